From an optimization exercise on the open Yosys and OpenROAD flow, aimed at small area and few clock cycles per item; shortcuts taken in it are not production practice.
At most, simulation tests tie the RTL to the original design; equivalence was not proved.
Order is by start time. A run may have started before the one above it ended, and the first run may already hold edits.
Some runs may be left out. An edit can pass the tests and still lose a function that they never use.
Function not checked in run 1: the RTL went through the layout flow alone.

==> design/flow/design.v <==
package swhsr_pkg;
    typedef enum logic [2:0] {
        PH_IDLE      = 3'd0,
        PH_LOW       = 3'd1,
        PH_HIGH      = 3'd2,
        PH_RESP_LOW  = 3'd3,
        PH_RESP_HIGH = 3'd4,
        PH_DATA_LOW  = 3'd5,
        PH_BIT_RISE  = 3'd6,
        PH_BIT_HIGH  = 3'd7
    } phase_t;
    typedef enum logic [1:0] {
        STATUS_OK       = 2'd0,
        STATUS_TIMEOUT  = 2'd1,
        STATUS_CHECKSUM = 2'd2
    } status_t;
    localparam logic [7:0] CFG_START_LOW    = 8'd0;
    localparam logic [7:0] CFG_RELEASE_HIGH = 8'd1;
    localparam logic [7:0] CFG_RESPONSE     = 8'd2;
    localparam logic [7:0] CFG_BIT_TIMEOUT  = 8'd3;
    localparam logic [7:0] CFG_THRESHOLD    = 8'd4;
    localparam logic [15:0] START_LOW_RESET    = 16'd18000;
    localparam logic [7:0]  RELEASE_HIGH_RESET = 8'd20;
    localparam logic [7:0]  RESPONSE_RESET     = 8'd100;
    localparam logic [7:0]  BIT_TIMEOUT_RESET  = 8'd120;
    localparam logic [7:0]  THRESHOLD_RESET    = 8'd50;
    localparam int unsigned FRAME_WIDTH = 40;
    localparam logic [5:0]  FRAME_BIT_COUNT = 6'd40;
    localparam logic [16:0] DIV10_MUL = 17'd52429;
    localparam int unsigned DIV10_SHIFT = 19;
    typedef struct packed {
        logic        drive_enable;
        logic        drive_level;
        logic        busy;
        logic        done;
        status_t     status;
        logic        ok;
        logic [15:0] hum_raw;
        logic        temp_sign;
        logic [14:0] temp_mag;
    } stage_t;
endpackage
import swhsr_pkg::*;
module single_wire_humidity_sensor_reader_top
(
    input  logic        clk,
    input  logic        rst_n,
    input  logic        in_valid,
    output logic        in_ready,
    input  logic        cmd,
    input  logic        line_level,
    input  logic        cfg_valid,
    output logic        cfg_ready,
    input  logic [7:0]  cfg_index,
    input  logic [15:0] cfg_data,
    output logic        out_valid,
    input  logic        out_ready,
    output logic        drive_enable,
    output logic        drive_level,
    output logic        busy_res,
    output logic        done_res,
    output logic [1:0]  status,
    output logic [12:0] humidity_pct,
    output logic signed [12:0] temperature_c
);
    logic [15:0] start_low_reg;
    logic [7:0]  release_high_reg;
    logic [7:0]  response_reg;
    logic [7:0]  bit_timeout_reg;
    logic [7:0]  threshold_reg;
    swhsr_pkg::phase_t                   phase_reg;
    swhsr_pkg::phase_t                   phase_next;
    logic [15:0]              cnt_reg, cnt_next;
    logic [5:0]               bit_idx_reg, bit_idx_next;
    logic [FRAME_WIDTH-1:0]   frame_reg, frame_next;
    logic        s1_valid_reg;
    swhsr_pkg::stage_t      s1_reg;
    swhsr_pkg::stage_t      s1_next;
    logic        out_valid_reg;
    logic        out_load;
    logic        in_accept;
    logic [15:0]            cnt_inc;
    logic [5:0]             idx_inc;
    logic                   bit_value;
    logic [FRAME_WIDTH-1:0] frame_shift;
    logic [7:0]             sum8;
    logic [32:0] hum_prod;
    logic [32:0] temp_prod;
    logic [12:0] hum_q;
    logic [12:0] temp_q;
    assign cfg_ready = 1'b1;
    always_ff @(posedge clk or negedge rst_n)
    begin
        if (!rst_n)
        begin
            start_low_reg    <= START_LOW_RESET;
            release_high_reg <= RELEASE_HIGH_RESET;
            response_reg     <= RESPONSE_RESET;
            bit_timeout_reg  <= BIT_TIMEOUT_RESET;
            threshold_reg    <= THRESHOLD_RESET;
        end
        else if (cfg_valid)
        begin
            unique case (cfg_index)
                CFG_START_LOW:    start_low_reg    <= cfg_data;
                CFG_RELEASE_HIGH: release_high_reg <= cfg_data[7:0];
                CFG_RESPONSE:     response_reg     <= cfg_data[7:0];
                CFG_BIT_TIMEOUT:  bit_timeout_reg  <= cfg_data[7:0];
                CFG_THRESHOLD:    threshold_reg    <= cfg_data[7:0];
                default:          ;
            endcase
        end
    end
    assign out_load  = !out_valid_reg || out_ready;
    assign in_ready  = !s1_valid_reg || out_load;
    assign in_accept = in_valid && in_ready;
    assign cnt_inc     = cnt_reg + 16'd1;
    assign idx_inc     = bit_idx_reg + 6'd1;
    assign bit_value   = (cnt_reg > {8'd0, threshold_reg});
    assign frame_shift = {frame_reg[FRAME_WIDTH-2:0], bit_value};
    assign sum8        = frame_shift[39:32] + frame_shift[31:24]
                       + frame_shift[23:16] + frame_shift[15:8];
    always_comb
    begin
        phase_next   = phase_reg;
        cnt_next     = cnt_reg;
        bit_idx_next = bit_idx_reg;
        frame_next   = frame_reg;
        s1_next      = '0;
        s1_next.status = STATUS_OK;
        if (cmd)
        begin
            if (phase_reg == PH_IDLE)
            begin
                phase_next   = PH_LOW;
                cnt_next     = '0;
                bit_idx_next = '0;
                frame_next   = '0;
            end
        end
        else
        begin
            unique case (phase_reg)
                PH_IDLE:
                begin
                    phase_next = PH_IDLE;
                end
                PH_LOW:
                begin
                    cnt_next = cnt_inc;
                    if (cnt_inc >= start_low_reg)
                    begin
                        phase_next = PH_HIGH;
                        cnt_next   = '0;
                    end
                end
                PH_HIGH:
                begin
                    cnt_next = cnt_inc;
                    if (cnt_inc >= {8'd0, release_high_reg})
                    begin
                        phase_next = PH_RESP_LOW;
                        cnt_next   = '0;
                    end
                end
                PH_RESP_LOW:
                begin
                    cnt_next = cnt_inc;
                    if (!line_level || cnt_inc >= {8'd0, response_reg})
                    begin
                        phase_next = PH_RESP_HIGH;
                        cnt_next   = '0;
                    end
                end
                PH_RESP_HIGH:
                begin
                    cnt_next = cnt_inc;
                    if (line_level || cnt_inc >= {8'd0, response_reg})
                    begin
                        phase_next = PH_DATA_LOW;
                        cnt_next   = '0;
                    end
                end
                PH_DATA_LOW:
                begin
                    cnt_next = cnt_inc;
                    if (!line_level || cnt_inc >= {8'd0, response_reg})
                    begin
                        phase_next = PH_BIT_RISE;
                        cnt_next   = '0;
                    end
                end
                PH_BIT_RISE:
                begin
                    if (line_level)
                    begin
                        phase_next = PH_BIT_HIGH;
                        cnt_next   = 16'd1;
                    end
                    else
                    begin
                        cnt_next = cnt_inc;
                        if (cnt_inc >= {8'd0, response_reg})
                        begin
                            phase_next = PH_BIT_HIGH;
                            cnt_next   = '0;
                        end
                    end
                end
                PH_BIT_HIGH:
                begin
                    if (line_level)
                    begin
                        cnt_next = cnt_inc;
                        if (cnt_inc > {8'd0, bit_timeout_reg})
                        begin
                            s1_next.done   = 1'b1;
                            s1_next.status = STATUS_TIMEOUT;
                            phase_next     = PH_IDLE;
                            cnt_next       = '0;
                        end
                    end
                    else
                    begin
                        frame_next   = frame_shift;
                        bit_idx_next = idx_inc;
                        cnt_next     = '0;
                        if (idx_inc >= FRAME_BIT_COUNT)
                        begin
                            s1_next.done = 1'b1;
                            phase_next   = PH_IDLE;
                            if (sum8 != frame_shift[7:0])
                            begin
                                s1_next.status = STATUS_CHECKSUM;
                            end
                            else
                            begin
                                s1_next.ok = 1'b1;
                            end
                        end
                        else
                        begin
                            phase_next = PH_BIT_RISE;
                        end
                    end
                end
                default:
                begin
                    phase_next = PH_IDLE;
                    cnt_next   = '0;
                end
            endcase
        end
        s1_next.hum_raw      = frame_shift[39:24];
        s1_next.temp_sign    = frame_shift[23];
        s1_next.temp_mag     = frame_shift[22:8];
        s1_next.drive_enable = (phase_next == PH_LOW) || (phase_next == PH_HIGH);
        s1_next.drive_level  = (phase_next == PH_HIGH);
        s1_next.busy         = (phase_next != PH_IDLE);
    end
    always_ff @(posedge clk or negedge rst_n)
    begin
        if (!rst_n)
        begin
            phase_reg   <= PH_IDLE;
            cnt_reg     <= '0;
            bit_idx_reg <= '0;
            frame_reg   <= '0;
        end
        else if (in_accept)
        begin
            phase_reg   <= phase_next;
            cnt_reg     <= cnt_next;
            bit_idx_reg <= bit_idx_next;
            frame_reg   <= frame_next;
        end
    end
    always_ff @(posedge clk or negedge rst_n)
    begin
        if (!rst_n)
        begin
            s1_valid_reg  <= 1'b0;
            out_valid_reg <= 1'b0;
        end
        else
        begin
            if (in_accept)
            begin
                s1_valid_reg <= 1'b1;
            end
            else if (out_load)
            begin
                s1_valid_reg <= 1'b0;
            end
            if (out_load)
            begin
                out_valid_reg <= s1_valid_reg;
            end
        end
    end
    always_ff @(posedge clk)
    begin
        if (in_accept)
        begin
            s1_reg <= s1_next;
        end
    end
    assign hum_prod  = {17'd0, s1_reg.hum_raw} * {16'd0, DIV10_MUL};
    assign temp_prod = {18'd0, s1_reg.temp_mag} * {16'd0, DIV10_MUL};
    assign hum_q     = hum_prod[DIV10_SHIFT+12:DIV10_SHIFT];
    assign temp_q    = temp_prod[DIV10_SHIFT+12:DIV10_SHIFT];
    always_ff @(posedge clk)
    begin
        if (out_load && s1_valid_reg)
        begin
            drive_enable <= s1_reg.drive_enable;
            drive_level  <= s1_reg.drive_level;
            busy_res     <= s1_reg.busy;
            done_res     <= s1_reg.done;
            status       <= s1_reg.status;
            if (s1_reg.ok)
            begin
                humidity_pct  <= hum_q;
                temperature_c <= s1_reg.temp_sign ? -$signed(temp_q) : $signed(temp_q);
            end
            else
            begin
                humidity_pct  <= '0;
                temperature_c <= '0;
            end
        end
    end
    assign out_valid = out_valid_reg;
endmodule
==> design/flow/run.sh <==
#!/bin/bash
# synth_recipe.tcl (not shown) runs the flow's synth.tcl, then flattens the netlist and writes it again
# the make line also repeats each setting of config.mk as NAME=value (left out here)
make -C /OpenROAD-flow-scripts/flow DESIGN_CONFIG=/design/flow/config.mk WORK_HOME=/design/flow/orfs CLKGATE_MAP_FILE= SYNTH_SCRIPT=/design/flow/synth_recipe.tcl finish
==> design/flow/config.mk <==
export PLATFORM = sky130hd
export DESIGN_NAME = single_wire_humidity_sensor_reader_top
export DESIGN_NICKNAME = single_wire_humidity_sensor_reader_top
export VERILOG_FILES = /design/flow/design.v
export SDC_FILE = /design/flow/constraint.sdc
export NUM_CORES = 4
export LEC_CHECK = 0
export CAP_MARGIN = 20
export CORE_MARGIN = 2
export CORE_UTILIZATION = 40
export SLEW_MARGIN = 20
==> design/flow/constraint.sdc <==
create_clock -name core_clock -period 8.0 [get_ports {clk}]
set_input_delay 1.6000 -clock core_clock [delete_from_list [all_inputs] [get_ports {clk}]]
set_output_delay 1.6000 -clock core_clock [all_outputs]
set_load 0.01 [all_outputs]
==> impl_metrics.py, run 1 <==
metrics = {
    "outcome": {
        "outcome": "finished clean",
    },
    "synth": {
        "synth_nets": 2210,
        "synth_seq_area_share_pct": 28.4,
        "synth_cell_type_count": 75,
        "ys_warn_count": 1,
        "synthCells": 1725,
        "ys_ff_latch": 185,
        "synth-edff-count": 71,
        "netlist_area_mm2": 0.0176,
        "synthArstFlopShare_pct": 61.6,
        "syn_avg_cell_area_um2": 10.2,
        "synth_ff_type": "dfrtp_1",
    },
    "setup_path": {
        "cp-endpoint": "temperature_c[6]",
        "critPathKind": "flip-flop to flip-flop",
        "cp-startpoint": "s1_reg[13]",
        "crit_fanout": 4,
        "reg2reg_to": "temperature_c[6]",
        "end_kind": "flip-flop",
        "r2r-start": "s1_reg[13]",
        "cpMaxStageDelayCell": "fa_1",
        "cp_top_family": "adder cells",
        "worstRegToRegCells": 27,
        "rrSetupSlack_ns": 1.35,
        "critPathMostFrequentCell": "inv_1",
        "required_ns": 8.17,
        "cp.arrival_ns": 6.82,
        "start_kind": "flip-flop",
        "cp_num_cells": 27,
        "cpPeakStageDelay_ns": 0.57,
        "critPathBufInv": 7,
    },
    "hold_path": {
        "hp-class": "flip-flop to flip-flop",
        "whs_path_depth": 0,
    },
    "clock_tree": {
        "numCtsBuffers": 17,
        "hold_buffers": 0,
        "cts_root_buf": "clkbuf_16",
        "clk_latency_ns": 0.45,
        "clock-sinks": 185,
        "clock_path_buffers": 2,
        "cts_resized": 0,
        "cts_tree": "done",
        "cts.htree.levels": 4,
        "cts_setup_buffers": 0,
        "clk_pin_slew_worst_paths_ns": 0.07,
    },
    "detailed_routing": {
        "wl_um": 36600,
        "vias": 11900,
        "dr_wl_met3_um": 1120,
        "first_pass_iters": 5,
        "via_per_inst": 5.03,
        "top_layer_used": "met5",
        "antenna_left": 0,
        "drc": 0,
        "wl_met1_um": 16900,
        "drt-wirelength-per-cell_um": 15.4,
        "drtIter0Drc": 568,
        "met2_length_um": 17800,
    },
    "sta": {
        "fin_crit_ns": 6.65,
        "finClkSkew_ns": 0.0158,
        "max_freq_mhz": 150,
        "period_share_pct": 83.1,
        "hold_viol_final": 0,
        "slew_violations": 0,
        "tightest_slew_ns": 1.08,
        "setup_viol": 0,
        "rsz0062_at_grt": "false",
        "final.setup.tns_ns": 0,
        "max_slew_margin_pct": 27.7,
    },
    "die": {
        "die_area_mm2": 0.0458,
        "initial_core_util_pct": 40.8,
        "core.rowCount": 76,
        "pin_count": 66,
        "die_y_um": 214,
        "fp.dieW_um": 214,
        "core_mm2": 0.0433,
    },
    "final_layout": {
        "drive_above_1_share_pct": 6.09,
        "diodes": 0,
        "fillers": 4131,
        "area_growth_pct": 10.7,
        "final_nets": 2263,
    },
    "place": {
        "gp_congestion": 0.861,
        "numPortBuffers": 64,
        "dpl.hpwl_um": 29800,
    },
    "grt": {
        "globalRouteOverflowTotal": 0,
        "grt_util_all_layers_pct": 16.6,
        "grt_pass1_vias": 12300,
        "grt_max_degree": 91,
        "antenna_found_initial": 1,
        "grt_first_pass_wirelength_um": 61700,
    },
    "job": {
        "maxCapViolations": 0,
    },
}
[area by class of cell]
cell class | instances | area (um^2) | area share (%)
timing repair buffer | 70 | 683 | 3.50
inverter | 282 | 1060 | 5.42
sequential | 185 | 5010 | 25.6
clock buffer | 21 | 482 | 2.47
clock inverter | 11 | 119 | 0.609
multi-input combinational | 1222 | 11400 | 58.6
tap | 585 | 732 | 3.75
[cell usage after synthesis, types with 5 or more instances]
| library cell | instances | area share [%] |
|---|---|---|
| a211oi_1 | 8 | 0.34 |
| a21o_1 | 35 | 1.5 |
| a21oi_1 | 52 | 1.5 |
| a22o_1 | 12 | 0.60 |
| a311oi_1 | 5 | 0.25 |
| a31oi_1 | 12 | 0.43 |
| and2_1 | 11 | 0.39 |
| and3_1 | 16 | 0.57 |
| and4_1 | 6 | 0.30 |
| clkbuf_1 | 32 | 0.68 |
| dfrtp_1 | 97 | 14 |
| dfstp_2 | 17 | 2.5 |
| edfxtp_1 | 71 | 12 |
| fa_1 | 148 | 17 |
| ha_1 | 306 | 22 |
| inv_1 | 281 | 6.0 |
| mux2_2 | 20 | 1.3 |
| mux2i_1 | 6 | 0.34 |
| nand2_1 | 153 | 3.3 |
| nand2b_1 | 15 | 0.53 |
| nand3_1 | 28 | 0.79 |
| nand4_1 | 13 | 0.46 |
| nor2_1 | 62 | 1.3 |
| nor2b_1 | 6 | 0.21 |
| nor3_1 | 23 | 0.65 |
| nor3b_1 | 5 | 0.21 |
| nor4_1 | 5 | 0.18 |
| o211ai_1 | 7 | 0.30 |
| o21a_1 | 10 | 0.43 |
| o21ai_0 | 98 | 2.8 |
| o22ai_1 | 5 | 0.18 |
| o31ai_1 | 6 | 0.26 |
| or2_2 | 9 | 0.32 |
| or3_1 | 5 | 0.18 |
| xnor2_1 | 49 | 2.4 |
| xor2_1 | 31 | 1.5 |
[cells in the final DEF, fill, tap and decap left out, drive strengths merged, types with 15 or more instances in the layout]
cell type and n:
mux2 20, nand2 154, inv 289, nand2b 15, nor3 23, fa 148
dfstp 17, edfxtp 71, xnor2 49, and3 16, dfrtp 97, nor2 62
a21oi 53, clkdlybuf4s50 63, xor2 31, o21ai 102, nand3 28, ha 306
clkbuf 21, a21o 35
[kinds of logic after synthesis]
| kind of cell | after synthesis | share of synthesized area (%) |
|---|---|---|
| other cells | 1 | 0.0213 |
| buf+inv | 318 | 6.81 |
| simple gates | 378 | 10.5 |
| fa+ha+maj | 454 | 38.5 |
| compound gates | 283 | 10.2 |
| flops | 185 | 28.4 |
| xor+xnor | 80 | 3.97 |
| mux | 26 | 1.62 |
[worst reg2reg max path: stages (launching register included)]
cell	delay, ns
edfxtp_1	0.41
inv_1	0.06
ha_1	0.27
inv_1	0.04
ha_1	0.34
a21o_1	0.24
fa_1	0.57
inv_1	0.08
fa_1	0.53
inv_1	0.05
fa_1	0.53
inv_1	0.06
fa_1	0.53
inv_1	0.04
ha_1	0.32
and4_1	0.21
and3_1	0.20
o211ai_1	0.09
nand3_1	0.12
xor2_1	0.19
inv_1	0.08
ha_1	0.16
o31ai_1	0.08
or2_2	0.33
o31ai_1	0.27
mux2_2	0.38
nor3_1	0.14
nor3_1	0.06
[routing by layer]
layer | GRT usage, % | up-vias
met5 | 0 | -
met4 | 4.73 | 2
met3 | 2.60 | 51
li1 | - | 5945
met2 | 28.3 | 181
met1 | 21.9 | 5767
[stage by stage]
step	hold WS (ns)	area [um^2]	std cells	utilization, %	setup slack [ns]
after floorplan	0.400	17600	1725	-	1.76
after global placement	0.404	18900	2344	43.7	1.46
final	0.424	19500	2376	45.1	1.35
after CTS	0.421	19500	2376	45.1	1.33
after global routing	0.430	19500	2376	45.1	0.970
after detailed placement	0.407	18900	2344	43.7	1.33
[worst min path at each step]
stage / startpoint / endpoint
floorplan: s1_reg[36] / busy_res
finish: s1_reg[34] / status[1]
global route: s1_reg[33] / status[0]
detailed placement: s1_reg[36] / busy_res
CTS: s1_reg[34] / status[1]
global placement: s1_reg[34] / status[1]
Power of run 1 is not shown: the default activity estimate is doubtful for this run.
==> inputs of run 2 (changes only) <==
==> design/flow/design.v (replaced) <==
package swhsr_pkg;
    typedef enum logic [2:0] {
        PH_IDLE      = 3'd0,
        PH_LOW       = 3'd1,
        PH_HIGH      = 3'd2,
        PH_RESP_LOW  = 3'd3,
        PH_RESP_HIGH = 3'd4,
        PH_DATA_LOW  = 3'd5,
        PH_BIT_RISE  = 3'd6,
        PH_BIT_HIGH  = 3'd7
    } phase_t;
    localparam logic [7:0] CFG_START_LOW    = 8'd0;
    localparam logic [7:0] CFG_RELEASE_HIGH = 8'd1;
    localparam logic [7:0] CFG_RESPONSE     = 8'd2;
    localparam logic [7:0] CFG_BIT_TIMEOUT  = 8'd3;
    localparam logic [7:0] CFG_THRESHOLD    = 8'd4;
    localparam logic [15:0] START_LOW_RESET    = 16'd18000;
    localparam logic [7:0]  RELEASE_HIGH_RESET = 8'd20;
    localparam logic [7:0]  RESPONSE_RESET     = 8'd100;
    localparam logic [7:0]  BIT_TIMEOUT_RESET  = 8'd120;
    localparam logic [7:0]  THRESHOLD_RESET    = 8'd50;
    localparam logic [5:0]  FRAME_BIT_COUNT = 6'd40;
endpackage
import swhsr_pkg::*;
module single_wire_humidity_sensor_reader_top
(
    input  logic        clk,
    input  logic        rst_n,
    input  logic        in_valid,
    output logic        in_ready,
    input  logic        cmd,
    input  logic        line_level,
    input  logic        cfg_valid,
    output logic        cfg_ready,
    input  logic [7:0]  cfg_index,
    input  logic [15:0] cfg_data,
    output logic        out_valid,
    input  logic        out_ready,
    output logic        drive_enable,
    output logic        drive_level,
    output logic        busy_res,
    output logic        done_res,
    output logic [1:0]  status,
    output logic [12:0] humidity_pct,
    output logic signed [12:0] temperature_c
);
    logic [15:0] start_low_reg;
    logic [7:0]  release_high_reg;
    logic [7:0]  response_reg;
    logic [7:0]  bit_timeout_reg;
    logic [7:0]  threshold_reg;
    swhsr_pkg::phase_t phase_reg;
    swhsr_pkg::phase_t phase_next;
    logic [15:0] cnt_reg, cnt_next;
    logic [5:0]  bit_idx_reg;
    logic        out_valid_reg;
    logic [12:0] hq_reg;      
    logic [11:0] tq_reg;      
    logic        sign_reg;    
    logic [3:0]  rem_reg;     
    logic [7:0]  acc_reg;     
    logic        mm_reg;      
    logic        ef_reg;      
    logic        to_reg;      
    logic        in_accept;
    logic [15:0] cnt_inc;
    logic        bit_value;
    logic        bit_ev;
    logic        last_bit;
    logic        timeout_ev;
    logic [3:0]  rem_in;
    logic [4:0]  div_t;
    logic        div_q;
    logic [3:0]  rem_new;
    logic [2:0]  bpos;
    logic [7:0]  acc_base;
    logic        ok;
    logic [12:0] tmag;
    assign cfg_ready = 1'b1;
    always_ff @(posedge clk or negedge rst_n)
    begin
        if (!rst_n)
        begin
            start_low_reg    <= START_LOW_RESET;
            release_high_reg <= RELEASE_HIGH_RESET;
            response_reg     <= RESPONSE_RESET;
            bit_timeout_reg  <= BIT_TIMEOUT_RESET;
            threshold_reg    <= THRESHOLD_RESET;
        end
        else if (cfg_valid)
        begin
            unique case (cfg_index)
                CFG_START_LOW:    start_low_reg    <= cfg_data;
                CFG_RELEASE_HIGH: release_high_reg <= cfg_data[7:0];
                CFG_RESPONSE:     response_reg     <= cfg_data[7:0];
                CFG_BIT_TIMEOUT:  bit_timeout_reg  <= cfg_data[7:0];
                CFG_THRESHOLD:    threshold_reg    <= cfg_data[7:0];
                default:          ;
            endcase
        end
    end
    assign in_ready  = !out_valid_reg || out_ready;
    assign in_accept = in_valid && in_ready;
    assign cnt_inc   = cnt_reg + 16'd1;
    assign bit_value = (cnt_reg[7:0] > threshold_reg);
    always_comb
    begin
        phase_next = phase_reg;
        cnt_next   = cnt_reg;
        bit_ev     = 1'b0;
        timeout_ev = 1'b0;
        if (cmd)
        begin
            if (phase_reg == PH_IDLE)
            begin
                phase_next = PH_LOW;
                cnt_next   = '0;
            end
        end
        else
        begin
            unique case (phase_reg)
                PH_IDLE:
                begin
                    phase_next = PH_IDLE;
                end
                PH_LOW:
                begin
                    cnt_next = cnt_inc;
                    if (cnt_inc >= start_low_reg)
                    begin
                        phase_next = PH_HIGH;
                        cnt_next   = '0;
                    end
                end
                PH_HIGH:
                begin
                    cnt_next = cnt_inc;
                    if (cnt_inc[8:0] >= {1'b0, release_high_reg})
                    begin
                        phase_next = PH_RESP_LOW;
                        cnt_next   = '0;
                    end
                end
                PH_RESP_LOW:
                begin
                    cnt_next = cnt_inc;
                    if (!line_level || cnt_inc[8:0] >= {1'b0, response_reg})
                    begin
                        phase_next = PH_RESP_HIGH;
                        cnt_next   = '0;
                    end
                end
                PH_RESP_HIGH:
                begin
                    cnt_next = cnt_inc;
                    if (line_level || cnt_inc[8:0] >= {1'b0, response_reg})
                    begin
                        phase_next = PH_DATA_LOW;
                        cnt_next   = '0;
                    end
                end
                PH_DATA_LOW:
                begin
                    cnt_next = cnt_inc;
                    if (!line_level || cnt_inc[8:0] >= {1'b0, response_reg})
                    begin
                        phase_next = PH_BIT_RISE;
                        cnt_next   = '0;
                    end
                end
                PH_BIT_RISE:
                begin
                    if (line_level)
                    begin
                        phase_next = PH_BIT_HIGH;
                        cnt_next   = 16'd1;
                    end
                    else
                    begin
                        cnt_next = cnt_inc;
                        if (cnt_inc[8:0] >= {1'b0, response_reg})
                        begin
                            phase_next = PH_BIT_HIGH;
                            cnt_next   = '0;
                        end
                    end
                end
                PH_BIT_HIGH:
                begin
                    if (line_level)
                    begin
                        cnt_next = cnt_inc;
                        if (cnt_inc[8:0] > {1'b0, bit_timeout_reg})
                        begin
                            timeout_ev = 1'b1;
                            phase_next = PH_IDLE;
                            cnt_next   = '0;
                        end
                    end
                    else
                    begin
                        bit_ev   = 1'b1;
                        cnt_next = '0;
                        if (last_bit)
                        begin
                            phase_next = PH_IDLE;
                        end
                        else
                        begin
                            phase_next = PH_BIT_RISE;
                        end
                    end
                end
                default:
                begin
                    phase_next = PH_IDLE;
                end
            endcase
        end
    end
    assign last_bit = bit_idx_reg[5] & bit_idx_reg[2] & bit_idx_reg[1] & bit_idx_reg[0];
    assign rem_in  = ((bit_idx_reg == 6'd0) || (bit_idx_reg == 6'd17)) ? 4'd0 : rem_reg;
    assign div_t   = {rem_in, bit_value};
    assign div_q   = (div_t >= 5'd10);
    assign rem_new = div_q ? 4'(div_t - 5'd10) : div_t[3:0];
    assign bpos     = bit_idx_reg[2:0];
    assign acc_base = (bit_idx_reg == 6'd0) ? 8'd0 : acc_reg;
    always_ff @(posedge clk or negedge rst_n)
    begin
        if (!rst_n)
        begin
            phase_reg     <= PH_IDLE;
            out_valid_reg <= 1'b0;
        end
        else
        begin
            if (in_accept)
            begin
                phase_reg <= phase_next;
            end
            out_valid_reg <= in_accept || (out_valid_reg && !out_ready);
        end
    end
    always_ff @(posedge clk)
    begin
        if (in_accept)
        begin
            cnt_reg <= cnt_next;
            ef_reg  <= bit_ev && last_bit;
            to_reg  <= timeout_ev;
            if (cmd && phase_reg == PH_IDLE)
            begin
                bit_idx_reg <= '0;
            end
            else if (bit_ev)
            begin
                bit_idx_reg <= bit_idx_reg + 6'd1;
                rem_reg     <= rem_new;
                if (!bit_idx_reg[5])
                begin
                    acc_reg <= acc_base + (8'(bit_value) << (3'd7 - bpos));
                    if (!bit_idx_reg[4])
                    begin
                        hq_reg <= {hq_reg[11:0], div_q};
                    end
                    else if (bit_idx_reg[3:0] == 4'd0)
                    begin
                        sign_reg <= bit_value;
                    end
                    else
                    begin
                        tq_reg <= {tq_reg[10:0], div_q};
                    end
                end
                else
                begin
                    mm_reg <= ((bpos == 3'd0) ? 1'b0 : mm_reg)
                            | (bit_value != acc_reg[3'd7 - bpos]);
                end
            end
        end
    end
    assign ok   = ef_reg && !mm_reg;
    assign tmag = {1'b0, tq_reg};
    assign out_valid     = out_valid_reg;
    assign drive_enable  = (phase_reg == PH_LOW) || (phase_reg == PH_HIGH);
    assign drive_level   = (phase_reg == PH_HIGH);
    assign busy_res      = (phase_reg != PH_IDLE);
    assign done_res      = ef_reg || to_reg;
    assign status        = {ef_reg && mm_reg, to_reg};
    assign humidity_pct  = ok ? hq_reg : 13'd0;
    assign temperature_c = ok ? (sign_reg ? -$signed(tmag) : $signed(tmag)) : 13'sd0;
endmodule
==> impl_metrics.py, run 2 <==
metrics = {
    "clock_tree": {
        "clk_latency_ns": 0.42,
        "cts_tree": "done",
        "hold_buffers": 0,
        "clock_path_buffers": 2,
        "numCtsBuffers": 17,
        "clk_pin_slew_worst_paths_ns": 0.05,
        "cts.htree.levels": 4,
        "cts_resized": 0,
        "clock-sinks": 115,
        "cts_root_buf": "clkbuf_16",
        "cts_setup_buffers": 0,
    },
    "synth": {
        "syn_avg_cell_area_um2": 10.5,
        "synthCells": 664,
        "synthArstFlopShare_pct": 45.2,
        "netlist_area_mm2": 0.00696,
        "yosys.cell_count.top_type": "inv_1",
        "synth.largest_area_cell": "edfxtp_1",
        "synth-edff-count": 63,
        "ys_warn_count": 1,
        "synth_common_cells": "inv_1, nand2_1, edfxtp_1, ha_1, o21ai_0",
        "synth_seq_area_share_pct": 46.2,
        "synth_ff_type": "edfxtp_1",
        "synthTopCellsByArea": "edfxtp_1, dfrtp_1, ha_1",
        "ys_ff_latch": 115,
        "synth_cell_type_count": 66,
        "yosys.area.top_type_share_pct": 27.2,
        "synth_nets": 759,
    },
    "grt": {
        "globalRouteOverflowTotal": 0,
        "use_met1_pct": 20.8,
        "grt_util_all_layers_pct": 17.3,
        "grt_busiest_layer": "met2",
        "met3_usage_pct": 4.21,
        "grt_max_degree": 53,
        "gr-usage-met2_pct": 30.6,
        "antenna_found_initial": 0,
        "grt_pass1_vias": 4873,
        "grt_first_pass_wirelength_um": 24600,
    },
    "die": {
        "initial_core_util_pct": 40.5,
        "core.rowCount": 48,
        "core_mm2": 0.0172,
        "die_y_um": 136,
        "die_area_mm2": 0.0185,
        "fp.dieW_um": 136,
        "pin_count": 66,
    },
    "sta": {
        "max_freq_mhz": 226,
        "max_slew_margin_pct": 39.2,
        "tightest_slew_ns": 0.908,
        "period_share_pct": 55.4,
        "finClkSkew_ns": 0.00974,
        "setup_viol": 0,
        "fin_crit_ns": 4.43,
        "hold_viol_final": 0,
        "slew_violations": 0,
        "final.setup.tns_ns": 0,
        "rsz0062_at_grt": "false",
    },
    "setup_path": {
        "required_ns": 6.40,
        "crit_fanout": 4,
        "critPathKind": "flip-flop to primary output",
        "path_cells": "or3_1 > or3b_2 > o31ai_1 > xor2_1 > nor2_1 > clkdlybuf4s50_1",
        "cp_top_family": "simple AND/OR/NAND/NOR gates",
        "start_kind": "flip-flop",
        "end_kind": "primary output",
        "critPathBufInv": 1,
        "cp.arrival_ns": 2.83,
        "cpPeakStageDelay_ns": 0.55,
        "cpMaxStageDelayCell": "clkdlybuf4s50_1",
    },
    "hold_path": {
        "hp-class": "flip-flop to flip-flop",
    },
    "final_layout": {
        "final_nets": 825,
        "diodes": 0,
        "final_cell_mix": "inv_1, nand2_1, ha_1, edfxtp_1, clkdlybuf4s50_1",
        "layout_commonest_cell": "inv_1",
        "drive_above_1_share_pct": 13.9,
        "area_growth_pct": 19.9,
    },
    "detailed_routing": {
        "antenna_left": 0,
        "wl_um": 14900,
        "vias": 4943,
        "drc": 0,
        "via_per_inst": 5.11,
        "drtIter0Drc": 246,
        "drt-wirelength-per-cell_um": 15.4,
        "first_pass_iters": 4,
    },
    "outcome": {
        "outcome": "finished clean",
    },
    "job": {
        "maxCapViolations": 0,
    },
    "place": {
        "dpl.hpwl_um": 11200,
        "numPortBuffers": 64,
        "gp_congestion": 0.803,
    },
}
## run 2: cell count changes after synthesis, moves of 16 or more
cell | before | now
ha_1 | 306 | 63
inv_1 | 281 | 68
fa_1 | 148 | 1
nand2_1 | 153 | 67
dfrtp_1 | 97 | 35
o21ai_0 | 98 | 45
a21oi_1 | 52 | 24
a21o_1 | 35 | 8
xnor2_1 | 49 | 25
nor2_1 | 62 | 40
xor2_1 | 31 | 12
nand3_1 | 28 | 11
nor3_1 | 23 | 6
clkbuf_1 | 32 | 16
## run 2: area by class of cell
class / count / area, um^2
multi-input combinational: 458 / 3390
sequential: 115 / 3210
tap: 225 / 282
timing repair buffer: 69 / 673
fill: 1587 / 8830
clock inverter: 13 / 93.8
inverter: 69 / 259
clock buffer: 19 / 433
## run 2: worst register-to-register path: cells and delay by family, from the launching register on
family	cells	cell delay, ns
xor+xnor	1	0.26
flops	1	0.46
compound gates	6	1.70
simple gates	5	1.12
fa+ha+maj	1	0.32
## run 2: final timing paths
kind	slack (ns)	cells after the start	to	startpoint
min in group asynchronous	1.29	2	start_low_reg[12]	rst_n
max	3.57	6	temperature_c[8]	tq_reg[3]
max reg2reg	4.02	13	cnt_reg[5]	cnt_reg[2]
max in group asynchronous	6.23	2	threshold_reg[0]	rst_n
min	0.44	0	hq_reg[4]	hq_reg[3]
min reg2reg	0.44	0	hq_reg[4]	hq_reg[3]
## run 2: kinds of logic (layout without fill, tap and decap cells)
family / after synthesis / in the layout / synth area share, %
xor gates and xnor gates: 38 / 38 / 5.05
muxes: 25 / 25 / 4.30
buffers and inverters: 91 / 170 / 5.30
AOI/OAI and AO/OA: 111 / 111 / 10.1
and+or+nand+nor: 219 / 219 / 17.4
adders and majority gates: 64 / 64 / 11.6
other: 1 / 1 / 0.0539
DFF: 115 / 115 / 46.2
## run 2: stage by stage
stage / setup slack, ns / hold WS, ns / instances / cell area, um^2 / utilization [%]
finish: 3.57 / 0.443 / 968 / 8340 / 48.6
global route: 3.41 / 0.469 / 968 / 8340 / 48.6
CTS: 3.50 / 0.450 / 968 / 8340 / 48.5
detailed placement: 3.52 / 0.426 / 936 / 7810 / 45.5
global placement: 3.63 / 0.434 / 936 / 7810 / 45.5
floorplan: 3.80 / 0.417 / 664 / 6960 / -
## run 2: layer usage
metal / share of wire (%) / wire [um]
met4: 1.2 / 185
met5: 0 / 0
met1: 45 / 6660
met3: 3.5 / 517
met2: 51 / 7580
Testbench counts for the RTL of run 2, summed over its fixed seeds: cycles 368,886, items 368,854.
Power of run 2 is not shown: the default activity estimate is doubtful for this run.
==> inputs of run 3 (changes only) <==
--- a/design/flow/design.v
+++ b/design/flow/design.v
@@ -46,2 +46,13 @@
 );
+    function automatic logic cmp_f;
+        input logic [15:0] a;
+        input logic [15:0] b;
+        input logic        cin;
+        integer i;
+        begin
+            cmp_f = cin;
+            for (i = 0; i < 16; i = i + 1)
+                cmp_f = (a[i] & ~b[i]) | ((a[i] | ~b[i]) & cmp_f);
+        end
+    endfunction
     logic [15:0] start_low_reg;
@@ -53,3 +64,4 @@
     swhsr_pkg::phase_t phase_next;
-    logic [15:0] cnt_reg, cnt_next;
+    logic [7:0]  cnt_lo_reg, cnt_lo_next;
+    logic [7:0]  cnt_hi_reg, cnt_hi_next;   
     logic [5:0]  bit_idx_reg;
@@ -60,3 +72,2 @@
     logic [3:0]  rem_reg;     
-    logic [7:0]  acc_reg;     
     logic        mm_reg;      
@@ -65,3 +76,7 @@
     logic        in_accept;
-    logic [15:0] cnt_inc;
+    logic        start;
+    logic [7:0]  inc_lo, inc_hi;
+    logic        inc_c, inc_c8;
+    logic [8:0]  inc9;
+    logic        ge_sl, ge_rh, ge_rsp, gt_bt;
     logic        bit_value;
@@ -70,2 +85,4 @@
     logic        timeout_ev;
+    logic [5:0]  idx_inc;
+    logic        idx_c;
     logic [3:0]  rem_in;
@@ -75,4 +92,6 @@
     logic [2:0]  bpos;
-    logic [7:0]  acc_base;
+    logic [7:0]  acc_sum;
+    logic        acc_c;
     logic        ok;
+    logic        neg_f;
     logic [12:0] tmag;
@@ -103,10 +122,31 @@
     assign in_accept = in_valid && in_ready;
-    assign cnt_inc   = cnt_reg + 16'd1;
-    assign bit_value = (cnt_reg[7:0] > threshold_reg);
+    assign start     = cmd && (phase_reg == PH_IDLE);
+    always_comb
+    begin
+        inc_c = 1'b1;
+        for (int i = 0; i < 8; i++)
+        begin
+            inc_lo[i] = cnt_lo_reg[i] ^ inc_c;
+            inc_c     = cnt_lo_reg[i] & inc_c;
+        end
+        inc_c8 = inc_c;
+        for (int i = 0; i < 8; i++)
+        begin
+            inc_hi[i] = cnt_hi_reg[i] ^ inc_c;
+            inc_c     = cnt_hi_reg[i] & inc_c;
+        end
+    end
+    assign inc9      = {inc_c8, inc_lo};
+    assign ge_sl     = cmp_f({inc_hi, inc_lo}, start_low_reg, 1'b1);
+    assign ge_rh     = cmp_f({7'd0, inc9}, {8'd0, release_high_reg}, 1'b1);
+    assign ge_rsp    = cmp_f({7'd0, inc9}, {8'd0, response_reg}, 1'b1);
+    assign gt_bt     = cmp_f({7'd0, inc9}, {8'd0, bit_timeout_reg}, 1'b0);
+    assign bit_value = cmp_f({8'd0, cnt_lo_reg}, {8'd0, threshold_reg}, 1'b0);
     always_comb
     begin
-        phase_next = phase_reg;
-        cnt_next   = cnt_reg;
-        bit_ev     = 1'b0;
-        timeout_ev = 1'b0;
+        phase_next  = phase_reg;
+        cnt_lo_next = cnt_lo_reg;
+        cnt_hi_next = cnt_hi_reg;
+        bit_ev      = 1'b0;
+        timeout_ev  = 1'b0;
         if (cmd)
@@ -115,4 +155,5 @@
             begin
-                phase_next = PH_LOW;
-                cnt_next   = '0;
+                phase_next  = PH_LOW;
+                cnt_lo_next = '0;
+                cnt_hi_next = '0;
             end
@@ -128,7 +169,9 @@
                 begin
-                    cnt_next = cnt_inc;
-                    if (cnt_inc >= start_low_reg)
-                    begin
-                        phase_next = PH_HIGH;
-                        cnt_next   = '0;
+                    cnt_lo_next = inc_lo;
+                    cnt_hi_next = inc_hi;
+                    if (ge_sl)
+                    begin
+                        phase_next  = PH_HIGH;
+                        cnt_lo_next = '0;
+                        cnt_hi_next = '0;
                     end
@@ -137,7 +180,7 @@
                 begin
-                    cnt_next = cnt_inc;
-                    if (cnt_inc[8:0] >= {1'b0, release_high_reg})
+                    cnt_lo_next = inc_lo;
+                    if (ge_rh)
                     begin
-                        phase_next = PH_RESP_LOW;
-                        cnt_next   = '0;
+                        phase_next  = PH_RESP_LOW;
+                        cnt_lo_next = '0;
                     end
@@ -146,7 +189,7 @@
                 begin
-                    cnt_next = cnt_inc;
-                    if (!line_level || cnt_inc[8:0] >= {1'b0, response_reg})
+                    cnt_lo_next = inc_lo;
+                    if (!line_level || ge_rsp)
                     begin
-                        phase_next = PH_RESP_HIGH;
-                        cnt_next   = '0;
+                        phase_next  = PH_RESP_HIGH;
+                        cnt_lo_next = '0;
                     end
@@ -155,7 +198,7 @@
                 begin
-                    cnt_next = cnt_inc;
-                    if (line_level || cnt_inc[8:0] >= {1'b0, response_reg})
+                    cnt_lo_next = inc_lo;
+                    if (line_level || ge_rsp)
                     begin
-                        phase_next = PH_DATA_LOW;
-                        cnt_next   = '0;
+                        phase_next  = PH_DATA_LOW;
+                        cnt_lo_next = '0;
                     end
@@ -164,7 +207,7 @@
                 begin
-                    cnt_next = cnt_inc;
-                    if (!line_level || cnt_inc[8:0] >= {1'b0, response_reg})
+                    cnt_lo_next = inc_lo;
+                    if (!line_level || ge_rsp)
                     begin
-                        phase_next = PH_BIT_RISE;
-                        cnt_next   = '0;
+                        phase_next  = PH_BIT_RISE;
+                        cnt_lo_next = '0;
                     end
@@ -175,4 +218,4 @@
                     begin
-                        phase_next = PH_BIT_HIGH;
-                        cnt_next   = 16'd1;
+                        phase_next  = PH_BIT_HIGH;
+                        cnt_lo_next = 8'd1;
                     end
@@ -180,7 +223,7 @@
                     begin
-                        cnt_next = cnt_inc;
-                        if (cnt_inc[8:0] >= {1'b0, response_reg})
+                        cnt_lo_next = inc_lo;
+                        if (ge_rsp)
                         begin
-                            phase_next = PH_BIT_HIGH;
-                            cnt_next   = '0;
+                            phase_next  = PH_BIT_HIGH;
+                            cnt_lo_next = '0;
                         end
@@ -192,8 +235,8 @@
                     begin
-                        cnt_next = cnt_inc;
-                        if (cnt_inc[8:0] > {1'b0, bit_timeout_reg})
+                        cnt_lo_next = inc_lo;
+                        if (gt_bt)
                         begin
-                            timeout_ev = 1'b1;
-                            phase_next = PH_IDLE;
-                            cnt_next   = '0;
+                            timeout_ev  = 1'b1;
+                            phase_next  = PH_IDLE;
+                            cnt_lo_next = '0;
                         end
@@ -202,4 +245,8 @@
                     begin
-                        bit_ev   = 1'b1;
-                        cnt_next = '0;
+                        bit_ev      = 1'b1;
+                        cnt_lo_next = '0;
+                        if (!bit_idx_reg[5])
+                        begin
+                            cnt_hi_next = acc_sum;
+                        end
                         if (last_bit)
@@ -222,8 +269,40 @@
     assign last_bit = bit_idx_reg[5] & bit_idx_reg[2] & bit_idx_reg[1] & bit_idx_reg[0];
-    assign rem_in  = ((bit_idx_reg == 6'd0) || (bit_idx_reg == 6'd17)) ? 4'd0 : rem_reg;
-    assign div_t   = {rem_in, bit_value};
-    assign div_q   = (div_t >= 5'd10);
-    assign rem_new = div_q ? 4'(div_t - 5'd10) : div_t[3:0];
-    assign bpos     = bit_idx_reg[2:0];
-    assign acc_base = (bit_idx_reg == 6'd0) ? 8'd0 : acc_reg;
+    always_comb
+    begin
+        idx_c = 1'b1;
+        for (int i = 0; i < 6; i++)
+        begin
+            idx_inc[i] = bit_idx_reg[i] ^ idx_c;
+            idx_c      = bit_idx_reg[i] & idx_c;
+        end
+    end
+    assign rem_in = ((bit_idx_reg == 6'd0) || (bit_idx_reg == 6'd17)) ? 4'd0 : rem_reg;
+    assign div_t  = {rem_in, bit_value};
+    always_comb
+    begin
+        unique case (div_t)
+            5'd10:   {div_q, rem_new} = {1'b1, 4'd0};
+            5'd11:   {div_q, rem_new} = {1'b1, 4'd1};
+            5'd12:   {div_q, rem_new} = {1'b1, 4'd2};
+            5'd13:   {div_q, rem_new} = {1'b1, 4'd3};
+            5'd14:   {div_q, rem_new} = {1'b1, 4'd4};
+            5'd15:   {div_q, rem_new} = {1'b1, 4'd5};
+            5'd16:   {div_q, rem_new} = {1'b1, 4'd6};
+            5'd17:   {div_q, rem_new} = {1'b1, 4'd7};
+            5'd18:   {div_q, rem_new} = {1'b1, 4'd8};
+            5'd19:   {div_q, rem_new} = {1'b1, 4'd9};
+            default: {div_q, rem_new} = {1'b0, div_t[3:0]};
+        endcase
+    end
+    assign bpos = bit_idx_reg[2:0];
+    always_comb
+    begin
+        acc_c = 1'b0;
+        for (int i = 0; i < 8; i++)
+        begin
+            acc_c      = acc_c | (bit_value && (bpos == 3'(7 - i)));
+            acc_sum[i] = cnt_hi_reg[i] ^ acc_c;
+            acc_c      = cnt_hi_reg[i] & acc_c;
+        end
+    end
     always_ff @(posedge clk or negedge rst_n)
@@ -248,6 +327,7 @@
         begin
-            cnt_reg <= cnt_next;
-            ef_reg  <= bit_ev && last_bit;
-            to_reg  <= timeout_ev;
-            if (cmd && phase_reg == PH_IDLE)
+            cnt_lo_reg <= cnt_lo_next;
+            cnt_hi_reg <= cnt_hi_next;
+            ef_reg     <= bit_ev && last_bit;
+            to_reg     <= timeout_ev;
+            if (start)
             begin
@@ -257,3 +337,3 @@
             begin
-                bit_idx_reg <= bit_idx_reg + 6'd1;
+                bit_idx_reg <= idx_inc;
                 rem_reg     <= rem_new;
@@ -261,3 +341,2 @@
                 begin
-                    acc_reg <= acc_base + (8'(bit_value) << (3'd7 - bpos));
                     if (!bit_idx_reg[4])
@@ -278,3 +357,3 @@
                     mm_reg <= ((bpos == 3'd0) ? 1'b0 : mm_reg)
-                            | (bit_value != acc_reg[3'd7 - bpos]);
+                            | (bit_value != cnt_hi_reg[3'd7 - bpos]);
                 end
@@ -283,4 +362,13 @@
     end
-    assign ok   = ef_reg && !mm_reg;
-    assign tmag = {1'b0, tq_reg};
+    assign ok = ef_reg && !mm_reg;
+    always_comb
+    begin
+        neg_f = 1'b0;
+        for (int i = 0; i < 12; i++)
+        begin
+            tmag[i] = ok & (tq_reg[i] ^ neg_f);
+            neg_f   = neg_f | (sign_reg & tq_reg[i]);
+        end
+        tmag[12] = ok & neg_f;
+    end
     assign out_valid     = out_valid_reg;
@@ -292,3 +380,3 @@
     assign humidity_pct  = ok ? hq_reg : 13'd0;
-    assign temperature_c = ok ? (sign_reg ? -$signed(tmag) : $signed(tmag)) : 13'sd0;
+    assign temperature_c = tmag;
 endmodule
--- a/design/flow/config.mk
+++ b/design/flow/config.mk
@@ -9,3 +9,4 @@
 export CORE_MARGIN = 2
-export CORE_UTILIZATION = 40
+export CORE_UTILIZATION = 60
+export CTS_BUF_LIST = sky130_fd_sc_hd__clkbuf_2 sky130_fd_sc_hd__clkbuf_4 sky130_fd_sc_hd__clkbuf_8
 export SLEW_MARGIN = 20
==> impl_metrics.py, run 3 <==
metrics = {
    "outcome": {
        "outcome": "finished clean",
    },
    "sta": {
        "hold_viol_final": 0,
        "finClkSkew_ns": 0.0121,
        "slew_violations": 0,
        "rsz0062_at_grt": "false",
        "tightest_slew_ns": 1.04,
        "final.setup.tns_ns": 0,
        "max_freq_mhz": 194,
        "max_slew_margin_pct": 30.7,
        "period_share_pct": 64.3,
        "setup_viol": 0,
        "fin_crit_ns": 5.15,
    },
    "synth": {
        "syn_avg_cell_area_um2": 10.7,
        "synthCells": 570,
        "netlist_area_mm2": 0.00612,
        "synthTopCellsByArea": "edfxtp_1, dfrtp_1, dfstp_2",
        "synth-edff-count": 55,
        "synth_nets": 632,
        "yosys.area.top_type_share_pct": 27.0,
        "synth_cell_type_count": 67,
        "yosys.cell_count.top_type": "edfxtp_1",
        "synthArstFlopShare_pct": 48.6,
        "synth_common_cells": "edfxtp_1, nand2_1, mux2_2, dfrtp_1, nor2_1",
        "synth_ff_type": "edfxtp_1",
        "ys_ff_latch": 107,
        "ys_warn_count": 1,
        "synth.largest_area_cell": "edfxtp_1",
        "synth_seq_area_share_pct": 48.6,
    },
    "hold_path": {
        "whs_path_depth": 0,
        "worstHoldStart": "hq_reg[8]",
        "hp-class": "flip-flop to flip-flop",
        "hold_end": "hq_reg[9]",
    },
    "die": {
        "initial_core_util_pct": 62.4,
        "fp.dieW_um": 105,
        "core.rowCount": 36,
        "die_y_um": 105,
        "core_mm2": 0.00982,
        "pin_count": 66,
        "die_area_mm2": 0.0110,
    },
    "grt": {
        "grt_first_pass_wirelength_um": 21800,
        "grt_util_all_layers_pct": 25.0,
        "grt_pass1_vias": 4495,
        "grt_max_degree": 53,
        "antenna_found_initial": 0,
        "globalRouteOverflowTotal": 0,
    },
    "setup_path": {
        "crit_fanout": 9,
        "cpPeakStageDelay_ns": 0.55,
        "worstRegToRegCells": 22,
        "required_ns": 8.22,
        "cpMaxStageDelayCell": "edfxtp_1",
        "cp.arrival_ns": 5.37,
        "path_cells": "ha_1 > ha_1 > ha_1 > ha_1 > ha_1 > ha_1 > ha_1 > ha_1 > ha_1 > ha_1 > ha_1 > ha_1 > ha_1 > ha_1 > xnor2_1 > o22ai_1 > a21oi_1 > o2111ai_1 > o22ai_2 > nor2_1 > or3_1 > a21oi_1",
        "critPathMostFrequentCell": "ha_1",
        "r2r-start": "cnt_lo_reg[0]",
        "critPathKind": "flip-flop to flip-flop",
        "reg2reg_to": "cnt_hi_reg[6]",
        "end_kind": "flip-flop",
        "critPathBufInv": 0,
        "start_kind": "flip-flop",
        "cp_top_family": "adder cells",
        "rrSetupSlack_ns": 2.85,
    },
    "clock_tree": {
        "cts.htree.levels": 3,
        "numCtsBuffers": 9,
        "cts_setup_buffers": 0,
        "cts_tree": "done",
        "clk_pin_slew_worst_paths_ns": 0.10,
        "cts_root_buf": "clkbuf_8",
        "clock_path_buffers": 2,
        "hold_buffers": 0,
        "clock-sinks": 107,
        "cts_resized": 0,
        "clk_latency_ns": 0.39,
    },
    "job": {
        "maxCapViolations": 0,
    },
    "detailed_routing": {
        "wl_um": 13300,
        "drt-wirelength-per-cell_um": 17.3,
        "drc": 0,
        "first_pass_iters": 5,
        "via_per_inst": 5.87,
        "drtIter0Drc": 229,
        "vias": 4505,
        "antenna_left": 0,
    },
    "final_layout": {
        "drive_above_1_share_pct": 14.0,
        "diodes": 0,
        "regArea_mm2": 0.00297,
        "multi_input_area_mm2": 0.00295,
        "final_cell_mix": "clkdlybuf4s50_1, edfxtp_1, nand2_1",
        "largest_reg_flops": 16,
        "fillers": 759,
        "final_nets": 691,
        "layout_commonest_cell": "clkdlybuf4s50_1",
        "area_growth_pct": 15.4,
    },
    "place": {
        "numPortBuffers": 64,
        "dpl.hpwl_um": 10100,
        "gp_congestion": 0.901,
    },
}
==> run 3: cell types whose count changed after synthesis, moves of 8 or more <==
cell	change
nor2b_1	+15
maj3_1	+10
mux2_2	+17
nand2b_1	+14
o21ai_0	-20
nand2_1	-20
edfxtp_1	-8
ha_1	-32
nor2b_4	-9
xnor2_1	-20
o211ai_1	+8
inv_1	-34
==> run 3: cells by family (layout without fill, tap and decap cells) <==
logic type | after synthesis | after routing | share of synthesized area [%]
and+or+nand+nor | 194 | 194 | 16.5
AOI/OAI and AO/OA | 117 | 117 | 13.2
DFF | 107 | 107 | 48.6
buffers and inverters | 52 | 116 | 3.39
adders and majority gates | 41 | 41 | 7.97
muxes | 41 | 41 | 7.84
xor gates and xnor gates | 17 | 17 | 2.43
other | 1 | 1 | 0.0612
==> run 3: worst max-delay path by stage <==
| stage | slack, ns | from | cells after the start | endpoint |
|---|---|---|---|---|
| floorplan | 3.47 | cnt_lo_reg[0] | 22 | cnt_lo_reg[1] |
| global placement | 3.06 | cnt_lo_reg[0] | 20 | cnt_hi_reg[6] |
| detailed placement | 2.96 | cnt_lo_reg[0] | 20 | cnt_hi_reg[6] |
| CTS | 2.90 | cnt_lo_reg[0] | 20 | cnt_hi_reg[6] |
| global route | 2.59 | cnt_lo_reg[0] | 22 | cnt_hi_reg[6] |
| finish | 2.85 | cnt_lo_reg[0] | 22 | cnt_hi_reg[6] |
==> run 3: area by class of cell <==
type                            count  share of cell area, %
Tap cell                          133                   2.35
Clock buffer                       11                   2.02
Sequential cell                   107                   42.1
Multi-Input combinational cell    411                   41.7
Inverter                           34                   1.80
Clock inverter                      5                  0.867
Timing Repair Buffer               66                   9.20
==> run 3: per-stage QoR <==
stage          setup slack [ns]  hold slack [ns]  area (um^2)  instances  utilization, %
5_1_grt                    2.59            0.473         7070        767            72.0
4_1_cts                    2.90            0.455         7070        767            72.0
6_report                   2.85            0.456         7070        767            72.0
2_1_floorplan              3.47            0.417         6120        570               -
3_3_place_gp               3.06            0.423         6870        751            69.9
3_5_place_dp               2.96            0.428         6870        751            69.9
==> run 3: per-layer routing <==
metal | track usage [%] | wire length (um)
met4 | 9.81 | 264
met2 | 46.6 | 7150
met5 | 0 | 0
met1 | 29.1 | 5380
met3 | 2.99 | 502
==> run 3: worst register-to-register path, stage by stage (launching register included) <==
cell,delay (ns)
edfxtp_1,0.55
ha_1,0.26
ha_1,0.17
ha_1,0.18
ha_1,0.18
ha_1,0.17
ha_1,0.18
ha_1,0.26
ha_1,0.21
ha_1,0.18
ha_1,0.18
ha_1,0.18
ha_1,0.18
ha_1,0.19
ha_1,0.23
xnor2_1,0.21
o22ai_1,0.14
a21oi_1,0.16
o2111ai_1,0.16
o22ai_2,0.32
nor2_1,0.19
or3_1,0.35
a21oi_1,0.17
Testbench counts for the RTL of run 3, summed over its fixed seeds: cycles 368,886, items 368,854.
Power of run 3 is not shown: the default activity estimate is doubtful for this run.
==> inputs of run 4 (changes only) <==
==> design/flow/flow/run.sh (new file) <==
#!/bin/bash
# The standard layout, with the port buffers made from the smallest buffer cell.
set -euo pipefail
bash standard.sh "BUFFER_PORTS_ARGS=-buffer_cell sky130_fd_sc_hd__buf_1" finish > standard_make.log 2>&1
==> design/flow/standard.sh (new file) <==
#!/bin/bash
# synth_recipe.tcl (not shown) runs the flow's synth.tcl, then flattens the netlist and writes it again
# the make line also repeats each setting of config.mk as NAME=value (left out here)
make -C /OpenROAD-flow-scripts/flow DESIGN_CONFIG=/design/flow/config.mk WORK_HOME=/design/flow/orfs CLKGATE_MAP_FILE= SYNTH_SCRIPT=/design/flow/synth_recipe.tcl "${@:-finish}"
removed: design/flow/run.sh
==> impl_metrics.py, run 4 <==
metrics = {
    "outcome": {
        "outcome": "finished clean",
    },
    "setup_path": {
        "cp.arrival_ns": 5.32,
        "required_ns": 8.21,
        "critPathMostFrequentCell": "ha_1",
        "path_cells": "ha_1 > ha_1 > ha_1 > ha_1 > ha_1 > ha_1 > ha_1 > ha_1 > ha_1 > ha_1 > ha_1 > ha_1 > ha_1 > ha_1 > xnor2_1 > o22ai_1 > a21oi_1 > o2111ai_1 > o22ai_2 > nor2_1 > or3_1 > a21oi_1",
        "start_kind": "flip-flop",
        "cp_top_family": "adder cells",
        "end_kind": "flip-flop",
        "cpPeakStageDelay_ns": 0.54,
        "critPathKind": "flip-flop to flip-flop",
        "crit_fanout": 9,
        "cpMaxStageDelayCell": "edfxtp_1",
        "critPathBufInv": 0,
    },
    "grt": {
        "grt_max_degree": 53,
        "antenna_found_initial": 0,
        "grt_pass1_vias": 4376,
        "grt_util_all_layers_pct": 24.0,
        "grt_first_pass_wirelength_um": 20900,
        "globalRouteOverflowTotal": 0,
    },
    "sta": {
        "max_freq_mhz": 196,
        "rsz0062_at_grt": "false",
        "max_slew_margin_pct": 34.7,
        "slew_violations": 0,
        "fin_hold_ws_ns": 0.451,
        "hold_viol_final": 0,
        "setup_viol": 0,
        "period_share_pct": 63.9,
        "final.setup.tns_ns": 0,
        "tightest_slew_ns": 0.975,
        "finClkSkew_ns": 0.00917,
        "fin_crit_ns": 5.11,
    },
    "synth": {
        "synthTopCellsByArea": "edfxtp_1, dfrtp_1, dfstp_2",
        "ys_warn_count": 1,
        "netlist_area_mm2": 0.00612,
        "synth_ff_type": "edfxtp_1",
        "synthArstFlopShare_pct": 48.6,
        "synth.largest_area_cell": "edfxtp_1",
        "yosys.area.top_type_share_pct": 27.0,
        "synth_seq_area_share_pct": 48.6,
        "syn_avg_cell_area_um2": 10.7,
        "synth_cell_type_count": 67,
        "synth-edff-count": 55,
        "synth_nets": 632,
        "ys_ff_latch": 107,
        "yosys.cell_count.top_type": "edfxtp_1",
        "synth_common_cells": "edfxtp_1, nand2_1, mux2_2, dfrtp_1, nor2_1",
        "synthCells": 570,
    },
    "clock_tree": {
        "cts_setup_buffers": 0,
        "clk_latency_ns": 0.37,
        "cts.htree.levels": 3,
        "hold_buffers": 0,
        "cts_tree": "done",
        "clk_pin_slew_worst_paths_ns": 0.09,
        "numCtsBuffers": 9,
        "clock_path_buffers": 2,
        "clock-sinks": 107,
        "cts_root_buf": "clkbuf_8",
        "cts_resized": 0,
    },
    "detailed_routing": {
        "drtIter0Drc": 213,
        "wl_um": 12800,
        "via_per_inst": 5.82,
        "top_layer_used": "met4",
        "wl_met1_um": 5320,
        "met2_length_um": 6740,
        "dr_wl_met3_um": 443,
        "vias": 4462,
        "first_pass_iters": 5,
        "drc": 0,
        "drt-wirelength-per-cell_um": 16.7,
        "antenna_left": 0,
    },
    "die": {
        "initial_core_util_pct": 62.4,
        "die_area_mm2": 0.0110,
        "core.rowCount": 36,
        "fp.dieW_um": 105,
        "core_mm2": 0.00982,
        "pin_count": 66,
        "die_y_um": 105,
    },
    "final_layout": {
        "largest_reg_flops": 16,
        "diodes": 0,
        "final_cell_mix": "buf_1, edfxtp_1, nand2_1",
        "final_nets": 691,
        "stdcell_count": 767,
        "drive_above_1_share_pct": 13.6,
        "layout_commonest_cell": "buf_1",
        "fillers": 812,
        "area_growth_pct": 8.56,
    },
    "place": {
        "dpl.hpwl_um": 9860,
        "numPlacedInstances": 751,
        "numPortBuffers": 64,
        "gp_congestion": 0.868,
    },
    "job": {
        "maxCapViolations": 0,
    },
    "hold_path": {
        "hp-class": "flip-flop to flip-flop",
    },
}
[run 4: cell types whose count changed in the layout (fill, tap and decap cells not counted), sizes merged]
cell	change
buf	+62
bufinv	-1
clkbuf	+1
clkdlybuf4s50	-63
clkinvlp	-1
clkinv	+2
[run 4: area by class of cell]
cell class	instances	area, um^2	share of cell area (%)
Inverter	34	128	1.92
Tap cell	133	166	2.50
Clock inverter	5	28.8	0.433
Sequential cell	107	2970	44.7
Clock buffer	11	139	2.09
Multi-Input combinational cell	411	2960	44.5
Timing Repair Buffer	66	256	3.86
[run 4: final timing paths]
| path | start | to | slack [ns] | depth (start not counted) |
|---|---|---|---|---|
| hold / removal | hq_reg[9] | hq_reg[10] | 0.45 | 0 |
| max in group asynchronous | rst_n | start_low_reg[13] | 6.21 | 2 |
| setup / recovery | cnt_lo_reg[0] | cnt_hi_reg[6] | 2.89 | 22 |
| setup reg to reg | cnt_lo_reg[0] | cnt_hi_reg[6] | 2.89 | 22 |
| min in group asynchronous | rst_n | release_high_reg[5] | 1.34 | 2 |
| hold reg to reg | hq_reg[9] | hq_reg[10] | 0.45 | 0 |
[run 4: cells by family after synthesis]
kind of cell / after synthesis / synth area share [%]
adders and majority gates: 41 / 7.97
muxes: 41 / 7.84
DFF: 107 / 48.6
and+or+nand+nor: 194 / 16.5
xor gates and xnor gates: 17 / 2.43
AOI/OAI and AO/OA: 117 / 13.2
other: 1 / 0.0612
buffers and inverters: 52 / 3.39
[run 4: through the flow]
stage	setup WS, ns	util [%]	area, um^2
2_1_floorplan	3.47	-	6120
3_3_place_gp	3.12	65.9	6470
3_5_place_dp	2.97	65.9	6470
4_1_cts	2.95	67.6	6640
5_1_grt	2.63	67.7	6650
6_report	2.89	67.7	6650
[run 4: metal layers]
layer / track usage (%) / up-vias
li1: - / 2178
met1: 27.9 / 2164
met2: 44.1 / 95
met3: 3.62 / 25
met4: 9.90 / 0
met5: 0 / -
Power of run 4 is not shown: the default activity estimate is doubtful for this run.
==> inputs of run 5 (changes only) <==
==> design/flow/flow/run.sh (replaced) <==
#!/bin/bash
# The standard layout, with the port buffers made from the smallest buffer cell
# and clock tree synthesis without dummy loads.
set -euo pipefail
bash standard.sh "BUFFER_PORTS_ARGS=-buffer_cell sky130_fd_sc_hd__buf_1" \
    "CTS_ARGS=-sink_clustering_enable -repair_clock_nets -dont_use_dummy_load -buf_list {sky130_fd_sc_hd__clkbuf_2 sky130_fd_sc_hd__clkbuf_4 sky130_fd_sc_hd__clkbuf_8}" \
    finish > standard_make.log 2>&1
==> impl_metrics.py, run 5 <==
metrics = {
    "final_layout": {
        "final_nets": 691,
        "stdcell_count": 760,
        "final_cell_mix": "buf_1, edfxtp_1, nand2_1",
        "diodes": 0,
        "layout_commonest_cell": "buf_1",
        "largest_reg_flops": 16,
        "drive_above_1_share_pct": 13.1,
        "area_growth_pct": 7.84,
        "fillers": 817,
    },
    "setup_path": {
        "required_ns": 8.19,
        "start_kind": "flip-flop",
        "path_cells": "ha_1 > ha_1 > ha_1 > ha_1 > ha_1 > ha_1 > ha_1 > ha_1 > ha_1 > ha_1 > ha_1 > ha_1 > ha_1 > ha_1 > xnor2_1 > o22ai_1 > a21oi_1 > o2111ai_1 > o22ai_2 > nor2_1 > or3_1 > a21oi_1",
        "cpPeakStageDelay_ns": 0.53,
        "critPathMostFrequentCell": "ha_1",
        "reg2reg_to": "cnt_hi_reg[6]",
        "end_kind": "flip-flop",
        "r2r-start": "cnt_lo_reg[0]",
        "cpMaxStageDelayCell": "edfxtp_1",
        "worstRegToRegCells": 22,
        "cp.arrival_ns": 5.27,
        "crit_fanout": 9,
        "rrSetupSlack_ns": 2.92,
        "critPathKind": "flip-flop to flip-flop",
    },
    "place": {
        "place_ws_ns": 2.97,
        "gp_congestion": 0.868,
        "numPlacedInstances": 751,
        "dpl.hpwl_um": 9860,
        "numPortBuffers": 64,
    },
    "detailed_routing": {
        "drt-wirelength-per-cell_um": 16.7,
        "via_per_inst": 5.86,
        "wl_um": 12700,
        "first_pass_iters": 5,
        "drtIter0Drc": 223,
        "vias": 4455,
        "antenna_left": 0,
        "drc": 0,
    },
    "sta": {
        "setup_viol": 0,
        "period_share_pct": 63.5,
        "hold_viol_final": 0,
        "fin_ws_ns": 2.92,
        "fin_crit_ns": 5.08,
        "slew_violations": 0,
        "final.setup.tns_ns": 0,
        "tightest_slew_ns": 0.973,
        "rsz0062_at_grt": "false",
        "max_freq_mhz": 197,
        "max_slew_margin_pct": 34.9,
        "finClkSkew_ns": 0.0241,
    },
    "synth": {
        "synth.largest_area_cell": "edfxtp_1",
        "synthCells": 570,
        "synth_ff_type": "edfxtp_1",
        "synth_seq_area_share_pct": 48.6,
        "synthTopCellsByArea": "edfxtp_1, dfrtp_1, dfstp_2",
        "synthArstFlopShare_pct": 48.6,
        "ys_ff_latch": 107,
        "synth-edff-count": 55,
        "syn_avg_cell_area_um2": 10.7,
        "ys_warn_count": 1,
        "yosys.cell_count.top_type": "edfxtp_1",
        "netlist_area_mm2": 0.00612,
        "yosys.area.top_type_share_pct": 27.0,
        "synth_nets": 632,
        "synth_common_cells": "edfxtp_1, nand2_1, mux2_2, dfrtp_1, nor2_1",
        "synth_cell_type_count": 67,
    },
    "grt": {
        "grt_max_degree": 53,
        "antenna_found_initial": 0,
        "grt_util_all_layers_pct": 24.0,
        "globalRouteOverflowTotal": 0,
        "grt_pass1_vias": 4370,
        "grt_first_pass_wirelength_um": 20900,
    },
    "die": {
        "fp.dieW_um": 105,
        "initial_core_util_pct": 62.4,
        "core.rowCount": 36,
        "die_y_um": 105,
        "core_mm2": 0.00982,
        "die_area_mm2": 0.0110,
        "pin_count": 66,
    },
    "clock_tree": {
        "clk_pin_slew_worst_paths_ns": 0.09,
        "cts_tree": "done",
        "clock_path_buffers": 2,
        "cts_resized": 0,
        "numCtsBuffers": 9,
        "cts.htree.levels": 3,
        "hold_buffers": 0,
        "cts_setup_buffers": 0,
        "cts_root_buf": "clkbuf_8",
        "clock-sinks": 107,
        "clk_latency_ns": 0.37,
    },
    "outcome": {
        "outcome": "finished clean",
    },
    "hold_path": {
        "whs_path_depth": 0,
        "hold_end": "hq_reg[10]",
        "worstHoldStart": "hq_reg[9]",
        "hp-class": "flip-flop to flip-flop",
    },
    "job": {
        "maxCapViolations": 0,
    },
}
[run 5: cell types whose count changed in the layout (fill, tap and decap cells not counted), sizes merged]
cell / change
clkbuf: -2
clkinv: -4
inv: -1
[run 5: how the worst max path moves through the flow]
stage                         end  slack [ns]          start
CTS                 cnt_hi_reg[6]        2.95  cnt_lo_reg[0]
detailed placement  cnt_lo_reg[5]        2.97  cnt_lo_reg[0]
floorplan           cnt_lo_reg[1]        3.47  cnt_lo_reg[0]
global route        cnt_hi_reg[6]        2.64  cnt_lo_reg[0]
finish              cnt_hi_reg[6]        2.92  cnt_lo_reg[0]
global placement    cnt_hi_reg[6]        3.12  cnt_lo_reg[0]
[run 5: cells by family after synthesis]
family / after synthesis / synth area share, %
AO/OA/AOI/OAI: 117 / 13.2
XOR/XNOR: 17 / 2.43
adder cells (fa/ha/maj): 41 / 7.97
buffers and inverters: 52 / 3.39
flip-flops: 107 / 48.6
multiplexers: 41 / 7.84
other: 1 / 0.0612
AND/OR/NAND/NOR: 194 / 16.5
[run 5: layer usage]
| metal | up-vias | global-route usage [%] | share of wire [%] |
|---|---|---|---|
| met5 | - | 0 | 0 |
| met4 | 0 | 9.90 | 2.3 |
| met3 | 19 | 3.62 | 3.4 |
| met2 | 82 | 43.9 | 53 |
| met1 | 2186 | 27.9 | 41 |
| li1 | 2168 | - | - |
[run 5: worst max-delay path, delay by kind of cell (launching register included)]
| kind | cells | cell delay (ns) |
|---|---|---|
| flops | 1 | 0.53 |
| simple gates | 2 | 0.52 |
| fa+ha+maj | 14 | 2.76 |
| compound gates | 5 | 0.91 |
| xor+xnor | 1 | 0.20 |
[run 5: area by class of cell]
cell class	instances	area (um^2)	share of cell area [%]
flip-flops and latches	107	2970	45.0
multi-input cells	411	2960	44.8
repair buffers	66	256	3.88
well taps	133	166	2.52
inverters	34	128	1.93
clock buffers	9	124	1.88
[run 5: per-stage QoR]
stage	area [um^2]	hold slack [ns]	utilization [%]
global placement	6470	0.424	65.9
finish	6610	0.449	67.3
detailed placement	6470	0.426	65.9
floorplan	6120	0.417	-
global route	6610	0.466	67.3
CTS	6600	0.448	67.2
Power of run 5 is not shown: the default activity estimate is doubtful for this run.
==> inputs of run 6 (changes only) <==
==> design/flow/flow/run.sh (replaced) <==
#!/bin/bash
# The standard layout with three changes:
#  - synthesis maps the logic with an area-oriented ABC script and leaves
#    adders to ABC (no extract_fa); registers, their cells and names are
#    those of the standard synthesis;
#  - the port buffers are the smallest buffer cell;
#  - clock tree synthesis inserts no dummy loads.
set -euo pipefail
here=$(pwd)
# Synthesis script: synth_recipe.tcl, sourcing a copy of ORFS's synth.tcl
# whose abc call uses flow/abc_area.script.
sed "s|log_cmd abc {\*}\$abc_args|log_cmd abc {*}[lreplace \$abc_args 1 1 $here/flow/abc_area.script]|" \
    "$FLOW_HOME/scripts/synth.tcl" > "$here/area_synth_core.tcl"
grep -q "abc_area.script" "$here/area_synth_core.tcl"
sed "s|source \$::env(SCRIPTS_DIR)/synth.tcl|source $here/area_synth_core.tcl|" \
    "$here/synth_recipe.tcl" > "$here/area_synth.tcl"
grep -q "area_synth_core.tcl" "$here/area_synth.tcl"
bash standard.sh \
    "SYNTH_SCRIPT=$here/area_synth.tcl" \
    "ADDER_MAP_FILE=" \
    "BUFFER_PORTS_ARGS=-buffer_cell sky130_fd_sc_hd__buf_1" \
    "CTS_ARGS=-sink_clustering_enable -repair_clock_nets -dont_use_dummy_load -buf_list {sky130_fd_sc_hd__clkbuf_2 sky130_fd_sc_hd__clkbuf_4 sky130_fd_sc_hd__clkbuf_8}" \
    finish > standard_make.log 2>&1
==> design/flow/flow/abc_area.script (new file) <==
strash
dch
amap
strash
dch
amap
topo
stime -c
dnsize -c
==> impl_metrics.py, run 6 <==
metrics = {
    "place": {
        "gp_congestion": 0.973,
        "dpl.hpwl_um": 9360,
        "numPortBuffers": 64,
    },
    "detailed_routing": {
        "drtIter0Drc": 333,
        "vias": 4691,
        "wl_um": 12300,
        "drc": 0,
        "first_pass_iters": 6,
        "via_per_inst": 6.04,
        "antenna_left": 0,
        "drt-wirelength-per-cell_um": 15.8,
    },
    "final_layout": {
        "drive_above_1_share_pct": 5.53,
        "fillers": 732,
        "largest_reg_flops": 16,
        "layout_commonest_cell": "nor2_1",
        "area_growth_pct": 10.2,
        "final_nets": 702,
        "diodes": 0,
        "finalCoreUtilization_pct": 68.5,
        "final_cell_mix": "nor2_1, clkinv_1, buf_1",
    },
    "die": {
        "core_mm2": 0.00876,
        "core.rowCount": 34,
        "fp.dieW_um": 99.3,
        "pin_count": 66,
        "die_y_um": 99.3,
        "die_area_mm2": 0.00985,
        "initial_core_util_pct": 62.1,
    },
    "synth": {
        "synth_ff_type": "edfxtp_1",
        "netlist_area_mm2": 0.00545,
        "synth-compound-area-share_pct": 21.8,
        "synth-simple-area-share_pct": 17.1,
        "synth_comb_area_leader": "compound AO/OA/AOI/OAI gates",
        "synth.largest_area_cell": "edfxtp_1",
        "synth-edff-count": 55,
        "synthCells": 589,
        "synthArstFlopShare_pct": 48.6,
        "synth_nets": 620,
        "ys_ff_latch": 107,
        "synth_common_cells": "nor2_1, clkinv_1, edfxtp_1, a21oi_1, nand2_1",
        "synthTopCellsByArea": "edfxtp_1, dfrtp_1, dfstp_2",
        "synth_xor_area_share_pct": 0,
        "muxShareOfSynthArea_pct": 0,
        "synth-adder-area-share_pct": 0,
        "syn_avg_cell_area_um2": 9.24,
        "yosys.cell_count.top_type": "nor2_1",
        "synth_seq_area_share_pct": 54.6,
        "ys_warn_count": 1,
        "synth_cell_type_count": 40,
        "yosys.area.top_type_share_pct": 30.3,
    },
    "setup_path": {
        "critPathBufInv": 4,
        "start_kind": "flip-flop",
        "cp.arrival_ns": 5.91,
        "crit_fanout": 10,
        "critPathKind": "flip-flop to flip-flop",
        "cp_top_family": "compound AO/OA/AOI/OAI gates",
        "cpPeakStageDelay_ns": 0.45,
        "cpMaxStageDelayCell": "a222oi_1",
        "end_kind": "flip-flop",
        "critPathMostFrequentCell": "nor2_1",
        "required_ns": 8.27,
    },
    "grt": {
        "grt_first_pass_wirelength_um": 20600,
        "grt_pass1_vias": 4326,
        "grt_busiest_layer": "met2",
        "antenna_found_initial": 0,
        "met3_usage_pct": 4.22,
        "gr-usage-met2_pct": 40.9,
        "globalRouteOverflowTotal": 0,
        "use_met1_pct": 37.8,
        "grt_util_all_layers_pct": 26.1,
        "grt_max_degree": 53,
    },
    "sta": {
        "max_slew_margin_pct": 31.8,
        "tightest_slew_ns": 1.02,
        "max_freq_mhz": 177,
        "setup_viol": 0,
        "slew_violations": 0,
        "final.setup.tns_ns": 0,
        "rsz0062_at_grt": "false",
        "fin_crit_ns": 5.64,
        "period_share_pct": 70.5,
        "finClkSkew_ns": 0.0236,
        "hold_viol_final": 0,
    },
    "job": {
        "maxCapViolations": 0,
    },
    "clock_tree": {
        "hold_buffers": 0,
        "numCtsBuffers": 9,
        "clk_latency_ns": 0.37,
        "cts_root_buf": "clkbuf_8",
        "cts_resized": 0,
        "clock_path_buffers": 2,
        "clock-sinks": 107,
        "cts_setup_buffers": 0,
        "cts_tree": "done",
        "clk_pin_slew_worst_paths_ns": 0.09,
        "cts.htree.levels": 3,
    },
    "outcome": {
        "outcome": "finished clean",
    },
    "hold_path": {
        "hp-class": "flip-flop to flip-flop",
    },
}
## run 6: cell count changes after synthesis, sizes merged, moves of 13 or more
cell	delta
clkinv	+88
nor2	+62
mux2	-36
inv	-34
o22ai	+32
ha	-31
and2	-29
a21oi	+21
nand2b	-19
clkbuf	-14
a221oi	+13
nor3	+13
## run 6: layout make-up
class                      count  area, um^2  area share (%)
clock buffer                   9         124            2.06
multi-input combinational    391        2120            35.4
timing repair buffer          74         317            5.27
tap                          108         135            2.25
inverter                      88         330            5.50
sequential                   107        2970            49.6
## run 6: per-stage QoR
step	worst slack [ns]	instances	cell area (um^2)	hold WS (ns)
final	2.36	777	6000	0.453
after global routing	1.53	777	6000	0.471
after CTS	2.46	777	6000	0.457
after detailed placement	2.54	768	5880	0.425
after global placement	2.81	768	5880	0.423
after floorplan	3.00	589	5450	0.418
## run 6: cells by family after synthesis
family | after synthesis
compound gates | 183
buf+inv | 91
flops | 107
other cells | 1
simple gates | 207
## run 6: metal layers
metal | vias up | routed length [um]
met5 | - | 0
met1 | 2148 | 5720
met2 | 220 | 5480
met4 | 0 | 249
li1 | 2289 | -
met3 | 34 | 846
## run 6: final timing paths
check | startpoint | to | slack [ns] | cells past startpoint
max | cnt_lo_reg[0] | phase_reg[1] | 2.36 | 33
min | hq_reg[2] | hq_reg[3] | 0.45 | 0
max reg2reg | cnt_lo_reg[0] | phase_reg[1] | 2.36 | 33
min reg2reg | hq_reg[2] | hq_reg[3] | 0.45 | 0
max in group asynchronous | rst_n | phase_reg[1] | 6.23 | 2
min in group asynchronous | rst_n | release_high_reg[3] | 1.34 | 2
## run 6: worst reg2reg max path, delay by kind of cell, from the launching register on
family	cells	cell delay, ns
compound gates	19	2.88
simple gates	10	1.39
buf+inv	4	0.84
flops	1	0.44
Power of run 6 is not shown: the default activity estimate is doubtful for this run.
==> inputs of run 7 (changes only) <==
--- a/design/flow/flow/run.sh
+++ b/design/flow/flow/run.sh
@@ -21,3 +21,3 @@
     "BUFFER_PORTS_ARGS=-buffer_cell sky130_fd_sc_hd__buf_1" \
-    "CTS_ARGS=-sink_clustering_enable -repair_clock_nets -dont_use_dummy_load -buf_list {sky130_fd_sc_hd__clkbuf_2 sky130_fd_sc_hd__clkbuf_4 sky130_fd_sc_hd__clkbuf_8}" \
+    "CTS_ARGS=-sink_clustering_enable -repair_clock_nets -dont_use_dummy_load -sink_clustering_size 60 -sink_clustering_max_diameter 300 -buf_list {sky130_fd_sc_hd__clkbuf_16}" \
     finish > standard_make.log 2>&1
==> impl_metrics.py, run 7 <==
metrics = {
    "clock_tree": {
        "cts_setup_buffers": 0,
        "clock-sinks": 107,
        "cts_tree": "done",
        "numCtsBuffers": 9,
        "cts.htree.levels": 3,
        "cts_root_buf": "clkbuf_16",
        "hold_buffers": 0,
        "cts_resized": 0,
        "clk_latency_ns": 0.34,
        "clock_path_buffers": 2,
        "clk_pin_slew_worst_paths_ns": 0.06,
    },
    "grt": {
        "globalRouteOverflowTotal": 0,
        "grt_first_pass_wirelength_um": 20900,
        "antenna_found_initial": 0,
        "grt_max_degree": 53,
        "grt_util_all_layers_pct": 26.5,
        "grt_pass1_vias": 4371,
    },
    "synth": {
        "yosys.cell_count.top_type": "nor2_1",
        "netlist_area_mm2": 0.00545,
        "syn_avg_cell_area_um2": 9.24,
        "synthArstFlopShare_pct": 48.6,
        "synthTopCellsByArea": "edfxtp_1, dfrtp_1, dfstp_2",
        "synth_common_cells": "nor2_1, clkinv_1, edfxtp_1, a21oi_1, nand2_1",
        "synth_cell_type_count": 40,
        "synth_nets": 620,
        "synth-edff-count": 55,
        "synth_ff_type": "edfxtp_1",
        "synth_seq_area_share_pct": 54.6,
        "ys_ff_latch": 107,
        "synthCells": 589,
        "ys_warn_count": 1,
        "synth.largest_area_cell": "edfxtp_1",
        "yosys.area.top_type_share_pct": 30.3,
    },
    "place": {
        "gp_congestion": 0.973,
        "numPortBuffers": 64,
        "dpl.hpwl_um": 9360,
    },
    "die": {
        "die_area_mm2": 0.00985,
        "core.rowCount": 34,
        "core_mm2": 0.00876,
        "initial_core_util_pct": 62.1,
        "die_y_um": 99.3,
        "fp.dieW_um": 99.3,
        "pin_count": 66,
    },
    "detailed_routing": {
        "drt-wirelength-per-cell_um": 16.0,
        "wl_um": 12400,
        "via_per_inst": 6.02,
        "first_pass_iters": 6,
        "drtIter0Drc": 324,
        "antenna_left": 0,
        "drc": 0,
        "vias": 4677,
    },
    "sta": {
        "max_freq_mhz": 176,
        "final.setup.tns_ns": 0,
        "period_share_pct": 71.1,
        "fin_crit_ns": 5.69,
        "rsz0062_at_grt": "false",
        "hold_viol_final": 0,
        "max_slew_margin_pct": 33.5,
        "setup_viol": 0,
        "slew_violations": 0,
        "finClkSkew_ns": 0.0155,
        "tightest_slew_ns": 0.994,
    },
    "final_layout": {
        "largest_reg_flops": 16,
        "drive_above_1_share_pct": 5.53,
        "diodes": 0,
        "final_cell_mix": "nor2_1, clkinv_1, buf_1",
        "area_growth_pct": 12.1,
        "finalCoreUtilization_pct": 69.6,
        "final_nets": 702,
        "layout_commonest_cell": "nor2_1",
    },
    "setup_path": {
        "start_kind": "flip-flop",
        "reg2reg_to": "phase_reg[1]",
        "end_kind": "flip-flop",
        "critPathKind": "flip-flop to flip-flop",
        "cpPeakStageDelay_ns": 0.44,
        "r2r-start": "cnt_lo_reg[0]",
        "cpMaxStageDelayCell": "edfxtp_1",
        "required_ns": 8.24,
        "worstRegToRegCells": 33,
        "cp.arrival_ns": 5.93,
        "crit_fanout": 10,
        "rrSetupSlack_ns": 2.31,
    },
    "hold_path": {
        "worstHoldStart": "hq_reg[2]",
        "hp-class": "flip-flop to flip-flop",
        "whs_path_depth": 0,
        "hold_end": "hq_reg[3]",
    },
    "outcome": {
        "outcome": "finished clean",
    },
    "job": {
        "maxCapViolations": 0,
    },
}
-- run 7: cell types whose count changed in the layout (fill, tap and decap cells not counted) --
| cell | previous run | this run |
|---|---|---|
| clkbuf_16 | 0 | 9 |
| clkbuf_8 | 9 | 0 |
-- run 7: through the flow --
stage | area (um^2) | hold WS (ns) | instances | setup WS [ns]
4_1_cts | 6100 | 0.451 | 777 | 2.39
6_report | 6100 | 0.447 | 777 | 2.31
5_1_grt | 6100 | 0.462 | 777 | 1.49
3_3_place_gp | 5880 | 0.423 | 768 | 2.81
2_1_floorplan | 5450 | 0.418 | 589 | 3.00
3_5_place_dp | 5880 | 0.425 | 768 | 2.54
-- run 7: logic make-up (layout without fill, tap and decap cells) --
logic type             Yosys count  in the layout  synth area share [%]
DFF                            107            107                  54.6
AOI/OAI and AO/OA              183            183                  21.8
and+or+nand+nor                207            207                  17.1
buffers and inverters           91            171                  6.41
other                            1              1                0.0689
-- run 7: area by class of cell --
class,count,area (um^2)
clock buffer,9,225
sequential,107,2970
tap,108,135
fill,719,2660
inverter,88,330
timing repair buffer,74,317
multi-input combinational,391,2120
-- run 7: critical path, delay by kind of cell, from the launching register on --
kind            cells  cell delay (ns)
buf+inv             4             0.83
compound gates     21             3.23
simple gates        8             1.10
flops               1             0.44
-- run 7: per-layer routing --
metal  vias up  share of wire (%)  global-route usage [%]
met5         -                  0                       0
met4         0                2.2                    9.59
met3        32                6.1                    4.57
met2       195                 45                    41.1
met1      2155                 47                    38.1
li1       2295                  -                       -
-- run 7: how the worst max path moves through the flow --
stage | depth (start not counted) | to | slack, ns | from
finish | 33 | phase_reg[1] | 2.31 | cnt_lo_reg[0]
global route | 33 | phase_reg[1] | 1.49 | cnt_lo_reg[0]
CTS | 33 | phase_reg[1] | 2.39 | cnt_lo_reg[0]
detailed placement | 33 | phase_reg[1] | 2.54 | cnt_lo_reg[0]
global placement | 33 | phase_reg[1] | 2.81 | cnt_lo_reg[0]
floorplan | 29 | cnt_lo_reg[2] | 3.00 | cnt_lo_reg[0]
Power of run 7 is not shown: the default activity estimate is doubtful for this run.
==> inputs of run 8 (changes only) <==
--- a/design/flow/flow/run.sh
+++ b/design/flow/flow/run.sh
@@ -21,3 +21,3 @@
     "BUFFER_PORTS_ARGS=-buffer_cell sky130_fd_sc_hd__buf_1" \
-    "CTS_ARGS=-sink_clustering_enable -repair_clock_nets -dont_use_dummy_load -sink_clustering_size 60 -sink_clustering_max_diameter 300 -buf_list {sky130_fd_sc_hd__clkbuf_16}" \
+    "CTS_ARGS=-repair_clock_nets -dont_use_dummy_load -buf_list {sky130_fd_sc_hd__clkbuf_16}" \
     finish > standard_make.log 2>&1
==> impl_metrics.py, run 8 <==
metrics = {
    "synth": {
        "yosys.area.top_type_share_pct": 30.3,
        "syn_avg_cell_area_um2": 9.24,
        "synthArstFlopShare_pct": 48.6,
        "synth_nets": 620,
        "ys_warn_count": 1,
        "synth_cell_type_count": 40,
        "synthCells": 589,
        "synth-edff-count": 55,
        "synth.largest_area_cell": "edfxtp_1",
        "synthTopCellsByArea": "edfxtp_1, dfrtp_1, dfstp_2",
        "synth_seq_area_share_pct": 54.6,
        "ys_ff_latch": 107,
        "synth_common_cells": "nor2_1, clkinv_1, edfxtp_1, a21oi_1, nand2_1",
        "netlist_area_mm2": 0.00545,
        "synth_ff_type": "edfxtp_1",
        "yosys.cell_count.top_type": "nor2_1",
    },
    "setup_path": {
        "end_kind": "flip-flop",
        "cp.arrival_ns": 5.93,
        "cpMaxStageDelayCell": "edfxtp_1",
        "critPathKind": "flip-flop to flip-flop",
        "start_kind": "flip-flop",
        "required_ns": 8.24,
        "r2r-start": "cnt_lo_reg[0]",
        "worstRegToRegCells": 33,
        "cp-startpoint": "cnt_lo_reg[0]",
        "crit_fanout": 10,
        "cpPeakStageDelay_ns": 0.44,
    },
    "detailed_routing": {
        "wl_met1_um": 5860,
        "met2_length_um": 5550,
        "wl_um": 12400,
        "drtIter0Drc": 324,
        "dr_wl_met3_um": 757,
        "top_layer_used": "met4",
        "first_pass_iters": 6,
        "drt-wirelength-per-cell_um": 16.0,
        "drc": 0,
        "antenna_left": 0,
        "vias": 4677,
        "via_per_inst": 6.02,
    },
    "sta": {
        "final.setup.tns_ns": 0,
        "hold_viol_final": 0,
        "period_share_pct": 71.1,
        "setup_viol": 0,
        "tightest_slew_ns": 0.994,
        "rsz0062_at_grt": "false",
        "max_slew_margin_pct": 33.5,
        "max_freq_mhz": 176,
        "finClkSkew_ns": 0.0155,
        "fin_hold_ws_ns": 0.447,
        "fin_crit_ns": 5.69,
        "slew_violations": 0,
    },
    "outcome": {
        "outcome": "finished clean",
    },
    "job": {
        "maxCapViolations": 0,
    },
    "final_layout": {
        "drive_above_1_share_pct": 5.53,
        "final_cell_mix": "nor2_1, clkinv_1, buf_1",
        "largest_reg_flops": 16,
        "final_nets": 702,
        "diodes": 0,
        "layout_commonest_cell": "nor2_1",
        "area_growth_pct": 12.1,
    },
    "clock_tree": {
        "cts.htree.levels": 3,
        "cts_resized": 0,
        "clk_latency_ns": 0.34,
        "clk_pin_slew_worst_paths_ns": 0.06,
        "numCtsBuffers": 9,
        "clock-sinks": 107,
        "cts_setup_buffers": 0,
        "hold_buffers": 0,
        "cts_tree": "done",
        "cts_root_buf": "clkbuf_16",
        "clock_path_buffers": 2,
    },
    "place": {
        "dpl.hpwl_um": 9360,
        "gp_congestion": 0.973,
        "numPortBuffers": 64,
    },
    "die": {
        "fp.dieW_um": 99.3,
        "pin_count": 66,
        "core_mm2": 0.00876,
        "die_area_mm2": 0.00985,
        "core.rowCount": 34,
        "die_y_um": 99.3,
        "initial_core_util_pct": 62.1,
    },
    "grt": {
        "grt_max_degree": 53,
        "grt_util_all_layers_pct": 26.5,
        "grt_pass1_vias": 4371,
        "antenna_found_initial": 0,
        "grt_first_pass_wirelength_um": 20900,
        "globalRouteOverflowTotal": 0,
    },
    "hold_path": {
        "whs_path_depth": 0,
        "hp-class": "flip-flop to flip-flop",
        "worstHoldStart": "hq_reg[2]",
    },
}
## run 8: worst max-delay path, delay by kind of cell (launching register included)
family	cells	cell delay (ns)
AO/OA/AOI/OAI	21	3.23
AND/OR/NAND/NOR	8	1.10
buffers and inverters	4	0.83
flip-flops	1	0.44
## run 8: layout make-up
cell class | count | area, um^2
Fill cell | 719 | 2660
Multi-Input combinational cell | 391 | 2120
Tap cell | 108 | 135
Timing Repair Buffer | 74 | 317
Clock buffer | 9 | 225
Inverter | 88 | 330
Sequential cell | 107 | 2970
## run 8: final timing paths
check                                       to  slack [ns]
max                               phase_reg[1]        2.31
min                                  hq_reg[3]        0.45
max reg2reg                       phase_reg[1]        2.31
min reg2reg                          hq_reg[3]        0.45
max in group asynchronous         phase_reg[1]        6.20
min in group asynchronous  release_high_reg[3]        1.37
## run 8: per-layer routing
layer	vias to the layer above	GRT usage [%]
li1	2295	-
met1	2155	38.1
met2	195	41.1
met3	32	4.57
met4	0	9.59
met5	-	0
## run 8: cell families (layout without fill, tap and decap cells)
family,after synthesis,in the layout,share of synthesized area [%]
compound gates,183,183,21.8
buf+inv,91,171,6.41
flops,107,107,54.6
other cells,1,1,0.0689
simple gates,207,207,17.1
## run 8: per-stage QoR
| step | utilization, % | worst slack (ns) | instances | cell area [um^2] |
|---|---|---|---|---|
| 3_5_place_dp | 67.1 | 2.54 | 768 | 5880 |
| 6_report | 69.6 | 2.31 | 777 | 6100 |
| 4_1_cts | 69.6 | 2.39 | 777 | 6100 |
| 3_3_place_gp | 67.1 | 2.81 | 768 | 5880 |
| 5_1_grt | 69.6 | 1.49 | 777 | 6100 |
| 2_1_floorplan | - | 3.00 | 589 | 5450 |
Power of run 8 is not shown: the default activity estimate is doubtful for this run.
==> inputs of run 9 (changes only) <==
--- a/design/flow/design.v
+++ b/design/flow/design.v
@@ -72,5 +72,3 @@
     logic [3:0]  rem_reg;     
-    logic        mm_reg;      
-    logic        ef_reg;      
-    logic        to_reg;      
+    logic        was_busy_reg;
     logic        in_accept;
@@ -84,3 +82,2 @@
     logic        last_bit;
-    logic        timeout_ev;
     logic [5:0]  idx_inc;
@@ -94,2 +91,5 @@
     logic        acc_c;
+    logic        ended;
+    logic        ef;
+    logic        sum_ok;
     logic        ok;
@@ -150,3 +150,2 @@
         bit_ev      = 1'b0;
-        timeout_ev  = 1'b0;
         if (cmd)
@@ -238,3 +237,2 @@
                         begin
-                            timeout_ev  = 1'b1;
                             phase_next  = PH_IDLE;
@@ -247,6 +245,3 @@
                         cnt_lo_next = '0;
-                        if (!bit_idx_reg[5])
-                        begin
-                            cnt_hi_next = acc_sum;
-                        end
+                        cnt_hi_next = acc_sum;
                         if (last_bit)
@@ -302,3 +297,3 @@
         begin
-            acc_c      = acc_c | (bit_value && (bpos == 3'(7 - i)));
+            acc_c      = acc_c | ((bit_value ^ bit_idx_reg[5]) && (bpos == 3'(7 - i)));
             acc_sum[i] = cnt_hi_reg[i] ^ acc_c;
@@ -329,4 +324,3 @@
             cnt_hi_reg <= cnt_hi_next;
-            ef_reg     <= bit_ev && last_bit;
-            to_reg     <= timeout_ev;
+            was_busy_reg <= (phase_reg != PH_IDLE);
             if (start)
@@ -354,7 +348,2 @@
                 end
-                else
-                begin
-                    mm_reg <= ((bpos == 3'd0) ? 1'b0 : mm_reg)
-                            | (bit_value != cnt_hi_reg[3'd7 - bpos]);
-                end
             end
@@ -362,3 +351,6 @@
     end
-    assign ok = ef_reg && !mm_reg;
+    assign ended  = was_busy_reg && (phase_reg == PH_IDLE);
+    assign ef     = ended && bit_idx_reg[5] && bit_idx_reg[3];
+    assign sum_ok = &cnt_hi_reg;
+    assign ok     = ef && sum_ok;
     always_comb
@@ -377,4 +369,4 @@
     assign busy_res      = (phase_reg != PH_IDLE);
-    assign done_res      = ef_reg || to_reg;
-    assign status        = {ef_reg && mm_reg, to_reg};
+    assign done_res      = ended;
+    assign status        = {ef && !sum_ok, ended && !ef};
     assign humidity_pct  = ok ? hq_reg : 13'd0;
--- a/design/flow/flow/run.sh
+++ b/design/flow/flow/run.sh
@@ -21,3 +21,3 @@
     "BUFFER_PORTS_ARGS=-buffer_cell sky130_fd_sc_hd__buf_1" \
-    "CTS_ARGS=-repair_clock_nets -dont_use_dummy_load -buf_list {sky130_fd_sc_hd__clkbuf_16}" \
+    "CTS_ARGS=-sink_clustering_enable -repair_clock_nets -dont_use_dummy_load -buf_list {sky130_fd_sc_hd__clkbuf_2 sky130_fd_sc_hd__clkbuf_4 sky130_fd_sc_hd__clkbuf_8}" \
     finish > standard_make.log 2>&1
==> impl_metrics.py, run 9 <==
metrics = {
    "sta": {
        "max_freq_mhz": 185,
        "fin_crit_ns": 5.39,
        "final.setup.tns_ns": 0,
        "setup_viol": 0,
        "finClkSkew_ns": 0.0214,
        "hold_viol_final": 0,
        "period_share_pct": 67.4,
        "rsz0062_at_grt": "false",
        "slew_violations": 0,
        "tightest_slew_ns": 1.02,
        "max_slew_margin_pct": 31.8,
    },
    "job": {
        "maxCapViolations": 0,
    },
    "clock_tree": {
        "clock-sinks": 105,
        "cts_tree": "done",
        "cts_resized": 0,
        "cts.htree.levels": 3,
        "hold_buffers": 0,
        "cts_setup_buffers": 0,
        "cts_root_buf": "clkbuf_8",
        "clock_path_buffers": 2,
        "clk_pin_slew_worst_paths_ns": 0.10,
        "numCtsBuffers": 9,
        "clk_latency_ns": 0.36,
    },
    "place": {
        "gp_congestion": 0.943,
        "numPortBuffers": 64,
        "dpl.hpwl_um": 8960,
        "post_dp_cell_area_mm2": 0.00574,
    },
    "synth": {
        "synth-edff-count": 53,
        "synth.largest_area_cell": "edfxtp_1",
        "syn_avg_cell_area_um2": 9.04,
        "synthCells": 591,
        "synth_cell_type_count": 39,
        "ys_warn_count": 1,
        "ys_ff_latch": 105,
        "yosys.area.top_type_share_pct": 29.8,
        "netlist_area_mm2": 0.00535,
        "synth_nets": 622,
        "synthTopCellsByArea": "edfxtp_1, dfrtp_1, dfstp_2",
        "synth_common_cells": "nor2_1, clkinv_1, edfxtp_1, nand2_1",
        "synthArstFlopShare_pct": 49.5,
        "synth_seq_area_share_pct": 54.5,
        "yosys.cell_count.top_type": "nor2_1",
        "synth_ff_type": "edfxtp_1",
    },
    "final_layout": {
        "stdcell_area_mm2": 0.00588,
        "largest_reg_flops": 16,
        "final_nets": 700,
        "drive_above_1_share_pct": 4.80,
        "layout_commonest_cell": "nor2_1",
        "area_growth_pct": 9.93,
        "fillers": 729,
        "final_cell_mix": "nor2_1, clkinv_1, buf_1",
        "diodes": 0,
    },
    "setup_path": {
        "rrSetupSlack_ns": 2.61,
        "required_ns": 8.20,
        "cpMaxStageDelayCell": "o21ai_0",
        "end_kind": "flip-flop",
        "critPathKind": "flip-flop to flip-flop",
        "start_kind": "flip-flop",
        "cp.arrival_ns": 5.60,
        "crit_fanout": 8,
        "cpPeakStageDelay_ns": 0.64,
    },
    "die": {
        "initial_core_util_pct": 61.6,
        "core.rowCount": 34,
        "die_y_um": 98.4,
        "fp.dieW_um": 98.4,
        "core_mm2": 0.00868,
        "pin_count": 66,
        "die_area_mm2": 0.00968,
    },
    "detailed_routing": {
        "antenna_left": 0,
        "drc": 0,
        "drt-wirelength-per-cell_um": 15.4,
        "vias": 4529,
        "drtIter0Drc": 338,
        "first_pass_iters": 5,
        "wl_um": 11900,
        "via_per_inst": 5.84,
    },
    "grt": {
        "globalRouteOverflowTotal": 0,
        "grt_max_degree": 53,
        "grt_pass1_vias": 4208,
        "antenna_found_initial": 0,
        "grt_util_all_layers_pct": 26.3,
        "grt_first_pass_wirelength_um": 20400,
    },
    "outcome": {
        "outcome": "finished clean",
    },
    "hold_path": {
        "hp-class": "flip-flop to flip-flop",
    },
}
## run 9: cell families (layout without fill, tap and decap cells)
group,count (synthesis),in the layout,share of synthesized area (%)
AO/OA/AOI/OAI,175,175,21.3
AND/OR/NAND/NOR,211,211,17.0
buffers and inverters,98,174,6.95
flip-flops,105,105,54.5
XOR/XNOR,1,1,0.164
other,1,1,0.0702
## run 9: routing by layer
layer	up-vias	track usage, %	wire length, um
met1	2111	39.3	5710
met3	12	4.01	619
li1	2250	-	-
met5	-	0	0
met4	0	7.06	149
met2	156	40.7	5440
## run 9: worst paths after layout
path                                     from             endpoint  depth (start not counted)
worst max register to register  cnt_lo_reg[0]        cnt_lo_reg[7]                         32
max in group asynchronous               rst_n         phase_reg[2]                          2
worst min-delay path                hq_reg[0]            hq_reg[1]                          0
worst max-delay path            cnt_lo_reg[0]        cnt_lo_reg[7]                         32
worst min register to register      hq_reg[0]            hq_reg[1]                          0
min in group asynchronous               rst_n  release_high_reg[0]                          2
## run 9: critical path: cells and delay by family, from the launching register on
family,cells,cell delay (ns)
DFF,1,0.44
and+or+nand+nor,7,0.83
AOI/OAI and AO/OA,22,3.43
buffers and inverters,3,0.56
## run 9: area by class of cell
| class | instances | area (um^2) | share of cell area, % |
|---|---|---|---|
| flip-flops and latches | 105 | 2910 | 49.6 |
| well taps | 108 | 135 | 2.30 |
| inverters | 96 | 360 | 6.13 |
| repair buffers | 69 | 283 | 4.81 |
| clock buffers | 9 | 124 | 2.11 |
| multi-input cells | 388 | 2060 | 35.1 |
## run 9: through the flow
| stage | instances | utilization (%) | worst slack [ns] | hold slack, ns |
|---|---|---|---|---|
| global placement | 765 | 66.1 | 2.85 | 0.422 |
| CTS | 774 | 67.6 | 2.56 | 0.443 |
| finish | 775 | 67.7 | 2.61 | 0.437 |
| floorplan | 591 | - | 3.47 | 0.418 |
| detailed placement | 765 | 66.1 | 2.62 | 0.437 |
| global route | 775 | 67.7 | 1.72 | 0.457 |
Testbench counts for the RTL of run 9, summed over its fixed seeds: cycles 368,886, items 368,854.
Power of run 9 is not shown: the default activity estimate is doubtful for this run.
==> inputs of run 10 (changes only) <==
--- a/design/flow/config.mk
+++ b/design/flow/config.mk
@@ -7,6 +7,6 @@
 export LEC_CHECK = 0
-export CAP_MARGIN = 20
+export CAP_MARGIN = 0
 export CORE_MARGIN = 2
-export CORE_UTILIZATION = 60
+export CORE_UTILIZATION = 70
 export CTS_BUF_LIST = sky130_fd_sc_hd__clkbuf_2 sky130_fd_sc_hd__clkbuf_4 sky130_fd_sc_hd__clkbuf_8
-export SLEW_MARGIN = 20
+export SLEW_MARGIN = 0
==> impl_metrics.py, run 10 <==
metrics = {
    "synth": {
        "ys_warn_count": 1,
        "synth-compound-area-share_pct": 21.3,
        "synth.largest_area_cell": "edfxtp_1",
        "synthArstFlopShare_pct": 49.5,
        "synth_cell_type_count": 39,
        "muxShareOfSynthArea_pct": 0,
        "synth_comb_area_leader": "compound AO/OA/AOI/OAI gates",
        "synthCells": 591,
        "synth_ff_type": "edfxtp_1",
        "synth_common_cells": "nor2_1, clkinv_1, edfxtp_1, nand2_1",
        "synth-adder-area-share_pct": 0,
        "yosys.cell_count.top_type": "nor2_1",
        "yosys.area.top_type_share_pct": 29.8,
        "synthTopCellsByArea": "edfxtp_1, dfrtp_1, dfstp_2",
        "synth_xor_area_share_pct": 0.164,
        "netlist_area_mm2": 0.00535,
        "synth_nets": 622,
        "synth-simple-area-share_pct": 17.0,
        "synth_seq_area_share_pct": 54.5,
        "syn_avg_cell_area_um2": 9.04,
        "ys_ff_latch": 105,
        "synth-edff-count": 53,
    },
    "setup_path": {
        "worstRegToRegCells": 32,
        "end_kind": "flip-flop",
        "critPathKind": "flip-flop to flip-flop",
        "cp.arrival_ns": 5.73,
        "rrSetupSlack_ns": 2.47,
        "required_ns": 8.20,
        "cpMaxStageDelayCell": "o21ai_0",
        "crit_fanout": 8,
        "start_kind": "flip-flop",
        "cpPeakStageDelay_ns": 0.68,
    },
    "clock_tree": {
        "cts_tree": "done",
        "clock_path_buffers": 2,
        "hold_buffers": 0,
        "numCtsBuffers": 9,
        "cts_resized": 0,
        "clk_pin_slew_worst_paths_ns": 0.09,
        "cts.htree.levels": 3,
        "clk_latency_ns": 0.36,
        "clock-sinks": 105,
        "cts_setup_buffers": 0,
        "cts_root_buf": "clkbuf_8",
    },
    "final_layout": {
        "largest_reg_flops": 16,
        "layout_commonest_cell": "nor2_1",
        "final_nets": 699,
        "diodes": 0,
        "final_cell_mix": "nor2_1, clkinv_1, buf_1",
        "drive_above_1_share_pct": 4.65,
        "area_growth_pct": 9.50,
        "fillers": 467,
    },
    "sta": {
        "max_slew_margin_pct": 34.7,
        "period_share_pct": 69.2,
        "rsz0062_at_grt": "false",
        "max_freq_mhz": 181,
        "fin_ws_ns": 2.47,
        "tightest_slew_ns": 0.976,
        "hold_viol_final": 0,
        "fin_crit_ns": 5.53,
        "slew_violations": 0,
        "finClkSkew_ns": 0.0205,
        "setup_viol": 0,
        "final.setup.tns_ns": 0,
    },
    "detailed_routing": {
        "vias": 4703,
        "drc": 0,
        "antenna_left": 0,
        "wl_um": 12700,
        "via_per_inst": 6.15,
        "drt-wirelength-per-cell_um": 16.6,
        "drtIter0Drc": 494,
        "first_pass_iters": 5,
    },
    "place": {
        "numPortBuffers": 64,
        "place_ws_ns": 2.60,
        "gp_congestion": 0.944,
        "dpl.hpwl_um": 9370,
    },
    "die": {
        "core_mm2": 0.00733,
        "die_area_mm2": 0.00835,
        "core.rowCount": 31,
        "initial_core_util_pct": 72.9,
        "pin_count": 66,
        "die_y_um": 91.4,
        "fp.dieW_um": 91.4,
    },
    "grt": {
        "globalRouteOverflowTotal": 0,
        "antenna_found_initial": 0,
        "grt_max_degree": 53,
        "grt_util_all_layers_pct": 31.4,
        "grt_pass1_vias": 4376,
        "grt_first_pass_wirelength_um": 20700,
    },
    "job": {
        "maxCapViolations": 0,
    },
    "hold_path": {
        "hp-class": "flip-flop to flip-flop",
        "whs_path_depth": 0,
    },
    "outcome": {
        "outcome": "finished clean",
    },
}
==> run 10: cell types whose count changed in the layout (fill, tap and decap cells not counted), sizes merged <==
| cell | change |
|---|---|
| buf | -1 |
==> run 10: cell type report <==
cell class,count,area (um^2),share of cell area (%)
inverter,96,360,6.16
clock buffer,9,124,2.12
timing repair buffer,68,272,4.64
sequential,105,2910,49.8
multi-input combinational,388,2060,35.2
tap,99,124,2.12
==> run 10: path summary, 6_finish.rpt <==
path	startpoint	end
setup / recovery	cnt_lo_reg[0]	cnt_lo_reg[1]
hold reg to reg	tq_reg[3]	tq_reg[4]
setup reg to reg	cnt_lo_reg[0]	cnt_lo_reg[1]
max in group asynchronous	rst_n	bit_timeout_reg[7]
min in group asynchronous	rst_n	start_low_reg[0]
hold / removal	tq_reg[3]	tq_reg[4]
==> run 10: stage by stage <==
stage	cells	hold slack [ns]	area, um^2	utilization [%]
final	765	0.455	5850	79.8
after CTS	765	0.453	5850	79.8
after global routing	765	0.468	5850	79.8
after global placement	756	0.424	5730	78.2
after detailed placement	756	0.430	5730	78.2
after floorplan	591	0.418	5350	-
==> run 10: cells by family after synthesis <==
| kind of cell | after synthesis |
|---|---|
| buf+inv | 98 |
| flops | 105 |
| other cells | 1 |
| simple gates | 211 |
| xor+xnor | 1 |
| compound gates | 175 |
==> run 10: worst max-delay path: cells and delay by family, from the launching register on <==
kind	cells	cell delay, ns
buffers and inverters	3	0.57
flip-flops	1	0.44
AO/OA/AOI/OAI	22	3.56
AND/OR/NAND/NOR	7	0.83
==> run 10: per-layer routing <==
| layer | vias up | track usage [%] | wire (um) | part of all wire [%] |
|---|---|---|---|---|
| li1 | 2251 | - | - | - |
| met1 | 2197 | 41.9 | 5500 | 43 |
| met2 | 233 | 50.9 | 6030 | 48 |
| met3 | 22 | 7.05 | 954 | 7.5 |
| met4 | 0 | 11.1 | 185 | 1.5 |
| met5 | - | 0 | 0 | 0 |
Power of run 10 is not shown: the default activity estimate is doubtful for this run.
==> inputs of run 11 (changes only) <==
--- a/design/flow/design.v
+++ b/design/flow/design.v
@@ -48,3 +48,3 @@
         input logic [15:0] a;
-        input logic [15:0] b;
+        input logic [15:0] b_n;
         input logic        cin;
@@ -54,10 +54,10 @@
             for (i = 0; i < 16; i = i + 1)
-                cmp_f = (a[i] & ~b[i]) | ((a[i] | ~b[i]) & cmp_f);
+                cmp_f = (a[i] & b_n[i]) | ((a[i] | b_n[i]) & cmp_f);
         end
     endfunction
-    logic [15:0] start_low_reg;
-    logic [7:0]  release_high_reg;
-    logic [7:0]  response_reg;
-    logic [7:0]  bit_timeout_reg;
-    logic [7:0]  threshold_reg;
+    logic [15:0] start_low_n;
+    logic [7:0]  release_high_n;
+    logic [7:0]  response_n;
+    logic [7:0]  bit_timeout_n;
+    logic [7:0]  threshold_n;
     swhsr_pkg::phase_t phase_reg;
@@ -102,7 +102,7 @@
         begin
-            start_low_reg    <= START_LOW_RESET;
-            release_high_reg <= RELEASE_HIGH_RESET;
-            response_reg     <= RESPONSE_RESET;
-            bit_timeout_reg  <= BIT_TIMEOUT_RESET;
-            threshold_reg    <= THRESHOLD_RESET;
+            start_low_n    <= ~START_LOW_RESET;
+            release_high_n <= ~RELEASE_HIGH_RESET;
+            response_n     <= ~RESPONSE_RESET;
+            bit_timeout_n  <= ~BIT_TIMEOUT_RESET;
+            threshold_n    <= ~THRESHOLD_RESET;
         end
@@ -111,7 +111,7 @@
             unique case (cfg_index)
-                CFG_START_LOW:    start_low_reg    <= cfg_data;
-                CFG_RELEASE_HIGH: release_high_reg <= cfg_data[7:0];
-                CFG_RESPONSE:     response_reg     <= cfg_data[7:0];
-                CFG_BIT_TIMEOUT:  bit_timeout_reg  <= cfg_data[7:0];
-                CFG_THRESHOLD:    threshold_reg    <= cfg_data[7:0];
+                CFG_START_LOW:    start_low_n    <= ~cfg_data;
+                CFG_RELEASE_HIGH: release_high_n <= ~cfg_data[7:0];
+                CFG_RESPONSE:     response_n     <= ~cfg_data[7:0];
+                CFG_BIT_TIMEOUT:  bit_timeout_n  <= ~cfg_data[7:0];
+                CFG_THRESHOLD:    threshold_n    <= ~cfg_data[7:0];
                 default:          ;
@@ -139,7 +139,7 @@
     assign inc9      = {inc_c8, inc_lo};
-    assign ge_sl     = cmp_f({inc_hi, inc_lo}, start_low_reg, 1'b1);
-    assign ge_rh     = cmp_f({7'd0, inc9}, {8'd0, release_high_reg}, 1'b1);
-    assign ge_rsp    = cmp_f({7'd0, inc9}, {8'd0, response_reg}, 1'b1);
-    assign gt_bt     = cmp_f({7'd0, inc9}, {8'd0, bit_timeout_reg}, 1'b0);
-    assign bit_value = cmp_f({8'd0, cnt_lo_reg}, {8'd0, threshold_reg}, 1'b0);
+    assign ge_sl     = cmp_f({inc_hi, inc_lo}, start_low_n, 1'b1);
+    assign ge_rh     = cmp_f({7'd0, inc9}, {8'hff, release_high_n}, 1'b1);
+    assign ge_rsp    = cmp_f({7'd0, inc9}, {8'hff, response_n}, 1'b1);
+    assign gt_bt     = cmp_f({7'd0, inc9}, {8'hff, bit_timeout_n}, 1'b0);
+    assign bit_value = cmp_f({8'd0, cnt_lo_reg}, {8'hff, threshold_n}, 1'b0);
     always_comb
--- a/design/flow/config.mk
+++ b/design/flow/config.mk
@@ -7,6 +7,6 @@
 export LEC_CHECK = 0
-export CAP_MARGIN = 0
+export CAP_MARGIN = 20
 export CORE_MARGIN = 2
-export CORE_UTILIZATION = 70
+export CORE_UTILIZATION = 60
 export CTS_BUF_LIST = sky130_fd_sc_hd__clkbuf_2 sky130_fd_sc_hd__clkbuf_4 sky130_fd_sc_hd__clkbuf_8
-export SLEW_MARGIN = 0
+export SLEW_MARGIN = 20
==> impl_metrics.py, run 11 <==
metrics = {
    "die": {
        "core_mm2": 0.00868,
        "die_area_mm2": 0.00964,
        "fp.dieW_um": 98.2,
        "pin_count": 66,
        "core.rowCount": 34,
        "die_y_um": 98.2,
        "initial_core_util_pct": 61.3,
    },
    "synth": {
        "muxShareOfSynthArea_pct": 0,
        "synth_nets": 614,
        "synth_cell_type_count": 40,
        "synth_ff_type": "edfxtp_1",
        "synth_xor_area_share_pct": 0.165,
        "synth-simple-area-share_pct": 17.0,
        "synthTopCellsByArea": "edfxtp_1, dfstp_2, dfrtp_1",
        "synth_common_cells": "nor2_1, clkinv_1, edfxtp_1, o21ai_0, nand2_1",
        "synth_comb_area_leader": "compound AO/OA/AOI/OAI gates",
        "yosys.area.top_type_share_pct": 29.9,
        "syn_avg_cell_area_um2": 9.13,
        "synthArstFlopShare_pct": 49.5,
        "synth-compound-area-share_pct": 21.3,
        "ys_ff_latch": 105,
        "ys_warn_count": 1,
        "synth-edff-count": 53,
        "synth.largest_area_cell": "edfxtp_1",
        "synth_seq_area_share_pct": 55.1,
        "yosys.cell_count.top_type": "nor2_1",
        "synthCells": 583,
        "netlist_area_mm2": 0.00532,
        "synth-adder-area-share_pct": 0,
    },
    "sta": {
        "hold_viol_final": 0,
        "tightest_slew_ns": 0.962,
        "fin_crit_ns": 5.90,
        "setup_viol": 0,
        "final.setup.tns_ns": 0,
        "slew_violations": 0,
        "period_share_pct": 73.7,
        "finClkSkew_ns": 0.0280,
        "rsz0062_at_grt": "false",
        "max_slew_margin_pct": 35.6,
        "max_freq_mhz": 170,
    },
    "clock_tree": {
        "numCtsBuffers": 9,
        "hold_buffers": 0,
        "clock-sinks": 105,
        "cts_tree": "done",
        "cts_root_buf": "clkbuf_8",
        "clk_pin_slew_worst_paths_ns": 0.09,
        "clock_path_buffers": 2,
        "cts_setup_buffers": 0,
        "cts_resized": 0,
        "cts.htree.levels": 3,
        "clk_latency_ns": 0.37,
    },
    "setup_path": {
        "worstRegToRegCells": 36,
        "cp.arrival_ns": 6.15,
        "start_kind": "flip-flop",
        "end_kind": "flip-flop",
        "reg2reg_to": "phase_reg[0]",
        "critPathKind": "flip-flop to flip-flop",
        "cpMaxStageDelayCell": "o21ai_0",
        "cpPeakStageDelay_ns": 0.73,
        "critPathMostFrequentCell": "nor2_1",
        "r2r-start": "cnt_lo_reg[0]",
        "rrSetupSlack_ns": 2.10,
        "crit_fanout": 9,
        "required_ns": 8.25,
    },
    "final_layout": {
        "multi_input_area_mm2": 0.00205,
        "drive_above_1_share_pct": 6.84,
        "regArea_mm2": 0.00293,
        "final_nets": 691,
        "layout_commonest_cell": "nor2_1",
        "final_cell_mix": "nor2_1, clkinv_1, buf_1",
        "area_growth_pct": 9.76,
        "fillers": 726,
        "largest_reg_flops": 16,
        "diodes": 0,
    },
    "grt": {
        "globalRouteOverflowTotal": 0,
        "grt_util_all_layers_pct": 26.4,
        "grt_max_degree": 53,
        "antenna_found_initial": 0,
        "grt_first_pass_wirelength_um": 20600,
        "grt_pass1_vias": 4337,
    },
    "hold_path": {
        "hold_end": "hq_reg[1]",
        "worstHoldStart": "hq_reg[0]",
        "whs_path_depth": 0,
        "hp-class": "flip-flop to flip-flop",
    },
    "place": {
        "gp_congestion": 0.948,
        "numPortBuffers": 64,
        "dpl.hpwl_um": 9210,
    },
    "detailed_routing": {
        "via_per_inst": 5.90,
        "antenna_left": 0,
        "drtIter0Drc": 345,
        "wl_um": 12300,
        "first_pass_iters": 5,
        "drt-wirelength-per-cell_um": 16.0,
        "vias": 4516,
        "drc": 0,
    },
    "job": {
        "maxCapViolations": 0,
    },
    "outcome": {
        "outcome": "finished clean",
    },
}
[run 11: cell count changes in the layout (fill, tap and decap cells not counted), sizes merged, moves of 9 or more]
| cell | before | now |
|---|---|---|
| o21ai | 35 | 50 |
| dfrtp | 35 | 21 |
| dfstp | 17 | 31 |
| o22ai | 32 | 42 |
| clkinv | 96 | 87 |
| nor2b | 17 | 26 |
| o21a | 10 | 1 |
[run 11: worst max-delay path: cells and delay by family (launching register included)]
kind,cells,cell delay [ns]
buffers and inverters,4,0.64
AND/OR/NAND/NOR,15,1.74
AO/OA/AOI/OAI,17,3.02
flip-flops,1,0.38
[run 11: through the flow]
step | cells | hold WS, ns | instance area [um^2] | setup slack (ns) | util (%)
final | 766 | 0.449 | 5840 | 2.10 | 67.3
after global routing | 766 | 0.451 | 5840 | 1.21 | 67.3
after CTS | 766 | 0.445 | 5840 | 2.14 | 67.3
after detailed placement | 757 | 0.433 | 5720 | 2.15 | 65.9
after global placement | 757 | 0.426 | 5720 | 2.37 | 65.9
after floorplan | 583 | 0.418 | 5320 | 3.22 | -
[run 11: cell type report]
class	count	share of cell area, %
Multi-Input combinational cell	389	35.1
Inverter	87	5.59
Sequential cell	105	50.2
Clock buffer	9	2.12
Tap cell	108	2.31
Timing Repair Buffer	68	4.65
[run 11: layer usage]
layer,wire length (um),track usage [%],up-vias
met2,5690,43.1,167
li1,-,-,2244
met4,143,7.06,0
met1,5620,37.2,2091
met3,839,4.58,14
met5,0,0,-
[run 11: how the worst max path moves through the flow]
stage | from | endpoint | cells past startpoint
final | cnt_lo_reg[0] | phase_reg[0] | 36
after global routing | cnt_lo_reg[0] | phase_reg[0] | 36
after CTS | cnt_lo_reg[0] | phase_reg[0] | 36
after detailed placement | cnt_lo_reg[0] | phase_reg[0] | 36
after global placement | cnt_lo_reg[0] | phase_reg[0] | 36
after floorplan | cnt_lo_reg[0] | phase_reg[0] | 36
[run 11: cell families (layout without fill, tap and decap cells)]
kind of cell,Yosys count,after routing
AND/OR/NAND/NOR,206,206
other,1,1
AO/OA/AOI/OAI,181,181
buffers and inverters,89,164
XOR/XNOR,1,1
flip-flops,105,105
Testbench counts for the RTL of run 11, summed over its fixed seeds: cycles 368,886, items 368,854.
Power of run 11 is not shown: the default activity estimate is doubtful for this run.
==> inputs of run 12 (changes only) <==
--- a/design/flow/design.v
+++ b/design/flow/design.v
@@ -62,2 +62,3 @@
     logic [7:0]  threshold_n;
+    logic        cfg_init;
     swhsr_pkg::phase_t phase_reg;
@@ -102,2 +103,13 @@
         begin
+            cfg_init <= 1'b1;
+        end
+        else
+        begin
+            cfg_init <= 1'b0;
+        end
+    end
+    always_ff @(posedge clk)
+    begin
+        if (cfg_init)
+        begin
             start_low_n    <= ~START_LOW_RESET;
==> impl_metrics.py, run 12 <==
metrics = {
    "clock_tree": {
        "cts_resized": 0,
        "hold_buffers": 0,
        "cts.htree.levels": 3,
        "clock_path_buffers": 2,
        "clk_latency_ns": 0.36,
        "clk_pin_slew_worst_paths_ns": 0.09,
        "clock-sinks": 106,
        "cts_setup_buffers": 0,
        "cts_root_buf": "clkbuf_8",
        "numCtsBuffers": 9,
        "cts_tree": "done",
    },
    "sta": {
        "setup_viol": 0,
        "final.setup.tns_ns": 0,
        "slew_violations": 0,
        "max_freq_mhz": 178,
        "rsz0062_at_grt": "false",
        "finClkSkew_ns": 0.0279,
        "tightest_slew_ns": 1.11,
        "hold_viol_final": 0,
        "max_slew_margin_pct": 25.4,
        "period_share_pct": 70.2,
        "fin_crit_ns": 5.62,
    },
    "detailed_routing": {
        "antenna_left": 0,
        "first_pass_iters": 5,
        "wl_um": 11900,
        "drtIter0Drc": 342,
        "vias": 4660,
        "drc": 0,
        "drt-wirelength-per-cell_um": 15.6,
        "via_per_inst": 6.08,
    },
    "synth": {
        "synthCells": 585,
        "synth_nets": 616,
        "synth_common_cells": "nor2_1, clkinv_1, edfxtp_1, dfxtp_1, o21ai_0",
        "ys_ff_latch": 106,
        "yosys.cell_count.top_type": "nor2_1",
        "netlist_area_mm2": 0.00519,
        "ys_warn_count": 1,
        "yosys.area.top_type_share_pct": 30.7,
        "synth_ff_type": "edfxtp_1",
        "synth.largest_area_cell": "edfxtp_1",
        "synthTopCellsByArea": "edfxtp_1, dfxtp_1, nor2_1",
        "syn_avg_cell_area_um2": 8.88,
        "synth_cell_type_count": 43,
        "synth-edff-count": 53,
        "synth_seq_area_share_pct": 51.6,
        "synthArstFlopShare_pct": 4.72,
    },
    "die": {
        "initial_core_util_pct": 62.6,
        "fp.dieW_um": 97.0,
        "pin_count": 66,
        "core.rowCount": 33,
        "die_y_um": 97.0,
        "core_mm2": 0.00830,
        "die_area_mm2": 0.00941,
    },
    "setup_path": {
        "critPathMostFrequentCell": "nor2_1",
        "end_kind": "flip-flop",
        "cp_top_family": "compound AO/OA/AOI/OAI gates",
        "required_ns": 8.20,
        "cpMaxStageDelayCell": "a21oi_1",
        "cpPeakStageDelay_ns": 0.50,
        "crit_fanout": 8,
        "critPathKind": "flip-flop to flip-flop",
        "critPathBufInv": 3,
        "cp.arrival_ns": 5.82,
        "start_kind": "flip-flop",
    },
    "place": {
        "dpl.hpwl_um": 8930,
        "post_dp_cell_area_mm2": 0.00559,
        "gp_congestion": 0.906,
        "numPortBuffers": 64,
    },
    "job": {
        "maxCapViolations": 0,
    },
    "grt": {
        "grt_pass1_vias": 4244,
        "globalRouteOverflowTotal": 0,
        "grt_util_all_layers_pct": 25.8,
        "antenna_found_initial": 0,
        "grt_max_degree": 31,
        "grt_first_pass_wirelength_um": 19900,
    },
    "final_layout": {
        "final_cell_mix": "nor2_1, clkinv_1, buf_1",
        "stdcell_area_mm2": 0.00572,
        "diodes": 0,
        "drive_above_1_share_pct": 2.42,
        "largest_reg_flops": 16,
        "layout_commonest_cell": "nor2_1",
        "final_nets": 694,
        "area_growth_pct": 10.2,
    },
    "outcome": {
        "outcome": "finished clean",
    },
    "hold_path": {
        "hp-class": "flip-flop to flip-flop",
    },
}
## run 12: metal layers
layer | track usage [%] | share of wire [%]
met4 | 7.91 | 1.5
met3 | 4.77 | 7.5
met5 | 0 | 0
met2 | 40.7 | 46
met1 | 36.5 | 45
## run 12: final timing paths
check | slack [ns] | to | startpoint | depth (start not counted)
setup / recovery | 2.38 | phase_reg[0] | cnt_lo_reg[0] | 31
hold / removal | 0.46 | hq_reg[10] | hq_reg[9] | 0
setup reg to reg | 2.38 | phase_reg[0] | cnt_lo_reg[0] | 31
hold reg to reg | 0.46 | hq_reg[10] | hq_reg[9] | 0
max in group asynchronous | 6.61 | cfg_init | rst_n | 1
min in group asynchronous | 1.09 | out_valid_reg | rst_n | 1
## run 12: area by class of cell
type | instances | area, um^2
clock buffers | 9 | 124
fillers | 722 | 2570
inverters | 92 | 345
multi-input cells | 385 | 2160
flip-flops and latches | 106 | 2680
well taps | 105 | 131
repair buffers | 69 | 282
## run 12: logic make-up (layout without fill, tap and decap cells)
group	Yosys count	after routing	synth area share, %
AND/OR/NAND/NOR	199	199	16.6
flip-flops	106	106	51.6
buffers and inverters	94	170	6.87
AO/OA/AOI/OAI	183	183	24.6
XOR/XNOR	1	1	0.169
other	2	2	0.145
## run 12: metrics by stage
| step | std cells | worst slack, ns | hold WS, ns | utilization, % |
|---|---|---|---|---|
| 2_1_floorplan | 585 | 3.49 | 0.418 | - |
| 3_3_place_gp | 756 | 2.80 | 0.423 | 67.3 |
| 3_5_place_dp | 756 | 2.46 | 0.431 | 67.3 |
| 4_1_cts | 765 | 2.41 | 0.451 | 68.8 |
| 5_1_grt | 766 | 1.61 | 0.462 | 69.0 |
| 6_report | 766 | 2.38 | 0.456 | 69.0 |
## run 12: worst reg2reg max path, delay by kind of cell (launching register included)
kind,cells,cell delay (ns)
AO/OA/AOI/OAI,20,3.21
flip-flops,1,0.47
AND/OR/NAND/NOR,8,1.20
buffers and inverters,3,0.58
Testbench counts for the RTL of run 12, summed over its fixed seeds: cycles 368,886, items 368,854.
Power of run 12 is not shown: the default activity estimate is doubtful for this run.
==> inputs of run 13 (changes only) <==
--- a/design/flow/design.v
+++ b/design/flow/design.v
@@ -285,3 +285,3 @@
     end
-    assign rem_in = ((bit_idx_reg == 6'd0) || (bit_idx_reg == 6'd17)) ? 4'd0 : rem_reg;
+    assign rem_in = rem_reg;
     assign div_t  = {rem_in, bit_value};
@@ -332,3 +332,10 @@
     begin
-        if (in_accept)
+        if (in_accept && start)
+        begin
+            cnt_lo_reg  <= '0;
+            cnt_hi_reg  <= '0;
+            bit_idx_reg <= '0;
+            rem_reg     <= '0;
+        end
+        else if (in_accept)
         begin
@@ -336,11 +343,16 @@
             cnt_hi_reg <= cnt_hi_next;
-            was_busy_reg <= (phase_reg != PH_IDLE);
-            if (start)
+            if (bit_ev)
             begin
-                bit_idx_reg <= '0;
+                bit_idx_reg <= idx_inc;
+                rem_reg     <= (bit_idx_reg == 6'd16) ? 4'd0 : rem_new;
             end
-            else if (bit_ev)
+        end
+    end
+    always_ff @(posedge clk)
+    begin
+        if (in_accept)
+        begin
+            was_busy_reg <= (phase_reg != PH_IDLE);
+            if (bit_ev)
             begin
-                bit_idx_reg <= idx_inc;
-                rem_reg     <= rem_new;
                 if (!bit_idx_reg[5])
==> design/flow/flow/abc_area.script (replaced) <==
strash
dch -f
amap -F 4 -A 8
strash
dch -f
amap -F 4 -A 8
strash
dch -f
amap -F 4 -A 8
topo
stime -c
dnsize -c
==> impl_metrics.py, run 13 <==
metrics = {
    "sta": {
        "slew_violations": 0,
        "fin_ws_ns": 2.34,
        "fin_crit_ns": 5.66,
        "max_slew_margin_pct": 30.8,
        "finClkSkew_ns": 0.0346,
        "setup_viol": 0,
        "max_freq_mhz": 177,
        "rsz0062_at_grt": "false",
        "hold_viol_final": 0,
        "tightest_slew_ns": 1.04,
        "final.setup.tns_ns": 0,
        "period_share_pct": 70.8,
    },
    "synth": {
        "syn_avg_cell_area_um2": 8.41,
        "yosys.area.top_type_share_pct": 29.5,
        "synth_ff_type": "dfxtp_1",
        "synthCells": 597,
        "netlist_area_mm2": 0.00502,
        "yosys.cell_count.top_type": "clkinv_1",
        "synth_cell_type_count": 40,
        "ys_ff_latch": 106,
        "synth_common_cells": "clkinv_1, dfxtp_1, nor2_1, o21ai_0, o221ai_1",
        "synthArstFlopShare_pct": 4.72,
        "synth_nets": 628,
        "ys_warn_count": 1,
        "synth.largest_area_cell": "dfxtp_1",
        "synth_seq_area_share_pct": 48.2,
        "synthTopCellsByArea": "dfxtp_1, edfxtp_1, clkinv_1",
        "synth-edff-count": 27,
    },
    "detailed_routing": {
        "antenna_left": 0,
        "first_pass_iters": 5,
        "drt-wirelength-per-cell_um": 14.9,
        "vias": 4688,
        "drc": 0,
        "drtIter0Drc": 218,
        "wl_um": 11600,
        "via_per_inst": 6.02,
    },
    "setup_path": {
        "cp_top_family": "compound AO/OA/AOI/OAI gates",
        "required_ns": 8.27,
        "crit_fanout": 7,
        "cpMaxStageDelayCell": "a222oi_1",
        "end_kind": "flip-flop",
        "critPathBufInv": 9,
        "critPathMostFrequentCell": "o21ai_0",
        "cp.arrival_ns": 5.93,
        "start_kind": "flip-flop",
        "cpPeakStageDelay_ns": 0.43,
        "critPathKind": "flip-flop to flip-flop",
    },
    "grt": {
        "grt_pass1_vias": 4051,
        "met3_usage_pct": 4.66,
        "grt_util_all_layers_pct": 26.5,
        "grt_max_degree": 39,
        "grt_first_pass_wirelength_um": 18800,
        "use_met1_pct": 36.3,
        "globalRouteOverflowTotal": 0,
        "gr-usage-met2_pct": 42.4,
        "grt_busiest_layer": "met2",
        "antenna_found_initial": 0,
    },
    "clock_tree": {
        "clk_pin_slew_worst_paths_ns": 0.11,
        "cts_tree": "done",
        "cts_resized": 0,
        "cts.htree.levels": 3,
        "cts_root_buf": "clkbuf_8",
        "clock-sinks": 106,
        "clock_path_buffers": 2,
        "clk_latency_ns": 0.37,
        "hold_buffers": 0,
        "numCtsBuffers": 9,
        "cts_setup_buffers": 0,
    },
    "die": {
        "die_area_mm2": 0.00912,
        "fp.dieW_um": 95.5,
        "core_mm2": 0.00818,
        "core.rowCount": 33,
        "initial_core_util_pct": 61.4,
        "die_y_um": 95.5,
        "pin_count": 66,
    },
    "place": {
        "dpl.hpwl_um": 8700,
        "gp_congestion": 0.846,
        "numPortBuffers": 64,
        "place_ws_ns": 2.49,
    },
    "final_layout": {
        "layout_commonest_cell": "clkinv_1",
        "final_nets": 707,
        "area_growth_pct": 10.9,
        "fillers": 699,
        "final_cell_mix": "clkinv_1, dfxtp_1, nor2_1",
        "largest_reg_flops": 16,
        "drive_above_1_share_pct": 2.82,
        "diodes": 0,
    },
    "job": {
        "maxCapViolations": 0,
    },
    "hold_path": {
        "hp-class": "flip-flop to flip-flop",
    },
    "outcome": {
        "outcome": "finished clean",
    },
}
[run 13: cell types whose count changed after synthesis, sizes merged, moves of 5 or more]
cell / delta
a211oi: -14
o221ai: +10
a31oi: -5
o22ai: +26
a221oi: -10
o21ai: +25
dfxtp: +26
clkinv: +22
nor2: -41
o311a: +8
edfxtp: -26
[run 13: cell type report]
cell class / count / area, um^2 / area share [%]
clock buffers: 9 / 124 / 2.22
multi-input cells: 376 / 2190 / 39.3
inverters: 114 / 428 / 7.69
well taps: 105 / 131 / 2.36
flip-flops and latches: 106 / 2420 / 43.4
repair buffers: 69 / 278 / 4.99
[run 13: worst register-to-register path: cells and delay by family, from the launching register on]
kind	cells	cell delay, ns
compound gates	18	2.56
buf+inv	9	1.24
flops	1	0.39
simple gates	9	1.37
[run 13: logic make-up (layout without fill, tap and decap cells)]
kind of cell / count (synthesis) / in the layout / synth area share [%]
DFF: 106 / 106 / 48.2
other: 2 / 2 / 0.150
AOI/OAI and AO/OA: 219 / 219 / 29.3
xor gates and xnor gates: 1 / 1 / 0.174
and+or+nand+nor: 154 / 154 / 13.5
buffers and inverters: 115 / 192 / 8.67
[run 13: through the flow]
stage / hold WS, ns / instance area, um^2 / util [%] / cells
finish: 0.424 / 5570 / 68.1 / 779
global route: 0.448 / 5570 / 68.1 / 779
detailed placement: 0.430 / 5440 / 66.5 / 770
floorplan: 0.418 / 5020 / - / 597
CTS: 0.430 / 5560 / 68.0 / 779
global placement: 0.423 / 5430 / 66.5 / 770
[run 13: final timing paths]
| kind | start | endpoint | slack, ns | depth (start not counted) |
|---|---|---|---|---|
| min in group asynchronous | rst_n | phase_reg[2] | 1.09 | 1 |
| max | cnt_lo_reg[0] | cnt_lo_reg[3] | 2.34 | 36 |
| min | hq_reg[1] | hq_reg[2] | 0.42 | 0 |
| min reg2reg | hq_reg[1] | hq_reg[2] | 0.42 | 0 |
| max reg2reg | cnt_lo_reg[0] | cnt_lo_reg[3] | 2.34 | 36 |
| max in group asynchronous | rst_n | cfg_init | 6.62 | 1 |
[run 13: metal layers]
metal / vias to the layer above / part of all wire (%)
met1: 2161 / 48
met4: 0 / 1.4
met5: - / 0
li1: 2364 / -
met2: 147 / 45
met3: 16 / 5.2
Testbench counts for the RTL of run 13, summed over its fixed seeds: cycles 368,886, items 368,854.
Power of run 13 is not shown: the default activity estimate is doubtful for this run.
==> inputs of run 14 (changes only) <==
--- a/design/flow/design.v
+++ b/design/flow/design.v
@@ -318,3 +318,2 @@
         begin
-            phase_reg     <= PH_IDLE;
             out_valid_reg <= 1'b0;
@@ -323,8 +322,15 @@
         begin
-            if (in_accept)
-            begin
-                phase_reg <= phase_next;
-            end
             out_valid_reg <= in_accept || (out_valid_reg && !out_ready);
         end
+    end
+    always_ff @(posedge clk)
+    begin
+        if (cfg_init)
+        begin
+            phase_reg <= PH_IDLE;
+        end
+        else if (in_accept)
+        begin
+            phase_reg <= phase_next;
+        end
     end
==> impl_metrics.py, run 14 <==
metrics = {
    "outcome": {
        "outcome": "finished clean",
    },
    "synth": {
        "synth-simple-area-share_pct": 13.7,
        "synth_ff_type": "dfxtp_1",
        "syn_avg_cell_area_um2": 8.43,
        "synthTopCellsByArea": "dfxtp_1, edfxtp_1, clkinv_1",
        "yosys.cell_count.top_type": "clkinv_1",
        "ys_warn_count": 1,
        "synth_xor_area_share_pct": 0,
        "synthArstFlopShare_pct": 1.89,
        "synth.largest_area_cell": "dfxtp_1",
        "synth-adder-area-share_pct": 0,
        "synth_comb_area_leader": "compound AO/OA/AOI/OAI gates",
        "synth_cell_type_count": 39,
        "ys_ff_latch": 106,
        "synth_nets": 622,
        "muxShareOfSynthArea_pct": 0,
        "synth_common_cells": "clkinv_1, dfxtp_1, nor2_1, o21ai_0, o221ai_1",
        "netlist_area_mm2": 0.00498,
        "synth-edff-count": 27,
        "synthCells": 591,
        "synth_seq_area_share_pct": 48.2,
        "yosys.area.top_type_share_pct": 30.9,
        "synth-compound-area-share_pct": 29.7,
    },
    "grt": {
        "grt_pass1_vias": 3950,
        "grt_max_degree": 38,
        "globalRouteOverflowTotal": 0,
        "grt_first_pass_wirelength_um": 18300,
        "met3_usage_pct": 4.27,
        "gr-usage-met2_pct": 42.8,
        "grt_util_all_layers_pct": 25.8,
        "antenna_found_initial": 0,
        "use_met1_pct": 34.9,
        "grt_busiest_layer": "met2",
    },
    "setup_path": {
        "cpPeakStageDelay_ns": 0.38,
        "r2r-start": "cnt_lo_reg[0]",
        "start_kind": "flip-flop",
        "cp-startpoint": "cnt_lo_reg[0]",
        "worstRegToRegCells": 40,
        "end_kind": "flip-flop",
        "cp.arrival_ns": 5.88,
        "required_ns": 8.27,
        "cpMaxStageDelayCell": "dfxtp_1",
        "critPathMostFrequentCell": "o21ai_0",
        "reg2reg_to": "phase_reg[1]",
        "crit_fanout": 10,
        "critPathKind": "flip-flop to flip-flop",
        "rrSetupSlack_ns": 2.39,
    },
    "clock_tree": {
        "clk_pin_slew_worst_paths_ns": 0.09,
        "numCtsBuffers": 9,
        "cts_root_buf": "clkbuf_8",
        "hold_buffers": 0,
        "cts_setup_buffers": 0,
        "cts_resized": 0,
        "clock-sinks": 106,
        "clock_path_buffers": 2,
        "cts.htree.levels": 3,
        "cts_tree": "done",
        "clk_latency_ns": 0.36,
    },
    "sta": {
        "finClkSkew_ns": 0.0224,
        "hold_viol_final": 0,
        "tightest_slew_ns": 1.07,
        "slew_violations": 0,
        "fin_hold_ws_ns": 0.448,
        "setup_viol": 0,
        "max_freq_mhz": 178,
        "fin_crit_ns": 5.61,
        "period_share_pct": 70.2,
        "max_slew_margin_pct": 28.3,
        "final.setup.tns_ns": 0,
        "rsz0062_at_grt": "false",
    },
    "job": {
        "maxCapViolations": 0,
    },
    "die": {
        "pin_count": 66,
        "core_mm2": 0.00813,
        "die_y_um": 95.2,
        "initial_core_util_pct": 61.3,
        "fp.dieW_um": 95.2,
        "core.rowCount": 33,
        "die_area_mm2": 0.00905,
    },
    "final_layout": {
        "drive_above_1_share_pct": 2.84,
        "finalCoreUtilization_pct": 68.0,
        "final_nets": 702,
        "area_growth_pct": 11.0,
        "layout_commonest_cell": "clkinv_1",
        "final_cell_mix": "clkinv_1, dfxtp_1, nor2_1",
        "largest_reg_flops": 16,
        "diodes": 0,
    },
    "detailed_routing": {
        "drc": 0,
        "antenna_left": 0,
        "drt-wirelength-per-cell_um": 14.6,
        "wl_um": 11300,
        "via_per_inst": 5.96,
        "vias": 4611,
        "first_pass_iters": 6,
        "drtIter0Drc": 187,
    },
    "hold_path": {
        "whs_path_depth": 0,
        "hold_end": "hq_reg[8]",
        "worstHoldStart": "hq_reg[7]",
        "hp-class": "flip-flop to flip-flop",
    },
    "place": {
        "numPortBuffers": 64,
        "gp_congestion": 0.914,
        "dpl.hpwl_um": 8600,
    },
}
[run 14: cell count changes after synthesis, sizes merged, moves of 3 or more]
cell    before  now
dfrtp        4    1
a211oi      11   19
o311a        8    0
o211ai       2    6
o32ai        5    1
o21a         2    8
clkinv     114  107
a221oi       4    7
o21ai       63   57
dfxtp       74   77
nand2       33   30
[run 14: through the flow]
step | instances | setup slack, ns | cell area [um^2]
detailed placement | 765 | 2.43 | 5410
CTS | 774 | 2.42 | 5530
finish | 774 | 2.39 | 5530
global route | 774 | 1.55 | 5530
global placement | 765 | 2.68 | 5410
floorplan | 591 | 3.16 | 4980
[run 14: worst max-delay path: cells and delay by family, from the launching register on]
kind	cells	cell delay [ns]
AO/OA/AOI/OAI	24	2.97
buffers and inverters	9	1.23
AND/OR/NAND/NOR	7	0.94
flip-flops	1	0.38
[run 14: cell families (layout without fill, tap and decap cells)]
group | Yosys count | count (layout)
AOI/OAI and AO/OA | 222 | 222
buffers and inverters | 108 | 186
DFF | 106 | 106
and+or+nand+nor | 153 | 153
other | 2 | 2
[run 14: layout make-up]
| cell class | instances | area (um^2) |
|---|---|---|
| fillers | 708 | 2600 |
| multi-input cells | 377 | 2190 |
| clock buffers | 9 | 124 |
| well taps | 105 | 131 |
| repair buffers | 70 | 285 |
| inverters | 107 | 402 |
| flip-flops and latches | 106 | 2400 |
[run 14: routing by layer]
layer / wire [um] / vias up
met3: 635 / 10
met5: 0 / -
li1: - / 2343
met4: 123 / 0
met2: 5260 / 143
met1: 5260 / 2115
[run 14: worst max-delay path by stage]
stage,endpoint,slack [ns],depth (start not counted)
6_report,phase_reg[1],2.39,40
5_1_grt,phase_reg[2],1.55,41
4_1_cts,phase_reg[1],2.42,40
3_5_place_dp,phase_reg[1],2.43,40
3_3_place_gp,phase_reg[2],2.68,41
2_1_floorplan,phase_reg[2],3.16,40
Testbench counts for the RTL of run 14, summed over its fixed seeds: cycles 368,886, items 368,854.
Power of run 14 is not shown: the default activity estimate is doubtful for this run.
==> inputs of run 15 (changes only) <==
--- a/design/flow/design.v
+++ b/design/flow/design.v
@@ -63,4 +63,6 @@
     logic        cfg_init;
-    swhsr_pkg::phase_t phase_reg;
-    swhsr_pkg::phase_t phase_next;
+    logic [2:0]  phase_reg;    
+    logic [2:0]  phase_next;
+    logic        adv;
+    logic        tick;
     logic [7:0]  cnt_lo_reg, cnt_lo_next;
@@ -73,3 +75,2 @@
     logic [3:0]  rem_reg;     
-    logic        was_busy_reg;
     logic        in_accept;
@@ -158,117 +159,53 @@
     begin
-        phase_next  = phase_reg;
-        cnt_lo_next = cnt_lo_reg;
-        cnt_hi_next = cnt_hi_reg;
-        bit_ev      = 1'b0;
-        if (cmd)
+        unique case (phase_reg)
+            PH_LOW:       adv = ge_sl;
+            PH_HIGH:      adv = ge_rh;
+            PH_RESP_LOW:  adv = !line_level || ge_rsp;
+            PH_RESP_HIGH: adv = line_level || ge_rsp;
+            PH_DATA_LOW:  adv = !line_level || ge_rsp;
+            PH_BIT_RISE:  adv = line_level || ge_rsp;
+            PH_BIT_HIGH:  adv = !line_level || gt_bt;
+            default:      adv = 1'b0;
+        endcase
+    end
+    assign tick   = !cmd && (phase_reg != PH_IDLE);
+    assign bit_ev = tick && (phase_reg == PH_BIT_HIGH) && !line_level;
+    always_comb
+    begin
+        phase_next = phase_reg;
+        if (start)
+        begin
+            phase_next = PH_LOW;
+        end
+        else if (tick && adv)
         begin
-            if (phase_reg == PH_IDLE)
+            if (phase_reg == PH_BIT_HIGH)
             begin
-                phase_next  = PH_LOW;
-                cnt_lo_next = '0;
-                cnt_hi_next = '0;
+                phase_next = (line_level || last_bit) ? PH_IDLE : PH_BIT_RISE;
+            end
+            else
+            begin
+                phase_next = phase_reg + 3'd1;
             end
         end
-        else
+    end
+    always_comb
+    begin
+        cnt_lo_next = cnt_lo_reg;
+        cnt_hi_next = cnt_hi_reg;
+        if (!cmd && phase_reg == PH_IDLE)
         begin
-            unique case (phase_reg)
-                PH_IDLE:
-                begin
-                    phase_next = PH_IDLE;
-                end
-                PH_LOW:
-                begin
-                    cnt_lo_next = inc_lo;
-                    cnt_hi_next = inc_hi;
-                    if (ge_sl)
-                    begin
-                        phase_next  = PH_HIGH;
-                        cnt_lo_next = '0;
-                        cnt_hi_next = '0;
-                    end
-                end
-                PH_HIGH:
-                begin
-                    cnt_lo_next = inc_lo;
-                    if (ge_rh)
-                    begin
-                        phase_next  = PH_RESP_LOW;
-                        cnt_lo_next = '0;
-                    end
-                end
-                PH_RESP_LOW:
-                begin
-                    cnt_lo_next = inc_lo;
-                    if (!line_level || ge_rsp)
-                    begin
-                        phase_next  = PH_RESP_HIGH;
-                        cnt_lo_next = '0;
-                    end
-                end
-                PH_RESP_HIGH:
-                begin
-                    cnt_lo_next = inc_lo;
-                    if (line_level || ge_rsp)
-                    begin
-                        phase_next  = PH_DATA_LOW;
-                        cnt_lo_next = '0;
-                    end
-                end
-                PH_DATA_LOW:
-                begin
-                    cnt_lo_next = inc_lo;
-                    if (!line_level || ge_rsp)
-                    begin
-                        phase_next  = PH_BIT_RISE;
-                        cnt_lo_next = '0;
-                    end
-                end
-                PH_BIT_RISE:
-                begin
-                    if (line_level)
-                    begin
-                        phase_next  = PH_BIT_HIGH;
-                        cnt_lo_next = 8'd1;
-                    end
-                    else
-                    begin
-                        cnt_lo_next = inc_lo;
-                        if (ge_rsp)
-                        begin
-                            phase_next  = PH_BIT_HIGH;
-                            cnt_lo_next = '0;
-                        end
-                    end
-                end
-                PH_BIT_HIGH:
-                begin
-                    if (line_level)
-                    begin
-                        cnt_lo_next = inc_lo;
-                        if (gt_bt)
-                        begin
-                            phase_next  = PH_IDLE;
-                            cnt_lo_next = '0;
-                        end
-                    end
-                    else
-                    begin
-                        bit_ev      = 1'b1;
-                        cnt_lo_next = '0;
-                        cnt_hi_next = acc_sum;
-                        if (last_bit)
-                        begin
-                            phase_next = PH_IDLE;
-                        end
-                        else
-                        begin
-                            phase_next = PH_BIT_RISE;
-                        end
-                    end
-                end
-                default:
-                begin
-                    phase_next = PH_IDLE;
-                end
-            endcase
+            cnt_lo_next = 8'd1;
+        end
+        if (tick)
+        begin
+            cnt_lo_next = adv ? {7'd0, (phase_reg == PH_BIT_RISE) && line_level} : inc_lo;
+            if (phase_reg == PH_LOW)
+            begin
+                cnt_hi_next = adv ? 8'd0 : inc_hi;
+            end
+            else if (bit_ev)
+            begin
+                cnt_hi_next = acc_sum;
+            end
         end
@@ -360,3 +297,2 @@
         begin
-            was_busy_reg <= (phase_reg != PH_IDLE);
             if (bit_ev)
@@ -381,3 +317,3 @@
     end
-    assign ended  = was_busy_reg && (phase_reg == PH_IDLE);
+    assign ended  = (phase_reg == PH_IDLE) && !cnt_lo_reg[0];
     assign ef     = ended && bit_idx_reg[5] && bit_idx_reg[3];
==> impl_metrics.py, run 15 <==
metrics = {
    "die": {
        "core_mm2": 0.00781,
        "initial_core_util_pct": 62.8,
        "pin_count": 66,
        "fp.dieW_um": 94.4,
        "core.rowCount": 32,
        "die_y_um": 94.4,
        "die_area_mm2": 0.00891,
    },
    "hold_path": {
        "hp-class": "flip-flop to flip-flop",
    },
    "detailed_routing": {
        "drtIter0Drc": 215,
        "wl_um": 11900,
        "vias": 4651,
        "via_per_inst": 6.05,
        "drt-wirelength-per-cell_um": 15.5,
        "antenna_left": 0,
        "first_pass_iters": 5,
        "drc": 0,
    },
    "place": {
        "numPortBuffers": 64,
        "gp_congestion": 0.978,
        "dpl.hpwl_um": 8820,
    },
    "sta": {
        "final.setup.tns_ns": 0,
        "max_freq_mhz": 200,
        "hold_viol_final": 0,
        "slew_violations": 0,
        "period_share_pct": 62.4,
        "fin_crit_ns": 5.00,
        "tightest_slew_ns": 1.06,
        "finClkSkew_ns": 0.0379,
        "max_slew_margin_pct": 29.0,
        "setup_viol": 0,
        "rsz0062_at_grt": "false",
    },
    "clock_tree": {
        "cts.htree.levels": 3,
        "clock_path_buffers": 2,
        "clock-sinks": 105,
        "clk_latency_ns": 0.37,
        "clk_pin_slew_worst_paths_ns": 0.11,
        "cts_resized": 0,
        "cts_root_buf": "clkbuf_8",
        "cts_setup_buffers": 0,
        "cts_tree": "done",
        "numCtsBuffers": 9,
        "hold_buffers": 0,
    },
    "final_layout": {
        "area_growth_pct": 10.9,
        "finalCoreUtilization_pct": 69.6,
        "final_cell_mix": "clkinv_1, nor2_1, dfxtp_1",
        "final_nets": 700,
        "largest_reg_flops": 16,
        "drive_above_1_share_pct": 2.70,
        "layout_commonest_cell": "clkinv_1",
        "diodes": 0,
    },
    "synth": {
        "synth_xor_area_share_pct": 0,
        "synth-adder-area-share_pct": 0,
        "ys_ff_latch": 105,
        "synth_nets": 622,
        "syn_avg_cell_area_um2": 8.29,
        "synth_common_cells": "clkinv_1, dfxtp_1, nor2_1, o21ai_0, nand2_1",
        "synth-edff-count": 26,
        "yosys.cell_count.top_type": "clkinv_1",
        "synthArstFlopShare_pct": 1.90,
        "ys_warn_count": 1,
        "yosys.area.top_type_share_pct": 31.4,
        "netlist_area_mm2": 0.00490,
        "muxShareOfSynthArea_pct": 0,
        "synthTopCellsByArea": "dfxtp_1, edfxtp_1, clkinv_1",
        "synth_ff_type": "dfxtp_1",
        "synth.largest_area_cell": "dfxtp_1",
        "synth_seq_area_share_pct": 48.4,
        "synth_comb_area_leader": "compound AO/OA/AOI/OAI gates",
        "synthCells": 591,
        "synth-simple-area-share_pct": 15.1,
        "synth_cell_type_count": 34,
        "synth-compound-area-share_pct": 28.5,
    },
    "setup_path": {
        "required_ns": 6.40,
        "critPathKind": "flip-flop to primary output",
        "start_kind": "flip-flop",
        "crit_fanout": 9,
        "cp.arrival_ns": 3.40,
        "end_kind": "primary output",
    },
    "job": {
        "maxCapViolations": 0,
    },
    "grt": {
        "grt_max_degree": 37,
        "grt_pass1_vias": 4155,
        "globalRouteOverflowTotal": 0,
        "grt_first_pass_wirelength_um": 19400,
        "antenna_found_initial": 0,
        "grt_util_all_layers_pct": 28.0,
    },
    "outcome": {
        "outcome": "finished clean",
    },
}
run 15: cell count changes after synthesis, sizes merged, moves of 4 or more:
cell and change:
nor2 +5, clkinv -6, nand2 +11, o21a -5, o211ai -4, o22ai -5
o21ai +5, a21oi +7
run 15: cell type report:
class	instances	area (um^2)
Inverter	101	379
Sequential cell	105	2370
Multi-Input combinational cell	384	2160
Tap cell	102	128
Clock buffer	9	124
Timing Repair Buffer	68	270
Fill cell	664	2370
run 15: metrics by stage:
stage | std cells | cell area (um^2) | hold WS [ns] | setup slack [ns]
2_1_floorplan | 591 | 4900 | 0.418 | 3.56
4_1_cts | 769 | 5440 | 0.455 | 2.98
5_1_grt | 769 | 5440 | 0.460 | 2.55
6_report | 769 | 5440 | 0.453 | 3.00
3_5_place_dp | 760 | 5310 | 0.427 | 3.29
3_3_place_gp | 760 | 5310 | 0.421 | 3.53
run 15: kinds of logic (layout without fill, tap and decap cells):
logic type             after synthesis  after routing
buffers and inverters              102            178
and+or+nand+nor                    169            169
DFF                                105            105
other                                2              2
AOI/OAI and AO/OA                  213            213
run 15: worst paths after layout:
check                         startpoint           endpoint  slack, ns  cells past startpoint
max                             sign_reg  temperature_c[11]       3.00                     20
min                            hq_reg[7]          hq_reg[8]       0.45                      0
max reg2reg                cnt_lo_reg[0]       phase_reg[1]       3.19                     35
min reg2reg                    hq_reg[7]          hq_reg[8]       0.45                      0
max in group asynchronous          rst_n           cfg_init       6.80                      1
min in group asynchronous          rst_n      out_valid_reg       0.99                      1
run 15: critical path: stages, from the launching register on:
cell and delay (ns):
edfxtp_1 0.44, clkinv_1 0.26, a21oi_1 0.27, a21oi_1 0.08
nor2b_1 0.15, nor2_1 0.12, nor2_1 0.07, nor2_1 0.14
clkinv_1 0.10, o21ai_0 0.10, nor2_1 0.08, nor2_1 0.15
clkinv_1 0.10, o21ai_0 0.11, nor2_1 0.09, nor2_1 0.14
clkinv_1 0.10, o21ai_0 0.11, nor2_1 0.08, a211oi_1 0.18
buf_1 0.18
run 15: routing by layer:
| metal | global-route usage [%] | share of wire, % |
|---|---|---|
| met1 | 37.6 | 44 |
| met2 | 45.1 | 47 |
| met3 | 5.91 | 6.7 |
| met4 | 9.78 | 2.2 |
| met5 | 0 | 0 |
Testbench counts for the RTL of run 15, summed over its fixed seeds: cycles 368,886, items 368,854.
Power of run 15 is not shown: the default activity estimate is doubtful for this run.
==> inputs of run 16 (changes only) <==
--- a/design/flow/config.mk
+++ b/design/flow/config.mk
@@ -11,2 +11,3 @@
 export CTS_BUF_LIST = sky130_fd_sc_hd__clkbuf_2 sky130_fd_sc_hd__clkbuf_4 sky130_fd_sc_hd__clkbuf_8
+export GPL_TIMING_DRIVEN = 0
 export SLEW_MARGIN = 20
==> impl_metrics.py, run 16 <==
metrics = {
    "final_layout": {
        "drive_above_1_share_pct": 3.14,
        "stdcell_area_mm2": 0.00546,
        "largest_reg_flops": 16,
        "layout_commonest_cell": "clkinv_1",
        "finalCoreUtilization_pct": 70.0,
        "final_nets": 702,
        "final_cell_mix": "clkinv_1, nor2_1, dfxtp_1",
        "area_growth_pct": 11.4,
        "diodes": 0,
    },
    "clock_tree": {
        "cts_root_buf": "clkbuf_8",
        "numCtsBuffers": 9,
        "cts_tree": "done",
        "cts.htree.levels": 3,
        "cts_setup_buffers": 0,
        "clock_path_buffers": 2,
        "hold_buffers": 0,
        "clk_pin_slew_worst_paths_ns": 0.10,
        "cts_resized": 0,
        "clock-sinks": 105,
        "clk_latency_ns": 0.36,
    },
    "grt": {
        "grt_first_pass_wirelength_um": 19000,
        "antenna_found_initial": 0,
        "grt_util_all_layers_pct": 27.1,
        "grt_pass1_vias": 4078,
        "globalRouteOverflowTotal": 0,
        "grt_max_degree": 37,
    },
    "sta": {
        "final.setup.tns_ns": 0,
        "fin_hold_ws_ns": 0.442,
        "hold_viol_final": 0,
        "setup_viol": 0,
        "max_freq_mhz": 196,
        "fin_crit_ns": 5.11,
        "tightest_slew_ns": 0.996,
        "max_slew_margin_pct": 33.2,
        "rsz0062_at_grt": "false",
        "slew_violations": 0,
        "period_share_pct": 63.9,
        "finClkSkew_ns": 0.0259,
    },
    "setup_path": {
        "critPathMostFrequentCell": "o21ai_0",
        "cp.arrival_ns": 5.39,
        "critPathKind": "flip-flop to flip-flop",
        "end_kind": "flip-flop",
        "crit_fanout": 6,
        "cpPeakStageDelay_ns": 0.48,
        "required_ns": 8.28,
        "cpMaxStageDelayCell": "dfxtp_1",
        "start_kind": "flip-flop",
    },
    "die": {
        "fp.dieW_um": 94.4,
        "die_area_mm2": 0.00891,
        "pin_count": 66,
        "core_mm2": 0.00781,
        "die_y_um": 94.4,
        "core.rowCount": 32,
        "initial_core_util_pct": 62.8,
    },
    "detailed_routing": {
        "drc": 0,
        "antenna_left": 0,
        "drtIter0Drc": 256,
        "vias": 4584,
        "drt-wirelength-per-cell_um": 15.1,
        "wl_um": 11600,
        "via_per_inst": 5.95,
        "first_pass_iters": 5,
    },
    "synth": {
        "netlist_area_mm2": 0.00490,
        "yosys.cell_count.top_type": "clkinv_1",
        "syn_avg_cell_area_um2": 8.29,
        "synth_ff_type": "dfxtp_1",
        "synth_nets": 622,
        "synthCells": 591,
        "synth_cell_type_count": 34,
        "synth_common_cells": "clkinv_1, dfxtp_1, nor2_1, o21ai_0, nand2_1",
        "ys_ff_latch": 105,
        "synth-edff-count": 26,
        "synth_seq_area_share_pct": 48.4,
        "synth.largest_area_cell": "dfxtp_1",
        "synthArstFlopShare_pct": 1.90,
        "synthTopCellsByArea": "dfxtp_1, edfxtp_1, clkinv_1",
        "yosys.area.top_type_share_pct": 31.4,
        "ys_warn_count": 1,
    },
    "place": {
        "gp_congestion": 0.907,
        "dpl.hpwl_um": 8620,
        "numPortBuffers": 64,
        "post_dp_cell_area_mm2": 0.00533,
    },
    "hold_path": {
        "hp-class": "flip-flop to flip-flop",
    },
    "outcome": {
        "outcome": "finished clean",
    },
    "job": {
        "maxCapViolations": 0,
    },
}
-- run 16: per-stage QoR --
step / setup slack, ns / instances
2_1_floorplan: 3.56 / 591
3_5_place_dp: 2.95 / 762
3_3_place_gp: 2.40 / 757
5_1_grt: 2.08 / 771
6_report: 2.89 / 771
4_1_cts: 2.90 / 771
-- run 16: final timing paths --
check                               from       endpoint  slack, ns  cells after the start
max                        cnt_lo_reg[0]   phase_reg[1]       2.89                     35
min                            hq_reg[2]      hq_reg[3]       0.44                      0
max reg2reg                cnt_lo_reg[0]   phase_reg[1]       2.89                     35
min reg2reg                    hq_reg[2]      hq_reg[3]       0.44                      0
max in group asynchronous          rst_n       cfg_init       6.78                      1
min in group asynchronous          rst_n  out_valid_reg       0.99                      1
-- run 16: cell families after synthesis --
kind of cell | share of synthesized area (%)
simple gates | 15.1
flops | 48.4
buf+inv | 7.89
other cells | 0.153
compound gates | 28.5
-- run 16: critical path: cells and delay by family (launching register included) --
family | cells | cell delay [ns]
flip-flops | 1 | 0.48
AO/OA/AOI/OAI | 23 | 2.94
buffers and inverters | 2 | 0.46
AND/OR/NAND/NOR | 10 | 1.15
-- run 16: cell type report --
class	instances	area (um^2)
fillers	666	2350
plain buffers	1	7.51
well taps	102	128
inverters	101	379
repair buffers	69	282
flip-flops and latches	105	2370
clock buffers	9	124
multi-input cells	384	2170
-- run 16: per-layer routing --
layer / routed length, um / share of wire, % / track usage, %
met5: 0 / 0 / 0
met4: 137 / 1.2 / 7.25
met3: 661 / 5.7 / 4.39
met2: 5540 / 48 / 45.4
met1: 5290 / 45 / 36.6
Power of run 16 is not shown: the default activity estimate is doubtful for this run.
==> inputs of run 17 (changes only) <==
--- a/design/flow/config.mk
+++ b/design/flow/config.mk
@@ -7,7 +7,6 @@
 export LEC_CHECK = 0
-export CAP_MARGIN = 20
+export CAP_MARGIN = 0
 export CORE_MARGIN = 2
-export CORE_UTILIZATION = 60
+export CORE_UTILIZATION = 70
 export CTS_BUF_LIST = sky130_fd_sc_hd__clkbuf_2 sky130_fd_sc_hd__clkbuf_4 sky130_fd_sc_hd__clkbuf_8
-export GPL_TIMING_DRIVEN = 0
-export SLEW_MARGIN = 20
+export SLEW_MARGIN = 0
==> impl_metrics.py, run 17 <==
metrics = {
    "outcome": {
        "outcome": "finished clean",
    },
    "final_layout": {
        "final_cell_mix": "clkinv_1, nor2_1, dfxtp_1",
        "multi_input_area_mm2": 0.00216,
        "largest_reg_flops": 16,
        "fillers": 475,
        "layout_commonest_cell": "clkinv_1",
        "diodes": 0,
        "drive_above_1_share_pct": 2.70,
        "final_nets": 700,
        "area_growth_pct": 10.8,
        "regArea_mm2": 0.00237,
    },
    "sta": {
        "slew_violations": 0,
        "tightest_slew_ns": 1.08,
        "max_slew_margin_pct": 27.8,
        "final.setup.tns_ns": 0,
        "period_share_pct": 63.6,
        "max_freq_mhz": 197,
        "fin_crit_ns": 5.09,
        "setup_viol": 0,
        "fin_hold_ws_ns": 0.452,
        "hold_viol_final": 0,
        "rsz0062_at_grt": "false",
        "finClkSkew_ns": 0.0234,
    },
    "detailed_routing": {
        "drc": 0,
        "drtIter0Drc": 375,
        "drt-wirelength-per-cell_um": 16.2,
        "met2_length_um": 5820,
        "vias": 4843,
        "dr_wl_met3_um": 1050,
        "via_per_inst": 6.35,
        "wl_met1_um": 5210,
        "antenna_left": 0,
        "wl_um": 12400,
        "first_pass_iters": 5,
        "top_layer_used": "met4",
    },
    "clock_tree": {
        "clock-sinks": 105,
        "cts_tree": "done",
        "cts_resized": 0,
        "numCtsBuffers": 9,
        "hold_buffers": 0,
        "clock_path_buffers": 2,
        "cts_setup_buffers": 0,
        "cts.htree.levels": 3,
        "clk_latency_ns": 0.37,
        "cts_root_buf": "clkbuf_8",
        "clk_pin_slew_worst_paths_ns": 0.09,
    },
    "grt": {
        "grt_max_degree": 37,
        "globalRouteOverflowTotal": 0,
        "antenna_found_initial": 0,
        "grt_util_all_layers_pct": 33.0,
        "grt_first_pass_wirelength_um": 19900,
        "grt_pass1_vias": 4275,
    },
    "place": {
        "dpl.hpwl_um": 8860,
        "gp_congestion": 0.987,
        "numPortBuffers": 64,
    },
    "synth": {
        "synth_nets": 622,
        "synth_common_cells": "clkinv_1, dfxtp_1, nor2_1, o21ai_0, nand2_1",
        "synth_cell_type_count": 34,
        "netlist_area_mm2": 0.00490,
        "synth-edff-count": 26,
        "synth_seq_area_share_pct": 48.4,
        "synthCells": 591,
        "syn_avg_cell_area_um2": 8.29,
        "synthTopCellsByArea": "dfxtp_1, edfxtp_1, clkinv_1",
        "ys_warn_count": 1,
        "yosys.cell_count.top_type": "clkinv_1",
        "synth.largest_area_cell": "dfxtp_1",
        "ys_ff_latch": 105,
        "yosys.area.top_type_share_pct": 31.4,
        "synthArstFlopShare_pct": 1.90,
        "synth_ff_type": "dfxtp_1",
    },
    "die": {
        "core.rowCount": 30,
        "core_mm2": 0.00679,
        "die_area_mm2": 0.00769,
        "pin_count": 66,
        "fp.dieW_um": 87.7,
        "die_y_um": 87.7,
        "initial_core_util_pct": 72.2,
    },
    "setup_path": {
        "cpMaxStageDelayCell": "edfxtp_1",
        "critPathMostFrequentCell": "nor2_1",
        "crit_fanout": 9,
        "cpPeakStageDelay_ns": 0.44,
        "critPathKind": "flip-flop to primary output",
        "worstRegToRegCells": 35,
        "end_kind": "primary output",
        "path_cells": "clkinv_1 > a21oi_1 > a21oi_1 > nor2b_1 > nor2_1 > nor2_1 > nor2_1 > clkinv_1 > o21ai_0 > nor2_1 > nor2_1 > clkinv_1 > o21ai_0 > nor2_1 > nor2_1 > clkinv_1 > o21ai_0 > nor2_1 > a211oi_1 > buf_1",
        "cp.arrival_ns": 3.49,
        "rrSetupSlack_ns": 3.13,
        "required_ns": 6.40,
        "start_kind": "flip-flop",
    },
    "hold_path": {
        "hp-class": "flip-flop to flip-flop",
        "whs_path_depth": 0,
    },
    "job": {
        "maxCapViolations": 0,
    },
}
## run 17: cell counts after synthesis
Identical to the previous run, type by type.
## run 17: kinds of logic after synthesis
group           share of synthesized area [%]
other cells                             0.153
compound gates                           28.5
simple gates                             15.1
flops                                    48.4
buf+inv                                  7.89
## run 17: stage by stage
stage	std cells	cell area [um^2]	util [%]	setup WS (ns)
after floorplan	591	4900	-	3.56
after global placement	754	5310	78.1	3.55
after detailed placement	754	5310	78.1	3.30
after CTS	763	5430	79.9	2.93
after global routing	763	5430	79.9	2.31
final	763	5430	79.9	2.91
## run 17: worst paths after layout
| check | start | to |
|---|---|---|
| max in group asynchronous | rst_n | cfg_init |
| worst max register to register | cnt_lo_reg[0] | phase_reg[1] |
| min in group asynchronous | rst_n | out_valid_reg |
| worst min register to register | hq_reg[7] | hq_reg[8] |
| worst max-delay path | sign_reg | temperature_c[11] |
| worst min-delay path | hq_reg[7] | hq_reg[8] |
## run 17: area by class of cell
class | instances | share of cell area [%]
clock buffers | 9 | 2.28
inverters | 101 | 6.98
multi-input cells | 384 | 39.8
flip-flops and latches | 105 | 43.7
well taps | 96 | 2.21
repair buffers | 68 | 4.98
## run 17: critical path: cells and delay by family (launching register included)
family / cells / cell delay (ns)
AND/OR/NAND/NOR: 9 / 1.03
AO/OA/AOI/OAI: 6 / 0.90
buffers and inverters: 5 / 0.78
flip-flops: 1 / 0.44
## run 17: per-layer routing
layer	vias up	GRT usage, %
met5	-	0
met4	0	12.6
met3	29	7.54
met2	252	52.5
met1	2249	44.3
li1	2313	-
Power of run 17 is not shown: the default activity estimate is doubtful for this run.
==> inputs of run 18 (changes only) <==
--- a/design/flow/design.v
+++ b/design/flow/design.v
@@ -80,3 +80,3 @@
     logic [8:0]  inc9;
-    logic        ge_sl, ge_rh, ge_rsp, gt_bt;
+    logic        lim16, lim8, gt_bt;
     logic        bit_value;
@@ -152,6 +152,5 @@
     assign inc9      = {inc_c8, inc_lo};
-    assign ge_sl     = cmp_f({inc_hi, inc_lo}, start_low_n, 1'b1);
-    assign ge_rh     = cmp_f({7'd0, inc9}, {8'hff, release_high_n}, 1'b1);
-    assign ge_rsp    = cmp_f({7'd0, inc9}, {8'hff, response_n}, 1'b1);
-    assign gt_bt     = cmp_f({7'd0, inc9}, {8'hff, bit_timeout_n}, 1'b0);
+    assign lim16     = &{cnt_hi_reg, cnt_lo_reg[7:1]};
+    assign lim8      = &cnt_lo_reg[7:1];
+    assign gt_bt     = cmp_f({8'd0, cnt_lo_reg}, {8'hff, bit_timeout_n}, 1'b1);
     assign bit_value = cmp_f({8'd0, cnt_lo_reg}, {8'hff, threshold_n}, 1'b0);
@@ -160,8 +159,8 @@
         unique case (phase_reg)
-            PH_LOW:       adv = ge_sl;
-            PH_HIGH:      adv = ge_rh;
-            PH_RESP_LOW:  adv = !line_level || ge_rsp;
-            PH_RESP_HIGH: adv = line_level || ge_rsp;
-            PH_DATA_LOW:  adv = !line_level || ge_rsp;
-            PH_BIT_RISE:  adv = line_level || ge_rsp;
+            PH_LOW:       adv = lim16;
+            PH_HIGH:      adv = lim8;
+            PH_RESP_LOW:  adv = !line_level || lim8;
+            PH_RESP_HIGH: adv = line_level || lim8;
+            PH_DATA_LOW:  adv = !line_level || lim8;
+            PH_BIT_RISE:  adv = line_level || lim8;
             PH_BIT_HIGH:  adv = !line_level || gt_bt;
@@ -201,3 +200,12 @@
         begin
-            cnt_lo_next = adv ? {7'd0, (phase_reg == PH_BIT_RISE) && line_level} : inc_lo;
+            cnt_lo_next = inc_lo;
+            if (adv)
+            begin
+                unique case (phase_reg)
+                    PH_LOW:      cnt_lo_next = release_high_n;
+                    PH_BIT_RISE: cnt_lo_next = {7'd0, line_level};
+                    PH_BIT_HIGH: cnt_lo_next = (line_level || last_bit) ? 8'd0 : response_n;
+                    default:     cnt_lo_next = response_n;
+                endcase
+            end
             if (phase_reg == PH_LOW)
@@ -277,4 +285,4 @@
         begin
-            cnt_lo_reg  <= '0;
-            cnt_hi_reg  <= '0;
+            cnt_lo_reg  <= start_low_n[7:0];
+            cnt_hi_reg  <= start_low_n[15:8];
             bit_idx_reg <= '0;
--- a/design/flow/config.mk
+++ b/design/flow/config.mk
@@ -7,6 +7,6 @@
 export LEC_CHECK = 0
-export CAP_MARGIN = 0
+export CAP_MARGIN = 20
 export CORE_MARGIN = 2
-export CORE_UTILIZATION = 70
+export CORE_UTILIZATION = 60
 export CTS_BUF_LIST = sky130_fd_sc_hd__clkbuf_2 sky130_fd_sc_hd__clkbuf_4 sky130_fd_sc_hd__clkbuf_8
-export SLEW_MARGIN = 0
+export SLEW_MARGIN = 20
==> impl_metrics.py, run 18 <==
metrics = {
    "setup_path": {
        "crit_fanout": 25,
        "end_kind": "primary output",
        "cp.arrival_ns": 3.62,
        "cpPeakStageDelay_ns": 0.58,
        "rrSetupSlack_ns": 3.54,
        "critPathBufInv": 6,
        "start_kind": "flip-flop",
        "critPathMostFrequentCell": "clkinv_1",
        "cp_top_family": "buffers and inverters",
        "critPathKind": "flip-flop to primary output",
        "required_ns": 6.40,
        "cpMaxStageDelayCell": "clkinv_1",
        "path_cells": "nor2_1 > clkinv_1 > nor2_1 > clkinv_1 > nor2_1 > clkinv_1 > nor3_1 > clkinv_1 > nor2_1 > clkinv_1 > a211oi_1 > buf_1",
    },
    "clock_tree": {
        "clock-sinks": 105,
        "cts.htree.levels": 3,
        "cts_resized": 0,
        "cts_root_buf": "clkbuf_8",
        "hold_buffers": 0,
        "numCtsBuffers": 9,
        "clk_latency_ns": 0.36,
        "cts_tree": "done",
        "clock_path_buffers": 2,
        "clk_pin_slew_worst_paths_ns": 0.10,
        "cts_setup_buffers": 0,
    },
    "synth": {
        "syn_avg_cell_area_um2": 8.85,
        "synth_ff_type": "dfxtp_1",
        "ys_ff_latch": 105,
        "synth_common_cells": "clkinv_1, nor2_1, dfxtp_1, o21ai_0, edfxtp_1",
        "synth_nets": 580,
        "synth_seq_area_share_pct": 52.1,
        "synth.largest_area_cell": "edfxtp_1",
        "synth_cell_type_count": 37,
        "synthCells": 549,
        "yosys.area.top_type_share_pct": 26.0,
        "synthArstFlopShare_pct": 1.90,
        "yosys.cell_count.top_type": "clkinv_1",
        "synthTopCellsByArea": "edfxtp_1, dfxtp_1, clkinv_1",
        "ys_warn_count": 1,
        "synth-edff-count": 42,
        "netlist_area_mm2": 0.00486,
    },
    "final_layout": {
        "diodes": 0,
        "final_cell_mix": "clkinv_1, nor2_1, buf_1",
        "drive_above_1_share_pct": 3.18,
        "largest_reg_flops": 16,
        "final_nets": 661,
        "finalCoreUtilization_pct": 69.7,
        "layout_commonest_cell": "clkinv_1",
        "fillers": 684,
        "area_growth_pct": 11.4,
    },
    "die": {
        "pin_count": 66,
        "die_y_um": 94.0,
        "fp.dieW_um": 94.0,
        "die_area_mm2": 0.00884,
        "core_mm2": 0.00777,
        "initial_core_util_pct": 62.6,
        "core.rowCount": 32,
    },
    "sta": {
        "max_freq_mhz": 192,
        "tightest_slew_ns": 1.07,
        "fin_crit_ns": 5.22,
        "hold_viol_final": 0,
        "final.setup.tns_ns": 0,
        "rsz0062_at_grt": "false",
        "max_slew_margin_pct": 28.8,
        "fin_hold_ws_ns": 0.454,
        "period_share_pct": 65.2,
        "setup_viol": 0,
        "finClkSkew_ns": 0.0271,
        "slew_violations": 0,
    },
    "job": {
        "maxCapViolations": 0,
    },
    "grt": {
        "antenna_found_initial": 0,
        "globalRouteOverflowTotal": 0,
        "grt_pass1_vias": 4262,
        "grt_max_degree": 42,
        "grt_util_all_layers_pct": 28.5,
        "grt_first_pass_wirelength_um": 19600,
    },
    "place": {
        "numPortBuffers": 64,
        "gp_congestion": 0.916,
        "dpl.hpwl_um": 8760,
    },
    "detailed_routing": {
        "via_per_inst": 6.02,
        "drtIter0Drc": 280,
        "drt-wirelength-per-cell_um": 16.2,
        "antenna_left": 0,
        "first_pass_iters": 6,
        "drc": 0,
        "wl_um": 11800,
        "vias": 4394,
    },
    "hold_path": {
        "hp-class": "flip-flop to flip-flop",
    },
    "outcome": {
        "outcome": "finished clean",
    },
}
run 18: worst reg2reg max path: cells and delay by family (launching register included):
| kind | cells | cell delay [ns] |
|---|---|---|
| AOI/OAI and AO/OA | 17 | 2.25 |
| buffers and inverters | 1 | 0.17 |
| DFF | 1 | 0.47 |
| and+or+nand+nor | 10 | 1.27 |
run 18: final timing paths:
kind | from | to | cells after the start
worst max-delay path | phase_reg[1] | temperature_c[7] | 12
worst max register to register | cnt_lo_reg[0] | cnt_hi_reg[7] | 28
worst min-delay path | hq_reg[9] | hq_reg[10] | 0
max in group asynchronous | rst_n | cfg_init | 1
min in group asynchronous | rst_n | out_valid_reg | 1
worst min register to register | hq_reg[9] | hq_reg[10] | 0
run 18: cells by family after synthesis:
group,count (synthesis),synth area share [%]
and+or+nand+nor,149,13.6
AOI/OAI and AO/OA,193,26.2
buffers and inverters,99,7.72
xor gates and xnor gates,1,0.180
other,2,0.155
DFF,105,52.1
run 18: final cells by class:
type,instances,area (um^2),area share (%)
Inverter,98,368,6.79
Tap cell,102,128,2.36
Sequential cell,105,2530,46.8
Clock buffer,9,124,2.29
Timing Repair Buffer,71,293,5.41
Multi-Input combinational cell,345,1970,36.4
run 18: routing by layer:
layer	track usage (%)	up-vias	wire (um)
li1	-	2174	-
met1	35.9	2046	4940
met2	49.3	159	5960
met3	4.90	15	779
met4	10.3	0	139
met5	0	-	0
run 18: metrics by stage:
stage               instances  worst slack [ns]  instance area (um^2)
finish                    730              2.78                  5410
global route              730              2.36                  5410
CTS                       730              2.82                  5410
detailed placement        721              3.20                  5280
global placement          721              3.28                  5280
floorplan                 549              3.78                  4860
Testbench counts for the RTL of run 18, summed over its fixed seeds: cycles 368,886, items 368,854.
Power of run 18 is not shown: the default activity estimate is doubtful for this run.
==> inputs of run 19 (changes only) <==
--- a/design/flow/design.v
+++ b/design/flow/design.v
@@ -77,3 +77,3 @@
     logic        start;
-    logic [7:0]  inc_lo, inc_hi;
+    logic [7:0]  inc_lo;
     logic        inc_c, inc_c8;
@@ -145,7 +145,2 @@
         inc_c8 = inc_c;
-        for (int i = 0; i < 8; i++)
-        begin
-            inc_hi[i] = cnt_hi_reg[i] ^ inc_c;
-            inc_c     = cnt_hi_reg[i] & inc_c;
-        end
     end
@@ -212,3 +207,3 @@
             begin
-                cnt_hi_next = adv ? 8'd0 : inc_hi;
+                cnt_hi_next = adv ? 8'd0 : acc_sum;
             end
@@ -251,6 +246,7 @@
     begin
-        acc_c = 1'b0;
+        acc_c = (phase_reg == PH_LOW) && inc_c8;
         for (int i = 0; i < 8; i++)
         begin
-            acc_c      = acc_c | ((bit_value ^ bit_idx_reg[5]) && (bpos == 3'(7 - i)));
+            acc_c      = acc_c | ((phase_reg == PH_BIT_HIGH) && (bit_value ^ bit_idx_reg[5])
+                                  && (bpos == 3'(7 - i)));
             acc_sum[i] = cnt_hi_reg[i] ^ acc_c;
==> impl_metrics.py, run 19 <==
metrics = {
    "outcome": {
        "outcome": "finished clean",
    },
    "setup_path": {
        "rrSetupSlack_ns": 3.42,
        "critPathKind": "flip-flop to primary output",
        "required_ns": 6.40,
        "end_kind": "primary output",
        "start_kind": "flip-flop",
        "cp.arrival_ns": 3.38,
        "crit_fanout": 25,
    },
    "sta": {
        "fin_ws_ns": 3.02,
        "fin_crit_ns": 4.98,
        "rsz0062_at_grt": "false",
        "tightest_slew_ns": 1.04,
        "max_freq_mhz": 201,
        "period_share_pct": 62.3,
        "slew_violations": 0,
        "max_slew_margin_pct": 30.1,
        "final.setup.tns_ns": 0,
        "finClkSkew_ns": 0.0253,
        "hold_viol_final": 0,
        "setup_viol": 0,
    },
    "final_layout": {
        "finalCoreUtilization_pct": 68.4,
        "layout_commonest_cell": "clkinv_1",
        "area_growth_pct": 11.3,
        "final_nets": 623,
        "final_cell_mix": "clkinv_1, buf_1, dfxtp_1",
        "diodes": 0,
        "largest_reg_flops": 16,
        "stdcell_count": 692,
        "regArea_mm2": 0.00253,
        "multi_input_area_mm2": 0.00182,
        "fillers": 650,
        "drive_above_1_share_pct": 3.05,
    },
    "place": {
        "dpl.hpwl_um": 8230,
        "numPortBuffers": 64,
        "gp_congestion": 0.972,
        "numPlacedInstances": 682,
        "place_ws_ns": 3.30,
    },
    "grt": {
        "grt_util_all_layers_pct": 27.0,
        "grt_max_degree": 44,
        "globalRouteOverflowTotal": 0,
        "antenna_found_initial": 0,
        "grt_first_pass_wirelength_um": 18000,
        "grt_pass1_vias": 3656,
    },
    "synth": {
        "synth_xor_area_share_pct": 0,
        "synth_comb_area_leader": "compound AO/OA/AOI/OAI gates",
        "synthArstFlopShare_pct": 1.90,
        "muxShareOfSynthArea_pct": 0,
        "synth-simple-area-share_pct": 12.9,
        "yosys.area.top_type_share_pct": 26.8,
        "synth.largest_area_cell": "edfxtp_1",
        "synth-compound-area-share_pct": 25.3,
        "synth_seq_area_share_pct": 53.9,
        "ys_warn_count": 1,
        "netlist_area_mm2": 0.00470,
        "yosys.cell_count.top_type": "clkinv_1",
        "synth_ff_type": "dfxtp_1",
        "synthTopCellsByArea": "edfxtp_1, dfxtp_1, o221ai_1",
        "synth-edff-count": 42,
        "syn_avg_cell_area_um2": 9.14,
        "synth_nets": 545,
        "ys_ff_latch": 105,
        "synth-adder-area-share_pct": 0,
        "synthCells": 514,
        "synth_cell_type_count": 36,
        "synth_common_cells": "clkinv_1, dfxtp_1, nor2_1, o21ai_0, edfxtp_1",
    },
    "die": {
        "fp.dieW_um": 92.5,
        "initial_core_util_pct": 61.5,
        "die_y_um": 92.5,
        "core.rowCount": 32,
        "pin_count": 66,
        "core_mm2": 0.00765,
        "die_area_mm2": 0.00856,
    },
    "detailed_routing": {
        "vias": 4189,
        "first_pass_iters": 5,
        "via_per_inst": 6.05,
        "wl_um": 11400,
        "drc": 0,
        "antenna_left": 0,
        "drt-wirelength-per-cell_um": 16.5,
        "drtIter0Drc": 421,
    },
    "clock_tree": {
        "cts_root_buf": "clkbuf_8",
        "numCtsBuffers": 9,
        "hold_buffers": 0,
        "cts.htree.levels": 3,
        "cts_tree": "done",
        "cts_setup_buffers": 0,
        "clk_latency_ns": 0.37,
        "cts_resized": 0,
        "clk_pin_slew_worst_paths_ns": 0.10,
        "clock_path_buffers": 2,
        "clock-sinks": 105,
    },
    "job": {
        "maxCapViolations": 0,
    },
    "hold_path": {
        "hp-class": "flip-flop to flip-flop",
    },
}
==> run 19: cell types whose count changed in the layout (fill, tap and decap cells not counted), moves of 4 or more <==
| cell | previous run | this run |
|---|---|---|
| nor2_1 | 73 | 56 |
| o22a_1 | 5 | 1 |
| o211ai_1 | 3 | 7 |
| o221ai_1 | 33 | 41 |
| a221oi_1 | 5 | 10 |
| clkinv_1 | 97 | 93 |
| o22ai_1 | 29 | 8 |
==> run 19: path summary, 6_finish.rpt <==
path                                    start                to  cells past startpoint
max in group asynchronous               rst_n          cfg_init                      1
worst max-delay path             phase_reg[2]  temperature_c[6]                     12
min in group asynchronous               rst_n     out_valid_reg                      1
worst min-delay path               hq_reg[11]        hq_reg[12]                      0
worst min register to register     hq_reg[11]        hq_reg[12]                      0
worst max register to register  cnt_lo_reg[0]     cnt_hi_reg[7]                     27
==> run 19: cells by family after synthesis <==
family	count (synthesis)
AOI/OAI and AO/OA	179
and+or+nand+nor	133
DFF	105
buffers and inverters	95
other	2
==> run 19: layer usage <==
metal,wire length (um),global-route usage [%]
met5,0,0
met4,194,9.08
met3,794,3.42
met2,5250,42.5
met1,5150,39.0
==> run 19: area by class of cell <==
class / instances / share of cell area, %
timing repair buffer: 68 / 5.17
sequential: 105 / 48.4
clock buffer: 9 / 2.37
inverter: 94 / 6.75
multi-input combinational: 314 / 34.8
tap: 102 / 2.44
==> run 19: worst max-delay path, cell delays in order (launching register included) <==
cell	delay [ns]
dfxtp_1	0.36
clkinv_1	0.10
nand2_1	0.10
nor2_1	0.21
clkinv_1	0.12
nor2_1	0.20
clkinv_1	0.12
nor3_1	0.28
clkinv_1	0.14
nor2_1	0.19
clkinv_1	0.55
a221oi_1	0.45
buf_1	0.19
==> run 19: through the flow <==
| stage | instance area (um^2) | hold WS (ns) |
|---|---|---|
| 3_3_place_gp | 5100 | 0.425 |
| 6_report | 5230 | 0.452 |
| 2_1_floorplan | 4700 | 0.418 |
| 4_1_cts | 5220 | 0.454 |
| 3_5_place_dp | 5100 | 0.427 |
| 5_1_grt | 5230 | 0.461 |
Testbench counts for the RTL of run 19, summed over its fixed seeds: cycles 368,886, items 368,854.
Power of run 19 is not shown: the default activity estimate is doubtful for this run.
==> inputs of run 20 (changes only) <==
--- a/design/flow/design.v
+++ b/design/flow/design.v
@@ -80,3 +80,3 @@
     logic [8:0]  inc9;
-    logic        lim16, lim8, gt_bt;
+    logic        lim16, lim8, gt_bt, bh_cmp;
     logic        bit_value;
@@ -149,4 +149,6 @@
     assign lim8      = &cnt_lo_reg[7:1];
-    assign gt_bt     = cmp_f({8'd0, cnt_lo_reg}, {8'hff, bit_timeout_n}, 1'b1);
-    assign bit_value = cmp_f({8'd0, cnt_lo_reg}, {8'hff, threshold_n}, 1'b0);
+    assign bh_cmp    = cmp_f({8'd0, cnt_lo_reg},
+                             {8'hff, line_level ? bit_timeout_n : threshold_n}, line_level);
+    assign gt_bt     = bh_cmp;
+    assign bit_value = bh_cmp;
     always_comb
==> impl_metrics.py, run 20 <==
metrics = {
    "synth": {
        "yosys.cell_count.top_type": "clkinv_1",
        "ys_ff_latch": 105,
        "netlist_area_mm2": 0.00465,
        "synth_nets": 540,
        "ys_warn_count": 1,
        "synth_ff_type": "dfxtp_1",
        "synthTopCellsByArea": "edfxtp_1, dfxtp_1, clkinv_1",
        "yosys.area.top_type_share_pct": 27.1,
        "synth-edff-count": 42,
        "synth_cell_type_count": 37,
        "synth_common_cells": "clkinv_1, dfxtp_1, nor2_1, o21ai_0, edfxtp_1",
        "syn_avg_cell_area_um2": 9.14,
        "synth_seq_area_share_pct": 54.4,
        "synthCells": 509,
        "synthArstFlopShare_pct": 1.90,
        "synth.largest_area_cell": "edfxtp_1",
    },
    "setup_path": {
        "worstRegToRegCells": 28,
        "start_kind": "input port",
        "end_kind": "flip-flop",
        "cp-startpoint": "line_level",
        "cpPeakStageDelay_ns": 0.71,
        "cp.arrival_ns": 6.54,
        "rrSetupSlack_ns": 3.01,
        "cpMaxStageDelayCell": "a221oi_1",
        "reg2reg_to": "cnt_hi_reg[7]",
        "critPathKind": "input port to flip-flop",
        "critPathMostFrequentCell": "o21ai_0",
        "crit_fanout": 11,
        "r2r-start": "cnt_lo_reg[0]",
        "cp-endpoint": "cnt_hi_reg[7]",
        "required_ns": 8.08,
    },
    "detailed_routing": {
        "drt-wirelength-per-cell_um": 15.8,
        "dr_wl_met3_um": 827,
        "drtIter0Drc": 276,
        "first_pass_iters": 5,
        "wl_met1_um": 4820,
        "vias": 4118,
        "wl_um": 10800,
        "drc": 0,
        "met2_length_um": 5000,
        "top_layer_used": "met4",
        "antenna_left": 0,
        "via_per_inst": 5.99,
    },
    "die": {
        "fp.dieW_um": 92.1,
        "initial_core_util_pct": 61.2,
        "die_y_um": 92.1,
        "core_mm2": 0.00761,
        "pin_count": 66,
        "core.rowCount": 32,
        "die_area_mm2": 0.00848,
    },
    "sta": {
        "max_slew_margin_pct": 34.5,
        "fin_hold_ws_ns": 0.449,
        "setup_viol": 0,
        "period_share_pct": 80.8,
        "final.setup.tns_ns": 0,
        "max_freq_mhz": 155,
        "finClkSkew_ns": 0.0276,
        "tightest_slew_ns": 0.982,
        "hold_viol_final": 0,
        "fin_crit_ns": 6.46,
        "rsz0062_at_grt": "false",
        "slew_violations": 0,
    },
    "hold_path": {
        "hp-class": "flip-flop to flip-flop",
    },
    "final_layout": {
        "diodes": 0,
        "final_nets": 619,
        "largest_reg_flops": 16,
        "final_cell_mix": "clkinv_1, buf_1, dfxtp_1",
        "finalCoreUtilization_pct": 68.2,
        "layout_commonest_cell": "clkinv_1",
        "area_growth_pct": 11.5,
        "drive_above_1_share_pct": 3.24,
    },
    "place": {
        "dpl.hpwl_um": 7870,
        "numPortBuffers": 64,
        "gp_congestion": 0.939,
    },
    "clock_tree": {
        "cts_resized": 0,
        "numCtsBuffers": 9,
        "cts.htree.levels": 3,
        "clk_latency_ns": 0.37,
        "clock_path_buffers": 2,
        "cts_root_buf": "clkbuf_8",
        "cts_tree": "done",
        "clk_pin_slew_worst_paths_ns": 0.08,
        "clock-sinks": 105,
        "hold_buffers": 0,
        "cts_setup_buffers": 0,
    },
    "grt": {
        "antenna_found_initial": 0,
        "globalRouteOverflowTotal": 0,
        "grt_pass1_vias": 3847,
        "grt_first_pass_wirelength_um": 18200,
        "grt_util_all_layers_pct": 27.2,
        "grt_max_degree": 44,
    },
    "outcome": {
        "outcome": "finished clean",
    },
    "job": {
        "maxCapViolations": 0,
    },
}
==> run 20: metrics by stage <==
step                cell area, um^2  std cells  setup WS, ns
finish                         5190        688          1.54
global route                   5190        688         0.786
CTS                            5190        688          1.68
detailed placement             5070        679          1.34
global placement               5060        678          1.67
floorplan                      4650        509          2.56
==> run 20: layout make-up <==
class	count	area (um^2)
multi-input cells	321	1820
well taps	102	128
clock buffers	9	124
flip-flops and latches	105	2530
repair buffers	69	275
fillers	643	2420
inverters	82	308
==> run 20: critical path, delay by kind of cell <==
kind / cells / cell delay, ns
AND/OR/NAND/NOR: 9 / 0.92
buffers and inverters: 3 / 0.86
AO/OA/AOI/OAI: 17 / 3.14
==> run 20: how the worst min path moves through the flow <==
| stage | from | end | slack [ns] | depth (start not counted) |
|---|---|---|---|---|
| final | hq_reg[9] | hq_reg[10] | 0.45 | 0 |
| after CTS | hq_reg[9] | hq_reg[10] | 0.45 | 0 |
| after global placement | hq_reg[2] | hq_reg[3] | 0.42 | 0 |
| after floorplan | hq_reg[9] | hq_reg[10] | 0.42 | 0 |
| after detailed placement | hq_reg[10] | hq_reg[11] | 0.43 | 0 |
| after global routing | hq_reg[9] | hq_reg[10] | 0.46 | 0 |
==> run 20: kinds of logic after synthesis <==
kind of cell	count (synthesis)	share of synthesized area, %
compound gates	174	24.7
buf+inv	83	6.77
flops	105	54.4
other cells	2	0.161
simple gates	145	14.0
==> run 20: layer usage <==
metal / track usage (%) / vias up
met5: 0 / -
met4: 10.7 / 0
met3: 4.03 / 20
met2: 43.0 / 178
met1: 37.9 / 1900
li1: - / 2020
Testbench counts for the RTL of run 20, summed over its fixed seeds: cycles 368,886, items 368,854.
Power of run 20 is not shown: the default activity estimate is doubtful for this run.
==> inputs of run 21 (changes only) <==
--- a/design/flow/design.v
+++ b/design/flow/design.v
@@ -79,3 +79,2 @@
     logic        inc_c, inc_c8;
-    logic [8:0]  inc9;
     logic        lim16, lim8, gt_bt, bh_cmp;
@@ -146,3 +145,2 @@
     end
-    assign inc9      = {inc_c8, inc_lo};
     assign lim16     = &{cnt_hi_reg, cnt_lo_reg[7:1]};
==> impl_metrics.py, run 21 <==
metrics = {
    "setup_path": {
        "cpMaxStageDelayCell": "a221oi_1",
        "critPathKind": "input port to flip-flop",
        "cpPeakStageDelay_ns": 0.71,
        "reg2reg_to": "cnt_hi_reg[7]",
        "start_kind": "input port",
        "cp.arrival_ns": 6.54,
        "cp-endpoint": "cnt_hi_reg[7]",
        "cp-startpoint": "line_level",
        "critPathMostFrequentCell": "o21ai_0",
        "worstRegToRegCells": 28,
        "crit_fanout": 11,
        "r2r-start": "cnt_lo_reg[0]",
        "rrSetupSlack_ns": 3.01,
        "end_kind": "flip-flop",
        "required_ns": 8.08,
    },
    "final_layout": {
        "fillers": 643,
        "final_cell_mix": "clkinv_1, buf_1, dfxtp_1",
        "layout_commonest_cell": "clkinv_1",
        "diodes": 0,
        "stdcell_count": 688,
        "area_growth_pct": 11.5,
        "final_nets": 619,
        "stdcell_area_mm2": 0.00519,
        "largest_reg_flops": 16,
        "drive_above_1_share_pct": 3.24,
    },
    "synth": {
        "synthCells": 509,
        "synth_comb_area_leader": "compound AO/OA/AOI/OAI gates",
        "muxShareOfSynthArea_pct": 0,
        "synth_common_cells": "clkinv_1, dfxtp_1, nor2_1, o21ai_0, edfxtp_1",
        "synth-edff-count": 42,
        "netlist_area_mm2": 0.00465,
        "syn_avg_cell_area_um2": 9.14,
        "synth_xor_area_share_pct": 0,
        "synth_cell_type_count": 37,
        "yosys.cell_count.top_type": "clkinv_1",
        "ys_warn_count": 1,
        "ys_ff_latch": 105,
        "synth-compound-area-share_pct": 24.7,
        "synthArstFlopShare_pct": 1.90,
        "synth_nets": 540,
        "synth-simple-area-share_pct": 14.0,
        "synthTopCellsByArea": "edfxtp_1, dfxtp_1, clkinv_1",
        "synth-adder-area-share_pct": 0,
        "synth.largest_area_cell": "edfxtp_1",
        "yosys.area.top_type_share_pct": 27.1,
        "synth_ff_type": "dfxtp_1",
        "synth_seq_area_share_pct": 54.4,
    },
    "sta": {
        "setup_viol": 0,
        "final.setup.tns_ns": 0,
        "slew_violations": 0,
        "hold_viol_final": 0,
        "finClkSkew_ns": 0.0276,
        "rsz0062_at_grt": "false",
        "fin_crit_ns": 6.46,
        "max_slew_margin_pct": 34.5,
        "max_freq_mhz": 155,
        "period_share_pct": 80.8,
        "tightest_slew_ns": 0.982,
    },
    "place": {
        "post_dp_cell_area_mm2": 0.00507,
        "numPlacedInstances": 679,
        "dpl.hpwl_um": 7870,
        "numPortBuffers": 64,
        "gp_congestion": 0.939,
    },
    "clock_tree": {
        "clk_pin_slew_worst_paths_ns": 0.08,
        "clock-sinks": 105,
        "hold_buffers": 0,
        "clock_path_buffers": 2,
        "numCtsBuffers": 9,
        "cts_root_buf": "clkbuf_8",
        "cts_setup_buffers": 0,
        "cts_tree": "done",
        "cts_resized": 0,
        "clk_latency_ns": 0.37,
        "cts.htree.levels": 3,
    },
    "die": {
        "fp.dieW_um": 92.1,
        "core_mm2": 0.00761,
        "die_y_um": 92.1,
        "initial_core_util_pct": 61.2,
        "die_area_mm2": 0.00848,
        "core.rowCount": 32,
        "pin_count": 66,
    },
    "grt": {
        "antenna_found_initial": 0,
        "grt_max_degree": 44,
        "grt_first_pass_wirelength_um": 18200,
        "grt_pass1_vias": 3847,
        "grt_util_all_layers_pct": 27.2,
        "globalRouteOverflowTotal": 0,
    },
    "outcome": {
        "outcome": "finished clean",
    },
    "detailed_routing": {
        "antenna_left": 0,
        "drc": 0,
        "drtIter0Drc": 276,
        "drt-wirelength-per-cell_um": 15.8,
        "vias": 4118,
        "via_per_inst": 5.99,
        "first_pass_iters": 5,
        "wl_um": 10800,
    },
    "job": {
        "maxCapViolations": 0,
    },
    "hold_path": {
        "hp-class": "flip-flop to flip-flop",
    },
}
run 21: worst min-delay path by stage:
stage | from | endpoint | slack (ns) | cells past startpoint
after floorplan | hq_reg[9] | hq_reg[10] | 0.42 | 0
after global placement | hq_reg[2] | hq_reg[3] | 0.42 | 0
after detailed placement | hq_reg[10] | hq_reg[11] | 0.43 | 0
after CTS | hq_reg[9] | hq_reg[10] | 0.45 | 0
after global routing | hq_reg[9] | hq_reg[10] | 0.46 | 0
final | hq_reg[9] | hq_reg[10] | 0.45 | 0
run 21: layout make-up:
cell class	count	area, um^2	area share [%]
Sequential cell	105	2530	48.8
Multi-Input combinational cell	321	1820	35.1
Inverter	82	308	5.93
Timing Repair Buffer	69	275	5.30
Tap cell	102	128	2.46
Clock buffer	9	124	2.39
run 21: cells by family after synthesis:
logic type / Yosys count
AOI/OAI and AO/OA: 174
buffers and inverters: 83
DFF: 105
other: 2
and+or+nand+nor: 145
run 21: worst max-delay path, delay by kind of cell:
family | cells | cell delay (ns)
AO/OA/AOI/OAI | 17 | 3.14
AND/OR/NAND/NOR | 9 | 0.92
buffers and inverters | 3 | 0.86
run 21: per-stage QoR:
step | util [%] | hold WS [ns] | worst slack (ns)
floorplan | - | 0.418 | 2.56
global placement | 66.5 | 0.421 | 1.67
detailed placement | 66.6 | 0.426 | 1.34
CTS | 68.2 | 0.454 | 1.68
global route | 68.2 | 0.461 | 0.786
finish | 68.2 | 0.449 | 1.54
run 21: metal layers:
layer  GRT usage [%]  share of wire, %
met1            37.9                44
met2            43.0                46
met3            4.03               7.6
met4            10.7               1.8
met5               0                 0
Testbench counts for the RTL of run 21, summed over its fixed seeds: cycles 368,886, items 368,854.
Power of run 21 is not shown: the default activity estimate is doubtful for this run.
==> inputs of run 22 (changes only) <==
--- a/design/flow/design.v
+++ b/design/flow/design.v
@@ -63,2 +63,4 @@
     logic        cfg_init;
+    logic [4:0]  sel_cfg, wr_cfg, keep_cfg;
+    logic [15:0] cfg_d_n;
     logic [2:0]  phase_reg;    
@@ -110,23 +112,35 @@
     end
-    always_ff @(posedge clk)
-    begin
-        if (cfg_init)
-        begin
-            start_low_n    <= ~START_LOW_RESET;
-            release_high_n <= ~RELEASE_HIGH_RESET;
-            response_n     <= ~RESPONSE_RESET;
-            bit_timeout_n  <= ~BIT_TIMEOUT_RESET;
-            threshold_n    <= ~THRESHOLD_RESET;
-        end
-        else if (cfg_valid)
+    assign sel_cfg[0] = cfg_valid && (cfg_index == CFG_START_LOW);
+    assign sel_cfg[1] = cfg_valid && (cfg_index == CFG_RELEASE_HIGH);
+    assign sel_cfg[2] = cfg_valid && (cfg_index == CFG_RESPONSE);
+    assign sel_cfg[3] = cfg_valid && (cfg_index == CFG_BIT_TIMEOUT);
+    assign sel_cfg[4] = cfg_valid && (cfg_index == CFG_THRESHOLD);
+    assign wr_cfg     = sel_cfg & ~{5{cfg_init}};
+    assign keep_cfg   = ~sel_cfg & ~{5{cfg_init}};
+    assign cfg_d_n    = ~cfg_data;
+    function automatic logic [15:0] cfg_next_f;
+        input logic [15:0] q;
+        input logic [15:0] rst_val;    
+        input logic        wr;
+        input logic        keep;
+        input logic [15:0] d;
+        input logic        init;
+        integer i;
         begin
-            unique case (cfg_index)
-                CFG_START_LOW:    start_low_n    <= ~cfg_data;
-                CFG_RELEASE_HIGH: release_high_n <= ~cfg_data[7:0];
-                CFG_RESPONSE:     response_n     <= ~cfg_data[7:0];
-                CFG_BIT_TIMEOUT:  bit_timeout_n  <= ~cfg_data[7:0];
-                CFG_THRESHOLD:    threshold_n    <= ~cfg_data[7:0];
-                default:          ;
-            endcase
+            for (i = 0; i < 16; i = i + 1)
+                cfg_next_f[i] = (rst_val[i] & init) | (wr & d[i]) | (keep & q[i]);
         end
+    endfunction
+    always_ff @(posedge clk)
+    begin
+        start_low_n    <= cfg_next_f(start_low_n, ~START_LOW_RESET,
+                                     wr_cfg[0], keep_cfg[0], cfg_d_n, cfg_init);
+        release_high_n <= 8'(cfg_next_f({8'd0, release_high_n}, {8'd0, ~RELEASE_HIGH_RESET},
+                                        wr_cfg[1], keep_cfg[1], cfg_d_n, cfg_init));
+        response_n     <= 8'(cfg_next_f({8'd0, response_n}, {8'd0, ~RESPONSE_RESET},
+                                        wr_cfg[2], keep_cfg[2], cfg_d_n, cfg_init));
+        bit_timeout_n  <= 8'(cfg_next_f({8'd0, bit_timeout_n}, {8'd0, ~BIT_TIMEOUT_RESET},
+                                        wr_cfg[3], keep_cfg[3], cfg_d_n, cfg_init));
+        threshold_n    <= 8'(cfg_next_f({8'd0, threshold_n}, {8'd0, ~THRESHOLD_RESET},
+                                        wr_cfg[4], keep_cfg[4], cfg_d_n, cfg_init));
     end
==> impl_metrics.py, run 22 <==
metrics = {
    "synth": {
        "synth-compound-area-share_pct": 23.8,
        "synthTopCellsByArea": "edfxtp_1, dfxtp_1, clkinv_1",
        "yosys.area.top_type_share_pct": 27.4,
        "synthCells": 492,
        "synth-adder-area-share_pct": 0,
        "ys_ff_latch": 105,
        "yosys.cell_count.top_type": "clkinv_1",
        "synth-edff-count": 42,
        "synth_ff_type": "dfxtp_1",
        "muxShareOfSynthArea_pct": 0,
        "synth.largest_area_cell": "edfxtp_1",
        "synth_cell_type_count": 36,
        "netlist_area_mm2": 0.00460,
        "synthArstFlopShare_pct": 1.90,
        "syn_avg_cell_area_um2": 9.36,
        "synth-simple-area-share_pct": 14.4,
        "synth_common_cells": "clkinv_1, dfxtp_1, nor2_1, edfxtp_1, o22ai_1",
        "synth_seq_area_share_pct": 55.0,
        "ys_warn_count": 1,
        "synth_xor_area_share_pct": 0,
        "synth_comb_area_leader": "compound AO/OA/AOI/OAI gates",
        "synth_nets": 523,
    },
    "hold_path": {
        "hp-class": "flip-flop to flip-flop",
        "hold_end": "hq_reg[1]",
        "worstHoldStart": "hq_reg[0]",
        "whs_path_depth": 0,
    },
    "clock_tree": {
        "cts_root_buf": "clkbuf_8",
        "clock-sinks": 105,
        "cts_tree": "done",
        "clk_latency_ns": 0.36,
        "clk_pin_slew_worst_paths_ns": 0.10,
        "hold_buffers": 0,
        "clock_path_buffers": 2,
        "cts_resized": 0,
        "cts.htree.levels": 3,
        "numCtsBuffers": 9,
        "cts_setup_buffers": 0,
    },
    "setup_path": {
        "start_kind": "input port",
        "cpPeakStageDelay_ns": 0.42,
        "crit_fanout": 10,
        "cp_top_family": "compound AO/OA/AOI/OAI gates",
        "reg2reg_to": "cnt_hi_reg[7]",
        "rrSetupSlack_ns": 3.44,
        "critPathKind": "input port to flip-flop",
        "cp.arrival_ns": 6.04,
        "r2r-start": "cnt_lo_reg[0]",
        "critPathMostFrequentCell": "o21ai_0",
        "critPathBufInv": 2,
        "end_kind": "flip-flop",
        "cpMaxStageDelayCell": "or3_1",
        "required_ns": 8.09,
        "worstRegToRegCells": 25,
    },
    "grt": {
        "grt_first_pass_wirelength_um": 17200,
        "grt_pass1_vias": 3585,
        "grt_util_all_layers_pct": 25.5,
        "antenna_found_initial": 0,
        "grt_max_degree": 27,
        "globalRouteOverflowTotal": 0,
    },
    "detailed_routing": {
        "vias": 3979,
        "drtIter0Drc": 326,
        "drc": 0,
        "first_pass_iters": 5,
        "via_per_inst": 5.97,
        "drt-wirelength-per-cell_um": 15.7,
        "antenna_left": 0,
        "wl_um": 10400,
    },
    "final_layout": {
        "stdcell_area_mm2": 0.00512,
        "area_growth_pct": 11.2,
        "largest_reg_flops": 16,
        "regArea_mm2": 0.00253,
        "diodes": 0,
        "multi_input_area_mm2": 0.00178,
        "layout_commonest_cell": "clkinv_1",
        "final_cell_mix": "clkinv_1, buf_1, nor2_1, dfxtp_1, edfxtp_1",
        "drive_above_1_share_pct": 2.65,
        "final_nets": 600,
        "fillers": 578,
    },
    "place": {
        "post_dp_cell_area_mm2": 0.00499,
        "place_ws_ns": 1.85,
        "dpl.hpwl_um": 7820,
        "gp_congestion": 0.900,
        "numPortBuffers": 64,
    },
    "die": {
        "initial_core_util_pct": 62.8,
        "pin_count": 66,
        "core.rowCount": 31,
        "die_y_um": 91.6,
        "fp.dieW_um": 91.6,
        "core_mm2": 0.00733,
        "die_area_mm2": 0.00839,
    },
    "sta": {
        "hold_viol_final": 0,
        "fin_hold_ws_ns": 0.448,
        "period_share_pct": 74.4,
        "finClkSkew_ns": 0.0316,
        "max_slew_margin_pct": 23.4,
        "fin_crit_ns": 5.95,
        "tightest_slew_ns": 1.14,
        "fin_ws_ns": 2.05,
        "max_freq_mhz": 168,
        "rsz0062_at_grt": "false",
        "final.setup.tns_ns": 0,
        "slew_violations": 0,
        "setup_viol": 0,
    },
    "job": {
        "maxCapViolations": 0,
    },
    "outcome": {
        "outcome": "finished clean",
    },
}
## run 22: cell type report
type                    instances  area share (%)
well taps                      99            2.42
flip-flops and latches        105            49.5
multi-input cells             307            34.7
clock buffers                   9            2.42
repair buffers                 67            5.13
inverters                      79            5.79
## run 22: worst max-delay path by stage
stage | slack [ns] | from | endpoint | cells after the start
after floorplan | 2.83 | line_level | cnt_hi_reg[7] | 26
after global placement | 2.11 | line_level | cnt_hi_reg[7] | 26
after detailed placement | 1.85 | line_level | cnt_hi_reg[7] | 26
after CTS | 2.20 | line_level | cnt_hi_reg[7] | 26
after global routing | 1.59 | line_level | cnt_hi_reg[7] | 26
final | 2.05 | line_level | cnt_hi_reg[7] | 26
## run 22: metal layers
layer	up-vias	part of all wire, %	track usage [%]
li1	1954	-	-
met1	1852	47	35.5
met2	156	45	41.4
met3	17	6.1	3.40
met4	0	1.4	8.21
met5	-	0	0
## run 22: cells by family after synthesis
| family | after synthesis |
|---|---|
| buffers and inverters | 80 |
| AOI/OAI and AO/OA | 160 |
| DFF | 105 |
| other | 2 |
| and+or+nand+nor | 145 |
## run 22: per-stage QoR
stage,cells,util [%]
3_3_place_gp,657,68.1
4_1_cts,666,69.8
2_1_floorplan,492,-
5_1_grt,666,69.8
3_5_place_dp,657,68.1
6_report,666,69.8
Testbench counts for the RTL of run 22, summed over its fixed seeds: cycles 368,886, items 368,854.
Power of run 22 is not shown: the default activity estimate is doubtful for this run.

afterwards: timing with drivers on the ports:
The results above use ideal ports. As a check the final layouts listed here were re-extracted and re-timed, cells and wires unchanged. Step 1 (the two cells are an assumption about what drives the block):
set clk [get_ports {clk}]
set_driving_cell -lib_cell sky130_fd_sc_hd__clkbuf_16 $clk
set_driving_cell -lib_cell sky130_fd_sc_hd__buf_2 [delete_from_list [all_inputs] $clk]
Step 2 times the ports against the registers' clock, not the clock port: input delays grow and output delays shrink by t, the midpoint of the rising clock arrivals with the driver on. Slacks: no drivers / after step 1 / after step 2; pairs: no drivers / after step 1.
run	t (ns)	slack for setup (ns)	clock arrival spread, ns
run 1	0.496	1.350 / 1.350 / 1.350	0.017 / 0.017
run 2	0.456	3.566 / 3.523 / 3.638	0.011 / 0.012
run 3	0.414	2.854 / 2.854 / 2.854	0.012 / 0.012
run 4	0.401	2.888 / 2.888 / 2.888	0.010 / 0.010
run 5	0.393	2.921 / 2.921 / 2.921	0.024 / 0.024
run 6	0.390	2.357 / 2.357 / 2.357	0.024 / 0.024
run 7	0.373	2.310 / 2.310 / 2.310	0.016 / 0.015
run 8	0.373	2.310 / 2.310 / 2.310	0.016 / 0.015
run 9	0.390	2.606 / 2.606 / 2.606	0.022 / 0.022
run 10	0.383	2.465 / 2.465 / 2.465	0.021 / 0.021
run 11	0.394	2.101 / 2.101 / 2.101	0.029 / 0.028
run 12	0.384	2.382 / 2.382 / 2.382	0.028 / 0.028
run 13	0.390	2.337 / 2.337 / 2.337	0.035 / 0.035
run 14	0.385	2.386 / 2.386 / 2.386	0.023 / 0.023
run 15	0.388	3.005 / 2.972 / 3.189	0.038 / 0.038
run 16	0.387	2.888 / 2.888 / 2.888	0.026 / 0.026
run 17	0.386	2.912 / 2.880 / 3.129	0.024 / 0.023
run 18	0.377	2.784 / 2.751 / 3.127	0.027 / 0.027
run 19	0.392	3.020 / 2.985 / 3.376	0.025 / 0.025
run 20	0.388	1.537 / 1.534 / 1.146	0.028 / 0.028
run 21	0.388	1.537 / 1.534 / 1.146	0.028 / 0.028
run 22	0.374	2.049 / 2.048 / 1.674	0.031 / 0.031
After both steps setup and hold are still met in every run listed.
